This design comes from an exercise in tuning for small area, a short achievable clock period and few clock cycles per item on the open sky130 flow, not from production work.
RTL that was checked went through simulation tests only; none was proved equivalent to the original.
The runs stand in the order in which they began. Some may have run side by side, so a run need not build on the results above it, and the first need not be the original design.
Some runs may be left out. An edit can pass the tests and still lose a function that they never use.
Only the layout flow was run in runs 2 to 5; the RTL was not checked for function there.
Power is estimated from default activity; no workload was simulated.

==> design.v <==
package go_pkg;
    localparam logic [1:0] CELL_EMPTY = 2'b00;
    localparam logic [1:0] CELL_BLACK = 2'b01;
    localparam logic [1:0] CELL_WHITE = 2'b10;
    localparam int COORD_W = 4;
    localparam int MOVE_W  = 2 * COORD_W;
    localparam int CAPT_W  = 8;
endpackage
import go_pkg::*;
module pruner
#(
    parameter int BOARD_DIM = 9
)
(
    input  logic       clk_in,
    input  logic       rst_in,
    input  logic       start_flag,
    input  logic [1:0] prune_color,
    input  logic [BOARD_DIM-1:0][BOARD_DIM-1:0][1:0] board_in,
    output logic [BOARD_DIM-1:0][BOARD_DIM-1:0][1:0] pruned_board,
    output logic       done_pulse
);
    localparam int STEP_W = $clog2(BOARD_DIM * BOARD_DIM + 1);
    logic [BOARD_DIM-1:0][BOARD_DIM-1:0][1:0]        work;
    logic [BOARD_DIM-1:0][BOARD_DIM-1:0]              alive;
    logic [BOARD_DIM-1:0][BOARD_DIM-1:0]              seed;
    logic [BOARD_DIM-1:0][BOARD_DIM-1:0]              grown;
    logic [1:0]        color_q;
    logic              running;
    logic              grew;
    logic [STEP_W-1:0] step_cnt;
    always_comb
    begin
        grew = 1'b0;
        for (int r = 0; r < BOARD_DIM; r++)
        begin
            for (int c = 0; c < BOARD_DIM; c++)
            begin
                int up;
                int dn;
                int lf;
                int rt;
                up = (r > 0) ? r - 1 : r;
                dn = (r < BOARD_DIM - 1) ? r + 1 : r;
                lf = (c > 0) ? c - 1 : c;
                rt = (c < BOARD_DIM - 1) ? c + 1 : c;
                seed[r][c] = (board_in[r][c] == prune_color) &&
                             ((board_in[up][c] == CELL_EMPTY) ||
                              (board_in[dn][c] == CELL_EMPTY) ||
                              (board_in[r][lf] == CELL_EMPTY) ||
                              (board_in[r][rt] == CELL_EMPTY));
                grown[r][c] = alive[r][c] ||
                              ((work[r][c] == color_q) &&
                               (alive[up][c] || alive[dn][c] ||
                                alive[r][lf] || alive[r][rt]));
                if (grown[r][c] && !alive[r][c])
                    grew = 1'b1;
            end
        end
    end
    always_ff @(posedge clk_in)
    begin
        if (rst_in)
        begin
            running    <= 1'b0;
            done_pulse <= 1'b0;
            step_cnt   <= '0;
        end
        else
        begin
            done_pulse <= 1'b0;
            if (!running)
            begin
                if (start_flag)
                begin
                    running  <= 1'b1;
                    step_cnt <= '0;
                end
            end
            else if (grew)
                step_cnt <= step_cnt + 1'b1;
            else
            begin
                running    <= 1'b0;
                done_pulse <= 1'b1;
            end
        end
    end
    always_ff @(posedge clk_in)
    begin
        if (!running && start_flag)
        begin
            work    <= board_in;
            alive   <= seed;
            color_q <= prune_color;
        end
        else if (running)
        begin
            alive <= grown;
            if (!grew)
            begin
                for (int r = 0; r < BOARD_DIM; r++)
                begin
                    for (int c = 0; c < BOARD_DIM; c++)
                    begin
                        pruned_board[r][c] <= (work[r][c] == color_q && !alive[r][c]) ?
                                              CELL_EMPTY : work[r][c];
                    end
                end
            end
        end
    end
endmodule
import go_pkg::*;
module board_updater
#(
    parameter int BOARD_DIM = 9
)
(
    input  logic              clk_in,
    input  logic              rst_in,
    input  logic              start_flag,
    input  logic [BOARD_DIM-1:0][BOARD_DIM-1:0][1:0]        board_bus,
    input  logic              turn,
    input  logic [MOVE_W-1:0] move_in,
    output logic [BOARD_DIM-1:0][BOARD_DIM-1:0][1:0]        next_board,
    output logic              board_ready
);
    localparam logic [7:0] WAITING       = 8'b0000_0001;
    localparam logic [7:0] LOAD_BOARD    = 8'b0000_0010;
    localparam logic [7:0] LOAD_MOVE     = 8'b0000_0100;
    localparam logic [7:0] PULSE_PRUNE_1 = 8'b0000_1000;
    localparam logic [7:0] PRUNE_1       = 8'b0001_0000;
    localparam logic [7:0] PULSE_PRUNE_2 = 8'b0010_0000;
    localparam logic [7:0] PRUNE_2       = 8'b0100_0000;
    localparam logic [7:0] SET_READY     = 8'b1000_0000;
    logic [7:0]         state;
    logic [BOARD_DIM-1:0][BOARD_DIM-1:0][1:0]         pruned_board;
    logic [1:0]         prune_color;
    logic               prune_pulse;
    logic               pruned;
    logic [COORD_W-1:0] row;
    logic [COORD_W-1:0] col;
    assign row = move_in[COORD_W +: COORD_W];
    assign col = move_in[COORD_W-1:0];
    pruner #(
        .BOARD_DIM   (BOARD_DIM)
    ) u_pruner (
        .clk_in      (clk_in),
        .rst_in      (rst_in),
        .start_flag  (prune_pulse),
        .prune_color (prune_color),
        .board_in    (next_board),
        .pruned_board(pruned_board),
        .done_pulse  (pruned)
    );
    always_ff @(posedge clk_in)
    begin
        if (rst_in)
        begin
            state       <= WAITING;
            board_ready <= 1'b0;
            prune_pulse <= 1'b0;
        end
        else
        begin
            board_ready <= 1'b0;
            prune_pulse <= 1'b0;
            case (state)
                WAITING:
                begin
                    if (start_flag)
                        state <= LOAD_BOARD;
                end
                LOAD_BOARD:
                begin
                    next_board <= board_bus;
                    state      <= LOAD_MOVE;
                end
                LOAD_MOVE:
                begin
                    next_board[row][col] <= {turn, ~turn};
                    prune_color          <= {~turn, turn};
                    state                <= PULSE_PRUNE_1;
                end
                PULSE_PRUNE_1:
                begin
                    prune_pulse <= 1'b1;
                    state       <= PRUNE_1;
                end
                PRUNE_1:
                begin
                    if (pruned)
                    begin
                        prune_color <= {turn, ~turn};
                        state       <= PULSE_PRUNE_2;
                    end
                end
                PULSE_PRUNE_2:
                begin
                    next_board  <= pruned_board;
                    prune_pulse <= 1'b1;
                    state       <= PRUNE_2;
                end
                PRUNE_2:
                begin
                    if (pruned)
                        state <= SET_READY;
                end
                SET_READY:
                begin
                    next_board  <= pruned_board;
                    board_ready <= 1'b1;
                    state       <= WAITING;
                end
                default:
                begin
                    state <= WAITING;
                end
            endcase
        end
    end
endmodule
import go_pkg::*;
module game_keeper
#(
    parameter int BOARD_DIM = 9
)
(
    input  logic              clk_in,
    input  logic              rst_in,
    input  logic              move_strobe,
    input  logic [MOVE_W-1:0] move_in,
    input  logic [BOARD_DIM-1:0][BOARD_DIM-1:0][1:0]        next_board,
    input  logic              board_ready,
    output logic [BOARD_DIM-1:0][BOARD_DIM-1:0][1:0]        board_bus,
    output logic              turn,
    output logic [MOVE_W-1:0] move_reg,
    output logic              start_flag,
    output logic              busy,
    output logic              move_done,
    output logic              move_rejected,
    output logic [CAPT_W-1:0] black_captures,
    output logic [CAPT_W-1:0] white_captures
);
    localparam int CNT_W = $clog2(BOARD_DIM * BOARD_DIM + 2);
    logic [COORD_W-1:0] row;
    logic [COORD_W-1:0] col;
    logic               in_range;
    logic               target_empty;
    logic               legal;
    logic [CNT_W-1:0]   old_black;
    logic [CNT_W-1:0]   old_white;
    logic [CNT_W-1:0]   new_black;
    logic [CNT_W-1:0]   new_white;
    logic [CNT_W-1:0]   black_gain;
    logic [CNT_W-1:0]   white_gain;
    logic [CAPT_W:0]    black_sum;
    logic [CAPT_W:0]    white_sum;
    always_comb
    begin
        row          = move_in[COORD_W +: COORD_W];
        col          = move_in[COORD_W-1:0];
        in_range     = (row < BOARD_DIM) && (col < BOARD_DIM);
        target_empty = 1'b0;
        if (in_range)
            target_empty = (board_bus[row][col] == CELL_EMPTY);
        legal = in_range && target_empty && !busy;
    end
    always_comb
    begin
        old_black = '0;
        old_white = '0;
        new_black = '0;
        new_white = '0;
        for (int r = 0; r < BOARD_DIM; r++)
        begin
            for (int c = 0; c < BOARD_DIM; c++)
            begin
                old_black = old_black + CNT_W'(board_bus[r][c] == CELL_BLACK);
                old_white = old_white + CNT_W'(board_bus[r][c] == CELL_WHITE);
                new_black = new_black + CNT_W'(next_board[r][c] == CELL_BLACK);
                new_white = new_white + CNT_W'(next_board[r][c] == CELL_WHITE);
            end
        end
    end
    always_comb
    begin
        if (turn)
        begin
            white_gain = old_black - new_black;
            black_gain = old_white + CNT_W'(1) - new_white;
        end
        else
        begin
            black_gain = old_white - new_white;
            white_gain = old_black + CNT_W'(1) - new_black;
        end
        black_sum = {1'b0, black_captures} + (CAPT_W+1)'(black_gain);
        white_sum = {1'b0, white_captures} + (CAPT_W+1)'(white_gain);
    end
    always_ff @(posedge clk_in)
    begin
        if (rst_in)
        begin
            for (int r = 0; r < BOARD_DIM; r++)
            begin
                for (int c = 0; c < BOARD_DIM; c++)
                    board_bus[r][c] <= CELL_EMPTY;
            end
            turn           <= 1'b0;
            start_flag     <= 1'b0;
            busy           <= 1'b0;
            move_done      <= 1'b0;
            move_rejected  <= 1'b0;
            black_captures <= '0;
            white_captures <= '0;
        end
        else
        begin
            start_flag    <= 1'b0;
            move_done     <= 1'b0;
            move_rejected <= 1'b0;
            if (move_strobe)
            begin
                if (legal)
                begin
                    move_reg   <= move_in;
                    start_flag <= 1'b1;
                    busy       <= 1'b1;
                end
                else
                    move_rejected <= 1'b1;
            end
            if (board_ready)
            begin
                board_bus      <= next_board;
                turn           <= ~turn;
                black_captures <= black_sum[CAPT_W] ? '1 : black_sum[CAPT_W-1:0];
                white_captures <= white_sum[CAPT_W] ? '1 : white_sum[CAPT_W-1:0];
                busy           <= 1'b0;
                move_done      <= 1'b1;
            end
        end
    end
endmodule
import go_pkg::*;
module go_board_top
#(
    parameter int BOARD_DIM = 9
)
(
    input  logic              clk_in,
    input  logic              rst_in,
    input  logic              move_strobe,
    input  logic [MOVE_W-1:0] move_in,
    output logic [2*BOARD_DIM*BOARD_DIM-1:0] board_out,
    output logic              turn,
    output logic              busy,
    output logic              move_done,
    output logic              move_rejected,
    output logic [CAPT_W-1:0] black_captures,
    output logic [CAPT_W-1:0] white_captures
);
    logic [BOARD_DIM-1:0][BOARD_DIM-1:0][1:0] next_board;
    logic [BOARD_DIM-1:0][BOARD_DIM-1:0][1:0] board_q;
    assign board_out = board_q;
    logic [MOVE_W-1:0] move_reg;
    logic              start_flag;
    logic              board_ready;
    game_keeper #(
        .BOARD_DIM     (BOARD_DIM)
    ) u_game_keeper (
        .clk_in        (clk_in),
        .rst_in        (rst_in),
        .move_strobe   (move_strobe),
        .move_in       (move_in),
        .next_board    (next_board),
        .board_ready   (board_ready),
        .board_bus     (board_q),
        .turn          (turn),
        .move_reg      (move_reg),
        .start_flag    (start_flag),
        .busy          (busy),
        .move_done     (move_done),
        .move_rejected (move_rejected),
        .black_captures(black_captures),
        .white_captures(white_captures)
    );
    board_updater #(
        .BOARD_DIM  (BOARD_DIM)
    ) u_board_updater (
        .clk_in     (clk_in),
        .rst_in     (rst_in),
        .start_flag (start_flag),
        .board_bus  (board_q),
        .turn       (turn),
        .move_in    (move_reg),
        .next_board (next_board),
        .board_ready(board_ready)
    );
endmodule
==> run.sh <==
#!/bin/bash
# synth_recipe.tcl (not shown) runs the flow's synth.tcl, then flattens the netlist and writes it again
# the make line also repeats each setting of config.mk as NAME=value (left out here)
make -C /OpenROAD-flow-scripts/flow DESIGN_CONFIG=/design/flow/config.mk WORK_HOME=/design/flow/orfs CLKGATE_MAP_FILE= SYNTH_SCRIPT=/design/flow/synth_recipe.tcl finish
==> config.mk <==
export PLATFORM = sky130hd
export DESIGN_NAME = go_board_top
export DESIGN_NICKNAME = go_board_top
export VERILOG_FILES = /design/flow/design.v
export SDC_FILE = /design/flow/constraint.sdc
export NUM_CORES = 4
export LEC_CHECK = 0
export CAP_MARGIN = 20
export CORE_MARGIN = 2
export CORE_UTILIZATION = 40
export SLEW_MARGIN = 20
==> constraint.sdc <==
create_clock -name core_clock -period 11.0 [get_ports {clk_in}]
set_input_delay 2.2000 -clock core_clock [delete_from_list [all_inputs] [get_ports {clk_in}]]
set_output_delay 2.2000 -clock core_clock [all_outputs]
set_load 0.01 [all_outputs]
==> impl_metrics.tcl, run 1 <==
set metrics [dict create \
    path_max_fanout 8 \
    nets 5425 \
    swShare_pct 25.18 \
    outcome "timing/DRC/antenna clean" \
    dieWidth_um 361.7 \
    fin_crit_ns 9.408 \
    overflow 0 \
    p_clk_share_pct 46.6 \
    use_met3_pct 9.076 \
    syn_to_final_growth_pct 13.46 \
    dp.cells 6568 \
    coreArea_um2 127400 \
    worstSkewPairLatency_ns 0.73 \
    hold_path.class "reg2reg" \
    io_buffer_count 192 \
    cts_tree "done" \
    cts_root_buf "clkbuf_16" \
    crit_arrival_ns 9.99 \
    dp_hpwl_um 169700 \
    drive_gt1_share_pct 5.502 \
    pin_count 193 \
    cp.required_ns 11.58 \
    gr-usage-met2_pct 49.10 \
    clock-sinks 774 \
    die-area_um2 130800 \
    std_cell_rows 131 \
    sequentialPowerShare_pct 45.8 \
    yosys_warnings 3 \
    timing.setup.tns_ns 0 \
    numCtsBuffers 87 \
    postSynth.asyncResetShare_pct 0 \
    wirelength_um 229600 \
    yosys-top-cells-area "edfxtp_1 (34%), fa_1 (11%), dfxtp_1 (7.6%)" \
    synth_comb_area_leader "simple AND/OR/NAND/NOR gates" \
    p_int_mw 5.069 \
    layout_common_cells "edfxtp_1 (579), nor2_1 (412), inv_1 (368), fa_1 (293), mux2i_1 (277)" \
    drv_cap 0 \
    muxShareOfSynthArea_pct 5.615 \
    synthesis.instances 4889 \
    clock_skew_ns 0.03916 \
    synth_fp_nets 5318 \
    start_kind "flop" \
    vias 42080 \
    cp-end-kind "flop" \
    synth_compound_area_share_pct 12.40 \
    netlist.area_leader.share_pct 33.97 \
    syn-mean-instance-area_um2 10.47 \
    fill_cells 12026 \
    first_pass_iters 6 \
    ys.flop_type "edfxtp_1" \
    final_core_util_pct 45.60 \
    chipHeight_um 361.7 \
    grt_pass1_wl_um 317700 \
    slew_viol_final 0 \
    synth.largest_area_cell "edfxtp_1" \
    rsz0062_at_grt "no" \
    gp_congestion 1.017 \
    clk_pin_slew_ns 0.07 \
    cp_slowest_cell "fa_1" \
    holdBufCountCts 0 \
    combPwrFrac_pct 7.6 \
    grt_usage_pct 34.44 \
    relSlewSlack_pct 13.24 \
    vdd_drop_max_v 0.0001190 \
    synth_xor_area_share_pct 6.299 \
    grt.busiest_layer "met2" \
    antenna_found_initial 9 \
    final_common_cell "edfxtp_1" \
    fmax_ghz 0.1063 \
    synthSimpleGateAreaFrac_pct 14.85 \
    p_switching_mw 1.706 \
    synth_area_um2 51190 \
    worst_slack_ns 1.592 \
    cts_resized 0 \
    yosysSeqAreaShare_pct 41.59 \
    synthAdderAreaFrac_pct 14.53 \
    ant_nets 0 \
    final_cells 6738 \
    hold_ws_ns 0.5189 \
    worst_pin_slew_ns 1.300 \
    first_iter_violations 6212 \
    cts_setup_buffers 0 \
    via_per_inst 6.245 \
    ys_seq_elements 774 \
    cts_buffer_depth 3 \
    synth_edf_count 579 \
    cellPowerDensity_nw_per_um2 116.7 \
    grt_start_max_net_pins 166 \
    grt_pass1_vias 40179 \
    start_util_pct 40.19 \
    synth_cell_types 85 \
    crit_type "reg2reg" \
    preCtsSetupSlack_ns 1.641 \
    met1_usage_pct 45.73 \
    leakagePower_nw 20.69 \
    finalSetupViolations 0 \
    drc 0 \
    min_period_over_period_pct 85.52 \
    hold_viol 0 \
    cp_common_cell "fa_1" \
    wire_per_inst_um 34.07 \
    max_stage_delay_ns 0.74 \
    h-tree-depth 3 \
]
cells in the mapped netlist, drive strengths merged, types with 7 or more instances:
| library cell | number |
|---|---|
| a211oi | 28 |
| a21boi | 17 |
| a21o | 11 |
| a21oi | 153 |
| a221o | 8 |
| a22oi | 119 |
| a311oi | 7 |
| a31oi | 42 |
| and3 | 60 |
| buf | 81 |
| clkbuf | 174 |
| dfxtp | 195 |
| edfxtp | 579 |
| fa | 294 |
| ha | 124 |
| inv | 371 |
| mux2i | 277 |
| nand2 | 147 |
| nand2b | 233 |
| nand3 | 95 |
| nand3b | 9 |
| nand4 | 35 |
| nor2 | 419 |
| nor2b | 202 |
| nor3 | 159 |
| nor4 | 72 |
| o2111ai | 34 |
| o211ai | 84 |
| o21ai | 208 |
| o21bai | 15 |
| o22ai | 66 |
| o311ai | 29 |
| o31a | 58 |
| or2 | 8 |
| or3 | 17 |
| or4 | 8 |
| xnor2 | 276 |
| xor2 | 87 |
critical path, delay by kind of cell (launching register included):
family | cells | cell delay, ns
buffers and inverters | 4 | 0.31
adders and majority gates | 13 | 6.14
DFF | 1 | 0.60
AOI/OAI and AO/OA | 5 | 1.00
xor gates and xnor gates | 1 | 0.22
and+or+nand+nor | 6 | 0.99
final timing paths:
check | startpoint | cells past startpoint | to | slack [ns]
min | u_game_keeper.white_captures[7]$_SDFFE_PP0P_ | 2 | u_game_keeper.white_captures[7]$_SDFFE_PP0P_ | 0.52
max | u_board_updater.next_board[50]$_DFFE_PP_ | 29 | u_game_keeper.black_captures[2]$_SDFFE_PP0P_ | 1.59
max reg2reg | u_board_updater.next_board[50]$_DFFE_PP_ | 29 | u_game_keeper.black_captures[2]$_SDFFE_PP0P_ | 1.59
min reg2reg | u_game_keeper.white_captures[7]$_SDFFE_PP0P_ | 2 | u_game_keeper.white_captures[7]$_SDFFE_PP0P_ | 0.52
cell type report:
type	count	area (um2)	area share, %
multi-input combinational	3488	27670	47.65
sequential	774	21300	36.67
timing repair buffer	273	2610	4.494
clock buffer	115	2405	4.141
tap	1662	2079	3.581
inverter	372	1401	2.413
clock inverter	49	598.1	1.030
antenna	5	12.51	0.02154
per-layer routing:
layer	wire (um)	share of wire [%]	up-vias
met3	27340	12	531
met5	48	0.021	-
met4	18580	8.1	8
li1	-	-	17643
met1	88340	38	21012
met2	95240	41	2886
kinds of logic (layout without fill, tap and decap cells):
family	Yosys count	count (layout)
AOI/OAI and AO/OA	942	942
xor gates and xnor gates	364	364
adders and majority gates	418	418
buffers and inverters	627	809
DFF	774	774
muxes	284	284
other	0	5
and+or+nand+nor	1480	1480
power groups by stage:
stage	combinational [mW]	clock [mW]	sequential [mW]
3_5_place_dp	0.489	0	3.17
4_1_cts	0.492	3.16	3.10
6_report	0.513	3.16	3.10
3_3_place_gp	0.484	0	3.17
5_1_grt	0.536	3.27	3.10
2_1_floorplan	0.297	0	3.16
through the flow:
step                      total power [mW]  instance area [um2]
after floorplan                      3.462                51190
after global placement               3.650                54990
after detailed placement             3.655                55030
after CTS                            6.759                58040
after global routing                 6.903                58070
final                                6.776                58080
Testbench counts, summed over its fixed seeds: cycles 48,945, moves 2,387.
==> inputs of run 2 (changes only) <==
==> design.v (replaced) <==
package go_pkg;
    localparam logic [1:0] CELL_EMPTY = 2'b00;
    localparam logic [1:0] CELL_BLACK = 2'b01;
    localparam logic [1:0] CELL_WHITE = 2'b10;
    localparam int COORD_W = 4;
    localparam int MOVE_W  = 2 * COORD_W;
    localparam int CAPT_W  = 8;
endpackage
import go_pkg::*;
module go_board_top
#(
    parameter int BOARD_DIM = 9
)
(
    input  logic              clk_in,
    input  logic              rst_in,
    input  logic              move_strobe,
    input  logic [MOVE_W-1:0] move_in,
    output logic [2*BOARD_DIM*BOARD_DIM-1:0] board_out,
    output logic              turn,
    output logic              busy,
    output logic              move_done,
    output logic              move_rejected,
    output logic [CAPT_W-1:0] black_captures,
    output logic [CAPT_W-1:0] white_captures
);
    localparam int N      = BOARD_DIM;
    localparam int CELLS  = N * N;
    localparam int FILL_A = 0;
    localparam int FILL_B = 2;
    logic [CELLS-1:0]  blk_q;
    logic [CELLS-1:0]  wht_q;
    logic [CELLS-1:0]  occ_q;
    logic [CELLS-1:0]  dead_q;
    logic              opp_dies_q;
    logic              removing;
    logic [6:0]        count_q;
    logic              count_valid_q;
    logic              white_died_q;
    logic [CAPT_W-1:0] bcap_q;
    logic [CAPT_W-1:0] wcap_q;
    assign occ_q = blk_q | wht_q;
    always_comb
    begin
        for (int i = 0; i < CELLS; i++)
            board_out[2*i +: 2] = {wht_q[i], blk_q[i]};
    end
    function automatic logic [CELLS-1:0] links_h(input logic [CELLS-1:0] bk,
                                                 input logic [CELLS-1:0] wt);
        logic [CELLS-1:0] l;
        l = '0;
        for (int r = 0; r < N; r++)
            for (int c = 0; c < N - 1; c++)
                l[r*N+c] = (bk[r*N+c] & bk[r*N+c+1]) | (wt[r*N+c] & wt[r*N+c+1]);
        links_h = l;
    endfunction
    function automatic logic [CELLS-1:0] links_v(input logic [CELLS-1:0] bk,
                                                 input logic [CELLS-1:0] wt);
        logic [CELLS-1:0] l;
        l = '0;
        for (int r = 0; r < N - 1; r++)
            for (int c = 0; c < N; c++)
                l[r*N+c] = (bk[r*N+c] & bk[r*N+c+N]) | (wt[r*N+c] & wt[r*N+c+N]);
        links_v = l;
    endfunction
    function automatic logic [CELLS-1:0] seeds(input logic [CELLS-1:0] occ);
        logic [CELLS-1:0] s;
        for (int r = 0; r < N; r++)
        begin
            for (int c = 0; c < N; c++)
            begin
                s[r*N+c] = 1'b0;
                if (r > 0)     s[r*N+c] = s[r*N+c] | ~occ[r*N+c-N];
                if (r < N - 1) s[r*N+c] = s[r*N+c] | ~occ[r*N+c+N];
                if (c > 0)     s[r*N+c] = s[r*N+c] | ~occ[r*N+c-1];
                if (c < N - 1) s[r*N+c] = s[r*N+c] | ~occ[r*N+c+1];
            end
        end
        seeds = s & occ;
    endfunction
    function automatic logic [CELLS-1:0] spread_rows(input logic [CELLS-1:0] a,
                                                     input logic [CELLS-1:0] lk);
        logic [CELLS-1:0] f;
        logic [CELLS-1:0] b;
        for (int r = 0; r < N; r++)
        begin
            f[r*N] = a[r*N];
            for (int c = 1; c < N; c++)
                f[r*N+c] = a[r*N+c] | (lk[r*N+c-1] & f[r*N+c-1]);
            b[r*N+N-1] = a[r*N+N-1];
            for (int c = N - 2; c >= 0; c--)
                b[r*N+c] = a[r*N+c] | (lk[r*N+c] & b[r*N+c+1]);
        end
        spread_rows = f | b;
    endfunction
    function automatic logic [CELLS-1:0] spread_cols(input logic [CELLS-1:0] a,
                                                     input logic [CELLS-1:0] lk);
        logic [CELLS-1:0] f;
        logic [CELLS-1:0] b;
        for (int c = 0; c < N; c++)
        begin
            f[c] = a[c];
            for (int r = 1; r < N; r++)
                f[r*N+c] = a[r*N+c] | (lk[r*N+c-N] & f[r*N+c-N]);
            b[(N-1)*N+c] = a[(N-1)*N+c];
            for (int r = N - 2; r >= 0; r--)
                b[r*N+c] = a[r*N+c] | (lk[r*N+c] & b[r*N+c+N]);
        end
        spread_cols = f | b;
    endfunction
    function automatic logic [CELLS-1:0] can_grow(input logic [CELLS-1:0] a,
                                                  input logic [CELLS-1:0] lh,
                                                  input logic [CELLS-1:0] lv);
        logic [CELLS-1:0] g;
        for (int r = 0; r < N; r++)
        begin
            for (int c = 0; c < N; c++)
            begin
                g[r*N+c] = 1'b0;
                if (c > 0)     g[r*N+c] = g[r*N+c] | (lh[r*N+c-1] & a[r*N+c-1]);
                if (c < N - 1) g[r*N+c] = g[r*N+c] | (lh[r*N+c] & a[r*N+c+1]);
                if (r > 0)     g[r*N+c] = g[r*N+c] | (lv[r*N+c-N] & a[r*N+c-N]);
                if (r < N - 1) g[r*N+c] = g[r*N+c] | (lv[r*N+c] & a[r*N+c+N]);
            end
        end
        can_grow = g & ~a;
    endfunction
    logic [N-1:0]        row_hot;
    logic [N-1:0]        col_hot;
    logic [CELLS-1:0]    place;
    logic [CELLS-1:0]    blk1;
    logic [CELLS-1:0]    wht1;
    logic [CELLS-1:0]    occ1;
    logic                legal;
    logic [FILL_A:0][CELLS-1:0] mark_a;
    always_comb
    begin
        for (int i = 0; i < N; i++)
        begin
            row_hot[i] = (move_in[COORD_W +: COORD_W] == COORD_W'(i));
            col_hot[i] = (move_in[COORD_W-1:0] == COORD_W'(i));
        end
        for (int r = 0; r < N; r++)
            for (int c = 0; c < N; c++)
                place[r*N+c] = move_strobe & row_hot[r] & col_hot[c] & ~occ_q[r*N+c];
        legal = ~busy & (|place);
        blk1  = blk_q | (place & {CELLS{~turn}});
        wht1  = wht_q | (place & {CELLS{turn}});
        occ1  = blk1 | wht1;
        mark_a[0] = seeds(occ1);
        for (int s = 0; s < FILL_A; s++)
        begin
            if (s % 2 == 0)
                mark_a[s+1] = spread_rows(mark_a[s], links_h(blk1, wht1));
            else
                mark_a[s+1] = spread_cols(mark_a[s], links_v(blk1, wht1));
        end
    end
    logic [CELLS-1:0]    lh_q;
    logic [CELLS-1:0]    lv_q;
    logic [FILL_B:0][CELLS-1:0] mark_b;
    logic                settled;
    logic [CELLS-1:0]    unmarked;
    logic [CELLS-1:0]    opp_q;
    logic                any_dead;
    logic                opp_dies;
    always_comb
    begin
        lh_q = links_h(blk_q, wht_q);
        lv_q = links_v(blk_q, wht_q);
        mark_b[0] = occ_q & ~dead_q;
        for (int s = 0; s < FILL_B; s++)
        begin
            if ((s + FILL_A) % 2 == 0)
                mark_b[s+1] = spread_rows(mark_b[s], lh_q);
            else
                mark_b[s+1] = spread_cols(mark_b[s], lv_q);
        end
        settled  = ~(|can_grow(mark_b[FILL_B], lh_q, lv_q));
        unmarked = occ_q & ~mark_b[FILL_B];
        opp_q    = turn ? blk_q : wht_q;
        any_dead = |unmarked;
        opp_dies = |(unmarked & opp_q);
    end
    logic [CELLS-1:0] dead;
    logic [6:0]       removed;
    always_comb
    begin
        dead    = dead_q & (opp_q | {CELLS{~opp_dies_q}});
        removed = '0;
        for (int i = 0; i < CELLS; i++)
            removed = removed + 7'(dead[i]);
    end
    logic [CAPT_W:0] bsum;
    logic [CAPT_W:0] wsum;
    always_comb
    begin
        bsum = {1'b0, bcap_q} + (CAPT_W+1)'(count_q);
        wsum = {1'b0, wcap_q} + (CAPT_W+1)'(count_q);
        black_captures = bcap_q;
        white_captures = wcap_q;
        if (count_valid_q)
        begin
            if (white_died_q)
                black_captures = bsum[CAPT_W] ? '1 : bsum[CAPT_W-1:0];
            else
                white_captures = wsum[CAPT_W] ? '1 : wsum[CAPT_W-1:0];
        end
    end
    always_ff @(posedge clk_in)
    begin
        if (rst_in)
        begin
            blk_q         <= '0;
            wht_q         <= '0;
            turn          <= 1'b0;
            busy          <= 1'b0;
            removing      <= 1'b0;
            move_done     <= 1'b0;
            move_rejected <= 1'b0;
            count_valid_q <= 1'b0;
            bcap_q        <= '0;
            wcap_q        <= '0;
        end
        else
        begin
            move_rejected <= move_strobe & ~legal;
            bcap_q        <= black_captures;
            wcap_q        <= white_captures;
            move_done     <= 1'b0;
            count_valid_q <= 1'b0;
            if (!busy)
            begin
                busy  <= legal;
                blk_q <= blk1;
                wht_q <= wht1;
            end
            else if (removing)
            begin
                busy          <= 1'b0;
                removing      <= 1'b0;
                move_done     <= 1'b1;
                count_valid_q <= 1'b1;
                turn          <= ~turn;
                blk_q         <= blk_q & ~dead;
                wht_q         <= wht_q & ~dead;
            end
            else if (settled)
            begin
                if (any_dead)
                    removing <= 1'b1;
                else
                begin
                    busy      <= 1'b0;
                    move_done <= 1'b1;
                    turn      <= ~turn;
                end
            end
        end
    end
    always_ff @(posedge clk_in)
    begin
        if (!busy)
            dead_q <= occ1 & ~mark_a[FILL_A];
        else if (!removing)
            dead_q <= unmarked;
        opp_dies_q   <= opp_dies;
        count_q      <= removed;
        white_died_q <= turn ^ opp_dies_q;
    end
endmodule
--- a/config.mk
+++ b/config.mk
@@ -5,6 +5,7 @@
 export SDC_FILE = /design/flow/constraint.sdc
 export NUM_CORES = 4
 export LEC_CHECK = 0
+export ABC_CLOCK_PERIOD_IN_PS = 4000
 export CAP_MARGIN = 20
 export CORE_MARGIN = 2
 export CORE_UTILIZATION = 40
==> run 2 against run 1 <==
  * Still clean
  * Worst setup slack improved by 1.0 ns
  * Hold slack improved by 0.12 ns
  * Sequential share of layout area is 18 points lower
  * Critical endpoint is now count_q[6]$_DFF_P_
  * Largest power group unchanged
==> impl_metrics.tcl, run 2 <==
set metrics [dict create \
    outcome "timing/DRC/antenna clean" \
    yosys_warnings 1 \
    first_pass_iters 9 \
    rsz0062_at_grt "no" \
    coreArea_um2 71360 \
    synth_cell_types 108 \
    dieWidth_um 272.3 \
    chipHeight_um 272.3 \
    antenna_found_initial 17 \
    hold_viol 0 \
    numCtsBuffers 39 \
    start_kind "flop" \
    top_regs "blk_q x81, dead_q x81, wht_q x81" \
    slew_viol_final 0 \
    worstSkewPairLatency_ns 0.61 \
    drc 0 \
    gr-usage-met2_pct 76.11 \
    cp.required_ns 11.49 \
    vdd_drop_max_v 0.0001285 \
    combPwrFrac_pct 8.1 \
    layout_common_cells "nor2_1 (402), nand2_1 (401), a21oi_1 (308), o21ai_0 (251), nor3_1 (199)" \
    clock_skew_ns 0.04908 \
    netlist.area_leader.share_pct 13.42 \
    vias 37676 \
    cellPowerDensity_nw_per_um2 78.48 \
    clk_pin_slew_ns 0.06 \
    fin_crit_ns 8.404 \
    hold_ws_ns 0.6345 \
    yosysSeqAreaShare_pct 21.87 \
    min_period_over_period_pct 76.40 \
    use_met3_pct 18.98 \
    finalSetupViolations 0 \
    cts_setup_buffers 0 \
    first_iter_violations 7600 \
    sequentialPowerShare_pct 40.6 \
    drive_gt1_share_pct 7.341 \
    crit_type "reg2reg" \
    syn-mean-instance-area_um2 7.197 \
    start_util_pct 40.34 \
    wire_per_inst_um 40.79 \
    grt.busiest_layer "met2" \
    final_cells 5059 \
    dp_hpwl_um 161900 \
    p_switching_mw 0.7509 \
    yosys-top-cells-area "dfxtp_1 (13%), edfxtp_1 (8.4%), a21oi_1 (5.4%)" \
    cts_tree "done" \
    dp.cells 4981 \
    timing.reg2reg.setup_slack_ns 2.60 \
    cts_resized 0 \
    grt_usage_pct 53.62 \
    leakagePower_nw 11.08 \
    grt_start_max_net_pins 72 \
    ys.flop_type "dfxtp_1" \
    cp-end-kind "flop" \
    hold_path.class "reg2reg" \
    r2r_cells 23 \
    synth_edf_count 81 \
    synthesis.instances 4000 \
    relSlewSlack_pct 11.14 \
    synth_fp_nets 4112 \
    yosysMostFrequentCell "nor2_1" \
    clock-sinks 274 \
    postSynth.asyncResetShare_pct 0 \
    gp_congestion 1.118 \
    reg2reg_to "count_q[6]$_DFF_P_" \
    min_from "bcap_q[4]$_SDFF_PP0_" \
    swShare_pct 28.98 \
    ant_nets 0 \
    wirelength_um 206300 \
    holdPathStages 2 \
    grt_pass1_wl_um 278400 \
    fmax_ghz 0.1190 \
    path_max_fanout 43 \
    p_int_mw 1.840 \
    std_cell_rows 98 \
    final_common_cell "nor2_1" \
    io_buffer_count 192 \
    ys_top_cells_by_count "nor2_1 (406), nand2_1 (402), a21oi_1 (309)" \
    cts_buffer_depth 3 \
    syn_to_final_growth_pct 14.66 \
    drv_cap 0 \
    nets 4186 \
    p_clk_share_pct 51.3 \
    overflow 0 \
    synth_area_um2 28790 \
    pin_count 193 \
    r2r_start "turn$_SDFFE_PP0P_" \
    ys_seq_elements 274 \
    worst_pin_slew_ns 1.323 \
    via_per_inst 7.447 \
    holdBufCountCts 0 \
    cts_root_buf "clkbuf_16" \
    met1_usage_pct 65.73 \
    hold_end "bcap_q[4]$_SDFF_PP0_" \
    grt_pass1_vias 33499 \
    h-tree-depth 2 \
    synth.largest_area_cell "dfxtp_1" \
    crit_arrival_ns 8.89 \
    die-area_um2 74130 \
    fill_cells 7384 \
    timing.setup.tns_ns 0 \
]
-- run 2: cell type report --
class / instances / area [um2] / share of cell area [%]
antenna: 9 / 22.52 / 0.06823
clock buffer: 57 / 1199 / 3.631
clock inverter: 10 / 57.56 / 0.1744
inverter: 204 / 770.7 / 2.335
multi-input combinational: 3250 / 20690 / 62.68
sequential: 274 / 6305 / 19.10
tap: 950 / 1189 / 3.601
timing repair buffer: 305 / 2775 / 8.407
-- run 2: power by group through the flow --
stage          logic [mW]  clock network [mW]  registers (mW)
2_1_floorplan       0.106                   0            1.06
3_3_place_gp        0.192                   0            1.07
3_5_place_dp        0.192                   0            1.07
4_1_cts             0.192                1.31            1.05
5_1_grt             0.205                1.35            1.05
6_report            0.209                1.33            1.05
-- run 2: metal layers --
metal,up-vias,share of wire (%)
met4,24,10
met1,18062,36
met5,-,0.080
met2,3531,40
li1,15086,-
met3,973,15
-- run 2: critical path: stages (launching register included) --
cell and delay [ns]:
dfxtp_4 0.70, buf_4 0.79, mux2i_1 0.24, a21boi_1 0.87
fa_1 0.54, inv_1 0.08, fa_1 0.43, fa_1 0.48
inv_1 0.05, fa_1 0.53, inv_1 0.06, fa_1 0.55
fa_1 0.44, fa_1 0.47, fa_1 0.50, inv_1 0.05
fa_1 0.41, fa_1 0.46, a21oi_1 0.15, nor2_1 0.06
nor2_1 0.15, nor2b_1 0.06, o21ai_0 0.14, nand2b_1 0.07
-- run 2: worst max path at each step --
stage / endpoint / cells after the start / slack, ns / start
6_report: count_q[6]$_DFF_P_ / 23 / 2.60 / turn$_SDFFE_PP0P_
5_1_grt: count_q[6]$_DFF_P_ / 23 / 2.46 / turn$_SDFFE_PP0P_
4_1_cts: count_q[6]$_DFF_P_ / 23 / 2.63 / turn$_SDFFE_PP0P_
3_5_place_dp: count_q[6]$_DFF_P_ / 23 / 2.66 / turn$_SDFFE_PP0P_
3_3_place_gp: count_q[6]$_DFF_P_ / 23 / 2.65 / turn$_SDFFE_PP0P_
2_1_floorplan: count_q[6]$_DFF_P_ / 30 / 2.45 / turn$_SDFFE_PP0P_
-- run 2: through the flow --
stage	worst slack, ns	instance area, um2	utilization, %	power [mW]
2_1_floorplan	2.446	28790	-	1.169
3_3_place_gp	2.647	31670	44.38	1.266
3_5_place_dp	2.655	31680	44.39	1.265
4_1_cts	2.631	32940	46.15	2.557
5_1_grt	2.464	32990	46.23	2.603
6_report	2.596	33010	46.26	2.591
-- run 2: kinds of logic after synthesis --
kind of cell	Yosys count	share of synthesized area (%)
mux	79	2.755
xor+xnor	34	1.034
buf+inv	476	6.641
simple gates	1481	24.37
compound gates	1555	37.06
flops	274	21.87
fa+ha+maj	101	6.267
==> inputs of run 3 (changes only) <==
--- a/config.mk
+++ b/config.mk
@@ -5,7 +5,6 @@
 export SDC_FILE = /design/flow/constraint.sdc
 export NUM_CORES = 4
 export LEC_CHECK = 0
-export ABC_CLOCK_PERIOD_IN_PS = 4000
 export CAP_MARGIN = 20
 export CORE_MARGIN = 2
 export CORE_UTILIZATION = 40
==> run 3 against run 2 <==
  * Still clean on timing, DRC and antenna
  * Flip-flop and latch count did not move
  * Count of clock-buffer cells in the layout did not move
  * Critical path type unchanged
  * Synthesized cell count did not move
  * Highest routed layer unchanged
  * Power did not move
  * Largest power group unchanged
  * Synthesized area did not move
  * Routed wire length did not move
  * Utilization did not move
  * Global-route usage did not move
  * Design area did not move
==> impl_metrics.tcl, run 3 <==
set metrics [dict create \
    outcome "timing/DRC/antenna clean" \
    numCtsBuffers 39 \
    cp-end-kind "flop" \
    ys_seq_elements 274 \
    rsz0062_at_grt "no" \
    cp_common_cell "fa_1" \
    ys_top_cells_by_count "nor2_1 (406), nand2_1 (402), a21oi_1 (309)" \
    min_period_over_period_pct 76.40 \
    clock-sinks 274 \
    start_util_pct 40.34 \
    final_core_util_pct 46.26 \
    wire_per_inst_um 40.79 \
    synth.largest_area_cell "dfxtp_1" \
    critPathBufInv 5 \
    worst_slack_ns 2.596 \
    synth_cell_types 108 \
    leakagePower_nw 11.08 \
    worstSkewPairLatency_ns 0.61 \
    grt_pass1_wl_um 278400 \
    h-tree-depth 2 \
    grt_usage_pct 53.62 \
    critical_path.top_delay_family "adder cells" \
    finalPower_mw 2.591 \
    clock_skew_ns 0.04908 \
    layout_common_cells "nor2_1 (402), nand2_1 (401), a21oi_1 (308), o21ai_0 (251), nor3_1 (199)" \
    nets 4186 \
    std_cell_rows 98 \
    timing.setup.tns_ns 0 \
    crit_arrival_ns 8.89 \
    final_common_cell "nor2_1" \
    relSlewSlack_pct 11.14 \
    drv_cap 0 \
    path_cells "buf_4, mux2i_1, a21boi_1, fa_1, inv_1, fa_1, fa_1, inv_1, fa_1, inv_1, fa_1, fa_1, fa_1, fa_1, inv_1, fa_1, fa_1, a21oi_1, nor2_1, nor2_1, nor2b_1, o21ai_0, nand2b_1" \
    worst_pin_slew_ns 1.323 \
    cts_resized 0 \
    cts_setup_buffers 0 \
    wirelength_um 206300 \
    io_buffer_count 192 \
    chipHeight_um 272.3 \
    drive_gt1_share_pct 7.341 \
    cellPowerDensity_nw_per_um2 78.48 \
    cts_root_buf "clkbuf_16" \
    clk_pin_slew_ns 0.06 \
    die-area_um2 74130 \
    overflow 0 \
    yosys-top-cells-area "dfxtp_1 (13%), edfxtp_1 (8.4%), a21oi_1 (5.4%)" \
    vdd_drop_max_v 0.0001285 \
    first_pass_iters 9 \
    yosys_warnings 1 \
    fmax_ghz 0.1190 \
    path_max_fanout 43 \
    pin_count 193 \
    via_per_inst 7.447 \
    antenna_found_initial 17 \
    crit_type "reg2reg" \
    cp_slowest_cell "a21boi_1" \
    dieWidth_um 272.3 \
    vias 37676 \
    gp_congestion 1.118 \
    finalSetupViolations 0 \
    cp.required_ns 11.49 \
    yosysMostFrequentCell "nor2_1" \
    postSynth.asyncResetShare_pct 0 \
    syn_to_final_growth_pct 14.66 \
    start_kind "flop" \
    grt_pass1_vias 33499 \
    hold_path.class "reg2reg" \
    preCtsSetupSlack_ns 2.655 \
    syn-mean-instance-area_um2 7.197 \
    synth_edf_count 81 \
    slew_viol_final 0 \
    ys.flop_type "dfxtp_1" \
    drc 0 \
    hold_viol 0 \
    coreArea_um2 71360 \
    fin_crit_ns 8.404 \
    holdBufCountCts 0 \
    ant_nets 0 \
    first_iter_violations 7600 \
    max_stage_delay_ns 0.87 \
    synth_fp_nets 4112 \
    synth_area_um2 28790 \
    cts_tree "done" \
    netlist.area_leader.share_pct 13.42 \
    top_regs "blk_q x81, dead_q x81, wht_q x81" \
    yosysSeqAreaShare_pct 21.87 \
    cts_buffer_depth 3 \
    dp_hpwl_um 161900 \
    grt_start_max_net_pins 72 \
    synthesis.instances 4000 \
]
==> run 3: worst paths after layout <==
check        slack, ns                    to            startpoint  depth (start not counted)
max reg2reg       2.60    count_q[6]$_DFF_P_     turn$_SDFFE_PP0P_                         23
min reg2reg       0.63  bcap_q[4]$_SDFF_PP0_  bcap_q[4]$_SDFF_PP0_                          2
min               0.63  bcap_q[4]$_SDFF_PP0_  bcap_q[4]$_SDFF_PP0_                          2
max               2.60    count_q[6]$_DFF_P_     turn$_SDFFE_PP0P_                         23
==> run 3: report_power, final <==
group          switching [mW]  internal [mW]
Clock                   0.575          0.754
Combinational           0.161         0.0477
Sequential             0.0145           1.04
==> run 3: layout make-up <==
class / instances / area (um2)
clock buffers: 57 / 1199
inverters: 204 / 770.7
diodes: 9 / 22.52
repair buffers: 305 / 2775
clock inverters: 10 / 57.56
multi-input cells: 3250 / 20690
well taps: 950 / 1189
fillers: 7384 / 38350
flip-flops and latches: 274 / 6305
==> run 3: stage by stage <==
step	area (um2)	hold slack, ns	instances
6_report	33010	0.6345	5059
5_1_grt	32990	0.6627	5052
4_1_cts	32940	0.6381	5048
3_5_place_dp	31680	0.6222	4981
3_3_place_gp	31670	0.5995	4981
2_1_floorplan	28790	0.5278	4000
==> run 3: kinds of logic (layout without fill, tap and decap cells) <==
kind of cell	count (synthesis)	count (layout)	share of synthesized area (%)
buf+inv	476	576	6.641
mux	79	79	2.755
compound gates	1555	1555	37.06
flops	274	274	21.87
xor+xnor	34	34	1.034
other cells	0	9	0
fa+ha+maj	101	101	6.267
simple gates	1481	1481	24.37
==> run 3: layer usage <==
layer / vias up / share of wire [%] / GRT usage, %
met4: 24 / 10 / 41.89
li1: 15086 / - / -
met5: - / 0.080 / 0
met3: 973 / 15 / 18.98
met1: 18062 / 36 / 65.73
met2: 3531 / 40 / 76.11
==> run 3: tightest hold or removal path, cell delays in order (launching register included) <==
cell and delay [ns]:
dfxtp_1 0.33, o22a_1 0.16, nor2b_1 0.11
==> inputs of run 4 (changes only) <==
--- a/config.mk
+++ b/config.mk
@@ -8,4 +8,5 @@
 export CAP_MARGIN = 20
 export CORE_MARGIN = 2
 export CORE_UTILIZATION = 40
+export SETUP_SLACK_MARGIN = 5
 export SLEW_MARGIN = 20
==> run 4 against run 3 <==
  * Clock skew decreased by 0.0059 ns
  * Utilization increased by 1.5 points
  * Critical path depth increased by 2
  * Design area increased by 3.2%
  * Via count increased by 0.81%
  * Maximum frequency increased by 20%
  * Synthesized area unchanged
  * Global-route usage increased by 0.24 points
  * Count of clock-buffer cells in the layout decreased by 12
  * Sequential power about the same
  * Combinational power increased by 23%
  * Routed wire length increased by 0.93%
  * Still clean
==> impl_metrics.tcl, run 4 <==
set metrics [dict create \
    outcome "timing/DRC/antenna clean" \
    pin_count 193 \
    yosys_warnings 1 \
    rsz0062_at_grt "yes" \
    clock-sinks 274 \
    numCtsBuffers 37 \
    drive_gt1_share_pct 10.81 \
    final_common_cell "nor2_1" \
    grt_start_max_net_pins 75 \
    holdPathStages 1 \
    hold_viol 0 \
    ys_top_cells_by_count "nor2_1 (406), nand2_1 (402), a21oi_1 (309)" \
    fmax_ghz 0.1432 \
    overflow 0 \
    nets 4219 \
    relSlewSlack_pct 9.520 \
    finalPower_mw 2.654 \
    synthAdderAreaFrac_pct 6.267 \
    finalSetupViolations 0 \
    synth_cell_types 108 \
    cp.required_ns 11.53 \
    vdd_drop_max_v 0.0001061 \
    synth_compound_area_share_pct 37.06 \
    worst_slack_ns 4.016 \
    clk_pin_slew_ns 0.06 \
    worst_pin_slew_ns 1.357 \
    postSynth.asyncResetShare_pct 0 \
    drc 0 \
    r2r_cells 25 \
    drv_cap 0 \
    synth.largest_area_cell "dfxtp_1" \
    vias 37983 \
    dieWidth_um 272.3 \
    top_regs "blk_q x81, dead_q x81, wht_q x81" \
    synth_comb_area_leader "compound AO/OA/AOI/OAI gates" \
    grt_pass1_wl_um 279400 \
    ys_seq_elements 274 \
    ant_nets 0 \
    muxShareOfSynthArea_pct 2.755 \
    cts_buffer_depth 3 \
    final_core_util_pct 47.75 \
    io_buffer_count 192 \
    hold_path.class "reg2reg" \
    path_max_fanout 6 \
    start_kind "flop" \
    grt_usage_pct 53.86 \
    synth_area_um2 28790 \
    dp_hpwl_um 162300 \
    synth_edf_count 81 \
    gp_congestion 1.137 \
    synthSimpleGateAreaFrac_pct 24.37 \
    synth_fp_nets 4112 \
    syn-mean-instance-area_um2 7.197 \
    coreArea_um2 71360 \
    yosysMostFrequentCell "nor2_1" \
    layout_common_cells "nor2_1 (399), nand2_1 (389), a21oi_1 (304), o21ai_0 (246), nor3_1 (197)" \
    timing.setup.tns_ns 0 \
    cts_tree "done" \
    synthesis.instances 4000 \
    slew_viol_final 0 \
    crit_type "reg2reg" \
    first_pass_iters 10 \
    antenna_found_initial 29 \
    wirelength_um 208300 \
    die-area_um2 74130 \
    hold_ws_ns 0.5807 \
    grt_pass1_vias 33927 \
    yosysSeqAreaShare_pct 21.87 \
    first_iter_violations 7052 \
    via_per_inst 7.452 \
    syn_to_final_growth_pct 18.37 \
    yosys-top-cells-area "dfxtp_1 (13%), edfxtp_1 (8.4%), a21oi_1 (5.4%)" \
    std_cell_rows 98 \
    cp-end-kind "flop" \
    start_util_pct 40.34 \
    worstSkewPairLatency_ns 0.61 \
    cellPowerDensity_nw_per_um2 77.88 \
    wire_per_inst_um 40.86 \
    leakagePower_nw 11.53 \
    netlist.area_leader.share_pct 13.42 \
    cts_root_buf "clkbuf_16" \
    preCtsSetupSlack_ns 2.923 \
    h-tree-depth 2 \
    ys.flop_type "dfxtp_1" \
    synth_xor_area_share_pct 1.034 \
    min_period_over_period_pct 63.49 \
    fin_crit_ns 6.984 \
    crit_arrival_ns 7.52 \
    chipHeight_um 272.3 \
    clock_skew_ns 0.04319 \
]
==> run 4: final timing paths <==
path / start / to / slack, ns
setup reg to reg: turn$_SDFFE_PP0P_ / count_q[5]$_DFF_P_ / 4.02
hold reg to reg: wht_q[23]$_SDFFE_PP0P_ / wht_q[23]$_SDFFE_PP0P_ / 0.58
hold / removal: wht_q[23]$_SDFFE_PP0P_ / wht_q[23]$_SDFFE_PP0P_ / 0.58
setup / recovery: turn$_SDFFE_PP0P_ / count_q[5]$_DFF_P_ / 4.02
==> run 4: cell type report <==
cell class              count  area [um2]
fillers                  7323       37290
clock buffers              45        1050
diodes                     11       27.53
inverters                 204       772.0
multi-input cells        3250       21170
clock inverters            23       239.0
flip-flops and latches    274        6342
well taps                 950        1189
repair buffers            340        3289
==> run 4: cell families after synthesis <==
logic type / count (synthesis)
flops: 274
fa+ha+maj: 101
xor+xnor: 34
simple gates: 1481
mux: 79
buf+inv: 476
compound gates: 1555
==> run 4: report_power, final <==
group	total [mW]	switching (mW)	internal [mW]	leakage [nW]
registers	1.05	0.0110	1.04	2.57
logic	0.257	0.183	0.0747	8.33
clock network	1.35	0.586	0.762	0.629
total	2.65	0.780	1.87	11.5
==> run 4: repair_timing <==
| action | 4_1_cts | 5_1_grt |
|---|---|---|
| hold buffers | 0 | 0 |
| pin swaps | 19 | 19 |
| gates cloned | 4 | 1 |
| endpoints found under the setup margin | 12 | 13 |
| setup buffers | 23 | 14 |
| resized for setup | 96 | 79 |
==> run 4: through the flow <==
step	cells	area, um2
2_1_floorplan	4000	28930
3_3_place_gp	4974	31610
3_5_place_dp	4974	31610
4_1_cts	5069	33580
5_1_grt	5088	34060
6_report	5097	34080
==> run 4: layer usage <==
metal / routed length, um / global-route usage (%) / share of wire [%] / vias up
met3: 31710 / 21.38 / 15 / 1130
met4: 22640 / 44.09 / 11 / 22
met1: 72060 / 64.08 / 35 / 17913
met5: 166 / 0.06418 / 0.080 / -
li1: - / - / - / 15190
met2: 81690 / 76.16 / 39 / 3728
==> run 4: worst max-delay path: stages, from the launching register on <==
cell and delay, ns:
dfxtp_4 0.40, buf_12 0.18, buf_12 0.13, clkbuf_16 0.16, buf_4 0.12, mux2i_1 0.53
nand2_1 0.17, nand2_1 0.26, fa_1 0.47, fa_1 0.50, inv_1 0.06, fa_1 0.52
inv_1 0.06, fa_1 0.46, fa_1 0.57, fa_1 0.44, fa_1 0.50, inv_1 0.05
fa_2 0.36, buf_4 0.15, buf_6 0.10, a21o_1 0.18, a21oi_2 0.18, o21bai_1 0.09
a21oi_1 0.17, xnor2_1 0.13
==> inputs of run 5 (changes only) <==
--- a/config.mk
+++ b/config.mk
@@ -5,6 +5,7 @@
 export SDC_FILE = /design/flow/constraint.sdc
 export NUM_CORES = 4
 export LEC_CHECK = 0
+export ABC_AREA = 1
 export CAP_MARGIN = 20
 export CORE_MARGIN = 2
 export CORE_UTILIZATION = 40
==> run 5 against run 4 <==
  * Critical path depth is 3 lower
  * Utilization is 0.49 points higher
  * Still clean
  * Clock power hardly changed
  * Final cell count is 5.5% higher
  * Non-clock buffer count is 62 lower
  * Highest routed layer unchanged
  * Count of clock-buffer cells in the layout is 21 higher
  * Worst setup slack better by 0.038 ns
  * Largest power group unchanged
  * Combinational power is 130% higher
  * Sequential share of layout area is 1.7 points higher
  * Flip-flop and latch count stayed put
==> impl_metrics.tcl, run 5 <==
set metrics [dict create \
    start_kind "flop" \
    layout_common_cells "nand2_1 (1239), inv_1 (664), nor2_1 (427), a21oi_1 (287), clkdlybuf4s50_1 (191)" \
    synth.largest_area_cell "nand2_1" \
    io_buffer_count 192 \
    postSynth.asyncResetShare_pct 0 \
    synth_area_um2 25950 \
    overflow 0 \
    rsz0062_at_grt "yes" \
    h-tree-depth 2 \
    final_common_cell "nand2_1" \
    grt_start_max_net_pins 70 \
    cts_buffer_depth 3 \
    finalSetupViolations 0 \
    slew_viol_final 0 \
    chipHeight_um 258.7 \
    syn_to_final_growth_pct 19.63 \
    min_period_over_period_pct 63.14 \
    cp-end-kind "flop" \
    timing.setup.tns_ns 0 \
    syn-mean-instance-area_um2 6.047 \
    drc 0 \
    cellPowerDensity_nw_per_um2 96.03 \
    grt_pass1_vias 30262 \
    holdPathStages 2 \
    clock_skew_ns 0.02421 \
    sequentialPowerShare_pct 35.3 \
    grt_pass1_wl_um 207500 \
    cp.required_ns 11.47 \
    holdBufCountCts 0 \
    cp_common_cell "fa_1" \
    dieWidth_um 258.7 \
    crit_start "wht_q[43]$_SDFFE_PP0P_" \
    swShare_pct 33.32 \
    synthesis.instances 4291 \
    p_switching_mw 0.9931 \
    wire_per_inst_um 27.51 \
    worst_slack_ns 4.054 \
    outcome "timing/DRC/antenna clean" \
    first_iter_violations 5152 \
    reg2reg_to "count_q[6]$_DFF_P_" \
    clk_pin_slew_ns 0.06 \
    hold_path.class "reg2reg" \
    hold_viol 0 \
    yosys-top-cells-area "nand2_1 (18%), dfxtp_1 (15%), inv_1 (9.9%)" \
    numCtsBuffers 40 \
    crit_type "reg2reg" \
    cts_root_buf "clkbuf_16" \
    clock-sinks 274 \
    drv_cap 0 \
    ys.flop_type "dfxtp_1" \
    hold_ws_ns 0.5092 \
    synth_cell_types 55 \
    synth_edf_count 81 \
    r2r_cells 22 \
    drive_gt1_share_pct 8.182 \
    yosysMostFrequentCell "nand2_1" \
    via_per_inst 6.082 \
    timing.reg2reg.setup_slack_ns 4.05 \
    fin_crit_ns 6.946 \
    ys_seq_elements 274 \
    start_util_pct 40.32 \
    yosys_warnings 1 \
    pin_count 193 \
    synth_fp_nets 4403 \
    p_int_mw 1.988 \
    top_regs "blk_q x81, dead_q x81, wht_q x81" \
    ys_top_cells_by_count "nand2_1 (1258), inv_1 (684), nor2_1 (432)" \
    netlist.area_leader.share_pct 18.20 \
    p_clk_share_pct 44.8 \
    path_max_fanout 7 \
    relSlewSlack_pct 20.36 \
    fmax_ghz 0.1440 \
    ant_nets 0 \
    finalPower_mw 2.981 \
    leakagePower_nw 14.60 \
    path_cells "inv_1, o21ai_1, o21ai_1, inv_1, fa_1, inv_1, fa_1, fa_1, inv_1, fa_1, inv_2, fa_1, fa_1, fa_1, fa_1, inv_1, fa_2, fa_2, a21o_1, a21oi_2, o21ai_1, a21o_1" \
    combPwrFrac_pct 19.9 \
    die-area_um2 66920 \
    cts_tree "done" \
    crit_arrival_ns 7.42 \
    std_cell_rows 93 \
    preCtsSetupSlack_ns 3.276 \
    hold_end "wcap_q[7]$_SDFF_PP0_" \
    coreArea_um2 64350 \
    grt_usage_pct 42.57 \
    cp_slowest_cell "dfxtp_1" \
    gp_congestion 1.075 \
    worst_pin_slew_ns 1.184 \
    first_pass_iters 7 \
    nets 4604 \
    vias 32713 \
    wirelength_um 148000 \
    vdd_drop_max_v 0.00009052 \
    antenna_found_initial 4 \
    min_from "wcap_q[7]$_SDFF_PP0_" \
    worstSkewPairLatency_ns 0.60 \
    dp_hpwl_um 112600 \
    max_stage_delay_ns 0.59 \
    r2r_start "wht_q[43]$_SDFFE_PP0P_" \
    yosysSeqAreaShare_pct 24.26 \
]
-- run 5: changes by cell type after synthesis, moves of 66 or more --
cell / previous run / this run
mux2i_1: 77 / 0
o21a_1: 98 / 0
nand2b_1: 86 / 0
a22o_1: 71 / 5
nand2_1: 402 / 1258
nor3_1: 204 / 54
inv_1: 182 / 684
clkbuf_1: 171 / 96
nor2b_1: 66 / 0
nand4_1: 34 / 120
a22oi_1: 150 / 1
a211oi_1: 18 / 166
o22ai_1: 69 / 158
buf_2: 88 / 1
-- run 5: worst max-delay path by stage --
stage                          to  slack (ns)
3_5_place_dp   count_q[6]$_DFF_P_        3.28
5_1_grt        count_q[6]$_DFF_P_        3.92
2_1_floorplan  count_q[6]$_DFF_P_        4.34
6_report       count_q[6]$_DFF_P_        4.05
3_3_place_gp   count_q[6]$_DFF_P_        3.36
4_1_cts        count_q[6]$_DFF_P_        4.18
-- run 5: cell families (layout without fill, tap and decap cells) --
kind of cell / count (synthesis) / after routing / synth area share, %
AO/OA/AOI/OAI: 915 / 915 / 21.43
XOR/XNOR: 15 / 15 / 0.5063
adder cells (fa/ha/maj): 101 / 101 / 6.953
buffers and inverters: 840 / 1071 / 12.20
flip-flops: 274 / 274 / 24.26
other: 0 / 2 / 0
AND/OR/NAND/NOR: 2146 / 2146 / 34.64
-- run 5: critical path, delay by kind of cell, from the launching register on --
kind	cells	cell delay (ns)
DFF	1	0.59
buffers and inverters	6	0.61
adders and majority gates	10	4.70
AOI/OAI and AO/OA	6	0.94
-- run 5: metrics by stage --
step / cells / util [%] / cell area, um2
6_report: 5379 / 48.24 / 31040
5_1_grt: 5377 / 48.23 / 31040
4_1_cts: 5365 / 47.86 / 30800
3_5_place_dp: 5246 / 44.70 / 28760
3_3_place_gp: 5246 / 44.70 / 28760
2_1_floorplan: 4291 / - / 26100
-- run 5: per-layer routing --
metal / track usage, % / up-vias / share of wire (%)
met3: 11.03 / 569 / 14
li1: - / 14607 / -
met5: 0 / - / 0.016
met1: 54.90 / 15106 / 37
met2: 63.42 / 2427 / 42
met4: 26.48 / 4 / 7.7
-- run 5: power groups by stage --
stage	Sequential (mW)	Clock (mW)	Combinational [mW]
after floorplan	1.07	0	0.266
after global placement	1.08	0	0.427
after detailed placement	1.08	0	0.426
after CTS	1.05	1.33	0.524
after global routing	1.05	1.37	0.595
final	1.05	1.34	0.592
-- run 5: repair_timing --
item / 4_1_cts / 5_1_grt
gates cloned: 9 / 2
pin swaps: 37 / 16
resized for setup: 83 / 40
setup buffers: 38 / 10
endpoints found under the setup margin: 7 / 7
-- run 5: area by class of cell --
cell class	count	area (um2)
clock inverters	6	28.78
repair buffers	278	2942
fillers	6964	33310
inverters	720	2720
clock buffers	66	1271
repair inverters	1	5.005
multi-input cells	3177	16690
well taps	855	1070
flip-flops and latches	274	6305
diodes	2	5.005
==> inputs of run 6 (changes only) <==
--- a/design.v
+++ b/design.v
@@ -26,7 +26,7 @@
 );
     localparam int N      = BOARD_DIM;
     localparam int CELLS  = N * N;
-    localparam int FILL_A = 0;
+    localparam int FILL_A = 1;
     localparam int FILL_B = 2;
     logic [CELLS-1:0]  blk_q;
     logic [CELLS-1:0]  wht_q;
@@ -34,7 +34,7 @@
     logic [CELLS-1:0]  dead_q;
     logic              opp_dies_q;
     logic              removing;
-    logic [6:0]        count_q;
+    logic [13:0]       count_q;
     logic              count_valid_q;
     logic              white_died_q;
     logic [CAPT_W-1:0] bcap_q;
@@ -125,13 +125,20 @@
         end
         can_grow = g & ~a;
     endfunction
+    logic [CELLS-1:0]    lh_q;
+    logic [CELLS-1:0]    lv_q;
     logic [N-1:0]        row_hot;
     logic [N-1:0]        col_hot;
     logic [CELLS-1:0]    place;
+    logic [CELLS-1:0]    own_q;
     logic [CELLS-1:0]    blk1;
     logic [CELLS-1:0]    wht1;
     logic [CELLS-1:0]    occ1;
+    logic [N-1:0][N-1:0] empty_rc;
+    logic [N-1:0]        empty_row;
     logic                legal;
+    logic [CELLS-1:0]    lh_a;
+    logic [CELLS-1:0]    lv_a;
     logic [FILL_A:0][CELLS-1:0] mark_a;
     always_comb
     begin
@@ -142,22 +149,38 @@
         end
         for (int r = 0; r < N; r++)
             for (int c = 0; c < N; c++)
-                place[r*N+c] = move_strobe & row_hot[r] & col_hot[c] & ~occ_q[r*N+c];
-        legal = ~busy & (|place);
+            begin
+                place[r*N+c]    = move_strobe & row_hot[r] & col_hot[c] & ~occ_q[r*N+c];
+                empty_rc[r][c]  = ~occ_q[r*N+c];
+            end
+        empty_row = '0;
+        if (move_in[COORD_W +: COORD_W] < COORD_W'(N))
+            empty_row = empty_rc[move_in[COORD_W +: COORD_W]];
+        legal = move_strobe & ~busy & (move_in[COORD_W-1:0] < COORD_W'(N)) &
+                empty_row[move_in[COORD_W-1:0]];
+        own_q = turn ? wht_q : blk_q;
         blk1  = blk_q | (place & {CELLS{~turn}});
         wht1  = wht_q | (place & {CELLS{turn}});
         occ1  = blk1 | wht1;
+        lh_a = '0;
+        lv_a = '0;
+        for (int r = 0; r < N; r++)
+            for (int c = 0; c < N - 1; c++)
+                lh_a[r*N+c] = lh_q[r*N+c] | (place[r*N+c] & own_q[r*N+c+1]) |
+                              (place[r*N+c+1] & own_q[r*N+c]);
+        for (int r = 0; r < N - 1; r++)
+            for (int c = 0; c < N; c++)
+                lv_a[r*N+c] = lv_q[r*N+c] | (place[r*N+c] & own_q[r*N+c+N]) |
+                              (place[r*N+c+N] & own_q[r*N+c]);
         mark_a[0] = seeds(occ1);
         for (int s = 0; s < FILL_A; s++)
         begin
             if (s % 2 == 0)
-                mark_a[s+1] = spread_rows(mark_a[s], links_h(blk1, wht1));
+                mark_a[s+1] = spread_rows(mark_a[s], lh_a);
             else
-                mark_a[s+1] = spread_cols(mark_a[s], links_v(blk1, wht1));
+                mark_a[s+1] = spread_cols(mark_a[s], lv_a);
         end
     end
-    logic [CELLS-1:0]    lh_q;
-    logic [CELLS-1:0]    lv_q;
     logic [FILL_B:0][CELLS-1:0] mark_b;
     logic                settled;
     logic [CELLS-1:0]    unmarked;
@@ -183,20 +206,182 @@
         opp_dies = |(unmarked & opp_q);
     end
     logic [CELLS-1:0] dead;
-    logic [6:0]       removed;
+    function automatic logic [13:0] csa_count(input logic [80:0] x);
+        logic t1, t2, t3, t4, t5, t6, t7, t8, t9, t10, t11, t12, t13, t14, t15, t16, t17, t18, t19, t20, t21, t22, t23, t24, t25, t26, t27, t28, t29, t30, t31, t32, t33, t34, t35, t36, t37, t38, t39, t40, t41, t42, t43, t44, t45, t46, t47, t48, t49, t50, t51, t52, t53, t54, t55, t56, t57, t58, t59, t60, t61, t62, t63, t64, t65, t66, t67, t68, t69, t70, t71, t72, t73, t74, t75, t76, t77, t78, t79, t80, t81, t82, t83, t84, t85, t86, t87, t88, t89, t90, t91, t92, t93, t94, t95, t96, t97, t98, t99, t100, t101, t102, t103, t104, t105, t106, t107, t108, t109, t110, t111, t112, t113, t114, t115, t116, t117, t118, t119, t120, t121, t122, t123, t124, t125, t126, t127, t128, t129, t130, t131, t132, t133, t134, t135, t136, t137, t138, t139, t140, t141, t142, t143, t144, t145, t146;
+        logic [6:0] s;
+        logic [6:0] k;
+        t1 = x[0] ^ x[1] ^ x[2];
+        t2 = (x[0] & x[1]) | (x[0] & x[2]) | (x[1] & x[2]);
+        t3 = x[3] ^ x[4] ^ x[5];
+        t4 = (x[3] & x[4]) | (x[3] & x[5]) | (x[4] & x[5]);
+        t5 = x[6] ^ x[7] ^ x[8];
+        t6 = (x[6] & x[7]) | (x[6] & x[8]) | (x[7] & x[8]);
+        t7 = x[9] ^ x[10] ^ x[11];
+        t8 = (x[9] & x[10]) | (x[9] & x[11]) | (x[10] & x[11]);
+        t9 = x[12] ^ x[13] ^ x[14];
+        t10 = (x[12] & x[13]) | (x[12] & x[14]) | (x[13] & x[14]);
+        t11 = x[15] ^ x[16] ^ x[17];
+        t12 = (x[15] & x[16]) | (x[15] & x[17]) | (x[16] & x[17]);
+        t13 = x[18] ^ x[19] ^ x[20];
+        t14 = (x[18] & x[19]) | (x[18] & x[20]) | (x[19] & x[20]);
+        t15 = x[21] ^ x[22] ^ x[23];
+        t16 = (x[21] & x[22]) | (x[21] & x[23]) | (x[22] & x[23]);
+        t17 = x[24] ^ x[25] ^ x[26];
+        t18 = (x[24] & x[25]) | (x[24] & x[26]) | (x[25] & x[26]);
+        t19 = x[27] ^ x[28] ^ x[29];
+        t20 = (x[27] & x[28]) | (x[27] & x[29]) | (x[28] & x[29]);
+        t21 = x[30] ^ x[31] ^ x[32];
+        t22 = (x[30] & x[31]) | (x[30] & x[32]) | (x[31] & x[32]);
+        t23 = x[33] ^ x[34] ^ x[35];
+        t24 = (x[33] & x[34]) | (x[33] & x[35]) | (x[34] & x[35]);
+        t25 = x[36] ^ x[37] ^ x[38];
+        t26 = (x[36] & x[37]) | (x[36] & x[38]) | (x[37] & x[38]);
+        t27 = x[39] ^ x[40] ^ x[41];
+        t28 = (x[39] & x[40]) | (x[39] & x[41]) | (x[40] & x[41]);
+        t29 = x[42] ^ x[43] ^ x[44];
+        t30 = (x[42] & x[43]) | (x[42] & x[44]) | (x[43] & x[44]);
+        t31 = x[45] ^ x[46] ^ x[47];
+        t32 = (x[45] & x[46]) | (x[45] & x[47]) | (x[46] & x[47]);
+        t33 = x[48] ^ x[49] ^ x[50];
+        t34 = (x[48] & x[49]) | (x[48] & x[50]) | (x[49] & x[50]);
+        t35 = x[51] ^ x[52] ^ x[53];
+        t36 = (x[51] & x[52]) | (x[51] & x[53]) | (x[52] & x[53]);
+        t37 = x[54] ^ x[55] ^ x[56];
+        t38 = (x[54] & x[55]) | (x[54] & x[56]) | (x[55] & x[56]);
+        t39 = x[57] ^ x[58] ^ x[59];
+        t40 = (x[57] & x[58]) | (x[57] & x[59]) | (x[58] & x[59]);
+        t41 = x[60] ^ x[61] ^ x[62];
+        t42 = (x[60] & x[61]) | (x[60] & x[62]) | (x[61] & x[62]);
+        t43 = x[63] ^ x[64] ^ x[65];
+        t44 = (x[63] & x[64]) | (x[63] & x[65]) | (x[64] & x[65]);
+        t45 = x[66] ^ x[67] ^ x[68];
+        t46 = (x[66] & x[67]) | (x[66] & x[68]) | (x[67] & x[68]);
+        t47 = x[69] ^ x[70] ^ x[71];
+        t48 = (x[69] & x[70]) | (x[69] & x[71]) | (x[70] & x[71]);
+        t49 = x[72] ^ x[73] ^ x[74];
+        t50 = (x[72] & x[73]) | (x[72] & x[74]) | (x[73] & x[74]);
+        t51 = x[75] ^ x[76] ^ x[77];
+        t52 = (x[75] & x[76]) | (x[75] & x[77]) | (x[76] & x[77]);
+        t53 = x[78] ^ x[79] ^ x[80];
+        t54 = (x[78] & x[79]) | (x[78] & x[80]) | (x[79] & x[80]);
+        t55 = t1 ^ t3 ^ t5;
+        t56 = (t1 & t3) | (t1 & t5) | (t3 & t5);
+        t57 = t7 ^ t9 ^ t11;
+        t58 = (t7 & t9) | (t7 & t11) | (t9 & t11);
+        t59 = t13 ^ t15 ^ t17;
+        t60 = (t13 & t15) | (t13 & t17) | (t15 & t17);
+        t61 = t19 ^ t21 ^ t23;
+        t62 = (t19 & t21) | (t19 & t23) | (t21 & t23);
+        t63 = t25 ^ t27 ^ t29;
+        t64 = (t25 & t27) | (t25 & t29) | (t27 & t29);
+        t65 = t31 ^ t33 ^ t35;
+        t66 = (t31 & t33) | (t31 & t35) | (t33 & t35);
+        t67 = t37 ^ t39 ^ t41;
+        t68 = (t37 & t39) | (t37 & t41) | (t39 & t41);
+        t69 = t43 ^ t45 ^ t47;
+        t70 = (t43 & t45) | (t43 & t47) | (t45 & t47);
+        t71 = t49 ^ t51 ^ t53;
+        t72 = (t49 & t51) | (t49 & t53) | (t51 & t53);
+        t73 = t2 ^ t4 ^ t6;
+        t74 = (t2 & t4) | (t2 & t6) | (t4 & t6);
+        t75 = t8 ^ t10 ^ t12;
+        t76 = (t8 & t10) | (t8 & t12) | (t10 & t12);
+        t77 = t14 ^ t16 ^ t18;
+        t78 = (t14 & t16) | (t14 & t18) | (t16 & t18);
+        t79 = t20 ^ t22 ^ t24;
+        t80 = (t20 & t22) | (t20 & t24) | (t22 & t24);
+        t81 = t26 ^ t28 ^ t30;
+        t82 = (t26 & t28) | (t26 & t30) | (t28 & t30);
+        t83 = t32 ^ t34 ^ t36;
+        t84 = (t32 & t34) | (t32 & t36) | (t34 & t36);
+        t85 = t38 ^ t40 ^ t42;
+        t86 = (t38 & t40) | (t38 & t42) | (t40 & t42);
+        t87 = t44 ^ t46 ^ t48;
+        t88 = (t44 & t46) | (t44 & t48) | (t46 & t48);
+        t89 = t50 ^ t52 ^ t54;
+        t90 = (t50 & t52) | (t50 & t54) | (t52 & t54);
+        t91 = t55 ^ t57 ^ t59;
+        t92 = (t55 & t57) | (t55 & t59) | (t57 & t59);
+        t93 = t61 ^ t63 ^ t65;
+        t94 = (t61 & t63) | (t61 & t65) | (t63 & t65);
+        t95 = t67 ^ t69 ^ t71;
+        t96 = (t67 & t69) | (t67 & t71) | (t69 & t71);
+        t97 = t56 ^ t58 ^ t60;
+        t98 = (t56 & t58) | (t56 & t60) | (t58 & t60);
+        t99 = t62 ^ t64 ^ t66;
+        t100 = (t62 & t64) | (t62 & t66) | (t64 & t66);
+        t101 = t68 ^ t70 ^ t72;
+        t102 = (t68 & t70) | (t68 & t72) | (t70 & t72);
+        t103 = t73 ^ t75 ^ t77;
+        t104 = (t73 & t75) | (t73 & t77) | (t75 & t77);
+        t105 = t79 ^ t81 ^ t83;
+        t106 = (t79 & t81) | (t79 & t83) | (t81 & t83);
+        t107 = t85 ^ t87 ^ t89;
+        t108 = (t85 & t87) | (t85 & t89) | (t87 & t89);
+        t109 = t74 ^ t76 ^ t78;
+        t110 = (t74 & t76) | (t74 & t78) | (t76 & t78);
+        t111 = t80 ^ t82 ^ t84;
+        t112 = (t80 & t82) | (t80 & t84) | (t82 & t84);
+        t113 = t86 ^ t88 ^ t90;
+        t114 = (t86 & t88) | (t86 & t90) | (t88 & t90);
+        t115 = t91 ^ t93 ^ t95;
+        t116 = (t91 & t93) | (t91 & t95) | (t93 & t95);
+        t117 = t92 ^ t94 ^ t96;
+        t118 = (t92 & t94) | (t92 & t96) | (t94 & t96);
+        t119 = t97 ^ t99 ^ t101;
+        t120 = (t97 & t99) | (t97 & t101) | (t99 & t101);
+        t121 = t103 ^ t105 ^ t107;
+        t122 = (t103 & t105) | (t103 & t107) | (t105 & t107);
+        t123 = t98 ^ t100 ^ t102;
+        t124 = (t98 & t100) | (t98 & t102) | (t100 & t102);
+        t125 = t104 ^ t106 ^ t108;
+        t126 = (t104 & t106) | (t104 & t108) | (t106 & t108);
+        t127 = t109 ^ t111 ^ t113;
+        t128 = (t109 & t111) | (t109 & t113) | (t111 & t113);
+        t129 = t110 ^ t112 ^ t114;
+        t130 = (t110 & t112) | (t110 & t114) | (t112 & t114);
+        t131 = t116 ^ t117 ^ t119;
+        t132 = (t116 & t117) | (t116 & t119) | (t117 & t119);
+        t133 = t118 ^ t120 ^ t122;
+        t134 = (t118 & t120) | (t118 & t122) | (t120 & t122);
+        t135 = t123 ^ t125 ^ t127;
+        t136 = (t123 & t125) | (t123 & t127) | (t125 & t127);
+        t137 = t124 ^ t126 ^ t128;
+        t138 = (t124 & t126) | (t124 & t128) | (t126 & t128);
+        t139 = t132 ^ t133 ^ t135;
+        t140 = (t132 & t133) | (t132 & t135) | (t133 & t135);
+        t141 = t134 ^ t136 ^ t137;
+        t142 = (t134 & t136) | (t134 & t137) | (t136 & t137);
+        t143 = t140 ^ t141 ^ t129;
+        t144 = (t140 & t141) | (t140 & t129) | (t141 & t129);
+        t145 = t142 ^ t138 ^ t130;
+        t146 = (t142 & t138) | (t142 & t130) | (t138 & t130);
+        s[0] = t115;
+        k[0] = 1'b0;
+        s[1] = t131;
+        k[1] = t121;
+        s[2] = t139;
+        k[2] = 1'b0;
+        s[3] = t143;
+        k[3] = 1'b0;
+        s[4] = t144;
+        k[4] = t145;
+        s[5] = t146;
+        k[5] = 1'b0;
+        s[6] = 1'b0;
+        k[6] = 1'b0;
+        csa_count = {k, s};
+    endfunction
     always_comb
     begin
-        dead    = dead_q & (opp_q | {CELLS{~opp_dies_q}});
-        removed = '0;
-        for (int i = 0; i < CELLS; i++)
-            removed = removed + 7'(dead[i]);
+        dead = dead_q & (opp_q | {CELLS{~opp_dies_q}});
     end
     logic [CAPT_W:0] bsum;
     logic [CAPT_W:0] wsum;
     always_comb
     begin
-        bsum = {1'b0, bcap_q} + (CAPT_W+1)'(count_q);
-        wsum = {1'b0, wcap_q} + (CAPT_W+1)'(count_q);
+        bsum = {1'b0, bcap_q} + (CAPT_W+1)'(count_q[6:0]) + (CAPT_W+1)'(count_q[13:7]);
+        wsum = {1'b0, wcap_q} + (CAPT_W+1)'(count_q[6:0]) + (CAPT_W+1)'(count_q[13:7]);
         black_captures = bcap_q;
         white_captures = wcap_q;
         if (count_valid_q)
@@ -265,7 +450,7 @@
         else if (!removing)
             dead_q <= unmarked;
         opp_dies_q   <= opp_dies;
-        count_q      <= removed;
+        count_q      <= csa_count(dead);
         white_died_q <= turn ^ opp_dies_q;
     end
 endmodule
==> run 6 against run 5 <==
  * Critical endpoint is now count_q[3]$_DFF_P_
  * Clock power rose by 6%
  * Routed wire length is 26% higher
  * Critical path type unchanged
  * Flip-flop and latch count grew 1
  * Register-to-register slack gained 0.95 ns
  * Synthesized area up 13%
  * Count of clock-buffer cells in the layout decreased by 5
  * Worst setup slack improved by 0.95 ns
  * Design area up 9.6%
  * Utilization shrank 1.5 points
==> impl_metrics.tcl, run 6 <==
set metrics [dict create \
    netlist.area_leader.share_pct 21.57 \
    overflow 0 \
    cp.required_ns 11.46 \
    critical_path.top_delay_family "adder cells" \
    std_cell_rows 99 \
    ys_seq_elements 275 \
    timing.setup.tns_ns 0 \
    hold_path.class "reg2reg" \
    ant_nets 0 \
    start_util_pct 40.25 \
    cp_slowest_cell "o21ai_0" \
    critPathBufInv 3 \
    grt_usage_pct 47.94 \
    hold_viol 0 \
    place_area_um2 32210 \
    fill_cells 7970 \
    first_pass_iters 9 \
    final_common_cell "nand2_1" \
    crit_arrival_ns 6.46 \
    postSynth.asyncResetShare_pct 0 \
    max_stage_delay_ns 1.00 \
    fmax_ghz 0.1668 \
    io_buffer_count 192 \
    dp_hpwl_um 147800 \
    via_per_inst 6.270 \
    cellPowerDensity_nw_per_um2 82.54 \
    wirelength_um 185800 \
    leakagePower_nw 15.94 \
    finalSetupViolations 0 \
    clock_skew_ns 0.02428 \
    drv_cap 0 \
    final_core_util_pct 46.77 \
    coreArea_um2 72710 \
    swShare_pct 31.17 \
    yosysMostFrequentCell "nand2_1" \
    min_from "blk_q[25]$_SDFFE_PP0P_" \
    yosysSeqAreaShare_pct 21.58 \
    fin_crit_ns 5.994 \
    ys_top_cells_by_count "nand2_1 (1682), inv_1 (713), nor2_1 (460)" \
    cp-end-kind "flop" \
    start_kind "flop" \
    drive_gt1_share_pct 6.340 \
    synth_cell_types 54 \
    top_regs "blk_q x81, dead_q x81, wht_q x81" \
    synthesis.instances 5022 \
    grt_pass1_wl_um 257200 \
    cts_root_buf "clkbuf_16" \
    pin_count 193 \
    layout_common_cells "nand2_1 (1679), inv_1 (706), nor2_1 (451), o21ai_0 (428), a21oi_1 (218)" \
    muxShareOfSynthArea_pct 0 \
    first_iter_violations 5550 \
    cts_tree "done" \
    synthSimpleGateAreaFrac_pct 36.24 \
    vdd_drop_max_v 0.0001699 \
    r2r_start "opp_dies_q$_DFF_P_" \
    nets 5288 \
    antenna_found_initial 11 \
    ys.flop_type "dfxtp_1" \
    synthAdderAreaFrac_pct 6.259 \
    synth_xor_area_share_pct 0.3292 \
    yosys_warnings 1 \
    clock-sinks 275 \
    sequentialPowerShare_pct 38.1 \
    numCtsBuffers 41 \
    chipHeight_um 274.5 \
    yosys-top-cells-area "nand2_1 (22%), dfxtp_1 (13%), inv_1 (9.1%)" \
    synth.largest_area_cell "nand2_1" \
    combPwrFrac_pct 11.5 \
    path_cells "inv_4, buf_4, o21ai_0, fa_1, fa_1, fa_1, fa_1, fa_1, fa_1, inv_1, fa_1" \
    vias 38683 \
    grt_start_max_net_pins 130 \
    outcome "timing/DRC/antenna clean" \
    slew_viol_final 0 \
    worstSkewPairLatency_ns 0.61 \
    syn-mean-instance-area_um2 5.828 \
    cp_common_cell "fa_1" \
    drc 0 \
    synth_edf_count 81 \
    crit_type "reg2reg" \
    gp_congestion 1.114 \
    synth_fp_nets 5132 \
    dieWidth_um 274.5 \
    p_int_mw 1.932 \
    final_area_um2 34010 \
    p_switching_mw 0.8749 \
    h-tree-depth 2 \
    path_max_fanout 37 \
    synth_comb_area_leader "simple AND/OR/NAND/NOR gates" \
    die-area_um2 75350 \
    synth_compound_area_share_pct 23.89 \
    clk_pin_slew_ns 0.06 \
    grt_pass1_vias 36194 \
    p_clk_share_pct 50.5 \
    wire_per_inst_um 30.11 \
    worst_pin_slew_ns 1.177 \
    rsz0062_at_grt "yes" \
    relSlewSlack_pct 21.51 \
    syn_to_final_growth_pct 16.20 \
    min_period_over_period_pct 54.49 \
    crit_start "opp_dies_q$_DFF_P_" \
    synth_area_um2 29270 \
    cts_buffer_depth 3 \
]
==> run 6: changes by cell type in the layout (fill, tap and decap cells not counted), moves of 16 or more <==
cell,delta
a211oi_1,-120
a21oi_1,-69
a221o_1,+50
a221oi_1,+55
a31oi_1,+18
inv_1,+42
nand2_1,+440
nand3_1,+16
nor2_1,+24
o21ai_0,+273
o21ai_2,-18
o22ai_1,-18
o32ai_1,+31
==> run 6: power by group through the flow <==
stage | combinational (mW) | clock [mW] | sequential, mW
global route | 0.323 | 1.45 | 1.07
finish | 0.321 | 1.42 | 1.07
floorplan | 0.153 | 0 | 1.07
global placement | 0.283 | 0 | 1.09
detailed placement | 0.281 | 0 | 1.09
CTS | 0.295 | 1.42 | 1.07
==> run 6: stage by stage <==
stage	setup slack (ns)	hold slack, ns	power, mW	instances
floorplan	5.018	0.4642	1.227	5022
CTS	5.016	0.5122	2.779	6150
detailed placement	3.202	0.5019	1.371	6074
global placement	3.055	0.5037	1.373	6074
global route	4.959	0.5476	2.837	6167
finish	5.006	0.5151	2.807	6170
==> run 6: layout make-up <==
| class | count | area (um2) | area share, % |
|---|---|---|---|
| antenna | 6 | 15.01 | 0.04415 |
| clock buffer | 61 | 1255 | 3.690 |
| clock inverter | 9 | 95.09 | 0.2796 |
| inverter | 771 | 2929 | 8.613 |
| multi-input combinational | 3836 | 19710 | 57.95 |
| sequential | 275 | 6325 | 18.60 |
| tap | 959 | 1200 | 3.528 |
| timing repair buffer | 253 | 2482 | 7.299 |
==> run 6: final timing paths <==
kind         cells past startpoint                endpoint  slack [ns]
min reg2reg                      2  blk_q[25]$_SDFFE_PP0P_        0.52
max                             11      count_q[3]$_DFF_P_        5.01
max reg2reg                     11      count_q[3]$_DFF_P_        5.01
min                              2  blk_q[25]$_SDFFE_PP0P_        0.52
==> run 6: tightest hold or removal path, delay by kind of cell, from the launching register on <==
| family | cells | cell delay [ns] |
|---|---|---|
| AO/OA/AOI/OAI | 1 | 0.06 |
| flip-flops | 1 | 0.34 |
| AND/OR/NAND/NOR | 1 | 0.07 |
==> run 6: cells by family (layout without fill, tap and decap cells) <==
logic type / Yosys count / in the layout
xor+xnor: 11 / 11
flops: 275 / 275
simple gates: 2594 / 2594
buf+inv: 911 / 1094
fa+ha+maj: 99 / 99
compound gates: 1132 / 1132
other cells: 0 / 6
==> run 6: per-layer routing <==
metal | track usage, % | part of all wire [%] | up-vias | wire length [um]
met2 | 74.46 | 43 | 2860 | 80130
li1 | - | - | 17006 | -
met1 | 55.35 | 35 | 17980 | 65300
met3 | 11.54 | 11 | 829 | 20920
met5 | 0 | 0.027 | - | 50
met4 | 41.25 | 10 | 8 | 19370
==> run 6: timing repair <==
action                                  in CTS  in global routing
cloned                                       0                  0
endpoints found under the setup margin      67                 87
gates resized for setup                     22                 55
pin swaps                                    0                  3
hold buffers                                 0                  0
setup buffers                                6                 14
Testbench counts for the RTL of run 6, summed over its fixed seeds: cycles 6,465, moves 2,387.
==> inputs of run 7 (changes only) <==
--- a/design.v
+++ b/design.v
@@ -26,13 +26,13 @@
 );
     localparam int N      = BOARD_DIM;
     localparam int CELLS  = N * N;
-    localparam int FILL_A = 1;
-    localparam int FILL_B = 2;
     logic [CELLS-1:0]  blk_q;
     logic [CELLS-1:0]  wht_q;
     logic [CELLS-1:0]  occ_q;
-    logic [CELLS-1:0]  dead_q;
+    logic [CELLS-1:0]  mark_q;
     logic              opp_dies_q;
+    logic              kill_blk_q;
+    logic              kill_wht_q;
     logic              removing;
     logic [13:0]       count_q;
     logic              count_valid_q;
@@ -137,9 +137,6 @@
     logic [N-1:0][N-1:0] empty_rc;
     logic [N-1:0]        empty_row;
     logic                legal;
-    logic [CELLS-1:0]    lh_a;
-    logic [CELLS-1:0]    lv_a;
-    logic [FILL_A:0][CELLS-1:0] mark_a;
     always_comb
     begin
         for (int i = 0; i < N; i++)
@@ -162,48 +159,25 @@
         blk1  = blk_q | (place & {CELLS{~turn}});
         wht1  = wht_q | (place & {CELLS{turn}});
         occ1  = blk1 | wht1;
-        lh_a = '0;
-        lv_a = '0;
-        for (int r = 0; r < N; r++)
-            for (int c = 0; c < N - 1; c++)
-                lh_a[r*N+c] = lh_q[r*N+c] | (place[r*N+c] & own_q[r*N+c+1]) |
-                              (place[r*N+c+1] & own_q[r*N+c]);
-        for (int r = 0; r < N - 1; r++)
-            for (int c = 0; c < N; c++)
-                lv_a[r*N+c] = lv_q[r*N+c] | (place[r*N+c] & own_q[r*N+c+N]) |
-                              (place[r*N+c+N] & own_q[r*N+c]);
-        mark_a[0] = seeds(occ1);
-        for (int s = 0; s < FILL_A; s++)
-        begin
-            if (s % 2 == 0)
-                mark_a[s+1] = spread_rows(mark_a[s], lh_a);
-            else
-                mark_a[s+1] = spread_cols(mark_a[s], lv_a);
-        end
     end
-    logic [FILL_B:0][CELLS-1:0] mark_b;
+    logic [CELLS-1:0]    mark_in;
+    logic [CELLS-1:0]    mark_new;
     logic                settled;
-    logic [CELLS-1:0]    unmarked;
-    logic [CELLS-1:0]    opp_q;
+    logic                blk_dies;
+    logic                wht_dies;
     logic                any_dead;
     logic                opp_dies;
     always_comb
     begin
         lh_q = links_h(blk_q, wht_q);
         lv_q = links_v(blk_q, wht_q);
-        mark_b[0] = occ_q & ~dead_q;
-        for (int s = 0; s < FILL_B; s++)
-        begin
-            if ((s + FILL_A) % 2 == 0)
-                mark_b[s+1] = spread_rows(mark_b[s], lh_q);
-            else
-                mark_b[s+1] = spread_cols(mark_b[s], lv_q);
-        end
-        settled  = ~(|can_grow(mark_b[FILL_B], lh_q, lv_q));
-        unmarked = occ_q & ~mark_b[FILL_B];
-        opp_q    = turn ? blk_q : wht_q;
-        any_dead = |unmarked;
-        opp_dies = |(unmarked & opp_q);
+        mark_in  = busy ? spread_cols(mark_q, lv_q) : seeds(occ1);
+        mark_new = spread_rows(mark_in, lh_q);
+        settled  = ~(|can_grow(mark_new, '0, lv_q));
+        blk_dies = |(blk_q & ~mark_new);
+        wht_dies = |(wht_q & ~mark_new);
+        any_dead = blk_dies | wht_dies;
+        opp_dies = turn ? blk_dies : wht_dies;
     end
     logic [CELLS-1:0] dead;
     function automatic logic [13:0] csa_count(input logic [80:0] x);
@@ -374,7 +348,7 @@
     endfunction
     always_comb
     begin
-        dead = dead_q & (opp_q | {CELLS{~opp_dies_q}});
+        dead = ~mark_q & ((blk_q & {CELLS{kill_blk_q}}) | (wht_q & {CELLS{kill_wht_q}}));
     end
     logic [CAPT_W:0] bsum;
     logic [CAPT_W:0] wsum;
@@ -445,11 +419,10 @@
     end
     always_ff @(posedge clk_in)
     begin
-        if (!busy)
-            dead_q <= occ1 & ~mark_a[FILL_A];
-        else if (!removing)
-            dead_q <= unmarked;
+        mark_q       <= mark_new;
         opp_dies_q   <= opp_dies;
+        kill_blk_q   <= ~opp_dies | turn;
+        kill_wht_q   <= ~opp_dies | ~turn;
         count_q      <= csa_count(dead);
         white_died_q <= turn ^ opp_dies_q;
     end
==> run 7 against run 6 <==
  * Still clean
  * Global-route usage down 7.5 points
  * Via count decreased by 20%
  * Critical path depth rose by 27
  * Sequential share of layout area rose by 0.28 points
  * Maximum frequency is 1.2% lower
  * Combinational power about the same
  * Worst setup slack got worse by 0.075 ns
  * Clock power shrank 9.9%
  * Critical path type is now in2reg
  * Largest cell class unchanged
  * Largest power group unchanged
  * Highest routed layer is now met4
==> impl_metrics.tcl, run 7 <==
set metrics [dict create \
    clk_pin_slew_ns 0.06 \
    final_common_cell "nand2_1" \
    crit_type "in2reg" \
    final_cells 5231 \
    cts_tree "done" \
    max_stage_delay_ns 0.29 \
    path_max_fanout 6 \
    ys_top_cells_by_count "nand2_1 (1701), inv_1 (570), a21oi_1 (293)" \
    grt_pass1_wl_um 186900 \
    cp_common_cell "nand2_1" \
    ant_nets 0 \
    leakagePower_nw 13.22 \
    start_kind "input port" \
    yosys-top-cells-area "nand2_1 (27%), dfxtp_1 (23%), inv_1 (8.9%)" \
    pin_count 193 \
    timing.reg2reg.setup_slack_ns 5.24 \
    outcome "timing/DRC/antenna clean" \
    preCtsSetupSlack_ns 2.767 \
    cts_buffer_depth 3 \
    cp-end-kind "flop" \
    cellPowerDensity_nw_per_um2 90.22 \
    hold_path.class "reg2reg" \
    io_buffer_count 192 \
    hold_ws_ns 0.4165 \
    relSlewSlack_pct 19.31 \
    p_switching_mw 0.7928 \
    syn_to_final_growth_pct 22.87 \
    crit_start "move_in[3]" \
    synth_edf_count 0 \
    final_area_um2 29420 \
    grt_start_max_net_pins 95 \
    numCtsBuffers 38 \
    synth.largest_area_cell "nand2_1" \
    syn-mean-instance-area_um2 5.717 \
    worst_pin_slew_ns 1.210 \
    endpoint "removing$_SDFFE_PP0P_" \
    h-tree-depth 2 \
    first_iter_violations 4741 \
    dp.cells 5064 \
    wire_per_inst_um 24.97 \
    finalSetupViolations 0 \
    cp.required_ns 11.53 \
    critical_path.top_delay_family "simple AND/OR/NAND/NOR gates" \
    synth_fp_nets 4298 \
    wirelength_um 130600 \
    synth_area_um2 23940 \
    final_core_util_pct 49.75 \
    place_area_um2 26530 \
    drive_gt1_share_pct 10.70 \
    worst-path-stages 38 \
    dieWidth_um 248.7 \
    layout_common_cells "nand2_1 (1579), inv_1 (565), a21oi_1 (286), dfxtp_1 (273), nor2_1 (240)" \
    via_per_inst 5.930 \
    critPathBufInv 4 \
    fmax_ghz 0.1648 \
    r2r_start "turn$_SDFFE_PP0P_" \
    slew_viol_final 0 \
    finalPower_mw 2.654 \
    antenna_found_initial 3 \
    clock-sinks 277 \
    overflow 0 \
    vias 31018 \
    nets 4539 \
    swShare_pct 29.87 \
    vdd_drop_max_v 0.00008843 \
    postSynth.asyncResetShare_pct 0 \
    grt_usage_pct 40.48 \
    yosys_warnings 1 \
    cp_slowest_cell "dlygate4sd2_1" \
    r2r_cells 34 \
    synth_cell_types 52 \
    hold_viol 0 \
    coreArea_um2 59130 \
    drv_cap 0 \
    worstSkewPairLatency_ns 0.59 \
    chipHeight_um 248.7 \
    ys.flop_type "dfxtp_1" \
    yosysSeqAreaShare_pct 23.16 \
    grt_pass1_vias 28008 \
    crit_arrival_ns 6.59 \
    rsz0062_at_grt "yes" \
    start_util_pct 40.49 \
    p_clk_share_pct 48.3 \
    netlist.area_leader.share_pct 26.67 \
    p_int_mw 1.861 \
    top_regs "blk_q x81, mark_q x81, wht_q x81" \
    dp_hpwl_um 100900 \
    combPwrFrac_pct 12.2 \
    holdBufCountCts 0 \
    min_period_over_period_pct 55.17 \
    std_cell_rows 89 \
    yosysMostFrequentCell "nand2_1" \
    clock_skew_ns 0.02083 \
    drc 0 \
    fin_crit_ns 6.069 \
    sequentialPowerShare_pct 39.5 \
    cts_root_buf "clkbuf_16" \
    worst_slack_ns 4.931 \
    timing.setup.tns_ns 0 \
    reg2reg_to "turn$_SDFFE_PP0P_" \
    gp_congestion 1.088 \
    first_pass_iters 24 \
    ys_seq_elements 277 \
    synthesis.instances 4188 \
    die-area_um2 61830 \
]
==> run 7: logic make-up (layout without fill, tap and decap cells) <==
logic type               Yosys count  in the layout  share of synthesized area (%)
AND/OR/NAND/NOR                 2440           2440                          42.27
buffers and inverters            693            962                          11.04
AO/OA/AOI/OAI                    668            668                          15.48
flip-flops                       277            277                          23.16
adder cells (fa/ha/maj)           99             99                          7.651
XOR/XNOR                          11             11                         0.4024
other                              0              1                              0
==> run 7: worst register-to-register path, delay by kind of cell, from the launching register on <==
kind / cells / cell delay [ns]
flip-flops: 1 / 0.76
AND/OR/NAND/NOR: 30 / 2.94
AO/OA/AOI/OAI: 1 / 0.33
buffers and inverters: 3 / 1.61
==> run 7: repair_timing <==
action	CTS	global route
pin swaps	26	56
resized for setup	110	199
setup buffers	50	48
setup endpoints to repair	18	22
==> run 7: final cells by class <==
type	instances	area, um2
clock buffers	57	1126
flip-flops and latches	277	5555
diodes	1	2.502
well taps	773	967.2
multi-input cells	3218	16550
repair buffers	305	2869
fillers	6324	29710
inverters	589	2240
clock inverters	11	112.6
==> run 7: worst min-delay path by stage <==
stage | from | to | cells past startpoint
global placement | opp_dies_q$_DFF_P_ | white_died_q$_DFF_P_ | 1
detailed placement | opp_dies_q$_DFF_P_ | white_died_q$_DFF_P_ | 1
floorplan | opp_dies_q$_DFF_P_ | white_died_q$_DFF_P_ | 1
CTS | opp_dies_q$_DFF_P_ | white_died_q$_DFF_P_ | 1
global route | opp_dies_q$_DFF_P_ | white_died_q$_DFF_P_ | 1
finish | opp_dies_q$_DFF_P_ | white_died_q$_DFF_P_ | 1
==> run 7: power groups by stage <==
stage | registers, mW | clock network, mW | logic, mW
floorplan | 1.06 | 0 | 0.186
global placement | 1.07 | 0 | 0.275
detailed placement | 1.07 | 0 | 0.275
CTS | 1.05 | 1.29 | 0.289
global route | 1.05 | 1.32 | 0.340
finish | 1.05 | 1.28 | 0.323
==> run 7: per-layer routing <==
| layer | vias up | part of all wire (%) | global-route usage (%) |
|---|---|---|---|
| met3 | 435 | 14 | 9.222 |
| met4 | 0 | 6.9 | 22.53 |
| met5 | - | 0 | 0 |
| li1 | 13911 | - | - |
| met1 | 14313 | 39 | 54.56 |
| met2 | 2359 | 41 | 59.63 |
Testbench counts for the RTL of run 7, summed over its fixed seeds: cycles 6,496, moves 2,387.
==> inputs of run 8 (changes only) <==
--- a/design.v
+++ b/design.v
@@ -38,6 +38,7 @@
     logic              count_valid_q;
     logic              white_died_q;
     logic [CAPT_W-1:0] bcap_q;
+    logic [CAPT_W-1:0] base_q;
     logic [CAPT_W-1:0] wcap_q;
     assign occ_q = blk_q | wht_q;
     always_comb
@@ -130,12 +131,9 @@
     logic [N-1:0]        row_hot;
     logic [N-1:0]        col_hot;
     logic [CELLS-1:0]    place;
-    logic [CELLS-1:0]    own_q;
     logic [CELLS-1:0]    blk1;
     logic [CELLS-1:0]    wht1;
     logic [CELLS-1:0]    occ1;
-    logic [N-1:0][N-1:0] empty_rc;
-    logic [N-1:0]        empty_row;
     logic                legal;
     always_comb
     begin
@@ -147,15 +145,9 @@
         for (int r = 0; r < N; r++)
             for (int c = 0; c < N; c++)
             begin
-                place[r*N+c]    = move_strobe & row_hot[r] & col_hot[c] & ~occ_q[r*N+c];
-                empty_rc[r][c]  = ~occ_q[r*N+c];
+                place[r*N+c] = move_strobe & row_hot[r] & col_hot[c] & ~occ_q[r*N+c];
             end
-        empty_row = '0;
-        if (move_in[COORD_W +: COORD_W] < COORD_W'(N))
-            empty_row = empty_rc[move_in[COORD_W +: COORD_W]];
-        legal = move_strobe & ~busy & (move_in[COORD_W-1:0] < COORD_W'(N)) &
-                empty_row[move_in[COORD_W-1:0]];
-        own_q = turn ? wht_q : blk_q;
+        legal = ~busy & (|place);
         blk1  = blk_q | (place & {CELLS{~turn}});
         wht1  = wht_q | (place & {CELLS{turn}});
         occ1  = blk1 | wht1;
@@ -350,21 +342,14 @@
     begin
         dead = ~mark_q & ((blk_q & {CELLS{kill_blk_q}}) | (wht_q & {CELLS{kill_wht_q}}));
     end
-    logic [CAPT_W:0] bsum;
-    logic [CAPT_W:0] wsum;
+    logic [CAPT_W:0]   sum;
+    logic [CAPT_W-1:0] sum_sat;
     always_comb
     begin
-        bsum = {1'b0, bcap_q} + (CAPT_W+1)'(count_q[6:0]) + (CAPT_W+1)'(count_q[13:7]);
-        wsum = {1'b0, wcap_q} + (CAPT_W+1)'(count_q[6:0]) + (CAPT_W+1)'(count_q[13:7]);
-        black_captures = bcap_q;
-        white_captures = wcap_q;
-        if (count_valid_q)
-        begin
-            if (white_died_q)
-                black_captures = bsum[CAPT_W] ? '1 : bsum[CAPT_W-1:0];
-            else
-                white_captures = wsum[CAPT_W] ? '1 : wsum[CAPT_W-1:0];
-        end
+        sum     = {1'b0, base_q} + (CAPT_W+1)'(count_q[6:0]) + (CAPT_W+1)'(count_q[13:7]);
+        sum_sat = sum[CAPT_W] ? '1 : sum[CAPT_W-1:0];
+        black_captures = (count_valid_q & white_died_q)  ? sum_sat : bcap_q;
+        white_captures = (count_valid_q & ~white_died_q) ? sum_sat : wcap_q;
     end
     always_ff @(posedge clk_in)
     begin
@@ -388,12 +373,10 @@
             wcap_q        <= white_captures;
             move_done     <= 1'b0;
             count_valid_q <= 1'b0;
+            blk_q <= (blk_q & ~({CELLS{removing}} & dead)) | (place & {CELLS{~busy & ~turn}});
+            wht_q <= (wht_q & ~({CELLS{removing}} & dead)) | (place & {CELLS{~busy & turn}});
             if (!busy)
-            begin
-                busy  <= legal;
-                blk_q <= blk1;
-                wht_q <= wht1;
-            end
+                busy <= legal;
             else if (removing)
             begin
                 busy          <= 1'b0;
@@ -401,8 +384,6 @@
                 move_done     <= 1'b1;
                 count_valid_q <= 1'b1;
                 turn          <= ~turn;
-                blk_q         <= blk_q & ~dead;
-                wht_q         <= wht_q & ~dead;
             end
             else if (settled)
             begin
@@ -425,5 +406,6 @@
         kill_wht_q   <= ~opp_dies | ~turn;
         count_q      <= csa_count(dead);
         white_died_q <= turn ^ opp_dies_q;
+        base_q       <= (turn ^ opp_dies_q) ? bcap_q : wcap_q;
     end
 endmodule
==> run 8 against run 7 <==
  * Flip-flop and latch count rose by 8
  * Largest cell class unchanged
  * Hold slack improved by 0.071 ns
  * Highest routed layer is now met5
  * Synthesized cell count down 5.8%
  * Sequential share of layout area grew 0.99 points
  * Utilization rose by 1.3 points
==> impl_metrics.tcl, run 8 <==
set metrics [dict create \
    outcome "timing/DRC/antenna clean" \
    synth.largest_area_cell "nand2_1" \
    cts_root_buf "clkbuf_16" \
    hold_path.class "reg2reg" \
    cp.required_ns 11.50 \
    cp_common_cell "nand2_1" \
    syn_to_final_growth_pct 25.89 \
    r2r_cells 12 \
    overflow 0 \
    first_iter_violations 3999 \
    std_cell_rows 87 \
    pin_count 193 \
    holdPathStages 1 \
    min_period_over_period_pct 53.65 \
    dp_hpwl_um 99710 \
    crit_type "in2reg" \
    use_met3_pct 9.199 \
    synth_edf_count 0 \
    synth_cell_types 52 \
    clock-sinks 285 \
    numCtsBuffers 37 \
    clock_skew_ns 0.02954 \
    fmax_ghz 0.1694 \
    grt.busiest_layer "met2" \
    final_area_um2 28770 \
    ys_top_cells_by_count "nand2_1 (1671), inv_1 (512), a21oi_1 (345)" \
    grt_start_max_net_pins 104 \
    hold_ws_ns 0.4872 \
    finalSetupViolations 0 \
    worstSkewPairLatency_ns 0.59 \
    via_per_inst 5.885 \
    critPathBufInv 5 \
    yosys-top-cells-area "nand2_1 (27%), dfxtp_1 (25%), inv_1 (8.4%)" \
    drive_gt1_share_pct 11.77 \
    place_area_um2 25530 \
    cts_tree "done" \
    cts_buffer_depth 3 \
    die-area_um2 59050 \
    netlist.area_leader.share_pct 27.45 \
    met1_usage_pct 55.07 \
    cp-end-kind "flop" \
    start_util_pct 40.53 \
    first_pass_iters 7 \
    drv_cap 0 \
    p_int_mw 2.014 \
    grt_usage_pct 41.60 \
    final_common_cell "nand2_1" \
    synth_fp_nets 4043 \
    timing.setup.tns_ns 0 \
    start_kind "input port" \
    yosysMostFrequentCell "nand2_1" \
    synth_area_um2 22850 \
    clk_pin_slew_ns 0.06 \
    worst_pin_slew_ns 1.160 \
    slew_viol_final 0 \
    antenna_found_initial 4 \
    fin_crit_ns 5.902 \
    gr-usage-met2_pct 62.60 \
    vias 29246 \
    cellPowerDensity_nw_per_um2 104.5 \
    path_max_fanout 6 \
    rsz0062_at_grt "yes" \
    final_core_util_pct 51.02 \
    fill_cells 6129 \
    wire_per_inst_um 25.61 \
    p_clk_share_pct 44.4 \
    drc 0 \
    critical_path.top_delay_family "simple AND/OR/NAND/NOR gates" \
    relSlewSlack_pct 21.92 \
    yosys_warnings 1 \
    swShare_pct 33.04 \
    io_buffer_count 192 \
    nets 4283 \
    vdd_drop_max_v 0.0001486 \
    yosysSeqAreaShare_pct 24.97 \
    h-tree-depth 2 \
    coreArea_um2 56390 \
    postSynth.asyncResetShare_pct 0 \
    dieWidth_um 243.0 \
    combPwrFrac_pct 18.0 \
    regArea_um2 5718 \
    synthesis.instances 3946 \
    layout_common_cells "nand2_1 (1576), inv_1 (503), a21oi_1 (322), dfxtp_1 (281), nand3_1 (189)" \
    chipHeight_um 243.0 \
    leakagePower_nw 12.69 \
    gp_congestion 1.108 \
    ant_nets 0 \
    p_switching_mw 0.9937 \
    holdBufCountCts 0 \
    top_regs "blk_q x81, mark_q x81, wht_q x81" \
    finalPower_mw 3.007 \
    sequentialPowerShare_pct 37.7 \
    hold_viol 0 \
    syn-mean-instance-area_um2 5.791 \
    ys.flop_type "dfxtp_1" \
    grt_pass1_wl_um 182000 \
    grt_pass1_vias 26761 \
    crit_arrival_ns 6.40 \
    cp_slowest_cell "nand4_1" \
    worst-path-stages 32 \
    ys_seq_elements 285 \
    wirelength_um 127300 \
    multi_input_area_um2 15910 \
    max_stage_delay_ns 0.43 \
]
==> run 8: changes by cell type after synthesis, sizes merged, moves of 16 or more <==
cell / previous run / this run
a21oi: 294 / 345
inv: 585 / 526
nand2: 1761 / 1708
nand3: 255 / 236
clkbuf: 87 / 71
nor2: 264 / 178
o21ai: 155 / 127
o22ai: 181 / 143
==> run 8: stage by stage <==
step	cells	setup slack [ns]
final	4970	5.098
after global routing	4969	4.925
after detailed placement	4814	3.421
after CTS	4923	5.008
after floorplan	3946	5.855
after global placement	4813	3.384
==> run 8: repair_timing <==
item,in CTS,in global routing
setup buffers,41,42
endpoints found under the setup margin,10,13
gates cloned,2,3
pin swaps,30,59
gates resized for setup,124,206
==> run 8: cell type report <==
class | instances | share of cell area, %
flip-flops and latches | 285 | 19.88
clock buffers | 47 | 3.636
well taps | 756 | 3.288
diodes | 1 | 0.008699
clock inverters | 19 | 0.8351
repair buffers | 296 | 10.06
inverters | 528 | 6.976
multi-input cells | 3038 | 55.32
==> run 8: worst register-to-register path, delay by kind of cell (launching register included) <==
family / cells / cell delay, ns
compound gates: 1 / 0.51
fa+ha+maj: 7 / 3.77
buf+inv: 3 / 0.65
flops: 1 / 0.69
simple gates: 1 / 0.12
==> run 8: power by group through the flow <==
stage          registers (mW)  clock network [mW]  logic [mW]
6_report                 1.13                1.33       0.540
4_1_cts                  1.13                1.34       0.475
3_5_place_dp             1.15                   0       0.454
3_3_place_gp             1.15                   0       0.457
5_1_grt                  1.13                1.38       0.571
2_1_floorplan            1.12                   0       0.306
==> run 8: worst paths after layout <==
check,startpoint,endpoint,slack [ns]
worst min register to register,bcap_q[5]$_SDFF_PP0_,base_q[5]$_DFF_P_,0.49
worst min-delay path,bcap_q[5]$_SDFF_PP0_,base_q[5]$_DFF_P_,0.49
worst max-delay path,move_in[7],removing$_SDFFE_PP0P_,5.10
worst max register to register,kill_wht_q$_DFF_P_,count_q[3]$_DFF_P_,5.12
==> run 8: metal layers <==
layer,share of wire (%),vias up
met5,0.030,-
met4,6.9,6
met3,11,430
met2,42,1890
met1,40,13761
li1,-,13159
==> run 8: cell families (layout without fill, tap and decap cells) <==
kind of cell	Yosys count	after routing	share of synthesized area, %
xor gates and xnor gates	4	4	0.1533
adders and majority gates	86	86	7.206
and+or+nand+nor	2280	2284	41.04
muxes	8	8	0.3943
buffers and inverters	627	890	10.46
other	0	1	0
AOI/OAI and AO/OA	656	656	15.77
DFF	285	285	24.97
Testbench counts for the RTL of run 8, summed over its fixed seeds: cycles 6,496, moves 2,387.
==> inputs of run 9 (changes only) <==
--- a/design.v
+++ b/design.v
@@ -131,8 +131,6 @@
     logic [N-1:0]        row_hot;
     logic [N-1:0]        col_hot;
     logic [CELLS-1:0]    place;
-    logic [CELLS-1:0]    blk1;
-    logic [CELLS-1:0]    wht1;
     logic [CELLS-1:0]    occ1;
     logic                legal;
     always_comb
@@ -148,11 +146,9 @@
                 place[r*N+c] = move_strobe & row_hot[r] & col_hot[c] & ~occ_q[r*N+c];
             end
         legal = ~busy & (|place);
-        blk1  = blk_q | (place & {CELLS{~turn}});
-        wht1  = wht_q | (place & {CELLS{turn}});
-        occ1  = blk1 | wht1;
+        occ1  = occ_q | place;
     end
-    logic [CELLS-1:0]    mark_in;
+    logic [CELLS-1:0]    mark_a;
     logic [CELLS-1:0]    mark_new;
     logic                settled;
     logic                blk_dies;
@@ -163,8 +159,8 @@
     begin
         lh_q = links_h(blk_q, wht_q);
         lv_q = links_v(blk_q, wht_q);
-        mark_in  = busy ? spread_cols(mark_q, lv_q) : seeds(occ1);
-        mark_new = spread_rows(mark_in, lh_q);
+        mark_a   = spread_rows(seeds(occ1), lh_q);
+        mark_new = spread_rows(spread_cols(mark_q, lv_q), lh_q);
         settled  = ~(|can_grow(mark_new, '0, lv_q));
         blk_dies = |(blk_q & ~mark_new);
         wht_dies = |(wht_q & ~mark_new);
@@ -342,11 +338,49 @@
     begin
         dead = ~mark_q & ((blk_q & {CELLS{kill_blk_q}}) | (wht_q & {CELLS{kill_wht_q}}));
     end
+    function automatic logic [CAPT_W:0] add3(input logic [CAPT_W-1:0] a,
+                                             input logic [6:0] b,
+                                             input logic [6:0] c);
+        logic [CAPT_W-1:0] x;
+        logic [CAPT_W-1:0] y;
+        logic [CAPT_W-1:0] g;
+        logic [CAPT_W-1:0] p;
+        logic [CAPT_W-1:0] gg;
+        logic [CAPT_W-1:0] pp;
+        logic [CAPT_W:0]   r;
+        y = '0;
+        for (int i = 0; i < CAPT_W; i++)
+        begin
+            if (i < 7)
+            begin
+                x[i] = a[i] ^ b[i] ^ c[i];
+                if (i + 1 < CAPT_W)
+                    y[i+1] = (a[i] & b[i]) | (a[i] & c[i]) | (b[i] & c[i]);
+            end
+            else
+                x[i] = a[i];
+        end
+        g  = x & y;
+        p  = x ^ y;
+        gg = g;
+        pp = p;
+        for (int l = 0; l < 3; l++)
+            for (int i = CAPT_W - 1; i >= (1 << l); i--)
+            begin
+                gg[i] = gg[i] | (pp[i] & gg[i - (1 << l)]);
+                pp[i] = pp[i] & pp[i - (1 << l)];
+            end
+        r[0] = p[0];
+        for (int i = 1; i < CAPT_W; i++)
+            r[i] = p[i] ^ gg[i-1];
+        r[CAPT_W] = gg[CAPT_W-1];
+        add3 = r;
+    endfunction
     logic [CAPT_W:0]   sum;
     logic [CAPT_W-1:0] sum_sat;
     always_comb
     begin
-        sum     = {1'b0, base_q} + (CAPT_W+1)'(count_q[6:0]) + (CAPT_W+1)'(count_q[13:7]);
+        sum     = add3(base_q, count_q[6:0], count_q[13:7]);
         sum_sat = sum[CAPT_W] ? '1 : sum[CAPT_W-1:0];
         black_captures = (count_valid_q & white_died_q)  ? sum_sat : bcap_q;
         white_captures = (count_valid_q & ~white_died_q) ? sum_sat : wcap_q;
@@ -400,7 +434,7 @@
     end
     always_ff @(posedge clk_in)
     begin
-        mark_q       <= mark_new;
+        mark_q       <= busy ? mark_new : mark_a;
         opp_dies_q   <= opp_dies;
         kill_blk_q   <= ~opp_dies | turn;
         kill_wht_q   <= ~opp_dies | ~turn;
==> flow/run.sh (new file) <==
#!/bin/bash
# The standard layout, with one change: the port buffers that global
# placement inserts are plain buf_1 cells rather than the default pick (a
# clkdlybuf4s50, larger and slower). Make's whole output goes to standard.log.
set -euo pipefail
bash standard.sh "BUFFER_PORTS_ARGS=-buffer_cell sky130_fd_sc_hd__buf_1" finish > standard.log 2>&1
==> standard.sh (new file) <==
#!/bin/bash
# synth_recipe.tcl (not shown) runs the flow's synth.tcl, then flattens the netlist and writes it again
# the make line also repeats each setting of config.mk as NAME=value (left out here)
make -C /OpenROAD-flow-scripts/flow DESIGN_CONFIG=/design/flow/config.mk WORK_HOME=/design/flow/orfs CLKGATE_MAP_FILE= SYNTH_SCRIPT=/design/flow/synth_recipe.tcl "${@:-finish}"
--- a/config.mk
+++ b/config.mk
@@ -8,6 +8,6 @@
 export ABC_AREA = 1
 export CAP_MARGIN = 20
 export CORE_MARGIN = 2
-export CORE_UTILIZATION = 40
+export CORE_UTILIZATION = 55
 export SETUP_SLACK_MARGIN = 5
 export SLEW_MARGIN = 20
removed: run.sh
==> run 9 against run 8 <==
  * Still clean
  * Maximum frequency increased by 0.77%
  * Power decreased by 15%
  * Flip-flop and latch count unchanged
  * Count of clock-buffer cells in the layout increased by 6
  * First-iteration DRC count increased by 29%
  * Final cell count decreased by 0.34%
  * Routed wire length decreased by 4.9%
  * Via count increased by 6.4%
  * Hold slack got worse by 0.0077 ns
==> impl_metrics.tcl, run 9 <==
set metrics [dict create \
    worst_slack_ns 5.143 \
    cp_common_cell "fa_1" \
    final_cells 4953 \
    coreArea_um2 42890 \
    crit_type "reg2reg" \
    top_regs "blk_q x81, mark_q x81, wht_q x81" \
    synth_edf_count 0 \
    p_int_mw 1.853 \
    slew_viol_final 0 \
    combPwrFrac_pct 8.1 \
    cts_buffer_depth 3 \
    finalSetupViolations 0 \
    postSynth.asyncResetShare_pct 0 \
    timing.setup.tns_ns 0 \
    fill_cells 4332 \
    sequentialPowerShare_pct 41.2 \
    dp.cells 4884 \
    layout_common_cells "nand2_1 (1763), inv_1 (501), a21oi_1 (336), dfxtp_1 (281), o21ai_0 (246)" \
    fin_crit_ns 5.857 \
    cts_setup_buffers 0 \
    drive_gt1_share_pct 5.179 \
    worstSkewPairLatency_ns 0.59 \
    synth_comb_area_leader "simple AND/OR/NAND/NOR gates" \
    grt_pass1_vias 28728 \
    synth_xor_area_share_pct 0.1473 \
    grt_start_max_net_pins 91 \
    pin_count 193 \
    via_per_inst 6.280 \
    clock_skew_ns 0.02929 \
    start_kind "flop" \
    relSlewSlack_pct 17.27 \
    chipHeight_um 211.9 \
    yosysMostFrequentCell "nand2_1" \
    muxShareOfSynthArea_pct 0.4210 \
    synth_area_um2 23780 \
    p_clk_share_pct 50.7 \
    overflow 0 \
    yosys-top-cells-area "nand2_1 (28%), dfxtp_1 (24%), inv_1 (7.9%)" \
    vdd_drop_max_v 0.0001031 \
    hold_path.class "reg2reg" \
    ant_nets 0 \
    vias 31104 \
    wirelength_um 121100 \
    drc 0 \
    max_stage_delay_ns 0.81 \
    std_cell_rows 76 \
    start_util_pct 55.44 \
    cp-end-kind "flop" \
    cp_slowest_cell "fa_2" \
    synth.largest_area_cell "nand2_1" \
    hold_ws_ns 0.4795 \
    worst_pin_slew_ns 1.230 \
    netlist.area_leader.share_pct 27.83 \
    die-area_um2 44910 \
    ys_top_cells_by_count "nand2_1 (1763), inv_1 (502), a21oi_1 (336)" \
    min_period_over_period_pct 53.24 \
    io_buffer_count 192 \
    synth_compound_area_share_pct 17.83 \
    path_max_fanout 42 \
    first_pass_iters 13 \
    clk_pin_slew_ns 0.06 \
    regArea_um2 5710 \
    dieWidth_um 211.9 \
    ys_seq_elements 285 \
    first_iter_violations 5145 \
    nets 4436 \
    h-tree-depth 2 \
    synthesis.instances 4165 \
    clock-sinks 285 \
    rsz0062_at_grt "no" \
    path_cells "buf_4, buf_6, nand2_1, a21oi_1, fa_1, inv_1, fa_1, fa_2, inv_1, fa_1, fa_1, fa_1, fa_1" \
    multi_input_area_um2 15810 \
    finalPower_mw 2.558 \
    grt_pass1_wl_um 174100 \
    syn_to_final_growth_pct 11.14 \
    cts_tree "done" \
    leakagePower_nw 11.54 \
    synthAdderAreaFrac_pct 6.925 \
    synth_cell_types 45 \
    wl_met2_um 48950 \
    grt_usage_pct 52.76 \
    synth_fp_nets 4262 \
    numCtsBuffers 37 \
    cellPowerDensity_nw_per_um2 96.79 \
    met1Wirelength_um 42420 \
    drv_cap 0 \
    swShare_pct 27.55 \
    dp_hpwl_um 94660 \
    highest_layer "met5" \
    outcome "timing/DRC/antenna clean" \
    ys.flop_type "dfxtp_1" \
    hold_viol 0 \
    preCtsSetupSlack_ns 5.080 \
    yosys_warnings 1 \
    gp_congestion 1.107 \
    yosysSeqAreaShare_pct 24.00 \
    antenna_found_initial 5 \
    cts_root_buf "clkbuf_16" \
    routed-wl-met3_um 18520 \
    final_common_cell "nand2_1" \
    syn-mean-instance-area_um2 5.709 \
    wire_per_inst_um 24.44 \
    synthSimpleGateAreaFrac_pct 40.96 \
    p_switching_mw 0.7046 \
    crit_arrival_ns 6.32 \
    cp.required_ns 11.46 \
    fmax_ghz 0.1707 \
]
==> run 9: cell count changes in the layout (fill, tap and decap cells not counted), moves of 40 or more <==
cell	change
buf_1	+191
buf_4	-60
clkdlybuf4s50_1	-182
nand2_1	+187
nand2_2	-40
nand3_1	+55
o21ai_0	+190
o21ai_1	-46
==> run 9: cell families after synthesis <==
logic type	count (synthesis)
flops	285
xor+xnor	4
fa+ha+maj	86
mux	9
simple gates	2385
buf+inv	614
compound gates	782
==> run 9: layout make-up <==
type                       instances  share of cell area (%)
clock buffer                      53                   4.081
antenna                            4                 0.03788
tap                              585                   2.770
clock inverter                    11                  0.6392
inverter                         533                   7.576
timing repair buffer             216                   3.452
sequential                       285                   21.61
multi-input combinational       3266                   59.83
==> run 9: power by group through the flow <==
| stage | Sequential [mW] | Clock [mW] | Combinational [mW] |
|---|---|---|---|
| 2_1_floorplan | 1.07 | 0 | 0.122 |
| 3_3_place_gp | 1.08 | 0 | 0.189 |
| 3_5_place_dp | 1.08 | 0 | 0.191 |
| 4_1_cts | 1.05 | 1.28 | 0.192 |
| 5_1_grt | 1.05 | 1.32 | 0.214 |
| 6_report | 1.05 | 1.30 | 0.208 |
==> run 9: worst paths after layout <==
| path | start | end | slack [ns] | cells past startpoint |
|---|---|---|---|---|
| worst max register to register | kill_blk_q$_DFF_P_ | count_q[3]$_DFF_P_ | 5.14 | 13 |
| worst min-delay path | wcap_q[4]$_SDFF_PP0_ | base_q[4]$_DFF_P_ | 0.48 | 1 |
| worst min register to register | wcap_q[4]$_SDFF_PP0_ | base_q[4]$_DFF_P_ | 0.48 | 1 |
| worst max-delay path | kill_blk_q$_DFF_P_ | count_q[3]$_DFF_P_ | 5.14 | 13 |
==> run 9: per-stage QoR <==
stage,area (um2),utilization [%]
floorplan,23780,-
global placement,25150,58.64
detailed placement,25150,58.64
CTS,26400,61.55
global route,26420,61.59
finish,26430,61.62
==> run 9: worst max-delay path: cells and delay by family, from the launching register on <==
kind	cells	cell delay, ns
adder cells (fa/ha/maj)	7	3.74
buffers and inverters	4	1.18
AO/OA/AOI/OAI	1	0.35
flip-flops	1	0.32
AND/OR/NAND/NOR	1	0.10
==> run 9: layer usage <==
| layer | vias to the layer above | track usage [%] |
|---|---|---|
| met1 | 13978 | 64.13 |
| met3 | 701 | 18.04 |
| met5 | - | 0 |
| met4 | 6 | 38.78 |
| li1 | 13848 | - |
| met2 | 2571 | 77.22 |
==> run 9: repair_timing <==
action	CTS	global route
endpoints found under the hold margin	0	0
hold buffers	0	0
setup endpoints to repair	0	2
resized for setup	0	3
Testbench counts for the RTL of run 9, summed over its fixed seeds: cycles 6,496, moves 2,387.
==> inputs of run 10 (changes only) <==
--- a/config.mk
+++ b/config.mk
@@ -9,5 +9,8 @@
 export CAP_MARGIN = 20
 export CORE_MARGIN = 2
 export CORE_UTILIZATION = 55
+export CTS_BUF_LIST = sky130_fd_sc_hd__clkbuf_16
+export CTS_CLUSTER_DIAMETER = 100
+export CTS_CLUSTER_SIZE = 24
 export SETUP_SLACK_MARGIN = 5
 export SLEW_MARGIN = 20
==> run 10 against run 9 <==
  * Global-route usage fell by 1.1 points
  * Hold slack better by 0.018 ns
  * Via count shrank 1.1%
  * Routed wire length fell by 1.5%
  * Synthesized area stayed put
  * Register-to-register slack worse by 0.12 ns
  * Combinational power hardly changed
  * Flip-flop and latch count is the same
  * Final cell count is 0.85% lower
  * Synthesized cell count did not move
  * Critical path depth stayed put
  * Utilization decreased by 1.8 points
  * Largest power group is now sequential cells
==> impl_metrics.tcl, run 10 <==
set metrics [dict create \
    numCtsBuffers 17 \
    dieWidth_um 211.9 \
    wl_met2_um 48760 \
    start_kind "flop" \
    netlist.area_leader.share_pct 27.83 \
    cts_resized 0 \
    first_pass_iters 9 \
    synth_cell_types 45 \
    yosys_warnings 1 \
    cts_setup_buffers 0 \
    holdBufCountCts 0 \
    final_core_util_pct 59.81 \
    clock-sinks 285 \
    cts_tree "done" \
    syn-mean-instance-area_um2 5.709 \
    std_cell_rows 76 \
    start_util_pct 55.44 \
    final_common_cell "nand2_1" \
    ys.flop_type "dfxtp_1" \
    io_buffer_count 192 \
    cp.required_ns 11.50 \
    layout_common_cells "nand2_1 (1763), inv_1 (502), a21oi_1 (336), dfxtp_1 (281), o21ai_0 (246)" \
    ys_seq_elements 285 \
    ys_top_cells_by_count "nand2_1 (1763), inv_1 (502), a21oi_1 (336)" \
    hold_ws_ns 0.4970 \
    min_period_over_period_pct 54.33 \
    fmax_ghz 0.1673 \
    ant_nets 0 \
    dp_hpwl_um 94660 \
    h-tree-depth 1 \
    chipHeight_um 211.9 \
    cellPowerDensity_nw_per_um2 77.00 \
    leakagePower_nw 11.18 \
    rsz0062_at_grt "no" \
    critPathBufInv 4 \
    drc 0 \
    crit_arrival_ns 6.47 \
    max_stage_delay_ns 0.74 \
    finalSetupViolations 0 \
    final_area_um2 25650 \
    synth_fp_nets 4262 \
    cts_buffer_depth 3 \
    vdd_drop_max_v 0.0001234 \
    pin_count 193 \
    cp_common_cell "fa_1" \
    timing.setup.tns_ns 0 \
    clk_pin_slew_ns 0.10 \
    grt_pass1_wl_um 171200 \
    cp_slowest_cell "fa_1" \
    coreArea_um2 42890 \
    synthesis.instances 4165 \
    synth_area_um2 23780 \
    worstSkewPairLatency_ns 0.56 \
    drive_gt1_share_pct 4.440 \
    grt_usage_pct 51.70 \
    finalPower_mw 1.975 \
    yosysSeqAreaShare_pct 24.00 \
    overflow 0 \
    top_regs "blk_q x81, mark_q x81, wht_q x81" \
    syn_to_final_growth_pct 7.883 \
    clock_skew_ns 0.01954 \
    relSlewSlack_pct 22.26 \
    cts_root_buf "clkbuf_16" \
    path_cells "buf_4, buf_4, nand2_1, a21oi_1, fa_1, inv_1, fa_1, fa_1, inv_1, fa_1, fa_1, fa_1, fa_1" \
    die-area_um2 44910 \
    synth.largest_area_cell "nand2_1" \
    met1Wirelength_um 42470 \
    critical_path.top_delay_family "adder cells" \
    hold_viol 0 \
    routed-wl-met3_um 17900 \
    worst_pin_slew_ns 1.162 \
    first_iter_violations 4929 \
    nets 4415 \
    postSynth.asyncResetShare_pct 0 \
    yosysMostFrequentCell "nand2_1" \
    fin_crit_ns 5.976 \
    path_max_fanout 42 \
    yosys-top-cells-area "nand2_1 (28%), dfxtp_1 (24%), inv_1 (7.9%)" \
    grt_start_max_net_pins 91 \
    crit_type "reg2reg" \
    outcome "timing/DRC/antenna clean" \
    antenna_found_initial 2 \
    slew_viol_final 0 \
    wire_per_inst_um 24.29 \
    synth_edf_count 0 \
    highest_layer "met4" \
    place_area_um2 25150 \
    drv_cap 0 \
    hold_path.class "reg2reg" \
    vias 30750 \
    grt_pass1_vias 28096 \
    gp_congestion 1.107 \
    via_per_inst 6.261 \
    wirelength_um 119300 \
    cp-end-kind "flop" \
]
==> run 10: path summary, 6_finish.rpt <==
check / start / endpoint / slack (ns) / cells after the start
hold reg to reg: wcap_q[4]$_SDFF_PP0_ / base_q[4]$_DFF_P_ / 0.50 / 1
setup reg to reg: kill_blk_q$_DFF_P_ / count_q[3]$_DFF_P_ / 5.02 / 13
setup / recovery: kill_blk_q$_DFF_P_ / count_q[3]$_DFF_P_ / 5.02 / 13
hold / removal: wcap_q[4]$_SDFF_PP0_ / base_q[4]$_DFF_P_ / 0.50 / 1
==> run 10: through the flow <==
stage               setup WS, ns  cells
global route               5.018   4909
floorplan                  6.184   4165
detailed placement         5.080   4884
finish                     5.024   4911
CTS                        5.220   4909
global placement           5.025   4884
==> run 10: layer usage <==
layer,vias to the layer above,GRT usage [%]
li1,13760,-
met1,13939,64.25
met2,2460,76.48
met3,591,16.17
met4,0,34.99
met5,-,0
==> run 10: worst reg2reg max path, cell delays in order, from the launching register on <==
cell and delay (ns):
dfxtp_2 0.34, buf_4 0.41, buf_4 0.61, nand2_1 0.16, a21oi_1 0.37, fa_1 0.51
inv_1 0.17, fa_1 0.57, fa_1 0.75, inv_1 0.13, fa_1 0.45, fa_1 0.46
fa_1 0.46, fa_1 0.54
==> run 10: kinds of logic (layout without fill, tap and decap cells) <==
logic type | Yosys count | in the layout | share of synthesized area, %
flops | 285 | 285 | 24.00
compound gates | 782 | 782 | 17.83
other cells | 0 | 2 | 0
mux | 9 | 9 | 0.4210
xor+xnor | 4 | 4 | 0.1474
fa+ha+maj | 86 | 86 | 6.925
buf+inv | 614 | 773 | 9.714
simple gates | 2385 | 2385 | 40.96
==> run 10: area by class of cell <==
cell class	instances	area, um2
Clock buffer	17	425.4
Sequential cell	285	5710
Fill cell	4465	17240
Tap cell	585	732.0
Clock inverter	8	70.07
Timing Repair Buffer	215	897.1
Multi-Input combinational cell	3266	15810
Antenna cell	2	5.005
Inverter	533	2002
==> run 10: report_power, final <==
group | internal, mW | switching (mW)
sequential | 1.04 | 0.0120
clock | 0.292 | 0.425
combinational | 0.0348 | 0.170
total | 1.37 | 0.607
==> inputs of run 11 (changes only) <==
==> flow/run.sh (replaced) <==
#!/bin/bash
# The standard layout with two changes: the port buffers that global
# placement inserts are plain buf_1 cells rather than the default pick (a
# clkdlybuf4s50, larger and slower), and timing repair aims 6.3 ns below the
# clock period. Make's whole output goes to standard.log.
set -euo pipefail
bash standard.sh "BUFFER_PORTS_ARGS=-buffer_cell sky130_fd_sc_hd__buf_1" SETUP_SLACK_MARGIN=6.3 finish > standard.log 2>&1
--- a/config.mk
+++ b/config.mk
@@ -9,8 +9,4 @@
 export CAP_MARGIN = 20
 export CORE_MARGIN = 2
 export CORE_UTILIZATION = 55
-export CTS_BUF_LIST = sky130_fd_sc_hd__clkbuf_16
-export CTS_CLUSTER_DIAMETER = 100
-export CTS_CLUSTER_SIZE = 24
-export SETUP_SLACK_MARGIN = 5
 export SLEW_MARGIN = 20
==> run 11 against run 10 <==
  * The flow now stops in global routing (5_1_grt)
  * Synthesized area stayed put
  * Synthesized cell count stayed put
==> impl_metrics.tcl, run 11 <==
set metrics [dict create \
    grt_usage_pct 73.16 \
    ys_seq_elements 285 \
    yosys_warnings 1 \
    preCtsSetupSlack_ns 5.158 \
    cts_root_buf "clkbuf_16" \
    synthesis.instances 4165 \
    synth_fp_nets 4262 \
    clock-sinks 285 \
    yosysSeqAreaShare_pct 24.00 \
    gp_congestion 1.107 \
    std_cell_rows 76 \
    ys_top_cells_by_count "nand2_1 (1763), inv_1 (502), a21oi_1 (336)" \
    yosys-top-cells-area "nand2_1 (28%), dfxtp_1 (24%), inv_1 (7.9%)" \
    synth.largest_area_cell "nand2_1" \
    grt_start_max_net_pins 86 \
    outcome "did not finish" \
    synth_area_um2 23780 \
    yosysMostFrequentCell "nand2_1" \
    start_util_pct 55.44 \
    haltStage "global routing (5_1_grt)" \
    dp.cells 4886 \
    stop_error "[ERROR GRT-0232] Routing congestion too high. Check the congestion heatmap in the GUI." \
    dp_hpwl_um 97090 \
    postSynth.asyncResetShare_pct 0 \
    synth_cell_types 45 \
    io_buffer_count 192 \
    ys.flop_type "dfxtp_1" \
    dieWidth_um 211.9 \
    cts_buffer_depth 3 \
    netlist.area_leader.share_pct 27.83 \
    place_area_um2 25170 \
    syn-mean-instance-area_um2 5.709 \
    overflow 368 \
    pin_count 193 \
    numCtsBuffers 35 \
    h-tree-depth 2 \
    chipHeight_um 211.9 \
    holdBufCountCts 0 \
    synth_edf_count 0 \
]
## run 11: cell counts after synthesis
Identical to the previous run, type by type.
## run 11: how the worst max path moves through the flow
| stage | startpoint | slack [ns] | to |
|---|---|---|---|
| 2_1_floorplan | kill_wht_q$_DFF_P_ | 6.37 | count_q[3]$_DFF_P_ |
| 3_3_place_gp | kill_wht_q$_DFF_P_ | 5.25 | count_q[3]$_DFF_P_ |
| 3_5_place_dp | kill_wht_q$_DFF_P_ | 5.16 | count_q[3]$_DFF_P_ |
| 4_1_cts | base_q[1]$_DFF_P_ | 5.79 | black_captures[7] |
## run 11: metrics by stage
step	hold slack (ns)	util (%)
after CTS	0.4943	63.88
after detailed placement	0.4701	58.69
after global placement	0.4641	58.69
after floorplan	0.4569	-
## run 11: metal layers
metal	global-route usage, %	overflow
met1	77.09	26
met2	91.12	215
met3	55.10	12
met4	63.65	111
met5	28.48	4
## run 11: cells by family after synthesis
group	synth area share [%]
fa+ha+maj	6.925
simple gates	40.96
mux	0.4210
xor+xnor	0.1474
flops	24.00
buf+inv	9.714
compound gates	17.83
## run 11: timing repair
item | in CTS
resized for setup | 178
gates cloned | 5
endpoints found under the setup margin | 85
pin swaps | 37
setup buffers | 26
## run 11: power by group through the flow
stage / registers, mW / clock network, mW / logic [mW]
2_1_floorplan: 1.07 / 0 / 0.122
3_3_place_gp: 1.08 / 0 / 0.193
3_5_place_dp: 1.08 / 0 / 0.195
4_1_cts: 1.06 / 1.31 / 0.212
==> inputs of run 12 (changes only) <==
==> flow/run.sh (replaced) <==
#!/bin/bash
# The standard layout with two changes: the port buffers that global
# placement inserts are plain buf_1 cells rather than the default pick (a
# clkdlybuf4s50, larger and slower), and timing repair aims 5.7 ns below the
# clock period. Make's whole output goes to standard.log.
set -euo pipefail
bash standard.sh "BUFFER_PORTS_ARGS=-buffer_cell sky130_fd_sc_hd__buf_1" SETUP_SLACK_MARGIN=5.7 finish > standard.log 2>&1
==> run 12 against run 11 <==
  * Now clean on timing, DRC and antenna
  * Synthesized area unchanged
  * Synthesized cell count stayed put
==> impl_metrics.tcl, run 12 <==
set metrics [dict create \
    fill_cells 4280 \
    use_met3_pct 18.42 \
    synthSimpleGateAreaFrac_pct 40.96 \
    io_buffer_count 192 \
    netlist.area_leader.share_pct 27.83 \
    crit_arrival_ns 5.86 \
    vdd_drop_max_v 0.0001026 \
    die-area_um2 44910 \
    top_regs "blk_q x81, mark_q x81, wht_q x81" \
    synthAdderAreaFrac_pct 6.925 \
    holdBufCountCts 0 \
    h-tree-depth 2 \
    gp_congestion 1.107 \
    cellPowerDensity_nw_per_um2 95.97 \
    dp_hpwl_um 94660 \
    grt.busiest_layer "met2" \
    nets 4437 \
    drc 0 \
    start_kind "input port" \
    clock_skew_ns 0.03395 \
    yosys_warnings 1 \
    outcome "timing/DRC/antenna clean" \
    first_pass_iters 10 \
    ant_nets 0 \
    relSlewSlack_pct 22.80 \
    std_cell_rows 76 \
    vias 31274 \
    finalSetupViolations 0 \
    min_period_over_period_pct 49.45 \
    cp.required_ns 11.42 \
    overflow 0 \
    via_per_inst 6.314 \
    synth_xor_area_share_pct 0.1473 \
    pin_count 193 \
    drv_cap 0 \
    first_iter_violations 5275 \
    cts_tree "done" \
    cts_root_buf "clkbuf_16" \
    regArea_um2 5715 \
    ys_seq_elements 285 \
    path_max_fanout 9 \
    ys.flop_type "dfxtp_1" \
    hold_viol 0 \
    fin_crit_ns 5.439 \
    yosysMostFrequentCell "nand2_1" \
    multi_input_area_um2 16000 \
    crit_type "in2reg" \
    cts_buffer_depth 3 \
    clock-sinks 285 \
    layout_common_cells "nand2_1 (1762), inv_1 (501), a21oi_1 (322), dfxtp_1 (277), nand3_1 (243)" \
    antenna_found_initial 5 \
    yosysSeqAreaShare_pct 24.00 \
    chipHeight_um 211.9 \
    synth.largest_area_cell "nand2_1" \
    synth_area_um2 23780 \
    numCtsBuffers 37 \
    worstSkewPairLatency_ns 0.59 \
    synthesis.instances 4165 \
    syn-mean-instance-area_um2 5.709 \
    drive_gt1_share_pct 6.140 \
    grt_pass1_vias 28841 \
    grt_usage_pct 52.95 \
    synth_compound_area_share_pct 17.83 \
    synth_cell_types 45 \
    final_common_cell "nand2_1" \
    ys_top_cells_by_count "nand2_1 (1763), inv_1 (502), a21oi_1 (336)" \
    start_util_pct 55.44 \
    grt_pass1_wl_um 174800 \
    leakagePower_nw 11.59 \
    gr-usage-met2_pct 77.90 \
    yosys-top-cells-area "nand2_1 (28%), dfxtp_1 (24%), inv_1 (7.9%)" \
    final_core_util_pct 62.23 \
    grt_start_max_net_pins 91 \
    met1_usage_pct 64.07 \
    hold_path.class "reg2reg" \
    syn_to_final_growth_pct 12.25 \
    clk_pin_slew_ns 0.06 \
    muxShareOfSynthArea_pct 0.4210 \
    slew_viol_final 0 \
    dieWidth_um 211.9 \
    rsz0062_at_grt "yes" \
    wirelength_um 121800 \
    postSynth.asyncResetShare_pct 0 \
    synth_comb_area_leader "simple AND/OR/NAND/NOR gates" \
    wire_per_inst_um 24.59 \
    cp-end-kind "flop" \
    fmax_ghz 0.1838 \
    coreArea_um2 42890 \
    worst_pin_slew_ns 1.147 \
    finalPower_mw 2.561 \
    synth_edf_count 0 \
    synth_fp_nets 4262 \
    timing.setup.tns_ns 0 \
]
[run 12: worst max-delay path, cell delays in order]
cell and delay (ns):
buf_1 0.09, inv_1 0.08, nor2_1 0.04, inv_1 0.21
nor2_2 0.06, buf_4 0.25, nand2_1 0.16, nor3_1 0.09
nor4_1 0.73, nand4_1 0.44, nor4_1 0.97, nand3_1 0.25
o21ai_0 0.21, a21oi_1 0.06
[run 12: area by class of cell]
class	count	area share [%]
Timing Repair Buffer	217	3.680
Clock inverter	11	0.6329
Inverter	533	7.501
Multi-Input combinational cell	3266	59.96
Antenna cell	3	0.02813
Clock buffer	53	4.041
Sequential cell	285	21.42
Tap cell	585	2.743
[run 12: metal layers]
metal / up-vias / share of wire (%) / routed length [um]
met5: - / 0.025 / 31
met4: 6 / 9.1 / 11070
met3: 733 / 16 / 19030
met2: 2576 / 41 / 49440
met1: 14113 / 35 / 42210
li1: 13846 / - / -
[run 12: cells by family (layout without fill, tap and decap cells)]
group           count (synthesis)  count (layout)
simple gates                 2385            2385
buf+inv                       614             814
other cells                     0               3
flops                         285             285
mux                             9               9
fa+ha+maj                      86              86
xor+xnor                        4               4
compound gates                782             782
[run 12: path summary, 6_finish.rpt]
kind | start | cells past startpoint | end | slack, ns
worst max-delay path | move_in[2] | 14 | busy$_SDFF_PP0_ | 5.56
worst min-delay path | wcap_q[4]$_SDFF_PP0_ | 1 | base_q[4]$_DFF_P_ | 0.48
worst max register to register | kill_blk_q$_DFF_P_ | 13 | count_q[3]$_DFF_P_ | 5.71
worst min register to register | wcap_q[4]$_SDFF_PP0_ | 1 | base_q[4]$_DFF_P_ | 0.48
[run 12: metrics by stage]
| step | cells | cell area [um2] | setup WS [ns] | hold slack (ns) |
|---|---|---|---|---|
| floorplan | 4165 | 23780 | 6.184 | 0.4569 |
| global placement | 4884 | 25150 | 5.025 | 0.4655 |
| detailed placement | 4884 | 25150 | 5.080 | 0.4714 |
| CTS | 4950 | 26470 | 5.661 | 0.4848 |
| global route | 4950 | 26680 | 5.603 | 0.4966 |
| finish | 4953 | 26690 | 5.561 | 0.4834 |
[run 12: timing repair]
| item | CTS | global route |
|---|---|---|
| setup buffers | 2 | 0 |
| gates resized for setup | 13 | 56 |
| setup endpoints to repair | 21 | 62 |
| pin swaps | 2 | 3 |
| cloned | 0 | 0 |
[run 12: report_power, final]
part           internal [mW]  total [mW]  leakage [nW]  switching (mW)
logic                 0.0369       0.209          8.69           0.173
clock network          0.775        1.30         0.597           0.522
registers               1.04        1.06          2.30          0.0126
==> inputs of run 13 (changes only) <==
--- a/config.mk
+++ b/config.mk
@@ -9,4 +9,7 @@
 export CAP_MARGIN = 20
 export CORE_MARGIN = 2
 export CORE_UTILIZATION = 55
+export CTS_BUF_LIST = sky130_fd_sc_hd__clkbuf_16
+export CTS_CLUSTER_DIAMETER = 100
+export CTS_CLUSTER_SIZE = 24
 export SLEW_MARGIN = 20
==> run 13 against run 12 <==
  * Via count down 1.8%
  * Power down 23%
  * Flip-flop and latch count unchanged
  * Register-to-register slack worse by 0.02 ns
  * Clock power down 45%
==> impl_metrics.tcl, run 13 <==
set metrics [dict create \
    drive_gt1_share_pct 5.292 \
    slew_viol_final 0 \
    coreArea_um2 42890 \
    hold_path.class "reg2reg" \
    cts_buffer_depth 3 \
    chipHeight_um 211.9 \
    wire_per_inst_um 24.30 \
    cts_root_buf "clkbuf_16" \
    dp_hpwl_um 94660 \
    r2r_start "kill_blk_q$_DFF_P_" \
    yosysMostFrequentCell "nand2_1" \
    layout_common_cells "nand2_1 (1762), inv_1 (502), a21oi_1 (325), dfxtp_1 (278)" \
    overflow 0 \
    gp_congestion 1.107 \
    crit_type "reg2reg" \
    start_kind "flop" \
    leakagePower_nw 11.25 \
    cellPowerDensity_nw_per_um2 76.54 \
    final_core_util_pct 60.34 \
    fin_crit_ns 5.315 \
    timing.setup.tns_ns 0 \
    via_per_inst 6.250 \
    finalSetupViolations 0 \
    worstSkewPairLatency_ns 0.56 \
    std_cell_rows 76 \
    synth_fp_nets 4262 \
    antenna_cells 0 \
    max_stage_delay_ns 0.64 \
    cp_common_cell "fa_1" \
    clock-sinks 285 \
    pin_count 193 \
    ys_top_cells_by_count "nand2_1 (1763), inv_1 (502), a21oi_1 (336)" \
    path_cells "buf_12, buf_16, nand2_1, a21oi_1, fa_1, fa_1, inv_1, fa_1, inv_1, fa_1, fa_1, fa_1, fa_1" \
    endpoint "count_q[3]$_DFF_P_" \
    yosys_warnings 1 \
    grt_pass1_vias 28180 \
    ys.flop_type "dfxtp_1" \
    clock_skew_ns 0.02056 \
    drv_cap 0 \
    reg2reg_to "count_q[3]$_DFF_P_" \
    drc 0 \
    crit_start "kill_blk_q$_DFF_P_" \
    synth_cell_types 45 \
    h-tree-depth 1 \
    nets 4418 \
    outcome "timing/DRC/antenna clean" \
    grt_pass1_wl_um 171600 \
    numCtsBuffers 17 \
    r2r_cells 13 \
    vdd_drop_max_v 0.0001223 \
    grt_start_max_net_pins 91 \
    crit_arrival_ns 5.81 \
    worst_pin_slew_ns 1.078 \
    fmax_ghz 0.1882 \
    cp-end-kind "flop" \
    synth_edf_count 0 \
    grt_usage_pct 51.78 \
    ant_nets 0 \
    synth.largest_area_cell "nand2_1" \
    rsz0062_at_grt "yes" \
    clk_pin_slew_ns 0.10 \
    io_buffer_count 192 \
    cp.required_ns 11.49 \
    min_period_over_period_pct 48.32 \
    top_regs "blk_q x81, mark_q x81, wht_q x81" \
    first_iter_violations 4748 \
    yosysSeqAreaShare_pct 24.00 \
    first_pass_iters 9 \
    netlist.area_leader.share_pct 27.83 \
    dieWidth_um 211.9 \
    syn-mean-instance-area_um2 5.709 \
    postSynth.asyncResetShare_pct 0 \
    path_max_fanout 42 \
    die-area_um2 44910 \
    timing.reg2reg.setup_slack_ns 5.69 \
    syn_to_final_growth_pct 8.830 \
    wirelength_um 119400 \
    yosys-top-cells-area "nand2_1 (28%), dfxtp_1 (24%), inv_1 (7.9%)" \
    holdBufCountCts 0 \
    relSlewSlack_pct 27.45 \
    cp_slowest_cell "fa_1" \
    ys_seq_elements 285 \
    antenna_found_initial 4 \
    synth_area_um2 23780 \
    synthesis.instances 4165 \
    start_util_pct 55.44 \
    final_common_cell "nand2_1" \
    cts_tree "done" \
    vias 30700 \
    hold_viol 0 \
]
==> run 13: cell count changes in the layout (fill, tap and decap cells not counted), moves of 2 or more <==
cell        change
fa_1            +2
a21oi_4         -2
diode_2         -3
bufinv_16       -4
clkbuf_16      -22
clkbuf_1        -9
a21oi_1         +3
clkinv_8        +2
clkinvlp_4      -3
fa_2            -2
clkbuf_8        -4
==> run 13: power breakdown <==
part	switching (mW)	total (mW)	internal (mW)	leakage, nW
clock	0.427	0.719	0.292	0.243
sequential	0.0121	1.05	1.04	2.30
combinational	0.172	0.208	0.0364	8.71
total	0.611	1.98	1.37	11.2
==> run 13: layout make-up <==
| type | instances | area [um2] |
|---|---|---|
| Timing Repair Buffer | 218 | 984.7 |
| Multi-Input combinational cell | 3266 | 15950 |
| Inverter | 533 | 2002 |
| Fill cell | 4416 | 17010 |
| Sequential cell | 285 | 5714 |
| Clock inverter | 8 | 70.07 |
| Clock buffer | 17 | 425.4 |
| Tap cell | 585 | 732.0 |
==> run 13: cell families after synthesis <==
kind of cell	after synthesis	synth area share [%]
multiplexers	9	0.4210
adder cells (fa/ha/maj)	86	6.925
AO/OA/AOI/OAI	782	17.83
buffers and inverters	614	9.714
XOR/XNOR	4	0.1474
AND/OR/NAND/NOR	2385	40.96
flip-flops	285	24.00
==> run 13: how the worst min path moves through the flow <==
stage	from	end	slack, ns	cells past startpoint
2_1_floorplan	bcap_q[0]$_SDFF_PP0_	base_q[0]$_DFF_P_	0.46	1
3_3_place_gp	bcap_q[6]$_SDFF_PP0_	base_q[6]$_DFF_P_	0.47	1
3_5_place_dp	wcap_q[4]$_SDFF_PP0_	base_q[4]$_DFF_P_	0.47	1
4_1_cts	wcap_q[5]$_SDFF_PP0_	wcap_q[5]$_SDFF_PP0_	0.50	2
5_1_grt	wcap_q[4]$_SDFF_PP0_	base_q[4]$_DFF_P_	0.51	1
6_report	wcap_q[4]$_SDFF_PP0_	base_q[4]$_DFF_P_	0.49	1
==> run 13: worst max-delay path, delay by kind of cell (launching register included) <==
| family | cells | cell delay, ns |
|---|---|---|
| AOI/OAI and AO/OA | 1 | 0.37 |
| and+or+nand+nor | 1 | 0.09 |
| adders and majority gates | 7 | 3.65 |
| DFF | 1 | 0.37 |
| buffers and inverters | 4 | 0.72 |
==> run 13: what timing repair did <==
item / 4_1_cts / 5_1_grt
endpoints found under the setup margin: 22 / 60
gates resized for setup: 14 / 44
setup buffers: 0 / 3
pin swaps: 1 / 4
==> run 13: metrics by stage <==
stage	cells	hold slack [ns]	setup slack, ns	area (um2)	power [mW]
floorplan	4165	0.4569	6.184	23780	1.193
global placement	4884	0.4655	5.025	25150	1.265
detailed placement	4884	0.4714	5.080	25150	1.267
CTS	4909	0.4952	5.683	25700	1.953
global route	4912	0.5100	5.666	25880	2.011
finish	4912	0.4949	5.685	25880	1.980
==> run 13: layer usage <==
metal  vias to the layer above  track usage (%)  wire length (um)
met1                     13894            64.29             42020
met5                         -                0                25
met2                      2431            76.82             48790
li1                      13760                -                 -
met4                         6            34.22             10250
met3                       609            16.54             18260

separate check: timing with driven ports:
The flow's constraints put no driver on any port. The routed layouts listed below were extracted and timed again, unchanged, in two steps. Step 1 assumes that a clkbuf_16 drives the clock port and a buf_2 every other input. Step 2 adds t to the input delays and takes it off the output delays; t is the mean of the earliest and latest rising clock arrival at the registers after step 1. Input paths then give back, and output paths get back, about the clock's delay inside the block. Slacks: no drivers / after step 1 / after step 2; pairs: no drivers / after step 1.
| run | t (ns) | setup slack, ns | worst hold slack (ns) | clock arrival spread, ns | worst data-port slew with drivers (ns) |
|---|---|---|---|---|---|
| run 1 | 0.787 | 1.592 / 1.592 / 1.592 | 0.519 / 0.519 / 0.519 | 0.040 / 0.040 | 0.04 |
| run 2 | 0.659 | 2.596 / 2.596 / 2.596 | 0.635 / 0.635 / 0.635 | 0.050 / 0.049 | 0.07 |
| run 3 | 0.659 | 2.596 / 2.596 / 2.596 | 0.635 / 0.635 / 0.635 | 0.050 / 0.049 | 0.07 |
| run 4 | 0.663 | 4.016 / 4.016 / 4.016 | 0.581 / 0.581 / 0.581 | 0.043 / 0.044 | 0.07 |
| run 5 | 0.649 | 4.054 / 4.054 / 4.054 | 0.509 / 0.509 / 0.509 | 0.025 / 0.024 | 0.04 |
| run 6 | 0.666 | 5.006 / 5.006 / 4.412 | 0.515 / 0.515 / 0.515 | 0.025 / 0.024 | 0.05 |
| run 7 | 0.642 | 4.931 / 4.972 / 4.330 | 0.417 / 0.417 / 0.417 | 0.021 / 0.022 | 0.07 |
| run 8 | 0.643 | 5.098 / 5.124 / 4.504 | 0.487 / 0.487 / 0.487 | 0.030 / 0.030 | 0.04 |
| run 9 | 0.637 | 5.143 / 5.143 / 4.684 | 0.479 / 0.479 / 0.479 | 0.029 / 0.029 | 0.04 |
| run 10 | 0.617 | 5.024 / 5.024 / 4.744 | 0.497 / 0.497 / 0.497 | 0.020 / 0.020 | 0.04 |
| run 12 | 0.638 | 5.561 / 5.588 / 4.950 | 0.483 / 0.483 / 0.483 | 0.034 / 0.034 | 0.04 |
| run 13 | 0.615 | 5.685 / 5.682 / 5.175 | 0.495 / 0.495 / 0.495 | 0.022 / 0.022 | 0.04 |
After both steps every run listed still meets setup and hold. For run 12, which loses most, drivers alone change the setup slack by +0.027 ns; drivers and shift together by -0.611 ns.
